Source: an optimization exercise on an open RTL-to-GDS flow (aim: small area, a short achievable clock period and few clock cycles per item). Production flows keep margins and buffers that such runs may drop.
Function was checked by simulation only, so behaviour that the tests miss may differ from the original.
Runs are listed by start time; runs that overlapped did not see each other's results, and the first one shown may already differ from the original design.
Some runs may be left out. An edit can pass the tests and still lose a function that they never use.
Power and IR drop assume default switching activity.

## flow/run.sh

```bash
#!/bin/bash
# synth_recipe.tcl (not shown) runs the flow's synth.tcl, then flattens the netlist and writes it again
# the make line also repeats each setting of config.mk as NAME=value (left out here)
make -C /OpenROAD-flow-scripts/flow DESIGN_CONFIG=/design/flow/config.mk WORK_HOME=/design/flow/orfs CLKGATE_MAP_FILE= SYNTH_SCRIPT=/design/flow/synth_recipe.tcl finish
```

## flow/config.mk

```make
export PLATFORM = sky130hd
export DESIGN_NAME = lookahead_peak_limiter
export DESIGN_NICKNAME = lookahead_peak_limiter
export VERILOG_FILES = /design/flow/design.v
export SDC_FILE = /design/flow/constraint.sdc
export NUM_CORES = 4
export LEC_CHECK = 0
export CAP_MARGIN = 20
export CORE_MARGIN = 2
export CORE_UTILIZATION = 40
export SLEW_MARGIN = 20
```

## flow/constraint.sdc

```tcl
create_clock -name core_clock -period 8.0 [get_ports {clock}]
set_input_delay 1.6000 -clock core_clock [delete_from_list [all_inputs] [get_ports {clock}]]
set_output_delay 1.6000 -clock core_clock [all_outputs]
set_load 0.01 [all_outputs]
```

## flow/design.v

```verilog
package lpl_pkg;
   localparam int SAMPLE_W   = 16;
   localparam int GAIN_W     = 17;
   localparam int COEFF_W    = 16;
   localparam int CSR_IDX_W  = 3;
   localparam int CSR_DATA_W = 17;
   localparam int MUL_W = 20;
   localparam int CNT_W = 4;
   localparam logic [CNT_W-1:0] DIV_LAST = 4'd15;   
   localparam logic [CNT_W-1:0] MUL_LAST = 4'd7;    
   localparam logic [GAIN_W-1:0] GAIN_UNITY      = 17'd65536;
   localparam logic [GAIN_W-1:0] GAIN_NEAR_UNITY = 17'd65471;
   localparam logic [CSR_IDX_W-1:0] CSR_ENABLE    = 3'd0;
   localparam logic [CSR_IDX_W-1:0] CSR_THRESHOLD = 3'd1;
   localparam logic [CSR_IDX_W-1:0] CSR_ATTACK    = 3'd2;
   localparam logic [CSR_IDX_W-1:0] CSR_RELEASE   = 3'd3;
   localparam logic                  RST_ENABLE    = 1'b1;
   localparam logic [GAIN_W-1:0]     RST_THRESHOLD = 17'd65536;
   localparam logic [COEFF_W-1:0]    RST_ATTACK    = 16'd58982;
   localparam logic [COEFF_W-1:0]    RST_RELEASE   = 16'd65529;
   typedef struct packed {
      logic signed [SAMPLE_W-1:0] sample_in;
      logic                       block_end;
   } req_payload_type;
   typedef struct packed {
      logic signed [SAMPLE_W-1:0] sample_out;
      logic                       block_active;
   } rsp_payload_type;
   typedef enum logic [2:0] {
      ST_IDLE,
      ST_LOAD,
      ST_DIV,
      ST_PREP,
      ST_SMOOTH,
      ST_SCALE,
      ST_DONE
   } lpl_state_type;
endpackage
module lpl_ram #(
   parameter int WIDTH = 16,
   parameter int DEPTH = 64
) (
   input  logic                     clock,
   input  logic                     wr_en,
   input  logic [$clog2(DEPTH)-1:0] wr_addr,
   input  logic [WIDTH-1:0]         wr_data,
   input  logic [$clog2(DEPTH)-1:0] rd_addr,
   output logic [WIDTH-1:0]         rd_data
);
   logic [WIDTH-1:0] mem_ff [DEPTH];
   logic [WIDTH-1:0] rd_data_ff;
   always_ff @(posedge clock) begin
      if (wr_en) begin
         mem_ff[wr_addr] <= wr_data;
      end
      rd_data_ff <= mem_ff[rd_addr];
   end
   assign rd_data = rd_data_ff;
endmodule
module lookahead_peak_limiter #(
   parameter int LOOKAHEAD_DEPTH = 64
) (
   input  logic                                  clock,
   input  logic                                  reset,
   input  logic                                  req_valid,
   output logic                                  req_ready,
   input  logic [lpl_pkg::SAMPLE_W:0]            req_data,
   output logic                                  rsp_valid,
   input  logic                                  rsp_ready,
   output logic [lpl_pkg::SAMPLE_W:0]            rsp_data,
   input  logic                                  csr_valid,
   output logic                                  csr_ready,
   input  logic [lpl_pkg::CSR_IDX_W-1:0]         csr_index,
   input  logic [lpl_pkg::CSR_DATA_W-1:0]        csr_wdata
);
   localparam int PTR_W = $clog2(LOOKAHEAD_DEPTH);
   localparam logic [PTR_W-1:0] PTR_LAST = PTR_W'(LOOKAHEAD_DEPTH - 1);
   lpl_pkg::lpl_state_type              state_ff, state_in;
   logic                                enable_ff, enable_in;
   logic [lpl_pkg::GAIN_W-1:0]          thr_ff, thr_in;
   logic [lpl_pkg::COEFF_W-1:0]         attack_ff, attack_in;
   logic [lpl_pkg::COEFF_W-1:0]         release_ff, release_in;
   logic [PTR_W-1:0]                    ptr_ff, ptr_in;
   logic                                filled_ff, filled_in;
   logic [lpl_pkg::GAIN_W-1:0]          gain_ff, gain_in;
   logic                                seen_ff, seen_in;
   logic                                rsp_valid_ff, rsp_valid_in;
   logic signed [lpl_pkg::SAMPLE_W-1:0] x_ff, x_in;
   logic                                last_ff, last_in;
   logic signed [lpl_pkg::SAMPLE_W-1:0] d_ff, d_in;
   logic [lpl_pkg::GAIN_W-1:0]          absx_ff, absx_in;
   logic                                limited_ff, limited_in;
   logic [lpl_pkg::GAIN_W-1:0]          rem_ff, rem_in;
   logic [lpl_pkg::GAIN_W-1:0]          target_ff, target_in;
   logic                                falling_ff, falling_in;
   logic signed [lpl_pkg::MUL_W-1:0]    mcand_ff, mcand_in;
   logic [lpl_pkg::COEFF_W-1:0]         mplier_ff, mplier_in;
   logic signed [lpl_pkg::MUL_W-1:0]    acc_ff, acc_in;
   logic [lpl_pkg::CNT_W-1:0]           cnt_ff, cnt_in;
   lpl_pkg::rsp_payload_type            res_ff, res_in;
   lpl_pkg::rsp_payload_type            rsp_data_ff, rsp_data_in;
   lpl_pkg::req_payload_type            req_item;
   logic                                csr_write;
   logic [lpl_pkg::SAMPLE_W-1:0]        x_mag;
   logic [lpl_pkg::GAIN_W-1:0]          absx_now;
   logic [lpl_pkg::GAIN_W:0]            rem_dbl;
   logic [lpl_pkg::GAIN_W:0]            rem_sub;
   logic                                div_bit;
   logic signed [lpl_pkg::MUL_W-1:0]    addend0, addend1, step_sum, acc_step;
   logic [lpl_pkg::GAIN_W-1:0]          dist_part;
   logic [lpl_pkg::GAIN_W-1:0]          gain_calc, gain_next;
   logic                                tgt_below;
   logic [lpl_pkg::GAIN_W-1:0]          dist_now;
   logic                                ram_wr_en;
   logic [lpl_pkg::SAMPLE_W-1:0]        ram_rd_data;
   lpl_ram #(
      .WIDTH (lpl_pkg::SAMPLE_W),
      .DEPTH (LOOKAHEAD_DEPTH)
   ) u_delay (
      .clock   (clock),
      .wr_en   (ram_wr_en),
      .wr_addr (ptr_ff),
      .wr_data (x_ff),
      .rd_addr (ptr_ff),
      .rd_data (ram_rd_data)
   );
   assign csr_write = csr_valid && csr_ready;
   assign csr_ready = 1'b1;
   assign req_ready = (state_ff == lpl_pkg::ST_IDLE);
   assign rsp_valid = rsp_valid_ff;
   assign rsp_data  = rsp_data_ff;
   assign req_item  = req_data;
   assign x_mag    = x_ff[lpl_pkg::SAMPLE_W-1] ? lpl_pkg::SAMPLE_W'(-x_ff) : x_ff;
   assign absx_now = {x_mag, 1'b0};
   assign rem_dbl = {rem_ff, 1'b0};
   assign rem_sub = rem_dbl - {1'b0, absx_ff};
   assign div_bit = (rem_dbl >= {1'b0, absx_ff});
   assign addend0  = mplier_ff[0] ? mcand_ff : '0;
   assign addend1  = mplier_ff[1] ? (mcand_ff <<< 1) : '0;
   assign step_sum = acc_ff + addend0 + addend1;
   assign acc_step = step_sum >>> 2;
   assign dist_part = acc_step[lpl_pkg::GAIN_W-1:0];
   assign gain_calc = falling_ff ? (target_ff + dist_part) : (target_ff - dist_part);
   assign gain_next = (!falling_ff && gain_calc >= lpl_pkg::GAIN_NEAR_UNITY) ?
                      lpl_pkg::GAIN_UNITY : gain_calc;
   assign tgt_below = (target_ff < gain_ff);
   assign dist_now  = tgt_below ? (gain_ff - target_ff) : (target_ff - gain_ff);
   always_comb begin
      state_in     = state_ff;
      enable_in    = enable_ff;
      thr_in       = thr_ff;
      attack_in    = attack_ff;
      release_in   = release_ff;
      ptr_in       = ptr_ff;
      filled_in    = filled_ff;
      gain_in      = gain_ff;
      seen_in      = seen_ff;
      rsp_valid_in = rsp_valid_ff;
      x_in         = x_ff;
      last_in      = last_ff;
      d_in         = d_ff;
      absx_in      = absx_ff;
      limited_in   = limited_ff;
      rem_in       = rem_ff;
      target_in    = target_ff;
      falling_in   = falling_ff;
      mcand_in     = mcand_ff;
      mplier_in    = mplier_ff;
      acc_in       = acc_ff;
      cnt_in       = cnt_ff;
      res_in       = res_ff;
      rsp_data_in  = rsp_data_ff;
      ram_wr_en    = 1'b0;
      if (rsp_valid_ff && rsp_ready) begin
         rsp_valid_in = 1'b0;
      end
      case (state_ff)
         lpl_pkg::ST_IDLE: begin
            if (req_valid) begin
               x_in    = req_item.sample_in;
               last_in = req_item.block_end;
               if (enable_ff) begin
                  state_in = lpl_pkg::ST_LOAD;
               end else begin
                  res_in.sample_out   = req_item.sample_in;
                  res_in.block_active = 1'b0;
                  state_in            = lpl_pkg::ST_DONE;
               end
            end
         end
         lpl_pkg::ST_LOAD: begin
            d_in       = filled_ff ? $signed(ram_rd_data) : '0;
            ram_wr_en  = 1'b1;
            ptr_in     = (ptr_ff == PTR_LAST) ? '0 : ptr_ff + 1'b1;
            filled_in  = filled_ff || (ptr_ff == PTR_LAST);
            absx_in    = absx_now;
            limited_in = (absx_now > thr_ff);
            rem_in     = thr_ff;
            cnt_in     = '0;
            if (absx_now > thr_ff) begin
               target_in = '0;
               state_in  = lpl_pkg::ST_DIV;
            end else begin
               target_in = lpl_pkg::GAIN_UNITY;
               state_in  = lpl_pkg::ST_PREP;
            end
         end
         lpl_pkg::ST_DIV: begin
            rem_in    = div_bit ? rem_sub[lpl_pkg::GAIN_W-1:0] : rem_dbl[lpl_pkg::GAIN_W-1:0];
            target_in = {target_ff[lpl_pkg::GAIN_W-2:0], div_bit};
            cnt_in    = cnt_ff + 1'b1;
            if (cnt_ff == lpl_pkg::DIV_LAST) begin
               state_in = lpl_pkg::ST_PREP;
            end
         end
         lpl_pkg::ST_PREP: begin
            falling_in = tgt_below;
            mcand_in   = {3'b000, dist_now};
            mplier_in  = tgt_below ? attack_ff : release_ff;
            acc_in     = '0;
            cnt_in     = '0;
            state_in   = lpl_pkg::ST_SMOOTH;
         end
         lpl_pkg::ST_SMOOTH: begin
            acc_in    = acc_step;
            mplier_in = mplier_ff >> 2;
            cnt_in    = cnt_ff + 1'b1;
            if (cnt_ff == lpl_pkg::MUL_LAST) begin
               gain_in   = gain_next;
               mcand_in  = {{4{d_ff[lpl_pkg::SAMPLE_W-1]}}, d_ff};
               mplier_in = gain_next[lpl_pkg::COEFF_W-1:0];
               acc_in    = '0;
               cnt_in    = '0;
               state_in  = lpl_pkg::ST_SCALE;
            end
         end
         lpl_pkg::ST_SCALE: begin
            acc_in    = acc_step;
            mplier_in = mplier_ff >> 2;
            cnt_in    = cnt_ff + 1'b1;
            if (cnt_ff == lpl_pkg::MUL_LAST) begin
               res_in.sample_out = gain_ff[lpl_pkg::GAIN_W-1] ?
                                   d_ff : acc_step[lpl_pkg::SAMPLE_W-1:0];
               res_in.block_active = last_ff &&
                  (seen_ff || limited_ff || gain_ff < lpl_pkg::GAIN_NEAR_UNITY);
               seen_in  = last_ff ? 1'b0 : (seen_ff || limited_ff);
               state_in = lpl_pkg::ST_DONE;
            end
         end
         lpl_pkg::ST_DONE: begin
            if (!rsp_valid_ff || rsp_ready) begin
               rsp_valid_in = 1'b1;
               rsp_data_in  = res_ff;
               state_in     = lpl_pkg::ST_IDLE;
            end
         end
         default: begin
            state_in = lpl_pkg::ST_IDLE;
         end
      endcase
      if (csr_write) begin
         case (csr_index)
            lpl_pkg::CSR_ENABLE: begin
               enable_in = csr_wdata[0];
               if (!csr_wdata[0]) begin
                  ptr_in    = '0;
                  filled_in = 1'b0;
                  gain_in   = lpl_pkg::GAIN_UNITY;
                  seen_in   = 1'b0;
               end
            end
            lpl_pkg::CSR_THRESHOLD: thr_in     = csr_wdata;
            lpl_pkg::CSR_ATTACK:    attack_in  = csr_wdata[lpl_pkg::COEFF_W-1:0];
            lpl_pkg::CSR_RELEASE:   release_in = csr_wdata[lpl_pkg::COEFF_W-1:0];
            default: begin
            end
         endcase
      end
   end
   always_ff @(posedge clock) begin
      if (reset) begin
         state_ff     <= lpl_pkg::ST_IDLE;
         enable_ff    <= lpl_pkg::RST_ENABLE;
         thr_ff       <= lpl_pkg::RST_THRESHOLD;
         attack_ff    <= lpl_pkg::RST_ATTACK;
         release_ff   <= lpl_pkg::RST_RELEASE;
         ptr_ff       <= '0;
         filled_ff    <= 1'b0;
         gain_ff      <= lpl_pkg::GAIN_UNITY;
         seen_ff      <= 1'b0;
         rsp_valid_ff <= 1'b0;
      end else begin
         state_ff     <= state_in;
         enable_ff    <= enable_in;
         thr_ff       <= thr_in;
         attack_ff    <= attack_in;
         release_ff   <= release_in;
         ptr_ff       <= ptr_in;
         filled_ff    <= filled_in;
         gain_ff      <= gain_in;
         seen_ff      <= seen_in;
         rsp_valid_ff <= rsp_valid_in;
      end
   end
   always_ff @(posedge clock) begin
      x_ff        <= x_in;
      last_ff     <= last_in;
      d_ff        <= d_in;
      absx_ff     <= absx_in;
      limited_ff  <= limited_in;
      rem_ff      <= rem_in;
      target_ff   <= target_in;
      falling_ff  <= falling_in;
      mcand_ff    <= mcand_in;
      mplier_ff   <= mplier_in;
      acc_ff      <= acc_in;
      cnt_ff      <= cnt_in;
      res_ff      <= res_in;
      rsp_data_ff <= rsp_data_in;
   end
endmodule
```

==> results of run 1 <==
-- state kept, by name, summed over array words and instances (netlist names), 17 cells and up --
signal / cells
u_delay.mem_ff: 1024
acc_ff: 18
mcand_ff: 18
gain_ff: 17
rem_ff: 17
res_ff: 17
rsp_data_ff: 17
target_ff: 17
thr_ff: 17
-- per-stage QoR --
step           instances   util  hold WS (ps)  area [um2]
6_report            5634  0.460           418       60600
5_1_grt             5633  0.460           424       60600
4_1_cts             5631  0.460           420       60500
3_5_place_dp        5393  0.427           405       56200
3_3_place_gp        5393  0.427           405       56200
2_1_floorplan       3666      -           400       53100
-- layout make-up --
| type | instances | area [um2] | share of cell area |
|---|---|---|---|
| antenna | 1 | 2.50 | 0.0000413 |
| multi-input combinational | 2056 | 14100 | 0.233 |
| clock buffer | 162 | 3480 | 0.0574 |
| tap | 1755 | 2200 | 0.0363 |
| inverter | 111 | 417 | 0.00688 |
| sequential | 1294 | 37900 | 0.626 |
| clock inverter | 76 | 847 | 0.0140 |
| timing repair buffer | 179 | 1590 | 0.0262 |
-- layer usage --
layer | part of all wire | global-route usage
met3 | 0.074 | 0.0335
met2 | 0.49 | 0.358
met4 | 0.027 | 0.0714
met1 | 0.41 | 0.293
met5 | 0.000087 | 0
-- power breakdown --
group | switching, mW | internal, mW | total (mW)
Clock | 2.68 | 3.49 | 6.17
Sequential | 0.278 | 8.24 | 8.52
Combinational | 4.48 | 2.29 | 6.77
-- cell usage after synthesis (11+ instances only) --
library cell and n:
a31oi_1 85, a221oi_1 87, inv_1 109, a22oi_1 349
buf_1 35, fa_1 23, nand3b_1 27, o21a_1 19
nand3_1 42, o31ai_1 12, a21oi_1 177, nor2b_1 13
o21ai_2 12, a21o_1 26, a41oi_1 22, and2_1 61
dfxtp_1 95, edfxtp_1 1199, nand4_1 43, a22o_1 82
clkbuf_1 157, nor3_1 21, nor4_1 23, or2_2 11
nand2b_1 16, o21ai_0 91, nand2_1 233, xnor2_1 61
mux2i_1 34, xor2_1 22, ha_1 102, nor2_1 217
-- how the worst max path moves through the flow --
stage | from | to | cells past startpoint
3_3_place_gp | mplier_ff[1] | mplier_ff[1] | 24
5_1_grt | mplier_ff[1] | mplier_ff[0] | 24
4_1_cts | mplier_ff[1] | mplier_ff[0] | 24
6_report | mplier_ff[1] | mplier_ff[0] | 24
3_5_place_dp | mplier_ff[1] | mplier_ff[0] | 24
2_1_floorplan | mplier_ff[1] | mplier_ff[15] | 25
-- logic make-up after synthesis --
| logic type | count (synthesis) | share of synthesized area |
|---|---|---|
| XOR/XNOR | 84 | 0.0140 |
| other | 1 | 0.0000706 |
| flip-flops | 1294 | 0.714 |
| multiplexers | 37 | 0.00704 |
| AO/OA/AOI/OAI | 1047 | 0.140 |
| AND/OR/NAND/NOR | 762 | 0.0697 |
| buffers and inverters | 316 | 0.0230 |
| adder cells (fa/ha/maj) | 125 | 0.0327 |
==> flow_summary_export.csv, run 1 <==
group,metric,value,unit
run_status,outcome,"finished clean",
min_path,hold-path-endpoint,"rsp_data_ff[8]",
die,die_w,368,um
logic_synthesis,syn_nets,3833,
placement,hpwl,89300,um
cts,ctsLongestPathBuffers,3,
worst_setup_path,required,8460,ps
global_route,grt_pass1_wl,217000,um
sta,post-route-period-util,0.857,
routing,antenna_left,0,
power,leakagePower,19.9,nW
cts,clock_latency,780,ps
sta,drv_slew,0,
logic_synthesis,synth_ff_type,"edfxtp_1",
die,die_h,368,um
cells_and_area,nets,3940,
logic_synthesis,avgSynthCellArea,14.5,um2
global_route,antenna_found_initial,2,
cts,cts_buffers,131,
global_route,grt_start_max_net_pins,110,
run,maxCapViolations,0,
worst_setup_path,critPathLaunchType,"flop",
cells_and_area,num-fill-cells,11500,
worst_setup_path,crit_type,"reg -> reg",
min_path,min_path_cells,0,
logic_synthesis,yosysSeqAreaShare,0.714,
cts,cts.sinks,1294,
worst_setup_path,reg2regPathDepth,24,
logic_synthesis,syn-cell-area,53100,um2
routing,dr.pass1.iters,6,
logic_synthesis,synth.distinct_cells,94,
cts,htreeDepth,4,
sta,tns,0,ps
worst_setup_path,crit_path_max_incr_delay,540,ps
cts,cts_resized,0,
worst_setup_path,r2r_setup_slack,1140,ps
worst_setup_path,path_buf_inv,2,
global_route,grt_usage,0.217,
placement,dp_slack,1170,ps
sta,fin_crit,6860,ps
cells_and_area,drive_gt1_frac,0.0988,
logic_synthesis,synth_edf_count,1199,
logic_synthesis,synth_top_area_share,0.678,
die,io_pins,62,
routing,drc_errors,0,
worst_setup_path,crit_family,"simple AND/OR/NAND/NOR gates",
cts,cts_post_setup_buffers_inserted,0,
global_route,grt_pass1_vias,31200,
worst_setup_path,regToRegStartpoint,"mplier_ff[1]",
min_path,hp-start,"res_ff[8]",
routing,vias_per_cell,5.83,
sta,fmax,146,MHz
die,start_util,0.403,
sta,rsz0062_at_grt,"false",
logic_synthesis,ys_ff_latch,1294,
routing,vias,32900,
global_route,grt_overflow_total,0,
sta,maxSlewHeadroom,0.257,
worst_setup_path,worstPathArrival,7320,ps
worst_setup_path,crit_chain,"buf_4 > nand2_1 > fa_1 > and4b_1 > inv_1 > fa_1 > and2b_4 > o211ai_2 > and3_1 > o22ai_1 > and4bb_2 > and2_1 > a21oi_1 > xnor2_1 > ha_1 > a21o_1 > or4_1 > o221ai_2 > o311ai_1 > or4_1 > nor4_1 > nor2_1 > o21ai_2 > o21ai_0",
cts,postCtsHoldBufs,0,
sta,fin_skew,35.8,ps
cells_and_area,layout_commonest_cell,"edfxtp_1",
routing,drt-total-wl,150000,um
sta,fin_ws,1140,ps
die,die_area,136000,um2
placement,place_congestion,0.889,
sta,final_hold_viol_count,0,
die,core,132000,um2
power,peakVddDrop,0.313,mV
worst_setup_path,rr_endpoint,"mplier_ff[0]",
logic_synthesis,async_flop_share,0,
die,num_rows,133,
routing,wire_per_inst,26.6,um
logic_synthesis,syn_inst,3666,
min_path,min_path_type,"reg -> reg",
worst_setup_path,slowest_stage,"or4_1",
cts,cts_tree,"built",
logic_synthesis,synth_area_leaders,"edfxtp_1 68%, a22oi_1 4.9%, dfxtp_1 3.6%, ha_1 2.4%, a21oi_1 1.7%",
worst_setup_path,cp_max_fo,18,
worst_setup_path,end_kind,"flop",
logic_synthesis,yosys_warnings,2,
cts,root_buffer,"clkbuf_16",
logic_synthesis,synth_largest_area_cell,"edfxtp_1",
sta,setup_viol,0,
routing,drt_iter0_markers,3539,
cells_and_area,layout_common_cells,"1,199 x edfxtp_1, 349 x a22oi_1, 233 x nand2_1",
power,power.total,21.5,mW
cts,clkTransAtPathRegs,60,ps
sta,tightest_slew,1110,ps
cells_and_area,area_growth_syn_to_layout,14.0,%
power,p_per_area,354,nW/um2
placement,portBuffers,60,
Testbench counts, summed over its fixed seeds: cycles 250,440, items 12,000.
==> run 2: changes to the inputs <==
==> flow/design.v (replaced) <==
package lpl_pkg;
   localparam int SAMPLE_W   = 16;
   localparam int GAIN_W     = 17;
   localparam int COEFF_W    = 16;
   localparam int CSR_IDX_W  = 3;
   localparam int CSR_DATA_W = 17;
   localparam logic [GAIN_W-1:0] GAIN_UNITY      = 17'd65536;
   localparam logic [GAIN_W-1:0] GAIN_NEAR_UNITY = 17'd65471;
   localparam logic [CSR_IDX_W-1:0] CSR_ENABLE    = 3'd0;
   localparam logic [CSR_IDX_W-1:0] CSR_THRESHOLD = 3'd1;
   localparam logic [CSR_IDX_W-1:0] CSR_ATTACK    = 3'd2;
   localparam logic [CSR_IDX_W-1:0] CSR_RELEASE   = 3'd3;
   localparam logic                  RST_ENABLE    = 1'b1;
   localparam logic [GAIN_W-1:0]     RST_THRESHOLD = 17'd65536;
   localparam logic [COEFF_W-1:0]    RST_ATTACK    = 16'd58982;
   localparam logic [COEFF_W-1:0]    RST_RELEASE   = 16'd65529;
endpackage
module lpl_ram #(
   parameter int WIDTH = 16,
   parameter int DEPTH = 64
) (
   input  logic             clock,
   input  logic             wr_en,
   input  logic [WIDTH-1:0] wr_data,
   output logic [WIDTH-1:0] rd_data
);
   logic [DEPTH-1:0][WIDTH-1:0] ring_ff;
   always_ff @(posedge clock) begin
      ring_ff <= {(wr_en ? wr_data : ring_ff[0]), ring_ff[DEPTH-1:1]};
   end
   assign rd_data = ring_ff[0];
endmodule
module lookahead_peak_limiter #(
   parameter int LOOKAHEAD_DEPTH = 64,
   parameter logic [15:0] DIV_CUT = 16'b1010_0010_0010_0010
) (
   input  logic                                  clock,
   input  logic                                  reset,
   input  logic                                  req_valid,
   output logic                                  req_ready,
   input  logic [lpl_pkg::SAMPLE_W:0]            req_data,
   output logic                                  rsp_valid,
   input  logic                                  rsp_ready,
   output logic [lpl_pkg::SAMPLE_W:0]            rsp_data,
   input  logic                                  csr_valid,
   output logic                                  csr_ready,
   input  logic [lpl_pkg::CSR_IDX_W-1:0]         csr_index,
   input  logic [lpl_pkg::CSR_DATA_W-1:0]        csr_wdata
);
   localparam int PTR_W = $clog2(LOOKAHEAD_DEPTH);
   localparam int SIDE_W = 21;    
   logic                                enable_ff;
   logic [lpl_pkg::GAIN_W-1:0]          thr_ff;
   logic [lpl_pkg::COEFF_W-1:0]         attack_ff;
   logic [lpl_pkg::COEFF_W-1:0]         release_ff;
   logic [lpl_pkg::GAIN_W-1:0]          gain_ff;
   logic                                seen_ff;
   logic [PTR_W:0]                      fill_ff;     
   logic [PTR_W-1:0]                    phase_ff;    
   logic                                sc_valid_ff, sc_bypass_ff, sc_active_ff;
   logic signed [lpl_pkg::SAMPLE_W-1:0] sc_old_ff;
   logic                                rsp_valid_ff;
   logic [lpl_pkg::SAMPLE_W:0]          rsp_data_ff;
   logic                                adv;
   logic                                csr_write;
   assign csr_ready = 1'b1;
   assign csr_write = csr_valid;
   assign rsp_valid = rsp_valid_ff;
   assign rsp_data  = rsp_data_ff;
   assign req_ready = adv;
   logic [16:0][15:0]       rem;
   logic [16:0][15:0]       quo;
   logic [16:0][SIDE_W-1:0] side;
   logic [15:0][14:0]       rem_out;
   logic [15:0] x_in, x_mag;
   assign x_in  = req_data[16:1];
   assign x_mag = x_in[15] ? 16'(-x_in) : x_in;
   assign rem[0]  = thr_ff[15:0];
   assign quo[0]  = '0;
   assign side[0] = {req_valid, !enable_ff, req_data[0], x_in[15],
                     ({x_mag, 1'b0} > thr_ff), x_mag};
   for (genvar j = 0; j < 16; j++) begin : g_div
      logic [15:0] mag_j;
      logic        ge_j;
      logic [15:0] diff_j;
      assign mag_j   = side[j][15:0];
      assign ge_j    = (rem[j] >= mag_j);
      assign diff_j  = rem[j] - mag_j;
      assign rem_out[j] = ge_j ? diff_j[14:0] : rem[j][14:0];
      if (DIV_CUT[j]) begin : g_cut
         logic [14:0]       rem_ff;
         logic [15:0]       quo_ff;
         logic [SIDE_W-1:0] side_ff;
         always_ff @(posedge clock) begin
            if (adv) begin
               rem_ff  <= rem_out[j];
               quo_ff  <= (j == 15 && !side[j][16]) ? '0 : {quo[j][14:0], ge_j};
               side_ff <= side[j];
            end
            if (reset) begin
               side_ff[SIDE_W-1] <= 1'b0;
            end else if (adv) begin
               side_ff[SIDE_W-1] <= side[j][SIDE_W-1];
            end
         end
         assign rem[j+1]  = {rem_ff, 1'b0};
         assign quo[j+1]  = quo_ff;
         assign side[j+1] = side_ff;
      end else begin : g_comb
         assign rem[j+1]  = {rem_out[j], 1'b0};
         assign quo[j+1]  = {quo[j][14:0], ge_j};
         assign side[j+1] = side[j];
      end
   end
   logic                         sm_valid, sm_bypass, sm_last, sm_sign, sm_limited;
   logic [15:0]                  sm_mag;
   logic [lpl_pkg::GAIN_W-1:0]   target;
   logic                         falling;
   logic signed [lpl_pkg::GAIN_W:0] gap;
   logic [lpl_pkg::COEFF_W-1:0]  coeff;
   logic signed [34:0]           gap_sum;
   logic [lpl_pkg::GAIN_W-1:0]   glide, gain_new;
   logic [15:0]                  sm_x;
   logic                         ring_ok, ring_wr;
   logic [15:0]                  ring_rd;
   logic                         filled;
   assign {sm_valid, sm_bypass, sm_last, sm_sign, sm_limited, sm_mag} = side[16];
   assign sm_x = sm_sign ? 16'(-sm_mag) : sm_mag;
   assign target    = {!sm_limited, quo[16]};
   assign falling   = (target < gain_ff);
   assign gap       = $signed({1'b0, gain_ff}) - $signed({1'b0, target});
   assign coeff     = falling ? attack_ff : release_ff;
   assign gap_sum   = $signed({1'b0, target, 16'b0}) + gap * $signed({1'b0, coeff}) +
                      $signed({19'b0, {16{!falling}}});
   assign glide     = gap_sum[32:16];
   assign gain_new  = (!falling && glide >= lpl_pkg::GAIN_NEAR_UNITY) ?
                      lpl_pkg::GAIN_UNITY : glide;
   assign filled  = fill_ff[PTR_W];
   assign ring_ok = (fill_ff == '0) || (phase_ff == '0);
   assign ring_wr = adv && sm_valid && !sm_bypass;
   assign adv = (!rsp_valid_ff || rsp_ready) && !(sm_valid && !sm_bypass && !ring_ok);
   lpl_ram #(
      .WIDTH (lpl_pkg::SAMPLE_W),
      .DEPTH (LOOKAHEAD_DEPTH)
   ) u_delay (
      .clock   (clock),
      .wr_en   (ring_wr),
      .wr_data (sm_x),
      .rd_data (ring_rd)
   );
   always_ff @(posedge clock) begin
      if (reset) begin
         enable_ff  <= lpl_pkg::RST_ENABLE;
         thr_ff     <= lpl_pkg::RST_THRESHOLD;
         attack_ff  <= lpl_pkg::RST_ATTACK;
         release_ff <= lpl_pkg::RST_RELEASE;
         gain_ff    <= lpl_pkg::GAIN_UNITY;
         seen_ff    <= 1'b0;
         fill_ff    <= '0;
      end else begin
         if (ring_wr) begin
            gain_ff <= gain_new;
            seen_ff <= sm_last ? 1'b0 : (seen_ff || sm_limited);
            if (!filled) begin
               fill_ff <= fill_ff + 1'b1;
            end
         end
         if (csr_write) begin
            case (csr_index)
               lpl_pkg::CSR_ENABLE: begin
                  enable_ff <= csr_wdata[0];
                  if (!csr_wdata[0]) begin
                     gain_ff <= lpl_pkg::GAIN_UNITY;
                     seen_ff <= 1'b0;
                     fill_ff <= '0;
                  end
               end
               lpl_pkg::CSR_THRESHOLD: thr_ff     <= csr_wdata;
               lpl_pkg::CSR_ATTACK:    attack_ff  <= csr_wdata[lpl_pkg::COEFF_W-1:0];
               lpl_pkg::CSR_RELEASE:   release_ff <= csr_wdata[lpl_pkg::COEFF_W-1:0];
               default: begin
               end
            endcase
         end
      end
   end
   always_ff @(posedge clock) begin
      phase_ff <= ring_wr ? '0 : phase_ff + 1'b1;
   end
   always_ff @(posedge clock) begin
      if (adv) begin
         sc_bypass_ff <= sm_bypass;
         sc_old_ff    <= sm_bypass ? sm_x : (filled ? ring_rd : '0);
         sc_active_ff <= !sm_bypass && sm_last &&
                         (seen_ff || sm_limited || gain_new < lpl_pkg::GAIN_NEAR_UNITY);
      end
      if (reset) begin
         sc_valid_ff <= 1'b0;
      end else if (adv) begin
         sc_valid_ff <= sm_valid;
      end
   end
   logic signed [33:0] scale_prod;
   assign scale_prod = sc_old_ff * $signed({1'b0, gain_ff});
   always_ff @(posedge clock) begin
      if (adv) begin
         rsp_data_ff[16:1] <= (sc_bypass_ff || gain_ff[16]) ? sc_old_ff : scale_prod[31:16];
         rsp_data_ff[0]    <= sc_active_ff;
      end
      if (reset) begin
         rsp_valid_ff <= 1'b0;
      end else if (adv) begin
         rsp_valid_ff <= sc_valid_ff;
      end else if (rsp_ready) begin
         rsp_valid_ff <= 1'b0;
      end
   end
endmodule
==> run 2 against run 1 <==
Against the previous run:
- now fails the layout checks on negative setup slack
- via count rose by 42%
- register-to-register slack got worse by 1800 ps
- core utilization rose by 5.8 points
- critical path depth rose by 16
- synthesized cell count rose by 69%
- count of clock-buffer cells in the layout rose by 24
- maximum frequency fell by 21%
- cell area rose by 43%
- sequential share of layout area fell by 28 points
- flip-flop and latch count rose by 61
- wire length rose by 10%
- synthesized area rose by 26%
- critical path type unchanged
- highest routed layer is now met4
==> flow_summary_export.csv, run 2 <==
group,metric,value,unit
run_status,outcome,"finished with violations",
run_status,so.violations,"negative setup slack",
sta,fin_skew,64.3,ps
logic_synthesis,synthXorXnorAreaFrac,0.0364,
placement,portBuffers,60,
logic_synthesis,synth_top_area_share,0.332,
run,maxCapViolations,0,
logic_synthesis,synth_area_leaders,"dfxtp_1 33%, fa_1 16%, edfxtp_1 11%, ha_1 8.9%, inv_1 4.8%",
placement,hpwl,127000,um
cells_and_area,multiInputGateArea,36200,um2
cells_and_area,top_regs,"u_delay.ring_ff: 1024 flops, g_div.g_cut.side_ff: 105 flops, g_div.g_cut.rem_ff: 60 flops",
cts,cts.sinks,1355,
global_route,grt_pass1_wl,262000,um
logic_synthesis,yosysSeqAreaShare,0.441,
logic_synthesis,ys_ff_latch,1355,
min_path,min_path_type,"reg -> reg",
logic_synthesis,synth-adder-area-share,0.248,
logic_synthesis,syn-cell-area,67100,um2
routing,drt-total-wl,166000,um
routing,drt_iter0_markers,2597,
placement,place_congestion,0.908,
worst_setup_path,worstPathArrival,9210,ps
global_route,grt_usage,0.196,
logic_synthesis,synth_compound_area_frac,0.0764,
worst_setup_path,required,8500,ps
cts,cts_tree,"built",
logic_synthesis,synth_comb_area_leader,"adder cells",
cells_and_area,area_growth_syn_to_layout,28.8,%
global_route,grt_start_max_net_pins,153,
cells_and_area,layout_common_cells,"1,108 x dfxtp_1, 1,102 x buf_4, 836 x inv_1",
cts,clock_latency,770,ps
cells_and_area,layout_commonest_cell,"dfxtp_1",
sta,tns,-36620,ps
global_route,grt_pass1_vias,48400,
worst_setup_path,reg2regPathDepth,40,
logic_synthesis,synth.distinct_cells,93,
cells_and_area,regMostFlops,"u_delay.ring_ff",
logic_synthesis,avgSynthCellArea,10.8,um2
cts,clkTransAtPathRegs,70,ps
worst_setup_path,end_kind,"flop",
sta,tightest_slew,1020,ps
routing,dr.pass1.iters,6,
routing,vias,46700,
min_path,hold-path-endpoint,"u_delay.ring_ff[841]",
logic_synthesis,synth_ff_type,"dfxtp_1",
routing,drc_errors,0,
sta,finalHoldWorstSlack,296,ps
min_path,min_path_cells,0,
logic_synthesis,syn_nets,7259,
logic_synthesis,synth_edf_count,243,
logic_synthesis,yosys_warnings,2,
sta,fin_ws,-706,ps
logic_synthesis,synth_largest_area_cell,"dfxtp_1",
cts,cts_buffers,134,
sta,setup_viol,66,
sta,drv_slew,0,
sta,rsz0062_at_grt,"true",
sta,fin_crit,8710,ps
worst_setup_path,critPathLaunchType,"flop",
cts,root_buffer,"clkbuf_16",
logic_synthesis,yosys-top-cells-count,"1,112 x dfxtp_1, 857 x inv_1, 588 x nand2_1, 533 x fa_1, 477 x ha_1",
die,core,167000,um2
worst_setup_path,rr_endpoint,"g_div[9].g_cut.rem_ff[5]",
worst_setup_path,regToRegStartpoint,"g_div[5].g_cut.rem_ff[0]",
die,io_pins,62,
die,die_h,413,um
logic_synthesis,post_synth_mux_area_share,0.0304,
logic_synthesis,async_flop_share,0,
cells_and_area,register_area,29600,um2
cts,htreeDepth,4,
global_route,antenna_found_initial,6,
logic_synthesis,syn_inst,6207,
logic_synthesis,synth-simple-area-share,0.110,
routing,wire_per_inst,17.0,um
sta,maxSlewHeadroom,0.300,
worst_setup_path,crit_type,"reg -> reg",
logic_synthesis,synth_most_common_cell,"dfxtp_1",
sta,post-route-period-util,1.09,
cells_and_area,drive_gt1_frac,0.256,
worst_setup_path,r2r_setup_slack,-710,ps
cells_and_area,nets,8476,
worst_setup_path,crit_path_max_incr_delay,470,ps
sta,fmax,115,MHz
die,die_area,171000,um2
cells_and_area,num-fill-cells,14500,
cts,ctsLongestPathBuffers,3,
die,die_w,413,um
global_route,grt_overflow_total,0,
worst_setup_path,cp_max_fo,8,
die,start_util,0.402,
min_path,hp-start,"u_delay.ring_ff[857]",
cells_and_area,largest_reg_flops,1024,
routing,vias_per_cell,4.79,
die,num_rows,150,
sta,final_hold_viol_count,0,
worst_setup_path,slowest_stage,"o32a_4",
routing,antenna_left,0,
[run 2: worst max-delay path by stage]
stage                                         start                          to  slack (ps)
after floorplan           g_div[9].g_cut.side_ff[0]  g_div[13].g_cut.rem_ff[10]        -840
after global placement    g_div[15].g_cut.quo_ff[1]                 gain_ff[15]        -900
after detailed placement   g_div[1].g_cut.rem_ff[2]    g_div[5].g_cut.rem_ff[8]        -930
after CTS                 g_div[9].g_cut.side_ff[0]  g_div[13].g_cut.rem_ff[12]        -670
after global routing      g_div[15].g_cut.quo_ff[0]                 gain_ff[15]       -1010
final                      g_div[5].g_cut.rem_ff[0]    g_div[9].g_cut.rem_ff[5]        -710
[run 2: stage by stage]
step	util	cells	area, um2	setup slack (ps)
after global routing	0.518	9738	86400	-1010
after detailed placement	0.471	9339	78600	-928
after global placement	0.471	9339	78600	-899
after CTS	0.509	9673	84900	-674
final	0.518	9741	86400	-706
after floorplan	-	6207	68200	-837
[run 2: critical path: cells and delay by family (launching register included)]
family / cells / cell delay (ps)
AOI/OAI and AO/OA: 16 / 3580
buffers and inverters: 9 / 1090
muxes: 4 / 1240
DFF: 1 / 410
and+or+nand+nor: 7 / 1020
adders and majority gates: 4 / 1070
[run 2: layer usage]
layer  routed length (um)  GRT usage  vias up
met4                 4320     0.0549        0
met1                74200      0.261    22800
met5                    0          0        -
met3                 7440     0.0275      247
met2                79600      0.331      940
li1                     -          -    22700
[run 2: kinds of logic (layout without fill, tap and decap cells)]
logic type      count (synthesis)  count (layout)
simple gates                 1576            1576
flops                        1355            1355
buf+inv                      1021            2347
fa+ha+maj                    1010            1010
compound gates                782             783
xor+xnor                      277             277
mux                           185             185
other cells                     1               4
[run 2: what timing repair did]
item,in CTS,in global routing
endpoints found under the setup margin,66,82
cloned,6,3
gates resized for setup,184,218
setup buffers,83,74
pin swaps,90,157
hold buffers,0,0
[run 2: final cells by class]
| class | count | share of cell area |
|---|---|---|
| Clock buffer | 186 | 0.0439 |
| Inverter | 857 | 0.0375 |
| Multi-Input combinational cell | 3832 | 0.419 |
| Tap cell | 2204 | 0.0319 |
| Clock inverter | 60 | 0.00892 |
| Antenna cell | 3 | 0.0000869 |
| Sequential cell | 1355 | 0.342 |
| Timing Repair Buffer | 1244 | 0.117 |
Testbench counts for the RTL of run 2, summed over its fixed seeds: cycles 12,056, items 12,000.
Power of run 2 is not shown: default switching activity piles up to over one toggle a cycle in this logic, so the estimate is an artifact.
==> run 3: changes to the inputs <==
--- a/flow/design.v
+++ b/flow/design.v
@@ -33,5 +33,5 @@
 module lookahead_peak_limiter #(
    parameter int LOOKAHEAD_DEPTH = 64,
-   parameter logic [15:0] DIV_CUT = 16'b1010_0010_0010_0010
+   parameter logic [15:0] DIV_CUT = 16'b1001_0010_0100_1001
 ) (
    input  logic                                  clock,
@@ -113,27 +113,113 @@
       end
    end
-   logic                         sm_valid, sm_bypass, sm_last, sm_sign, sm_limited;
+   logic                         pre_valid, pre_bypass, pre_active;
+   logic [lpl_pkg::GAIN_W-1:0]   pre_target;
+   logic [SIDE_W-1:0]            sm_side_ff;
+   logic [lpl_pkg::GAIN_W-1:0]   sm_target_ff;
+   logic signed [lpl_pkg::GAIN_W:0] sm_gap_ff;
+   logic                         sm_falling_ff;
+   logic [8:0]                   sm_one_ff, sm_two_ff, sm_neg_ff;
+   logic                         sm_valid, sm_bypass, sm_last, sm_sign, sm_limited, sm_active;
    logic [15:0]                  sm_mag;
-   logic [lpl_pkg::GAIN_W-1:0]   target;
-   logic                         falling;
-   logic signed [lpl_pkg::GAIN_W:0] gap;
-   logic [lpl_pkg::COEFF_W-1:0]  coeff;
-   logic signed [34:0]           gap_sum;
    logic [lpl_pkg::GAIN_W-1:0]   glide, gain_new;
+   logic                         near_unity, snap;
    logic [15:0]                  sm_x;
    logic                         ring_ok, ring_wr;
    logic [15:0]                  ring_rd;
    logic                         filled;
-   assign {sm_valid, sm_bypass, sm_last, sm_sign, sm_limited, sm_mag} = side[16];
+   assign {pre_valid, pre_bypass} = side[16][SIDE_W-1:SIDE_W-2];
+   assign pre_active = pre_valid && !pre_bypass;
+   assign pre_target = {!side[16][16], quo[16]};
+   assign {sm_valid, sm_bypass, sm_last, sm_sign, sm_limited, sm_mag} = sm_side_ff;
+   assign sm_active = sm_valid && !sm_bypass;
    assign sm_x = sm_sign ? 16'(-sm_mag) : sm_mag;
-   assign target    = {!sm_limited, quo[16]};
-   assign falling   = (target < gain_ff);
-   assign gap       = $signed({1'b0, gain_ff}) - $signed({1'b0, target});
-   assign coeff     = falling ? attack_ff : release_ff;
-   assign gap_sum   = $signed({1'b0, target, 16'b0}) + gap * $signed({1'b0, coeff}) +
-                      $signed({19'b0, {16{!falling}}});
-   assign glide     = gap_sum[32:16];
-   assign gain_new  = (!falling && glide >= lpl_pkg::GAIN_NEAR_UNITY) ?
-                      lpl_pkg::GAIN_UNITY : glide;
+   function automatic logic [26:0] booth_ctl(input logic [15:0] c);
+      logic [18:0] cx;
+      logic [8:0]  one, two, neg;
+      logic        b0, b1, b2;
+      cx = {2'b00, c, 1'b0};
+      for (int i = 0; i < 9; i++) begin
+         b2 = cx[2*i+2];
+         b1 = cx[2*i+1];
+         b0 = cx[2*i];
+         one[i] = b1 ^ b0;
+         two[i] = (b2 & !b1 & !b0) | (!b2 & b1 & b0);
+         neg[i] = b2 & !(b1 & b0);
+      end
+      booth_ctl = {one, two, neg};
+   endfunction
+   function automatic logic [67:0] csa(input logic [33:0] x, input logic [33:0] y,
+                                       input logic [33:0] z);
+      csa = {x ^ y ^ z, ((x & y) | (x & z) | (y & z)) << 1};
+   endfunction
+   localparam logic [33:0] GAP_SIGN_FIX = 34'(-(
+      (36'd1 << 18) + (36'd1 << 20) + (36'd1 << 22) + (36'd1 << 24) + (36'd1 << 26) +
+      (36'd1 << 28) + (36'd1 << 30) + (36'd1 << 32) + (36'd1 << 34)));
+   logic [18:0]      gap_x;
+   logic [8:0][33:0] gap_row;
+   logic [33:0]      gap_extra, gap_base;
+   logic [33:0]      sum_s, sum_c;
+   assign gap_x = {sm_gap_ff[lpl_pkg::GAIN_W], sm_gap_ff};
+   for (genvar i = 0; i < 9; i++) begin : g_gap_pp
+      logic [18:0] sel, row;
+      assign sel = sm_one_ff[i] ? gap_x : (sm_two_ff[i] ? {gap_x[17:0], 1'b0} : '0);
+      assign row = sel ^ {19{sm_neg_ff[i]}};
+      assign gap_row[i] = 34'({!row[18], row[17:0]}) << (2*i);
+   end
+   always_comb begin
+      gap_extra = GAP_SIGN_FIX;
+      for (int i = 0; i < 9; i++) begin
+         gap_extra[2*i] = sm_neg_ff[i];
+      end
+   end
+   assign gap_base = 34'({sm_target_ff, {16{!sm_falling_ff}}});
+   logic [67:0] l1a, l1b, l1c, l2a, l2b, l3a, l3b, l4a, l5a;
+   assign l1a = csa(gap_row[0], gap_row[1], gap_row[2]);
+   assign l1b = csa(gap_row[3], gap_row[4], gap_row[5]);
+   assign l1c = csa(gap_row[6], gap_row[7], gap_row[8]);
+   assign l2a = csa(l1a[67:34], l1a[33:0], l1b[67:34]);
+   assign l2b = csa(l1b[33:0], l1c[67:34], l1c[33:0]);
+   assign l3a = csa(l2a[67:34], l2a[33:0], l2b[67:34]);
+   assign l3b = csa(l2b[33:0], gap_base, gap_extra);
+   assign l4a = csa(l3a[67:34], l3a[33:0], l3b[67:34]);
+   assign l5a = csa(l4a[67:34], l4a[33:0], l3b[33:0]);
+   assign sum_s = l5a[67:34];
+   assign sum_c = l5a[33:0];
+   logic [33:0] sum_v;
+   assign sum_v      = sum_s + sum_c;
+   assign glide      = sum_v[32:16];
+   assign near_unity = (glide >= lpl_pkg::GAIN_NEAR_UNITY);
+   assign snap       = !sm_falling_ff && near_unity;
+   assign gain_new   = snap ? lpl_pkg::GAIN_UNITY : glide;
+   logic [33:0]                     next_v;
+   logic signed [lpl_pkg::GAIN_W:0] gap_loop, gap_snap, gap_idle, gap_next;
+   logic                            fall_loop, fall_snap, fall_idle, fall_next;
+   assign next_v    = sum_s + sum_c - {1'b0, pre_target, 16'b0};
+   assign gap_loop  = next_v[33:16];
+   assign fall_loop = !gap_loop[lpl_pkg::GAIN_W] && (gap_loop != '0);
+   assign gap_snap  = $signed({2'b01, 16'b0}) - $signed({1'b0, pre_target});
+   assign fall_snap = !pre_target[16];
+   assign gap_idle  = $signed({1'b0, gain_ff}) - $signed({1'b0, pre_target});
+   assign fall_idle = (pre_target < gain_ff);
+   assign gap_next  = !sm_active ? gap_idle : (snap ? gap_snap : gap_loop);
+   assign fall_next = !sm_active ? fall_idle : (snap ? fall_snap : fall_loop);
+   logic [26:0] ctl_attack, ctl_release, ctl_next;
+   assign ctl_attack  = booth_ctl(attack_ff);
+   assign ctl_release = booth_ctl(release_ff);
+   assign ctl_next    = fall_next ? ctl_attack : ctl_release;
+   always_ff @(posedge clock) begin
+      if (adv) begin
+         sm_target_ff  <= pre_target;
+         sm_side_ff[SIDE_W-2:0] <= side[16][SIDE_W-2:0];
+         sm_gap_ff     <= gap_next;
+         sm_falling_ff <= fall_next;
+         {sm_one_ff, sm_two_ff, sm_neg_ff} <= ctl_next;
+      end
+      if (reset) begin
+         sm_side_ff[SIDE_W-1] <= 1'b0;
+      end else if (adv) begin
+         sm_side_ff[SIDE_W-1] <= pre_valid;
+      end
+   end
    assign filled  = fill_ff[PTR_W];
    assign ring_ok = (fill_ff == '0) || (phase_ff == '0);
@@ -193,5 +279,5 @@
          sc_old_ff    <= sm_bypass ? sm_x : (filled ? ring_rd : '0);
          sc_active_ff <= !sm_bypass && sm_last &&
-                         (seen_ff || sm_limited || gain_new < lpl_pkg::GAIN_NEAR_UNITY);
+                         (seen_ff || sm_limited || !near_unity);
       end
       if (reset) begin
@@ -201,6 +287,35 @@
       end
    end
-   logic signed [33:0] scale_prod;
-   assign scale_prod = sc_old_ff * $signed({1'b0, gain_ff});
+   localparam logic [31:0] SCALE_SIGN_FIX = 32'(-(
+      (34'd1 << 17) + (34'd1 << 19) + (34'd1 << 21) + (34'd1 << 23) +
+      (34'd1 << 25) + (34'd1 << 27) + (34'd1 << 29) + (34'd1 << 31)));
+   logic [17:0]      gain_x;
+   logic [7:0][17:0] scale_row;
+   logic [7:0]       scale_neg;
+   logic [31:0]      scale_prod;
+   assign gain_x = {2'b00, gain_ff[15:0]};
+   for (genvar i = 0; i < 8; i++) begin : g_scale_pp
+      logic b0, b1, b2, one, two;
+      logic [17:0] sel;
+      assign b2 = sc_old_ff[2*i+1];
+      assign b1 = sc_old_ff[2*i];
+      if (i == 0) begin : g_first
+         assign b0 = 1'b0;
+      end else begin : g_next
+         assign b0 = sc_old_ff[2*i-1];
+      end
+      assign one          = b1 ^ b0;
+      assign two          = (b2 & !b1 & !b0) | (!b2 & b1 & b0);
+      assign scale_neg[i] = b2 & !(b1 & b0);
+      assign sel          = one ? gain_x : (two ? {gain_x[16:0], 1'b0} : '0);
+      assign scale_row[i] = sel ^ {18{scale_neg[i]}};
+   end
+   always_comb begin
+      scale_prod = SCALE_SIGN_FIX;
+      for (int i = 0; i < 8; i++) begin
+         scale_prod = scale_prod + (32'({!scale_row[i][17], scale_row[i][16:0]}) << (2*i)) +
+                      (32'(scale_neg[i]) << (2*i));
+      end
+   end
    always_ff @(posedge clock) begin
       if (adv) begin
--- a/flow/config.mk
+++ b/flow/config.mk
@@ -6,6 +6,9 @@
 export NUM_CORES = 4
 export LEC_CHECK = 0
+export ABC_AREA = 1
 export CAP_MARGIN = 20
 export CORE_MARGIN = 2
-export CORE_UTILIZATION = 40
+export CORE_UTILIZATION = 55
+export GPL_TIMING_DRIVEN = 0
+export PLACE_DENSITY = 0.65
 export SLEW_MARGIN = 20
==> run 3 against run 2 <==
Against the previous run:
- clock skew rose by 8.7 ps
- synthesized area rose by 1.7%
- still fails the layout checks on negative setup slack
- count of clock-buffer cells in the layout rose by 7
- register-to-register slack improved by 680 ps
- cell count fell by 6.9%
- hold slack got worse by 24 ps
- first-iteration DRC count rose by 46%
- critical endpoint is now sm_one_ff[6]
- flip-flop and latch count rose by 121
- non-clock buffer count fell by 892
- core utilization rose by 12 points
- setup slack improved by 680 ps
==> flow_summary_export.csv, run 3 <==
group,metric,value,unit
run_status,outcome,"finished with violations",
run_status,so.violations,"negative setup slack",
die,start_util,0.553,
sta,tightest_slew,1120,ps
cts,postCtsHoldBufs,0,
logic_synthesis,synth_ff_type,"dfxtp_1",
cells_and_area,final_core_util,0.633,
die,die_h,356,um
logic_synthesis,yosys-top-cells-count,"1,114 x dfxtp_1, 928 x nand2_1, 922 x inv_1, 681 x o21ai_0, 501 x ha_1",
run,maxCapViolations,0,
cells_and_area,drive_gt1_frac,0.0991,
logic_synthesis,synth_most_common_cell,"dfxtp_1",
global_route,grt_overflow_total,0,
worst_setup_path,crit_type,"reg -> reg",
logic_synthesis,yosysSeqAreaShare,0.486,
sta,post-route-period-util,1.00,
logic_synthesis,synth_edf_count,362,
routing,drc_errors,0,
worst_setup_path,slowest_stage,"fa_1",
die,die_area,127000,um2
logic_synthesis,yosys_warnings,2,
sta,maxSlewHeadroom,0.247,
logic_synthesis,ys_ff_latch,1476,
logic_synthesis,syn_inst,7009,
cts,clkTransAtPathRegs,60,ps
worst_setup_path,required,8490,ps
logic_synthesis,synth.distinct_cells,64,
logic_synthesis,synth_area_leaders,"dfxtp_1 33%, edfxtp_1 16%, ha_1 9.2%, fa_1 6.9%, xor2_1 5.6%",
min_path,min_path_cells,0,
cts,cts_buffers,143,
die,num_rows,129,
logic_synthesis,synth_largest_area_cell,"dfxtp_1",
logic_synthesis,synth_top_area_share,0.327,
worst_setup_path,reg2regPathDepth,39,
routing,drt-total-wl,176000,um
cells_and_area,layout_common_cells,"1,114 x dfxtp_1, 900 x nand2_1, 880 x inv_1",
sta,final_hold_viol_count,0,
cells_and_area,nets,8091,
cts,root_buffer,"clkbuf_16",
routing,drt_iter0_markers,3789,
cts,htreeDepth,4,
global_route,grt_pass1_wl,271000,um
worst_setup_path,rr_endpoint,"sm_one_ff[6]",
routing,vias_per_cell,5.37,
min_path,hp-start,"u_delay.ring_ff[793]",
sta,fin_skew,73.0,ps
logic_synthesis,async_flop_share,0,
global_route,grt_start_max_net_pins,116,
logic_synthesis,syn_nets,7788,
logic_synthesis,syn-cell-area,68200,um2
sta,setup_viol,13,
die,die_w,356,um
routing,dr.pass1.iters,6,
sta,tns,-156,ps
worst_setup_path,worstPathArrival,8520,ps
routing,antenna_left,0,
min_path,hold-path-endpoint,"u_delay.ring_ff[777]",
sta,rsz0062_at_grt,"true",
cells_and_area,regMostFlops,"u_delay.ring_ff",
sta,drv_slew,0,
worst_setup_path,cp_common_cell,"fa_1",
cells_and_area,final_cells,9067,
worst_setup_path,end_kind,"flop",
sta,fmax,125,MHz
worst_setup_path,crit_path_max_incr_delay,550,ps
worst_setup_path,critPathLaunchType,"flop",
cts,ctsLongestPathBuffers,3,
cts,cts_tree,"built",
placement,hpwl,130000,um
routing,vias,48700,
placement,place_inst,8708,
cells_and_area,largest_reg_flops,1024,
cells_and_area,area_growth_syn_to_layout,14.4,%
cells_and_area,top_regs,"u_delay.ring_ff: 1024 flops, g_div.g_cut.side_ff: 126 flops, g_div.g_cut.rem_ff: 75 flops",
worst_setup_path,cp_max_fo,10,
die,core,123000,um2
die,io_pins,62,
worst_setup_path,regToRegStartpoint,"sm_two_ff[1]",
cells_and_area,layout_commonest_cell,"dfxtp_1",
routing,wire_per_inst,19.4,um
cells_and_area,num-fill-cells,10300,
placement,portBuffers,59,
logic_synthesis,avgSynthCellArea,9.73,um2
global_route,grt_pass1_vias,47300,
worst_setup_path,r2r_setup_slack,-20,ps
placement,place_congestion,0.960,
global_route,grt_usage,0.277,
global_route,antenna_found_initial,0,
cts,clock_latency,790,ps
min_path,min_path_type,"reg -> reg",
sta,fin_ws,-24.4,ps
cts,cts.sinks,1476,
sta,fin_crit,8020,ps
## run 3: changes by cell type in the layout (fill, tap and decap cells not counted), sizes merged, moves of 119 or more
| cell | delta |
|---|---|
| buf | -1003 |
| o21ai | +533 |
| nand2 | +349 |
| xor2 | +343 |
| fa | -297 |
| a21oi | +222 |
| nand3 | +171 |
| and2 | -138 |
| mux2 | -125 |
| edfxtp | +119 |
## run 3: cells by family (layout without fill, tap and decap cells)
group | after synthesis | in the layout | synth area share
AND/OR/NAND/NOR | 1681 | 1681 | 0.103
flip-flops | 1476 | 1476 | 0.486
AO/OA/AOI/OAI | 1451 | 1451 | 0.117
buffers and inverters | 1136 | 1556 | 0.0640
adder cells (fa/ha/maj) | 737 | 737 | 0.161
XOR/XNOR | 522 | 522 | 0.0671
multiplexers | 5 | 5 | 0.000825
other | 1 | 2 | 0.0000550
## run 3: area by class of cell
type / instances / area [um2] / share of cell area
Sequential cell: 1476 / 33200 / 0.425
Inverter: 942 / 3610 / 0.0462
Buffer: 175 / 953 / 0.0122
Antenna cell: 1 / 2.50 / 0.0000321
Clock inverter: 69 / 1100 / 0.0140
Clock buffer: 193 / 4000 / 0.0512
Tap cell: 1637 / 2050 / 0.0262
Timing Repair Buffer: 177 / 1600 / 0.0205
Multi-Input combinational cell: 4397 / 31600 / 0.405
## run 3: worst max-delay path, delay by kind of cell, from the launching register on
| kind | cells | cell delay, ps |
|---|---|---|
| adder cells (fa/ha/maj) | 7 | 3160 |
| AND/OR/NAND/NOR | 16 | 1910 |
| buffers and inverters | 8 | 780 |
| AO/OA/AOI/OAI | 5 | 760 |
| XOR/XNOR | 3 | 640 |
| flip-flops | 1 | 460 |
## run 3: worst max path at each step
stage	startpoint	slack [ps]	endpoint
final	sm_two_ff[1]	-20	sm_one_ff[6]
after global routing	sm_gap_ff[0]	-280	sm_two_ff[6]
after CTS	sm_two_ff[3]	1	sm_neg_ff[1]
after detailed placement	sm_gap_ff[8]	-1550	sm_one_ff[3]
after global placement	rsp_ready	-3160	req_ready
after floorplan	rsp_ready	240	fill_ff[5]
## run 3: stage by stage
stage	instance area, um2	hold slack, ps	worst slack [ps]
global route	78100	286	-282
detailed placement	70900	312	-1550
floorplan	68200	310	244
CTS	77100	273	1.32
global placement	70900	310	-3160
finish	78100	273	-24.4
## run 3: timing repair
item,CTS,global route
hold endpoints to repair,0,0
setup buffers,65,47
cloned,1,2
endpoints found under the setup margin,47,91
pin swaps,15,71
gates resized for setup,204,212
## run 3: layer usage
layer  part of all wire  track usage  wire length, um
met5                  0            0                0
met4              0.040        0.104             7030
met3              0.056       0.0413             9890
met2               0.46        0.453            81400
met1               0.44        0.373            77500
Testbench counts for the RTL of run 3, summed over its fixed seeds: cycles 12,072, items 12,000.
Power of run 3 is left out for the same reason.
==> run 4: changes to the inputs <==
--- a/flow/config.mk
+++ b/flow/config.mk
@@ -9,6 +9,4 @@
 export CAP_MARGIN = 20
 export CORE_MARGIN = 2
-export CORE_UTILIZATION = 55
-export GPL_TIMING_DRIVEN = 0
-export PLACE_DENSITY = 0.65
+export CORE_UTILIZATION = 40
 export SLEW_MARGIN = 20
==> run 4 against run 3 <==
Against the previous run:
- the run now finishes clean
- register-to-register slack gained 160 ps
- cell count up 6.8%
- critical path depth increased by 4
==> flow_summary_export.csv, run 4 <==
group,metric,value,unit
run_status,outcome,"finished clean",
placement,place_congestion,0.915,
cts,cts_tree,"built",
routing,drt_iter0_markers,3752,
cells_and_area,largest_reg_flops,1024,
placement,dp_slack,-224,ps
cells_and_area,nets,8126,
routing,dr.pass1.iters,8,
logic_synthesis,synth_comb_area_leader,"adder cells",
sta,finalHoldWorstSlack,309,ps
die,num_rows,151,
cts,ctsLongestPathBuffers,3,
cells_and_area,layout_common_cells,"1,114 x dfxtp_1, 902 x inv_1, 902 x nand2_1",
cells_and_area,register_area,33200,um2
worst_setup_path,worstPathArrival,8410,ps
sta,fin_ws,134,ps
sta,post-route-period-util,0.983,
routing,vias_per_cell,4.97,
die,die_w,417,um
cells_and_area,drive_gt1_frac,0.111,
logic_synthesis,synth_ff_type,"dfxtp_1",
cts,cts.sinks,1476,
worst_setup_path,slowest_stage,"fa_2",
sta,final_hold_viol_count,0,
global_route,grt_pass1_vias,46900,
placement,hpwl,130000,um
min_path,min_path_type,"reg -> reg",
cts,root_buffer,"clkbuf_16",
logic_synthesis,synth.distinct_cells,64,
logic_synthesis,synth_top_area_share,0.327,
die,die_h,417,um
die,io_pins,62,
sta,tightest_slew,1030,ps
global_route,antenna_found_initial,9,
global_route,grt_start_max_net_pins,143,
cts,cts_buffers,147,
worst_setup_path,cp_common_cell,"nand2_1",
logic_synthesis,yosys_warnings,2,
worst_setup_path,critPathLaunchType,"flop",
global_route,grt_pass1_wl,262000,um
cells_and_area,area_growth_syn_to_layout,16.6,%
worst_setup_path,crit_type,"reg -> reg",
sta,tns,0,ps
logic_synthesis,synth_compound_area_frac,0.117,
sta,rsz0062_at_grt,"true",
global_route,grt_usage,0.192,
logic_synthesis,ys_ff_latch,1476,
routing,drt-total-wl,169000,um
logic_synthesis,synth-adder-area-share,0.161,
logic_synthesis,synth_largest_area_cell,"dfxtp_1",
worst_setup_path,crit_path_max_incr_delay,590,ps
logic_synthesis,post_synth_mux_area_share,0.000825,
cts,clock_latency,800,ps
worst_setup_path,regToRegStartpoint,"sm_one_ff[2]",
logic_synthesis,synthXorXnorAreaFrac,0.0671,
cts,clkTransAtPathRegs,60,ps
logic_synthesis,yosys-top-cells-count,"1,114 x dfxtp_1, 928 x nand2_1, 922 x inv_1, 681 x o21ai_0, 501 x ha_1",
worst_setup_path,end_kind,"flop",
sta,maxSlewHeadroom,0.313,
cells_and_area,layout_commonest_cell,"dfxtp_1",
sta,fin_crit,7870,ps
logic_synthesis,synth_most_common_cell,"dfxtp_1",
cts,htreeDepth,4,
die,core,169000,um2
min_path,hp-start,"u_delay.ring_ff[226]",
sta,setup_viol,0,
worst_setup_path,required,8550,ps
logic_synthesis,syn_nets,7788,
logic_synthesis,syn_inst,7009,
logic_synthesis,async_flop_share,0,
routing,wire_per_inst,17.5,um
routing,antenna_left,0,
placement,portBuffers,60,
routing,drc_errors,0,
cells_and_area,regMostFlops,"u_delay.ring_ff",
worst_setup_path,cp_max_fo,7,
global_route,grt_overflow_total,0,
sta,fmax,127,MHz
run,maxCapViolations,0,
logic_synthesis,avgSynthCellArea,9.73,um2
logic_synthesis,synth_edf_count,362,
sta,drv_slew,0,
cells_and_area,final_core_util,0.469,
sta,fin_skew,46.2,ps
logic_synthesis,synth_area_leaders,"dfxtp_1 33%, edfxtp_1 16%, ha_1 9.2%, fa_1 6.9%, xor2_1 5.6%",
logic_synthesis,syn-cell-area,68200,um2
cells_and_area,multiInputGateArea,31500,um2
logic_synthesis,synth-simple-area-share,0.103,
logic_synthesis,yosysSeqAreaShare,0.486,
die,start_util,0.403,
cells_and_area,num-fill-cells,15700,
worst_setup_path,crit_start,"sm_one_ff[2]",
cells_and_area,top_regs,"u_delay.ring_ff: 1024 flops, g_div.g_cut.side_ff: 126 flops, g_div.g_cut.rem_ff: 75 flops",
die,die_area,174000,um2
routing,vias,48200,
run 4: cell counts after synthesis:
Identical to the previous run, type by type.
run 4: cell type report:
cell class | instances | area share
multi-input cells | 4398 | 0.396
clock inverters | 69 | 0.0115
well taps | 2218 | 0.0349
diodes | 2 | 0.0000629
inverters | 942 | 0.0447
clock buffers | 199 | 0.0535
flip-flops and latches | 1476 | 0.417
repair buffers | 382 | 0.0424
run 4: cells by family after synthesis:
kind of cell / after synthesis
other cells: 1
compound gates: 1451
flops: 1476
buf+inv: 1136
mux: 5
xor+xnor: 522
simple gates: 1681
fa+ha+maj: 737
run 4: metrics by stage:
stage	cell area, um2	instances
floorplan	68200	7009
global placement	73200	9385
detailed placement	73200	9385
CTS	78400	9654
global route	79500	9685
finish	79500	9686
run 4: final timing paths:
path                                              to  slack [ps]  cells past startpoint
worst min register to register  u_delay.ring_ff[210]         310                      0
worst max-delay path                    sm_two_ff[3]         130                     43
worst max register to register          sm_two_ff[3]         130                     43
worst min-delay path            u_delay.ring_ff[210]         310                      0
run 4: repair_timing:
action | 4_1_cts | 5_1_grt
setup buffers | 0 | 25
gates cloned | 1 | 5
hold buffers | 0 | 0
pin swaps | 0 | 95
endpoints found under the setup margin | 26 | 32
gates resized for setup | 23 | 214
run 4: worst max-delay path: cells and delay by family (launching register included):
kind	cells	cell delay (ps)
AOI/OAI and AO/OA	5	620
xor gates and xnor gates	2	340
DFF	1	400
adders and majority gates	8	3350
and+or+nand+nor	18	1660
buffers and inverters	10	1230
run 4: per-layer routing:
layer / wire length (um) / track usage / up-vias
met2: 78400 / 0.312 / 1098
met5: 22 / 0 / -
met4: 5580 / 0.0670 / 4
met1: 77400 / 0.259 / 22900
li1: - / - / 23900
met3: 7800 / 0.0295 / 274
Power of run 4 is left out for the same reason.
==> run 5: changes to the inputs <==
--- a/flow/design.v
+++ b/flow/design.v
@@ -186,16 +186,17 @@
    assign sum_s = l5a[67:34];
    assign sum_c = l5a[33:0];
-   logic [33:0] sum_v;
+   logic [33:0] sum_v, next_v, next_m1, near_v;
    assign sum_v      = sum_s + sum_c;
    assign glide      = sum_v[32:16];
-   assign near_unity = (glide >= lpl_pkg::GAIN_NEAR_UNITY);
+   assign near_v     = sum_s + sum_c - {1'b0, lpl_pkg::GAIN_NEAR_UNITY, 16'b0};
+   assign near_unity = !near_v[33];
    assign snap       = !sm_falling_ff && near_unity;
    assign gain_new   = snap ? lpl_pkg::GAIN_UNITY : glide;
-   logic [33:0]                     next_v;
    logic signed [lpl_pkg::GAIN_W:0] gap_loop, gap_snap, gap_idle, gap_next;
    logic                            fall_loop, fall_snap, fall_idle, fall_next;
    assign next_v    = sum_s + sum_c - {1'b0, pre_target, 16'b0};
+   assign next_m1   = sum_s + sum_c + {~{1'b0, pre_target}, 16'b0};
    assign gap_loop  = next_v[33:16];
-   assign fall_loop = !gap_loop[lpl_pkg::GAIN_W] && (gap_loop != '0);
+   assign fall_loop = !next_m1[33];
    assign gap_snap  = $signed({2'b01, 16'b0}) - $signed({1'b0, pre_target});
    assign fall_snap = !pre_target[16];
--- a/flow/config.mk
+++ b/flow/config.mk
@@ -10,3 +10,4 @@
 export CORE_MARGIN = 2
 export CORE_UTILIZATION = 40
+export SETUP_SLACK_MARGIN = 1.0
 export SLEW_MARGIN = 20
==> run 5 against run 4 <==
Against the previous run:
- the layout now fails its checks (negative setup slack)
- setup slack got worse by 180 ps
- non-clock buffer count increased by 399
- flip-flop and latch count unchanged
- die area is 1.9% lower
- synthesized cell count decreased by 4.4%
- synthesized area decreased by 1.9%
- global-route usage down 0.19 points
- core utilization grew 3.9 points
- wire length shrank 1.2%
- hold slack lost 9.0 ps
- critical path type unchanged
- highest routed layer unchanged
==> flow_summary_export.csv, run 5 <==
group,metric,value,unit
global_route,grt_pass1_vias,47200,
run,maxCapViolations,0,
routing,antenna_left,0,
cells_and_area,top_regs,"u_delay.ring_ff: 1024 flops, g_div.g_cut.side_ff: 126 flops, g_div.g_cut.rem_ff: 75 flops",
worst_setup_path,cp_max_fo,5,
routing,drt_iter0_markers,3066,
cts,cts_tree,"built",
global_route,grt_usage,0.190,
logic_synthesis,yosys-top-cells-count,"1,114 x dfxtp_1, 942 x inv_1, 774 x nand2_1, 637 x o21ai_0, 515 x ha_1",
cells_and_area,area_growth_syn_to_layout,26.6,%
sta,tns,-266,ps
placement,portBuffers,60,
routing,drt-total-wl,167000,um
cells_and_area,n_antenna_cell,0,
cells_and_area,layout_commonest_cell,"dfxtp_1",
cells_and_area,regMostFlops,"u_delay.ring_ff",
sta,post-route-period-util,1.01,
cells_and_area,final_core_util,0.508,
die,die_area,171000,um2
logic_synthesis,yosysSeqAreaShare,0.496,
logic_synthesis,synth.distinct_cells,69,
cells_and_area,largest_reg_flops,1024,
worst_setup_path,required,8520,ps
sta,fin_ws,-43.7,ps
logic_synthesis,synth_area_leaders,"dfxtp_1 33%, edfxtp_1 16%, ha_1 9.6%, fa_1 7.1%, xor2_1 5.6%",
routing,dr.pass1.iters,7,
die,die_w,413,um
logic_synthesis,syn_inst,6700,
sta,fin_crit,8040,ps
die,core,167000,um2
cts,cts.sinks,1476,
cts,htreeDepth,4,
logic_synthesis,synth_ff_type,"dfxtp_1",
run_status,outcome,"finished with violations",
die,die_h,413,um
sta,setup_viol,11,
die,start_util,0.402,
worst_setup_path,slowest_stage,"fa_1",
cells_and_area,nets,8233,
placement,place_area,73200,um2
cells_and_area,drive_gt1_frac,0.229,
sta,maxSlewHeadroom,0.328,
cts,cts_buffers,145,
sta,drv_slew,0,
placement,hpwl,118000,um
routing,wire_per_inst,17.1,um
die,num_rows,150,
cts,root_buffer,"clkbuf_16",
sta,rsz0062_at_grt,"true",
logic_synthesis,synth_most_common_cell,"dfxtp_1",
cts,postCtsHoldBufs,0,
sta,tightest_slew,1010,ps
cts,clkTransAtPathRegs,60,ps
global_route,antenna_found_initial,2,
routing,vias_per_cell,4.90,
logic_synthesis,synth_top_area_share,0.333,
global_route,grt_start_max_net_pins,173,
sta,fmax,124,MHz
global_route,grt_overflow_total,0,
logic_synthesis,async_flop_share,0,
placement,place_congestion,0.915,
logic_synthesis,avgSynthCellArea,9.99,um2
run_status,so.violations,"negative setup slack",
logic_synthesis,synth_edf_count,362,
worst_setup_path,crit_type,"reg -> reg",
cts,ctsLongestPathBuffers,3,
worst_setup_path,end_kind,"flop",
routing,vias,47800,
logic_synthesis,ys_ff_latch,1476,
logic_synthesis,syn-cell-area,66900,um2
worst_setup_path,crit_path_max_incr_delay,550,ps
die,io_pins,62,
min_path,min_path_type,"reg -> reg",
sta,fin_skew,57.2,ps
cells_and_area,layout_common_cells,"1,114 x dfxtp_1, 845 x inv_1, 635 x nand2_1",
logic_synthesis,syn_nets,7493,
logic_synthesis,yosys_warnings,2,
worst_setup_path,critPathLaunchType,"flop",
cells_and_area,design_area,84700,um2
cts,clock_latency,820,ps
routing,drc_errors,0,
sta,finalHoldWorstSlack,300,ps
global_route,grt_pass1_wl,256000,um
worst_setup_path,worstPathArrival,8560,ps
sta,final_hold_viol_count,0,
logic_synthesis,synth_largest_area_cell,"dfxtp_1",
==> run 5: changes by cell type after synthesis, moves of 11 or more <==
cell,change
o21ai_0,-44
nand4_1,-11
inv_1,+20
o21ai_2,-11
nor3_1,-13
or2_2,-20
a21oi_1,-30
nand3_1,-78
nand2_1,-154
clkbuf_1,-14
o21ai_1,+27
ha_1,+14
==> run 5: metrics by stage <==
| stage | setup WS [ps] | std cells |
|---|---|---|
| floorplan | 878 | 6700 |
| global placement | -415 | 9171 |
| detailed placement | -341 | 9171 |
| CTS | 41.1 | 9646 |
| global route | -366 | 9763 |
| finish | -43.7 | 9763 |
==> run 5: worst max-delay path: cells and delay by family, from the launching register on <==
kind / cells / cell delay (ps)
flip-flops: 1 / 540
adder cells (fa/ha/maj): 7 / 2980
XOR/XNOR: 3 / 510
multiplexers: 1 / 300
AND/OR/NAND/NOR: 7 / 750
AO/OA/AOI/OAI: 11 / 1570
buffers and inverters: 9 / 1070
==> run 5: timing repair <==
item	4_1_cts	5_1_grt
cloned	11	9
pin swaps	153	261
endpoints found under the setup margin	111	122
resized for setup	405	610
setup buffers	198	108
hold endpoints to repair	0	0
==> run 5: final timing paths <==
path | startpoint | end | slack [ps] | cells past startpoint
hold reg to reg | u_delay.ring_ff[320] | u_delay.ring_ff[304] | 300 | 0
hold / removal | u_delay.ring_ff[320] | u_delay.ring_ff[304] | 300 | 0
setup reg to reg | sm_gap_ff[12] | sm_one_ff[0] | -40 | 38
setup / recovery | sm_gap_ff[12] | sm_one_ff[0] | -40 | 38
==> run 5: layout make-up <==
class / instances / area (um2)
clock buffer: 207 / 4180
clock inverter: 59 / 772
fill: 14700 / 81900
inverter: 962 / 3680
multi-input combinational: 4073 / 33000
sequential: 1476 / 33200
tap: 2204 / 2760
timing repair buffer: 781 / 7100
timing repair inverter: 1 / 5.00
==> run 5: logic make-up after synthesis <==
kind of cell / synth area share
flip-flops: 0.496
AND/OR/NAND/NOR: 0.0865
AO/OA/AOI/OAI: 0.115
buffers and inverters: 0.0664
adder cells (fa/ha/maj): 0.167
XOR/XNOR: 0.0668
multiplexers: 0.00262
other: 0.0000560
==> run 5: metal layers <==
layer / vias up / GRT usage / part of all wire
li1: 23600 / - / -
met5: - / 0 / 0.000078
met3: 286 / 0.0320 / 0.045
met2: 1013 / 0.309 / 0.47
met4: 2 / 0.0532 / 0.027
met1: 22900 / 0.259 / 0.46
Testbench counts for the RTL of run 5, summed over its fixed seeds: cycles 12,072, items 12,000.
Power of run 5 is left out for the same reason.
==> run 6: changes to the inputs <==
--- a/flow/design.v
+++ b/flow/design.v
@@ -33,5 +33,5 @@
 module lookahead_peak_limiter #(
    parameter int LOOKAHEAD_DEPTH = 64,
-   parameter logic [15:0] DIV_CUT = 16'b1001_0010_0100_1001
+   parameter logic [15:0] DIV_CUT = 16'b0010_0100_1001_0010
 ) (
    input  logic                                  clock,
@@ -130,5 +130,5 @@
    assign {pre_valid, pre_bypass} = side[16][SIDE_W-1:SIDE_W-2];
    assign pre_active = pre_valid && !pre_bypass;
-   assign pre_target = {!side[16][16], quo[16]};
+   assign pre_target = side[16][16] ? {1'b0, quo[16]} : lpl_pkg::GAIN_UNITY;
    assign {sm_valid, sm_bypass, sm_last, sm_sign, sm_limited, sm_mag} = sm_side_ff;
    assign sm_active = sm_valid && !sm_bypass;
@@ -186,8 +186,15 @@
    assign sum_s = l5a[67:34];
    assign sum_c = l5a[33:0];
+   localparam logic [33:0] NEAR_NEG = 34'(-(36'(lpl_pkg::GAIN_NEAR_UNITY) << 16));
    logic [33:0] sum_v, next_v, next_m1, near_v;
+   logic [33:0] t_inv;
+   logic [67:0] next_cs, m1_cs, near_cs;
+   assign t_inv   = {~{1'b0, pre_target}, 16'b0};
+   assign next_cs = csa(sum_s, sum_c, t_inv | 34'hFFFF);
+   assign m1_cs   = csa(sum_s, sum_c, t_inv);
+   assign near_cs = csa(sum_s, sum_c, NEAR_NEG);
    assign sum_v      = sum_s + sum_c;
    assign glide      = sum_v[32:16];
-   assign near_v     = sum_s + sum_c - {1'b0, lpl_pkg::GAIN_NEAR_UNITY, 16'b0};
+   assign near_v     = near_cs[67:34] + near_cs[33:0];
    assign near_unity = !near_v[33];
    assign snap       = !sm_falling_ff && near_unity;
@@ -195,6 +202,6 @@
    logic signed [lpl_pkg::GAIN_W:0] gap_loop, gap_snap, gap_idle, gap_next;
    logic                            fall_loop, fall_snap, fall_idle, fall_next;
-   assign next_v    = sum_s + sum_c - {1'b0, pre_target, 16'b0};
-   assign next_m1   = sum_s + sum_c + {~{1'b0, pre_target}, 16'b0};
+   assign next_v    = next_cs[67:34] + {next_cs[33:1], 1'b1};
+   assign next_m1   = m1_cs[67:34] + m1_cs[33:0];
    assign gap_loop  = next_v[33:16];
    assign fall_loop = !next_m1[33];
--- a/flow/config.mk
+++ b/flow/config.mk
@@ -10,4 +10,5 @@
 export CORE_MARGIN = 2
 export CORE_UTILIZATION = 40
-export SETUP_SLACK_MARGIN = 1.0
+export CTS_CLUSTER_DIAMETER = 100
+export CTS_CLUSTER_SIZE = 20
 export SLEW_MARGIN = 20
==> run 6 against run 5 <==
Against the previous run:
- now clean on timing, DRC and antenna
- first-iteration DRC count increased by 28%
- global-route usage decreased by 0.36 points
- critical path depth decreased by 10
- setup slack improved by 500 ps
- non-clock buffer count decreased by 651
- synthesized cell count increased by 12%
- cell count increased by 1.7%
- register-to-register slack improved by 500 ps
- count of clock-buffer cells in the layout decreased by 98
- synthesized area increased by 5.9%
- hold slack got worse by 13 ps
- critical path type unchanged
- highest routed layer is now met4
==> flow_summary_export.csv, run 6 <==
group,metric,value,unit
routing,dr.pass1.iters,6,
worst_setup_path,worstPathArrival,7990,ps
worst_setup_path,endpoint,"sm_neg_ff[0]",
global_route,grt_pass1_vias,49100,
sta,tns,0,ps
min_path,min_path_type,"reg -> reg",
worst_setup_path,required,8440,ps
cts,root_buffer,"clkbuf_16",
cts,cts.sinks,1444,
run_status,outcome,"finished clean",
logic_synthesis,ys_ff_latch,1444,
sta,fin_crit,7540,ps
worst_setup_path,end_kind,"flop",
worst_setup_path,r2r_setup_slack,460,ps
global_route,grt_overflow_total,0,
cts,htreeDepth,3,
logic_synthesis,synth_edf_count,331,
cts,cts_buffers,88,
cells_and_area,layout_common_cells,"1,132 x nand2_1, 1,113 x dfxtp_1, 1,067 x inv_1",
die,die_area,181000,um2
worst_setup_path,cp_max_fo,28,
sta,final_hold_viol_count,0,
logic_synthesis,synth_ff_type,"dfxtp_1",
logic_synthesis,syn_inst,7527,
placement,place_congestion,0.947,
cells_and_area,n_antenna_cell,0,
routing,drt-total-wl,167000,um
routing,drt_iter0_markers,3926,
cts,clkTransAtPathRegs,90,ps
sta,setup_viol,0,
logic_synthesis,avgSynthCellArea,9.42,um2
worst_setup_path,path_buf_inv,7,
worst_setup_path,slowest_stage,"fa_1",
logic_synthesis,syn_nets,8415,
worst_setup_path,regToRegStartpoint,"sm_one_ff[7]",
logic_synthesis,synth.distinct_cells,70,
logic_synthesis,synth_top_area_share,0.314,
logic_synthesis,synth_area_leaders,"dfxtp_1 31%, edfxtp_1 14%, ha_1 10%, fa_1 7.9%, nand2_1 6.0%",
sta,maxSlewHeadroom,0.326,
worst_setup_path,crit_family,"adder cells",
worst_setup_path,crit_type,"reg -> reg",
cells_and_area,nets,8435,
worst_setup_path,reg2regPathDepth,28,
run,maxCapViolations,0,
logic_synthesis,syn-cell-area,70900,um2
routing,vias_per_cell,5.00,
logic_synthesis,yosys-top-cells-count,"1,132 x nand2_1, 1,113 x dfxtp_1, 1,068 x inv_1, 705 x o21ai_0, 566 x ha_1",
sta,fin_skew,54.6,ps
cells_and_area,layout_commonest_cell,"nand2_1",
worst_setup_path,rr_endpoint,"sm_neg_ff[0]",
global_route,grt_start_max_net_pins,127,
sta,post-route-period-util,0.943,
cells_and_area,regMostFlops,"u_delay.ring_ff",
routing,drc_errors,0,
cells_and_area,drive_gt1_frac,0.0430,
logic_synthesis,yosys_warnings,2,
die,die_w,425,um
global_route,grt_usage,0.186,
logic_synthesis,yosysSeqAreaShare,0.454,
cells_and_area,final_core_util,0.436,
die,io_pins,62,
routing,antenna_left,0,
die,die_h,425,um
cts,postCtsHoldBufs,0,
die,start_util,0.403,
global_route,grt_pass1_wl,268000,um
worst_setup_path,cp_common_cell,"inv_1",
cells_and_area,top_regs,"u_delay.ring_ff: 1024 flops, g_div.g_cut.side_ff: 105 flops, g_div.g_cut.rem_ff: 75 flops",
die,core,176000,um2
worst_setup_path,crit_start,"sm_one_ff[7]",
sta,rsz0062_at_grt,"false",
placement,portBuffers,60,
cells_and_area,largest_reg_flops,1024,
global_route,antenna_found_initial,0,
worst_setup_path,cp.depth,28,
placement,hpwl,130000,um
cells_and_area,num-fill-cells,17100,
sta,tightest_slew,1010,ps
cts,cts_tree,"built",
cts,clock_latency,760,ps
sta,drv_slew,0,
die,num_rows,154,
logic_synthesis,async_flop_share,0,
worst_setup_path,critPathLaunchType,"flop",
sta,fmax,133,MHz
routing,vias,49700,
logic_synthesis,synth_largest_area_cell,"dfxtp_1",
worst_setup_path,crit_path_max_incr_delay,620,ps
cells_and_area,area_growth_syn_to_layout,8.30,%
logic_synthesis,synth_most_common_cell,"nand2_1",
cts,ctsLongestPathBuffers,3,
routing,wire_per_inst,16.9,um
run 6: per-stage QoR:
step                hold slack, ps  cell area (um2)  setup WS [ps]  instances
CTS                            278            76800            540       9929
global placement               310            74100           -115       9797
finish                         286            76800            458       9929
detailed placement             312            74100          -70.9       9797
floorplan                      310            70900           1390       7527
global route                   288            76800           45.9       9929
run 6: repair_timing:
action | CTS | global route
setup buffers | 0 | 0
resized for setup | 0 | 2
endpoints found under the setup margin | 0 | 5
run 6: metal layers:
| layer | routed length [um] | vias up | GRT usage |
|---|---|---|---|
| met2 | 77300 | 1159 | 0.309 |
| met3 | 7660 | 256 | 0.0216 |
| met4 | 5650 | 0 | 0.0634 |
| met5 | 0 | - | 0 |
| met1 | 76900 | 23600 | 0.251 |
| li1 | - | 24600 | - |
run 6: layout make-up:
| type | instances | area, um2 | area share |
|---|---|---|---|
| Multi-Input combinational cell | 4798 | 33700 | 0.439 |
| Sequential cell | 1444 | 32200 | 0.420 |
| Inverter | 1085 | 4100 | 0.0534 |
| Tap cell | 2340 | 2930 | 0.0381 |
| Clock buffer | 109 | 2300 | 0.0300 |
| Timing Repair Buffer | 130 | 1140 | 0.0148 |
| Clock inverter | 23 | 393 | 0.00512 |
run 6: cells by family after synthesis:
family / Yosys count / share of synthesized area
mux: 2 / 0.000318
simple gates: 1989 / 0.120
buf+inv: 1285 / 0.0704
other cells: 1 / 0.0000529
compound gates: 1432 / 0.111
fa+ha+maj: 846 / 0.179
flops: 1444 / 0.454
xor+xnor: 528 / 0.0658
run 6: how the worst min path moves through the flow:
| stage | to | start | slack, ps | cells past startpoint |
|---|---|---|---|---|
| floorplan | u_delay.ring_ff[0] | u_delay.ring_ff[16] | 310 | 0 |
| global placement | u_delay.ring_ff[525] | u_delay.ring_ff[541] | 310 | 0 |
| detailed placement | u_delay.ring_ff[345] | u_delay.ring_ff[361] | 310 | 0 |
| CTS | u_delay.ring_ff[962] | u_delay.ring_ff[978] | 280 | 0 |
| global route | u_delay.ring_ff[962] | u_delay.ring_ff[978] | 290 | 0 |
| finish | u_delay.ring_ff[962] | u_delay.ring_ff[978] | 290 | 0 |
Testbench counts for the RTL of run 6, summed over its fixed seeds: cycles 12,064, items 12,000.
Power of run 6 is left out for the same reason.
==> run 7: changes to the inputs <==
--- a/flow/config.mk
+++ b/flow/config.mk
@@ -10,5 +10,3 @@
 export CORE_MARGIN = 2
 export CORE_UTILIZATION = 40
-export CTS_CLUSTER_DIAMETER = 100
-export CTS_CLUSTER_SIZE = 20
 export SLEW_MARGIN = 20
==> run 7 against run 6 <==
Against the previous run:
- maximum frequency is 0.47% higher
- wire length is 1.4% higher
- setup slack better by 35 ps
- via count is 0.83% higher
- die area stayed put
- flip-flop and latch count stayed put
- non-clock buffer count stayed put
- cell count is 1.4% higher
- register-to-register slack better by 40 ps
- critical path type unchanged
- highest routed layer unchanged
==> flow_summary_export.csv, run 7 <==
group,metric,value,unit
routing,dr.pass1.iters,5,
sta,fin_ws,493,ps
run,maxCapViolations,0,
worst_setup_path,critPathLaunchType,"flop",
global_route,grt_overflow_total,0,
cells_and_area,n_antenna_cell,0,
cells_and_area,design_area,79400,um2
cts,cts_buffers,145,
logic_synthesis,synth.distinct_cells,70,
worst_setup_path,cp_common_cell,"inv_1",
routing,vias,50100,
sta,fmax,133,MHz
cells_and_area,num-fill-cells,16800,
routing,met2_length,78400,um
routing,drc_errors,0,
run_status,outcome,"finished clean",
sta,maxSlewHeadroom,0.335,
cts,root_buffer,"clkbuf_16",
routing,met1_length,77600,um
die,io_pins,62,
cells_and_area,regMostFlops,"u_delay.ring_ff",
cells_and_area,top_regs,"u_delay.ring_ff: 1024 flops, g_div.g_cut.side_ff: 105 flops, g_div.g_cut.rem_ff: 75 flops",
sta,drv_slew,0,
cells_and_area,layout_commonest_cell,"nand2_1",
global_route,antenna_found_initial,1,
cells_and_area,multiInputGateArea,33700,um2
logic_synthesis,syn_nets,8415,
logic_synthesis,syn_inst,7527,
logic_synthesis,async_flop_share,0,
global_route,grt_pass1_wl,271000,um
die,die_h,425,um
die,die_w,425,um
routing,drt-total-wl,170000,um
die,core,176000,um2
placement,dp_slack,-70.9,ps
cts,ctsLongestPathBuffers,3,
cells_and_area,nets,8492,
cells_and_area,final_cells,10100,
logic_synthesis,synth_largest_area_cell,"dfxtp_1",
routing,antenna_left,0,
logic_synthesis,yosys_warnings,2,
worst_setup_path,crit_path_max_incr_delay,640,ps
logic_synthesis,synth_ff_type,"dfxtp_1",
sta,fin_skew,87.1,ps
sta,tightest_slew,996,ps
logic_synthesis,syn-cell-area,70900,um2
cts,clkTransAtPathRegs,60,ps
logic_synthesis,synth_top_area_share,0.314,
cts,clock_latency,800,ps
routing,highest_layer,"met4",
worst_setup_path,end_kind,"flop",
routing,wire_per_inst,16.9,um
logic_synthesis,synth_most_common_cell,"nand2_1",
cells_and_area,largest_reg_flops,1024,
cells_and_area,drive_gt1_frac,0.0589,
routing,vias_per_cell,4.98,
worst_setup_path,slowest_stage,"inv_1",
cells_and_area,register_area,32200,um2
global_route,grt_usage,0.189,
logic_synthesis,yosys-top-cells-count,"1,132 x nand2_1, 1,113 x dfxtp_1, 1,068 x inv_1, 705 x o21ai_0, 566 x ha_1",
min_path,min_path_type,"reg -> reg",
cells_and_area,layout_common_cells,"1,132 x nand2_1, 1,113 x dfxtp_1, 1,068 x inv_1",
cts,postCtsHoldBufs,0,
sta,setup_viol,0,
die,num_rows,154,
die,start_util,0.403,
sta,fin_crit,7510,ps
global_route,grt_start_max_net_pins,127,
cts,htreeDepth,4,
worst_setup_path,crit_type,"reg -> reg",
logic_synthesis,ys_ff_latch,1444,
die,die_area,181000,um2
placement,place_congestion,0.947,
placement,hpwl,130000,um
placement,portBuffers,60,
sta,final_hold_viol_count,0,
cts,cts.sinks,1444,
worst_setup_path,cp_max_fo,34,
logic_synthesis,yosysSeqAreaShare,0.454,
logic_synthesis,synth_area_leaders,"dfxtp_1 31%, edfxtp_1 14%, ha_1 10%, fa_1 7.9%, nand2_1 6.0%",
routing,wl_met3,8120,um
worst_setup_path,worstPathArrival,8010,ps
cts,cts_tree,"built",
routing,drt_iter0_markers,3725,
cells_and_area,area_growth_syn_to_layout,12.0,%
placement,place_area,74100,um2
placement,place_inst,9797,
sta,post-route-period-util,0.938,
logic_synthesis,avgSynthCellArea,9.42,um2
logic_synthesis,synth_edf_count,331,
global_route,grt_pass1_vias,50000,
worst_setup_path,required,8500,ps
sta,rsz0062_at_grt,"false",
==> run 7: cells by family after synthesis <==
kind of cell             after synthesis  share of synthesized area
AND/OR/NAND/NOR                     1989                      0.120
flip-flops                          1444                      0.454
AO/OA/AOI/OAI                       1432                      0.111
buffers and inverters               1285                     0.0704
adder cells (fa/ha/maj)              846                      0.179
XOR/XNOR                             528                     0.0658
multiplexers                           2                   0.000318
other                                  1                  0.0000529
==> run 7: layout make-up <==
class,count,share of cell area
Inverter,1085,0.0516
Sequential cell,1444,0.406
Multi-Input combinational cell,4798,0.424
Tap cell,2340,0.0369
Clock buffer,198,0.0531
Clock inverter,69,0.0139
Timing Repair Buffer,130,0.0143
==> run 7: stage by stage <==
step / TNS, ps / hold WS, ps / utilization
finish: 0 / 252 / 0.451
global route: 0 / 256 / 0.451
CTS: 0 / 253 / 0.451
detailed placement: -129 / 312 / 0.421
global placement: -303 / 310 / 0.421
floorplan: 0 / 310 / -
==> run 7: path summary, 6_finish.rpt <==
check	startpoint	endpoint	slack (ps)	cells past startpoint
max	sm_one_ff[6]	sm_neg_ff[7]	490	28
min	u_delay.ring_ff[800]	u_delay.ring_ff[784]	250	0
max reg2reg	sm_one_ff[6]	sm_neg_ff[7]	490	28
min reg2reg	u_delay.ring_ff[800]	u_delay.ring_ff[784]	250	0
==> run 7: timing repair <==
item,CTS,global route
gates resized for setup,0,1
endpoints found under the setup margin,0,2
setup buffers,0,0
==> run 7: metal layers <==
metal | vias to the layer above | track usage
li1 | 24800 | -
met1 | 23800 | 0.253
met2 | 1176 | 0.311
met3 | 279 | 0.0260
met4 | 0 | 0.0676
met5 | - | 0
==> run 7: critical path: cells and delay by family, from the launching register on <==
kind / cells / cell delay, ps
buf+inv: 7 / 1020
xor+xnor: 1 / 170
flops: 1 / 400
fa+ha+maj: 7 / 3570
simple gates: 11 / 1700
compound gates: 2 / 340
Power of run 7 is left out for the same reason.
==> run 8: changes to the inputs <==
--- a/flow/design.v
+++ b/flow/design.v
@@ -59,5 +59,5 @@
    logic [PTR_W-1:0]                    phase_ff;    
    logic                                sc_valid_ff, sc_bypass_ff, sc_active_ff;
-   logic signed [lpl_pkg::SAMPLE_W-1:0] sc_old_ff;
+   logic [7:0]                          sc_one_ff, sc_two_ff, sc_neg_ff;
    logic                                rsp_valid_ff;
    logic [lpl_pkg::SAMPLE_W:0]          rsp_data_ff;
@@ -282,8 +282,24 @@
       phase_ff <= ring_wr ? '0 : phase_ff + 1'b1;
    end
+   logic signed [lpl_pkg::SAMPLE_W-1:0] old_sel;
+   logic [16:0]                         old_x;
+   logic [7:0]                          old_one, old_two, old_neg;
+   assign old_sel = sm_bypass ? sm_x : (filled ? ring_rd : '0);
+   assign old_x   = {old_sel, 1'b0};
+   for (genvar i = 0; i < 8; i++) begin : g_old_ctl
+      logic b0, b1, b2;
+      assign b2         = old_x[2*i+2];
+      assign b1         = old_x[2*i+1];
+      assign b0         = old_x[2*i];
+      assign old_one[i] = b1 ^ b0;
+      assign old_two[i] = (b2 & !b1 & !b0) | (!b2 & b1 & b0);
+      assign old_neg[i] = b2 & !(b1 & b0);
+   end
    always_ff @(posedge clock) begin
       if (adv) begin
          sc_bypass_ff <= sm_bypass;
-         sc_old_ff    <= sm_bypass ? sm_x : (filled ? ring_rd : '0);
+         sc_one_ff    <= old_one;
+         sc_two_ff    <= old_two;
+         sc_neg_ff    <= old_neg;
          sc_active_ff <= !sm_bypass && sm_last &&
                          (seen_ff || sm_limited || !near_unity);
@@ -296,37 +312,25 @@
    end
    localparam logic [31:0] SCALE_SIGN_FIX = 32'(-(
-      (34'd1 << 17) + (34'd1 << 19) + (34'd1 << 21) + (34'd1 << 23) +
-      (34'd1 << 25) + (34'd1 << 27) + (34'd1 << 29) + (34'd1 << 31)));
-   logic [17:0]      gain_x;
-   logic [7:0][17:0] scale_row;
-   logic [7:0]       scale_neg;
+      (34'd1 << 18) + (34'd1 << 20) + (34'd1 << 22) + (34'd1 << 24) +
+      (34'd1 << 26) + (34'd1 << 28) + (34'd1 << 30) + (34'd1 << 32)));
+   logic [18:0]      gain_x;
+   logic [7:0][18:0] scale_row;
    logic [31:0]      scale_prod;
-   assign gain_x = {2'b00, gain_ff[15:0]};
+   assign gain_x = sc_bypass_ff ? {2'b00, lpl_pkg::GAIN_UNITY} : {2'b00, gain_ff};
    for (genvar i = 0; i < 8; i++) begin : g_scale_pp
-      logic b0, b1, b2, one, two;
-      logic [17:0] sel;
-      assign b2 = sc_old_ff[2*i+1];
-      assign b1 = sc_old_ff[2*i];
-      if (i == 0) begin : g_first
-         assign b0 = 1'b0;
-      end else begin : g_next
-         assign b0 = sc_old_ff[2*i-1];
-      end
-      assign one          = b1 ^ b0;
-      assign two          = (b2 & !b1 & !b0) | (!b2 & b1 & b0);
-      assign scale_neg[i] = b2 & !(b1 & b0);
-      assign sel          = one ? gain_x : (two ? {gain_x[16:0], 1'b0} : '0);
-      assign scale_row[i] = sel ^ {18{scale_neg[i]}};
+      logic [18:0] sel;
+      assign sel          = sc_one_ff[i] ? gain_x : (sc_two_ff[i] ? {gain_x[17:0], 1'b0} : '0);
+      assign scale_row[i] = sel ^ {19{sc_neg_ff[i]}};
    end
    always_comb begin
       scale_prod = SCALE_SIGN_FIX;
       for (int i = 0; i < 8; i++) begin
-         scale_prod = scale_prod + (32'({!scale_row[i][17], scale_row[i][16:0]}) << (2*i)) +
-                      (32'(scale_neg[i]) << (2*i));
+         scale_prod = scale_prod + (32'({!scale_row[i][18], scale_row[i][17:0]}) << (2*i)) +
+                      (32'(sc_neg_ff[i]) << (2*i));
       end
    end
    always_ff @(posedge clock) begin
       if (adv) begin
-         rsp_data_ff[16:1] <= (sc_bypass_ff || gain_ff[16]) ? sc_old_ff : scale_prod[31:16];
+         rsp_data_ff[16:1] <= scale_prod[31:16];
          rsp_data_ff[0]    <= sc_active_ff;
       end
--- a/flow/config.mk
+++ b/flow/config.mk
@@ -10,3 +10,5 @@
 export CORE_MARGIN = 2
 export CORE_UTILIZATION = 40
+export CTS_CLUSTER_DIAMETER = 100
+export CTS_CLUSTER_SIZE = 20
 export SLEW_MARGIN = 20
==> run 8 against run 7 <==
Against the previous run:
- flip-flop and latch count up 8
- cell count down 1.7%
- wire length down 1.8%
- non-clock buffer count up 38
- via count down 1.7%
- synthesized area down 0.14%
- clock skew down 19 ps
- maximum frequency down 1.8%
- hold slack better by 7.2 ps
- count of clock-buffer cells in the layout down 89
- global-route usage down 0.69 points
==> flow_summary_export.csv, run 8 <==
group,metric,value,unit
cts,cts_buffers,87,
logic_synthesis,synth.distinct_cells,69,
logic_synthesis,syn_nets,8350,
worst_setup_path,r2r_setup_slack,350,ps
routing,vias,49200,
worst_setup_path,endpoint,"sm_gap_ff[15]",
placement,hpwl,131000,um
sta,rsz0062_at_grt,"false",
cts,ctsLongestPathBuffers,3,
worst_setup_path,critPathLaunchType,"flop",
cells_and_area,regMostFlops,"u_delay.ring_ff",
die,num_rows,154,
die,die_h,425,um
cts,root_buffer,"clkbuf_16",
sta,tightest_slew,956,ps
cts,htreeDepth,3,
worst_setup_path,end_kind,"flop",
min_path,min_path_type,"reg -> reg",
routing,drt-total-wl,167000,um
cts,cts_post_setup_buffers_inserted,0,
routing,antenna_left,0,
routing,drt_iter0_markers,3707,
global_route,antenna_found_initial,1,
logic_synthesis,yosys_warnings,2,
logic_synthesis,synth_largest_area_cell,"dfxtp_1",
cells_and_area,nets,8412,
global_route,grt_usage,0.182,
cells_and_area,largest_reg_flops,1024,
logic_synthesis,synth_ff_type,"dfxtp_1",
global_route,grt_pass1_wl,262000,um
logic_synthesis,avgSynthCellArea,9.50,um2
worst_setup_path,crit_start,"sm_one_ff[7]",
global_route,grt_pass1_vias,47600,
cells_and_area,layout_common_cells,"1,150 x nand2_1, 1,113 x dfxtp_1, 1,050 x inv_1",
worst_setup_path,crit_type,"reg -> reg",
routing,dr.pass1.iters,7,
logic_synthesis,syn-cell-area,70800,um2
logic_synthesis,synth_most_common_cell,"nand2_1",
logic_synthesis,async_flop_share,0,
placement,place_congestion,0.976,
run,maxCapViolations,0,
sta,post-route-period-util,0.956,
placement,portBuffers,60,
worst_setup_path,reg2regPathDepth,27,
worst_setup_path,worstPathArrival,8100,ps
die,start_util,0.402,
sta,fin_skew,68.0,ps
die,die_area,180000,um2
logic_synthesis,yosys-top-cells-count,"1,150 x nand2_1, 1,113 x dfxtp_1, 1,051 x inv_1, 648 x o21ai_0, 566 x ha_1",
logic_synthesis,syn_inst,7454,
routing,vias_per_cell,4.97,
worst_setup_path,rr_endpoint,"sm_gap_ff[15]",
worst_setup_path,cp_max_fo,34,
sta,final_hold_viol_count,0,
logic_synthesis,synth_edf_count,339,
cells_and_area,layout_commonest_cell,"nand2_1",
logic_synthesis,synth_top_area_share,0.315,
worst_setup_path,required,8450,ps
die,core,176000,um2
cts,clock_latency,740,ps
global_route,grt_start_max_net_pins,78,
sta,setup_viol,0,
global_route,grt_overflow_total,0,
worst_setup_path,regToRegStartpoint,"sm_one_ff[7]",
cts,cts_tree,"built",
logic_synthesis,yosysSeqAreaShare,0.458,
sta,drv_slew,0,
run_status,outcome,"finished clean",
sta,fin_crit,7650,ps
sta,fmax,131,MHz
die,die_w,425,um
logic_synthesis,ys_ff_latch,1452,
min_path,min_path_cells,0,
logic_synthesis,synth_area_leaders,"dfxtp_1 31%, edfxtp_1 14%, ha_1 10%, fa_1 8.1%, nand2_1 6.1%",
cts,clkTransAtPathRegs,90,ps
cells_and_area,area_growth_syn_to_layout,8.60,%
cells_and_area,drive_gt1_frac,0.0424,
routing,drc_errors,0,
die,io_pins,62,
sta,tns,0,ps
cts,cts.sinks,1452,
sta,maxSlewHeadroom,0.363,
routing,wire_per_inst,16.9,um
cells_and_area,top_regs,"u_delay.ring_ff: 1024 flops, g_div.g_cut.side_ff: 105 flops, g_div.g_cut.rem_ff: 75 flops",
[run 8: cell families after synthesis]
family	Yosys count	share of synthesized area
buffers and inverters	1275	0.0690
AO/OA/AOI/OAI	1401	0.109
adder cells (fa/ha/maj)	854	0.181
XOR/XNOR	548	0.0682
other	1	0.0000530
flip-flops	1452	0.458
AND/OR/NAND/NOR	1923	0.114
[run 8: through the flow]
stage,cells,util,cell area [um2],worst slack (ps),hold WS [ps]
4_1_cts,9893,0.437,76900,446,254
6_report,9894,0.437,76900,353,259
2_1_floorplan,7454,-,70800,912,310
3_5_place_dp,9767,0.422,74300,479,312
5_1_grt,9893,0.437,76900,11.6,276
3_3_place_gp,9767,0.422,74300,522,310
[run 8: worst min-delay path by stage]
stage	from	to
5_1_grt	u_delay.ring_ff[47]	u_delay.ring_ff[31]
3_3_place_gp	u_delay.ring_ff[143]	u_delay.ring_ff[127]
3_5_place_dp	u_delay.ring_ff[237]	u_delay.ring_ff[221]
6_report	u_delay.ring_ff[47]	u_delay.ring_ff[31]
4_1_cts	u_delay.ring_ff[47]	u_delay.ring_ff[31]
2_1_floorplan	u_delay.ring_ff[16]	u_delay.ring_ff[0]
[run 8: repair_timing]
action / CTS / global route
gates resized for setup: 0 / 1
hold buffers: 0 / 0
setup endpoints to repair: 0 / 2
[run 8: cell type report]
| type | instances | area, um2 |
|---|---|---|
| antenna | 1 | 2.50 |
| clock buffer | 109 | 2310 |
| clock inverter | 17 | 253 |
| fill | 16800 | 99000 |
| inverter | 1080 | 4070 |
| multi-input combinational | 4727 | 33500 |
| sequential | 1452 | 32500 |
| tap | 2340 | 2930 |
| timing repair buffer | 168 | 1410 |
[run 8: worst max-delay path, stage by stage, from the launching register on]
cell and delay [ps]:
edfxtp_1 420, inv_1 610, o21ai_0 180, o21ai_0 140, xor2_1 170, inv_1 70, fa_1 500, inv_1 50
fa_1 510, fa_1 440, fa_1 510, fa_1 610, inv_1 100, ha_1 210, inv_1 110, fa_1 490
a21oi_1 180, o21ai_0 80, a21oi_1 190, o21a_1 170, nand2_1 60, nand2_1 90, nand3_2 230, buf_4 330
inv_1 80, buf_4 210, nand3_1 100, a21oi_1 530
[run 8: metal layers]
layer,vias to the layer above,share of wire,global-route usage
met2,1233,0.45,0.292
li1,24400,-,-
met4,0,0.020,0.0416
met1,23300,0.48,0.262
met3,216,0.046,0.0210
met5,-,0,0
Testbench counts for the RTL of run 8, summed over its fixed seeds: cycles 12,064, items 12,000.
Power of run 8 is left out for the same reason.
==> run 9: changes to the inputs <==
--- a/flow/config.mk
+++ b/flow/config.mk
@@ -12,3 +12,4 @@
 export CTS_CLUSTER_DIAMETER = 100
 export CTS_CLUSTER_SIZE = 20
+export SETUP_SLACK_MARGIN = 0.8
 export SLEW_MARGIN = 20
==> run 9 against run 8 <==
Against the previous run:
- setup slack gained 700 ps
- via count is 0.87% higher
- register-to-register slack better by 700 ps
- core utilization up 0.64 points
- hold slack improved by 1.8 ps
- first-iteration DRC count is 3.1% higher
- critical endpoint is now sm_neg_ff[3]
==> flow_summary_export.csv, run 9 <==
group,metric,value,unit
cells_and_area,nets,8508,
cells_and_area,layout_common_cells,"1,146 x nand2_1, 1,113 x dfxtp_1, 1,027 x inv_1",
cells_and_area,n_antenna_cell,0,
worst_setup_path,cp_common_cell,"fa_1",
sta,setup_viol,0,
run,maxCapViolations,0,
cts,htreeDepth,3,
sta,fmax,144,MHz
placement,hpwl,131000,um
die,io_pins,62,
routing,vias_per_cell,4.97,
min_path,min_path_cells,0,
worst_setup_path,path_buf_inv,5,
global_route,grt_usage,0.183,
cells_and_area,largest_reg_flops,1024,
logic_synthesis,avgSynthCellArea,9.50,um2
routing,drc_errors,0,
routing,vias,49600,
logic_synthesis,syn-cell-area,70800,um2
sta,tightest_slew,959,ps
sta,maxSlewHeadroom,0.361,
cts,root_buffer,"clkbuf_16",
placement,place_congestion,0.976,
logic_synthesis,synth.distinct_cells,69,
logic_synthesis,yosys-top-cells-count,"1,150 x nand2_1, 1,113 x dfxtp_1, 1,051 x inv_1, 648 x o21ai_0, 566 x ha_1",
cts,clkTransAtPathRegs,90,ps
logic_synthesis,synth_largest_area_cell,"dfxtp_1",
die,start_util,0.402,
min_path,hp-start,"u_delay.ring_ff[47]",
global_route,grt_overflow_total,0,
cts,cts_tree,"built",
worst_setup_path,end_kind,"flop",
global_route,grt_pass1_vias,47700,
logic_synthesis,syn_nets,8350,
die,core,176000,um2
logic_synthesis,ys_ff_latch,1452,
worst_setup_path,critPathLaunchType,"flop",
sta,rsz0062_at_grt,"false",
global_route,grt_pass1_wl,263000,um
logic_synthesis,yosys_warnings,2,
worst_setup_path,cp_max_fo,7,
worst_setup_path,required,8470,ps
sta,fin_skew,66.6,ps
logic_synthesis,async_flop_share,0,
logic_synthesis,synth_area_leaders,"dfxtp_1 31%, edfxtp_1 14%, ha_1 10%, fa_1 8.1%, nand2_1 6.1%",
cells_and_area,layout_commonest_cell,"nand2_1",
logic_synthesis,synth_top_area_share,0.315,
die,die_w,425,um
sta,fin_crit,6950,ps
min_path,min_path_type,"reg -> reg",
die,die_h,425,um
cts,cts_buffers,87,
die,die_area,180000,um2
sta,drv_slew,0,
worst_setup_path,rr_endpoint,"sm_neg_ff[3]",
worst_setup_path,crit_path_max_incr_delay,570,ps
run_status,outcome,"finished clean",
routing,antenna_left,0,
logic_synthesis,yosysSeqAreaShare,0.458,
cts,ctsLongestPathBuffers,3,
worst_setup_path,slowest_stage,"fa_1",
logic_synthesis,syn_inst,7454,
cells_and_area,area_growth_syn_to_layout,10.2,%
sta,post-route-period-util,0.869,
global_route,grt_start_max_net_pins,78,
cts,clock_latency,740,ps
min_path,hold-path-endpoint,"u_delay.ring_ff[31]",
routing,dr.pass1.iters,8,
cells_and_area,regMostFlops,"u_delay.ring_ff",
logic_synthesis,synth_ff_type,"dfxtp_1",
sta,final_hold_viol_count,0,
die,num_rows,154,
cells_and_area,drive_gt1_frac,0.0616,
routing,drt-total-wl,170000,um
worst_setup_path,crit_type,"reg -> reg",
logic_synthesis,synth_most_common_cell,"nand2_1",
worst_setup_path,reg2regPathDepth,26,
global_route,antenna_found_initial,1,
worst_setup_path,crit_family,"adder cells",
cts,cts.sinks,1452,
worst_setup_path,regToRegStartpoint,"sm_two_ff[1]",
cells_and_area,top_regs,"u_delay.ring_ff: 1024 flops, g_div.g_cut.side_ff: 105 flops, g_div.g_cut.rem_ff: 75 flops",
worst_setup_path,r2r_setup_slack,1050,ps
routing,drt_iter0_markers,3822,
logic_synthesis,synth_edf_count,339,
worst_setup_path,worstPathArrival,7420,ps
placement,portBuffers,60,
sta,tns,0,ps
routing,wire_per_inst,17.0,um
[run 9: cell count changes in the layout (fill, tap and decap cells not counted), moves of 8 or more]
| cell | delta |
|---|---|
| buf_4 | +67 |
| clkinvlp_4 | +29 |
| fa_1 | -8 |
| fa_2 | +8 |
| inv_1 | -23 |
| o21ai_0 | -16 |
| o21ai_1 | +14 |
[run 9: worst max path at each step]
stage	startpoint	to	slack, ps	depth (start not counted)
after global placement	sm_one_ff[7]	sm_gap_ff[3]	520	26
after detailed placement	sm_one_ff[2]	sm_gap_ff[15]	480	27
after global routing	sm_one_ff[3]	sm_gap_ff[3]	760	27
after floorplan	rsp_ready	req_ready	910	4
final	sm_two_ff[1]	sm_neg_ff[3]	1050	26
after CTS	sm_one_ff[4]	sm_gap_ff[3]	800	26
[run 9: through the flow]
step	cell area (um2)	worst slack, ps	hold WS, ps	cells	util
after global routing	78000	764	276	9989	0.443
after detailed placement	74300	479	312	9767	0.422
after CTS	77000	803	254	9901	0.438
after floorplan	70800	912	310	7454	-
final	78000	1050	261	9989	0.443
after global placement	74300	522	310	9767	0.422
[run 9: cell families after synthesis]
logic type	after synthesis	share of synthesized area
xor+xnor	548	0.0682
fa+ha+maj	854	0.181
flops	1452	0.458
simple gates	1923	0.114
buf+inv	1275	0.0690
compound gates	1401	0.109
other cells	1	0.0000530
[run 9: layer usage]
layer | wire length [um] | track usage | vias up
li1 | - | - | 24600
met1 | 81200 | 0.263 | 23500
met2 | 76300 | 0.292 | 1291
met3 | 8880 | 0.0215 | 202
met4 | 3560 | 0.0431 | 0
met5 | 0 | 0 | -
[run 9: cell type report]
cell class | instances | area (um2)
Clock buffer | 109 | 2310
Clock inverter | 17 | 253
Fill cell | 16800 | 97900
Inverter | 1080 | 4160
Multi-Input combinational cell | 4730 | 33700
Sequential cell | 1452 | 32500
Tap cell | 2340 | 2930
Timing Repair Buffer | 248 | 2140
Timing Repair inverter | 13 | 95.1
[run 9: worst register-to-register path: stages, from the launching register on]
cell and delay, ps:
edfxtp_1 440, clkinvlp_4 230, buf_4 200, o21ai_0 120, o21ai_0 140, xor2_1 180, fa_1 560, inv_1 70
fa_1 570, fa_1 530, fa_1 530, fa_2 450, fa_1 520, inv_1 50, ha_1 330, a21oi_2 190
o21ai_1 110, a21oi_1 200, nor2_1 70, nor3_2 240, nand2_2 120, xnor2_1 150, nand2_2 100, buf_4 170
nand3_2 190, nand3_1 150, nand2_1 80
[run 9: timing repair]
action,CTS,global route
gates cloned,5,13
gates resized for setup,16,100
endpoints found under the setup margin,38,124
pin swaps,1,13
hold buffers,0,0
setup buffers,3,75
Power of run 9 is left out for the same reason.
==> run 10: changes to the inputs <==
--- a/flow/design.v
+++ b/flow/design.v
@@ -120,4 +120,5 @@
    logic                         sm_falling_ff;
    logic [8:0]                   sm_one_ff, sm_two_ff, sm_neg_ff;
+   logic                         sm_carry_ff;    
    logic                         sm_valid, sm_bypass, sm_last, sm_sign, sm_limited, sm_active;
    logic [15:0]                  sm_mag;
@@ -149,41 +150,49 @@
       booth_ctl = {one, two, neg};
    endfunction
+   function automatic logic [16:0] inc17(input logic [16:0] x);
+      for (int i = 0; i < 17; i++) begin
+         inc17[i] = x[i] ^ ((x | ~(17'h1FFFF >> (17 - i))) == 17'h1FFFF);
+      end
+   endfunction
    function automatic logic [67:0] csa(input logic [33:0] x, input logic [33:0] y,
                                        input logic [33:0] z);
       csa = {x ^ y ^ z, ((x & y) | (x & z) | (y & z)) << 1};
    endfunction
-   localparam logic [33:0] GAP_SIGN_FIX = 34'(-(
-      (36'd1 << 18) + (36'd1 << 20) + (36'd1 << 22) + (36'd1 << 24) + (36'd1 << 26) +
-      (36'd1 << 28) + (36'd1 << 30) + (36'd1 << 32) + (36'd1 << 34)));
    logic [18:0]      gap_x;
-   logic [8:0][33:0] gap_row;
-   logic [33:0]      gap_extra, gap_base;
+   logic [7:0][33:0] gap_row;
+   logic [16:0]      round_w;
+   logic [16:0]      base_hi;
+   logic [33:0]      gap_base;
    logic [33:0]      sum_s, sum_c;
    assign gap_x = {sm_gap_ff[lpl_pkg::GAIN_W], sm_gap_ff};
-   for (genvar i = 0; i < 9; i++) begin : g_gap_pp
+   for (genvar i = 0; i < 8; i++) begin : g_gap_pp
       logic [18:0] sel, row;
       assign sel = sm_one_ff[i] ? gap_x : (sm_two_ff[i] ? {gap_x[17:0], 1'b0} : '0);
       assign row = sel ^ {19{sm_neg_ff[i]}};
-      assign gap_row[i] = 34'({!row[18], row[17:0]}) << (2*i);
-   end
-   always_comb begin
-      gap_extra = GAP_SIGN_FIX;
-      for (int i = 0; i < 9; i++) begin
-         gap_extra[2*i] = sm_neg_ff[i];
+      if (i == 0) begin : g_first
+         assign gap_row[i] = {13'b1_0101_0101_0101, !row[18], row[18], row[18], row[17:0]};
+      end else begin : g_next
+         assign gap_row[i] = (34'({!row[18], row[17:0]}) << (2*i)) |
+                             (34'(sm_neg_ff[i-1]) << (2*i-2));
       end
    end
-   assign gap_base = 34'({sm_target_ff, {16{!sm_falling_ff}}});
-   logic [67:0] l1a, l1b, l1c, l2a, l2b, l3a, l3b, l4a, l5a;
+   logic [16:0] gain_inc, target_inc;
+   assign round_w    = {!sm_falling_ff && sm_neg_ff[7], !sm_falling_ff && !sm_neg_ff[7],
+                        !(sm_falling_ff ^ sm_neg_ff[7]), {14{!sm_falling_ff}}};
+   assign gain_inc   = inc17(gain_ff);
+   assign target_inc = inc17(sm_target_ff);
+   assign base_hi    = sm_one_ff[8] ? (sm_carry_ff ? gain_inc : gain_ff) :
+                                      (sm_carry_ff ? target_inc : sm_target_ff);
+   assign gap_base   = {1'b0, base_hi, round_w[15:0]};
+   logic [67:0] l1a, l1b, l1c, l2a, l2b, l3a, l4a;
    assign l1a = csa(gap_row[0], gap_row[1], gap_row[2]);
    assign l1b = csa(gap_row[3], gap_row[4], gap_row[5]);
-   assign l1c = csa(gap_row[6], gap_row[7], gap_row[8]);
+   assign l1c = csa(gap_row[6], gap_row[7], gap_base);
    assign l2a = csa(l1a[67:34], l1a[33:0], l1b[67:34]);
    assign l2b = csa(l1b[33:0], l1c[67:34], l1c[33:0]);
    assign l3a = csa(l2a[67:34], l2a[33:0], l2b[67:34]);
-   assign l3b = csa(l2b[33:0], gap_base, gap_extra);
-   assign l4a = csa(l3a[67:34], l3a[33:0], l3b[67:34]);
-   assign l5a = csa(l4a[67:34], l4a[33:0], l3b[33:0]);
-   assign sum_s = l5a[67:34];
-   assign sum_c = l5a[33:0];
+   assign l4a = csa(l3a[67:34], l3a[33:0], l2b[33:0]);
+   assign sum_s = l4a[67:34];
+   assign sum_c = l4a[33:0];
    localparam logic [33:0] NEAR_NEG = 34'(-(36'(lpl_pkg::GAIN_NEAR_UNITY) << 16));
    logic [33:0] sum_v, next_v, next_m1, near_v;
@@ -200,6 +209,6 @@
    assign snap       = !sm_falling_ff && near_unity;
    assign gain_new   = snap ? lpl_pkg::GAIN_UNITY : glide;
-   logic signed [lpl_pkg::GAIN_W:0] gap_loop, gap_snap, gap_idle, gap_next;
-   logic                            fall_loop, fall_snap, fall_idle, fall_next;
+   logic signed [lpl_pkg::GAIN_W:0] gap_loop, gap_snap, gap_next;
+   logic                            fall_loop, fall_snap, fall_next;
    assign next_v    = next_cs[67:34] + {next_cs[33:1], 1'b1};
    assign next_m1   = m1_cs[67:34] + m1_cs[33:0];
@@ -208,8 +217,6 @@
    assign gap_snap  = $signed({2'b01, 16'b0}) - $signed({1'b0, pre_target});
    assign fall_snap = !pre_target[16];
-   assign gap_idle  = $signed({1'b0, gain_ff}) - $signed({1'b0, pre_target});
-   assign fall_idle = (pre_target < gain_ff);
-   assign gap_next  = !sm_active ? gap_idle : (snap ? gap_snap : gap_loop);
-   assign fall_next = !sm_active ? fall_idle : (snap ? fall_snap : fall_loop);
+   assign gap_next  = snap ? gap_snap : gap_loop;
+   assign fall_next = snap ? fall_snap : fall_loop;
    logic [26:0] ctl_attack, ctl_release, ctl_next;
    assign ctl_attack  = booth_ctl(attack_ff);
@@ -221,6 +228,7 @@
          sm_side_ff[SIDE_W-2:0] <= side[16][SIDE_W-2:0];
          sm_gap_ff     <= gap_next;
-         sm_falling_ff <= fall_next;
-         {sm_one_ff, sm_two_ff, sm_neg_ff} <= ctl_next;
+         sm_falling_ff <= !pre_active || fall_next;
+         {sm_one_ff, sm_two_ff, sm_neg_ff} <= pre_active ? ctl_next : (27'd1 << 26);
+         sm_carry_ff   <= pre_active && !fall_next && ctl_next[7];
       end
       if (reset) begin
--- a/flow/config.mk
+++ b/flow/config.mk
@@ -12,4 +12,4 @@
 export CTS_CLUSTER_DIAMETER = 100
 export CTS_CLUSTER_SIZE = 20
-export SETUP_SLACK_MARGIN = 0.8
+export SETUP_SLACK_MARGIN = 1.2
 export SLEW_MARGIN = 20
==> run 10 against run 9 <==
Against the previous run:
- still clean on timing, DRC and antenna
- synthesized cell count down 0.27%
- clock skew down 27 ps
- maximum frequency is 5.7% higher
- wire length decreased by 0.76%
- global-route usage grew 0.23 points
- flip-flop and latch count rose by 1
- non-clock buffer count fell by 35
- hold slack improved by 44 ps
- cell count decreased by 0.31%
- setup slack better by 380 ps
- count of clock-buffer cells in the layout rose by 2
- highest routed layer unchanged
==> flow_summary_export.csv, run 10 <==
group,metric,value,unit
routing,dr.pass1.iters,6,
sta,fin_skew,39.4,ps
global_route,grt_usage,0.185,
die,die_area,180000,um2
global_route,antenna_found_initial,3,
cts,ctsLongestPathBuffers,3,
die,die_w,424,um
cts,cts_buffers,90,
cells_and_area,multiInputGateArea,33500,um2
sta,fin_crit,6570,ps
placement,dp_slack,367,ps
routing,wire_per_inst,16.9,um
worst_setup_path,critPathLaunchType,"flop",
min_path,hp-start,"u_delay.ring_ff[845]",
sta,fmax,152,MHz
min_path,min_path_type,"reg -> reg",
logic_synthesis,synth_most_common_cell,"nand2_1",
die,core,176000,um2
sta,maxSlewHeadroom,0.292,
cts,cts.sinks,1453,
cells_and_area,final_cells,9958,
cells_and_area,register_area,32500,um2
logic_synthesis,syn-cell-area,70500,um2
placement,place_congestion,0.955,
cells_and_area,area_growth_syn_to_layout,10.2,%
cts,root_buffer,"clkbuf_16",
cells_and_area,layout_common_cells,"1,162 x nand2_1, 1,111 x dfxtp_1, 1,008 x inv_1",
worst_setup_path,crit_type,"reg -> reg",
routing,drt_iter0_markers,3753,
cts,cts_tree,"built",
cts,postCtsHoldBufs,0,
worst_setup_path,crit_start,"sm_two_ff[1]",
logic_synthesis,synth_ff_type,"dfxtp_1",
logic_synthesis,syn_inst,7434,
worst_setup_path,r2r_setup_slack,1430,ps
cts,htreeDepth,3,
placement,hpwl,128000,um
die,die_h,424,um
logic_synthesis,yosys-top-cells-count,"1,169 x nand2_1, 1,113 x dfxtp_1, 1,032 x inv_1, 620 x o21ai_0, 518 x ha_1",
cells_and_area,nets,8413,
logic_synthesis,syn_nets,8270,
worst_setup_path,worstPathArrival,7040,ps
die,num_rows,154,
routing,drc_errors,0,
sta,final_hold_viol_count,0,
sta,fin_ws,1430,ps
logic_synthesis,synth_area_leaders,"dfxtp_1 32%, edfxtp_1 14%, ha_1 9.2%, fa_1 7.8%, nand2_1 6.2%",
logic_synthesis,synth_edf_count,340,
cells_and_area,n_antenna_cell,0,
run_status,outcome,"finished clean",
die,io_pins,62,
cells_and_area,largest_reg_flops,1024,
cts,clkTransAtPathRegs,90,ps
global_route,grt_pass1_vias,48100,
logic_synthesis,yosysSeqAreaShare,0.461,
worst_setup_path,reg2regPathDepth,30,
logic_synthesis,synth_top_area_share,0.316,
cells_and_area,num-fill-cells,16700,
worst_setup_path,regToRegStartpoint,"sm_two_ff[1]",
global_route,grt_pass1_wl,266000,um
worst_setup_path,crit_path_max_incr_delay,650,ps
logic_synthesis,synth_largest_area_cell,"dfxtp_1",
worst_setup_path,endpoint,"sm_neg_ff[6]",
cells_and_area,drive_gt1_frac,0.0727,
worst_setup_path,rr_endpoint,"sm_neg_ff[6]",
cells_and_area,top_regs,"u_delay.ring_ff: 1024 flops, g_div.g_cut.side_ff: 105 flops, g_div.g_cut.rem_ff: 75 flops",
cells_and_area,layout_commonest_cell,"nand2_1",
routing,drt-total-wl,169000,um
sta,setup_viol,0,
worst_setup_path,slowest_stage,"fa_1",
worst_setup_path,end_kind,"flop",
routing,vias,49400,
logic_synthesis,yosys_warnings,2,
sta,post-route-period-util,0.822,
die,start_util,0.402,
worst_setup_path,cp_max_fo,13,
run,maxCapViolations,0,
placement,portBuffers,60,
sta,tightest_slew,1060,ps
global_route,grt_overflow_total,0,
routing,antenna_left,0,
cells_and_area,regMostFlops,"u_delay.ring_ff",
logic_synthesis,ys_ff_latch,1453,
global_route,grt_start_max_net_pins,120,
routing,vias_per_cell,4.96,
logic_synthesis,async_flop_share,0,
sta,drv_slew,0,
logic_synthesis,avgSynthCellArea,9.48,um2
logic_synthesis,synth.distinct_cells,73,
sta,tns,0,ps
worst_setup_path,required,8470,ps
cts,clock_latency,730,ps
sta,rsz0062_at_grt,"false",
placement,place_inst,9730,
==> run 10: cell count changes in the layout (fill, tap and decap cells not counted), moves of 12 or more <==
cell and change:
o21ai_2 +48, nand3_1 -37, nand2_1 +16, fa_1 -15, nor2_1 +35, ha_1 -61
nor3_1 +15, inv_1 -19, o21ai_0 -26, buf_4 -30, o21ai_1 -12, xor2_1 -17
nor4_1 -14
==> run 10: worst min-delay path by stage <==
stage	to	slack (ps)	cells past startpoint
floorplan	u_delay.ring_ff[0]	310	0
global placement	u_delay.ring_ff[415]	310	0
detailed placement	u_delay.ring_ff[226]	310	0
CTS	u_delay.ring_ff[829]	300	0
global route	u_delay.ring_ff[339]	320	0
finish	u_delay.ring_ff[829]	300	0
==> run 10: routing by layer <==
layer	share of wire	up-vias	global-route usage	wire length [um]
met2	0.44	1272	0.289	73500
met5	0	-	0	0
met3	0.058	231	0.0252	9760
met4	0.026	0	0.0508	4380
met1	0.48	23300	0.267	81000
li1	-	24600	-	-
==> run 10: cells by family (layout without fill, tap and decap cells) <==
| kind of cell | after synthesis | in the layout | synth area share |
|---|---|---|---|
| flip-flops | 1453 | 1453 | 0.461 |
| AND/OR/NAND/NOR | 1981 | 1982 | 0.118 |
| AO/OA/AOI/OAI | 1422 | 1422 | 0.114 |
| buffers and inverters | 1244 | 1427 | 0.0691 |
| multiplexers | 1 | 1 | 0.000142 |
| adder cells (fa/ha/maj) | 794 | 794 | 0.170 |
| XOR/XNOR | 538 | 538 | 0.0668 |
| other | 1 | 1 | 0.0000532 |
==> run 10: critical path: cells and delay by family, from the launching register on <==
kind | cells | cell delay (ps)
adders and majority gates | 6 | 3120
buffers and inverters | 10 | 1150
and+or+nand+nor | 10 | 980
DFF | 1 | 540
AOI/OAI and AO/OA | 3 | 370
xor gates and xnor gates | 1 | 140
==> run 10: through the flow <==
stage | hold slack, ps | cell area, um2 | utilization
2_1_floorplan | 310 | 70500 | -
3_3_place_gp | 310 | 73700 | 0.420
3_5_place_dp | 312 | 73700 | 0.420
4_1_cts | 300 | 76600 | 0.436
5_1_grt | 322 | 77700 | 0.443
6_report | 305 | 77700 | 0.443
==> run 10: cell type report <==
class                           instances  area share
Clock buffer                          111      0.0303
Clock inverter                         22     0.00448
Inverter                             1068      0.0531
Multi-Input combinational cell       4738       0.431
Sequential cell                      1453       0.418
Tap cell                             2340      0.0377
Timing Repair Buffer                  213      0.0236
Timing Repair inverter                 13     0.00119
==> run 10: timing repair <==
action,CTS,global route
resized for setup,17,138
endpoints found under the setup margin,43,126
pin swaps,0,25
gates cloned,6,8
setup buffers,7,74
Testbench counts for the RTL of run 10, summed over its fixed seeds: cycles 12,064, items 12,000.
Power of run 10 is left out for the same reason.
==> run 11: changes to the inputs <==
--- a/flow/config.mk
+++ b/flow/config.mk
@@ -12,4 +12,4 @@
 export CTS_CLUSTER_DIAMETER = 100
 export CTS_CLUSTER_SIZE = 20
-export SETUP_SLACK_MARGIN = 1.2
+export SETUP_SLACK_MARGIN = 1.8
 export SLEW_MARGIN = 20
==> run 11 against run 10 <==
Against the previous run:
- cell area grew 3.3%
- die area is the same
- non-clock buffer count grew 103
- register-to-register slack gained 130 ps
- count of clock-buffer cells in the layout is the same
- first-iteration DRC count is essentially flat
- setup slack gained 130 ps
- sequential share of layout area shrank 1.3 points
- critical endpoint unchanged
- highest routed layer unchanged
==> flow_summary_export.csv, run 11 <==
group,metric,value,unit
run_status,outcome,"finished clean",
die,core,176000,um2
logic_synthesis,syn_nets,8270,
cts,htreeDepth,3,
placement,hpwl,128000,um
logic_synthesis,synth_area_leaders,"dfxtp_1 32%, edfxtp_1 14%, ha_1 9.2%, fa_1 7.8%, nand2_1 6.2%",
die,die_h,424,um
cells_and_area,nets,8519,
global_route,grt_usage,0.190,
routing,wire_per_inst,17.2,um
worst_setup_path,required,8470,ps
placement,place_inst,9730,
cells_and_area,largest_reg_flops,1024,
worst_setup_path,r2r_setup_slack,1560,ps
logic_synthesis,synth_most_common_cell,"nand2_1",
cts,clkTransAtPathRegs,90,ps
sta,rsz0062_at_grt,"true",
placement,place_congestion,0.955,
logic_synthesis,syn-cell-area,70500,um2
routing,antenna_left,0,
routing,drc_errors,0,
cells_and_area,n_antenna_cell,0,
worst_setup_path,reg2regPathDepth,30,
cells_and_area,regMostFlops,"u_delay.ring_ff",
cells_and_area,drive_gt1_frac,0.117,
worst_setup_path,crit_start,"sm_two_ff[4]",
sta,setup_viol,0,
cts,clock_latency,730,ps
sta,fin_crit,6440,ps
worst_setup_path,endpoint,"sm_neg_ff[6]",
run,maxCapViolations,0,
global_route,grt_pass1_wl,273000,um
logic_synthesis,avgSynthCellArea,9.48,um2
die,io_pins,62,
worst_setup_path,cp_max_fo,12,
sta,finalHoldWorstSlack,304,ps
logic_synthesis,synth_edf_count,340,
global_route,grt_pass1_vias,49300,
cells_and_area,final_cells,10100,
cts,cts_buffers,90,
cts,ctsLongestPathBuffers,3,
worst_setup_path,worstPathArrival,6910,ps
sta,final_hold_viol_count,0,
logic_synthesis,ys_ff_latch,1453,
routing,dr.pass1.iters,8,
die,num_rows,154,
cts,cts.sinks,1453,
worst_setup_path,rr_endpoint,"sm_neg_ff[6]",
worst_setup_path,crit_path_max_incr_delay,570,ps
sta,maxSlewHeadroom,0.244,
die,die_area,180000,um2
cells_and_area,top_regs,"u_delay.ring_ff: 1024 flops, g_div.g_cut.side_ff: 105 flops, g_div.g_cut.rem_ff: 75 flops",
logic_synthesis,synth.distinct_cells,73,
global_route,grt_overflow_total,0,
worst_setup_path,crit_type,"reg -> reg",
worst_setup_path,regToRegStartpoint,"sm_two_ff[4]",
sta,fin_skew,43.0,ps
sta,tns,0,ps
global_route,grt_start_max_net_pins,120,
sta,post-route-period-util,0.805,
min_path,hp-start,"u_delay.ring_ff[845]",
sta,drv_slew,0,
routing,vias_per_cell,5.00,
routing,drt_iter0_markers,3751,
cts,root_buffer,"clkbuf_16",
sta,fmax,155,MHz
global_route,antenna_found_initial,2,
min_path,min_path_type,"reg -> reg",
cells_and_area,layout_commonest_cell,"dfxtp_1",
logic_synthesis,synth_largest_area_cell,"dfxtp_1",
routing,drt-total-wl,173000,um
sta,tightest_slew,1130,ps
logic_synthesis,syn_inst,7434,
logic_synthesis,yosys_warnings,2,
cts,cts_tree,"built",
placement,place_area,73700,um2
logic_synthesis,yosys-top-cells-count,"1,169 x nand2_1, 1,113 x dfxtp_1, 1,032 x inv_1, 620 x o21ai_0, 518 x ha_1",
routing,vias,50300,
worst_setup_path,critPathLaunchType,"flop",
placement,portBuffers,60,
logic_synthesis,synth_ff_type,"dfxtp_1",
cells_and_area,design_area,80300,um2
logic_synthesis,yosysSeqAreaShare,0.461,
cells_and_area,area_growth_syn_to_layout,13.9,%
worst_setup_path,end_kind,"flop",
worst_setup_path,slowest_stage,"fa_2",
cells_and_area,layout_common_cells,"1,111 x dfxtp_1, 1,090 x nand2_1, 985 x inv_1",
die,start_util,0.402,
logic_synthesis,synth_top_area_share,0.316,
logic_synthesis,async_flop_share,0,
die,die_w,424,um
-- run 11: cells by family after synthesis --
| family | count (synthesis) | share of synthesized area |
|---|---|---|
| buffers and inverters | 1244 | 0.0691 |
| flip-flops | 1453 | 0.461 |
| adder cells (fa/ha/maj) | 794 | 0.170 |
| AND/OR/NAND/NOR | 1981 | 0.118 |
| other | 1 | 0.0000532 |
| AO/OA/AOI/OAI | 1422 | 0.114 |
| XOR/XNOR | 538 | 0.0668 |
| multiplexers | 1 | 0.000142 |
-- run 11: layout make-up --
cell class / instances / area (um2)
fill: 16400 / 95300
timing repair inverter: 15 / 108
multi-input combinational: 4739 / 34900
clock inverter: 22 / 348
inverter: 1068 / 4200
tap: 2340 / 2930
sequential: 1453 / 32500
clock buffer: 111 / 2350
timing repair buffer: 316 / 2980
-- run 11: critical path: cells and delay by family, from the launching register on --
kind                     cells  cell delay [ps]
adder cells (fa/ha/maj)      6             2840
flip-flops                   1              530
XOR/XNOR                     1              180
AND/OR/NAND/NOR              7              660
AO/OA/AOI/OAI                6              790
buffers and inverters       10             1160
-- run 11: worst min path at each step --
stage | end | slack, ps | cells past startpoint
floorplan | u_delay.ring_ff[0] | 310 | 0
finish | u_delay.ring_ff[829] | 300 | 0
CTS | u_delay.ring_ff[829] | 300 | 0
detailed placement | u_delay.ring_ff[226] | 310 | 0
global placement | u_delay.ring_ff[415] | 310 | 0
global route | u_delay.ring_ff[339] | 320 | 0
-- run 11: repair_timing --
item,CTS,global route
setup endpoints to repair,133,149
pin swaps,53,90
endpoints found under the hold margin,0,0
gates resized for setup,275,318
setup buffers,122,56
hold buffers,0,0
cloned,23,0
-- run 11: per-layer routing --
metal  global-route usage  routed length [um]
met5                    0                   0
met4               0.0557                4910
met3               0.0291               10600
met2                0.299               76200
met1                0.271               81300
-- run 11: through the flow --
step / utilization / setup WS (ps)
after global placement: 0.420 / 460
after floorplan: - / 1980
after detailed placement: 0.420 / 367
after global routing: 0.457 / 1330
after CTS: 0.448 / 1620
final: 0.457 / 1560
Power of run 11 is left out for the same reason.
==> run 12: changes to the inputs <==
--- a/flow/design.v
+++ b/flow/design.v
@@ -33,5 +33,5 @@
 module lookahead_peak_limiter #(
    parameter int LOOKAHEAD_DEPTH = 64,
-   parameter logic [15:0] DIV_CUT = 16'b0010_0100_1001_0010
+   parameter logic [15:0] DIV_CUT = 16'b0010_1010_1010_1010
 ) (
    input  logic                                  clock,
--- a/flow/config.mk
+++ b/flow/config.mk
@@ -12,4 +12,4 @@
 export CTS_CLUSTER_DIAMETER = 100
 export CTS_CLUSTER_SIZE = 20
-export SETUP_SLACK_MARGIN = 1.8
+export SETUP_SLACK_MARGIN = 1.6
 export SLEW_MARGIN = 20
==> run 12 against run 11 <==
Against the previous run:
- sequential share of layout area is 2.8 points higher
- setup slack better by 150 ps
- register-to-register slack better by 150 ps
- critical path depth stayed put
- first-iteration DRC count is 4.3% lower
- core utilization is 0.94 points lower
- cell count is 0.20% higher
- via count is 0.46% lower
- cell area is 1.1% higher
- clock skew is 49 ps higher
- die area is 3.6% higher
- hold slack worse by 15 ps
- critical endpoint is now sm_gap_ff[14]
- highest routed layer unchanged
==> flow_summary_export.csv, run 12 <==
group,metric,value,unit
run_status,outcome,"finished clean",
placement,place_congestion,0.952,
sta,drv_slew,0,
power,power.internal,17.0,mW
worst_setup_path,crit_family,"adder cells",
global_route,antenna_found_initial,1,
logic_synthesis,syn_inst,7504,
cts,clock_latency,760,ps
placement,place_inst,9829,
cells_and_area,regMostFlops,"u_delay.ring_ff",
cts,cts.sinks,1541,
routing,drc_errors,0,
worst_setup_path,worstPathArrival,6760,ps
min_path,min_path_type,"reg -> reg",
power,p_per_area,362,nW/um2
worst_setup_path,critPathLaunchType,"flop",
routing,wire_per_inst,17.4,um
min_path,min_path_cells,0,
logic_synthesis,ys_ff_latch,1541,
sta,tightest_slew,1010,ps
power,leakagePower,37.3,nW
cts,root_buffer,"clkbuf_16",
global_route,grt_usage,0.186,
worst_setup_path,slowest_stage,"fa_1",
power,p_switching,12.4,mW
sta,rsz0062_at_grt,"true",
run,maxCapViolations,0,
sta,fin_skew,92.1,ps
power,peakVddDrop,0.247,mV
routing,vias_per_cell,4.96,
logic_synthesis,synth.distinct_cells,74,
worst_setup_path,cp_max_fo,17,
die,start_util,0.403,
power,power.share.clock,0.161,
worst_setup_path,crit_type,"reg -> reg",
die,io_pins,62,
cells_and_area,nets,8506,
sta,tns,0,ps
logic_synthesis,async_flop_share,0,
logic_synthesis,yosys-top-cells-count,"1,156 x nand2_1, 1,115 x dfxtp_1, 1,057 x inv_1, 608 x o21ai_0, 520 x ha_1",
worst_setup_path,reg2regPathDepth,30,
placement,portBuffers,60,
cts,clkTransAtPathRegs,90,ps
cts,postCtsHoldBufs,0,
die,core,181000,um2
logic_synthesis,syn_nets,8344,
power,combPwrFrac,0.511,
power,p_sw_frac,0.421,
routing,vias,50100,
cells_and_area,drive_gt1_frac,0.0818,
global_route,grt_overflow_total,0,
logic_synthesis,synth_most_common_cell,"nand2_1",
die,die_w,431,um
cts,cts_tree,"built",
worst_setup_path,required,8460,ps
die,die_h,431,um
logic_synthesis,synth_area_leaders,"dfxtp_1 31%, edfxtp_1 18%, ha_1 8.9%, fa_1 7.6%, nand2_1 5.9%",
placement,hpwl,132000,um
power,pwr-share-seq,0.328,
logic_synthesis,synth_ff_type,"dfxtp_1",
global_route,grt_pass1_vias,48900,
sta,setup_viol,0,
cts,htreeDepth,3,
die,num_rows,156,
cells_and_area,layout_common_cells,"1,134 x nand2_1, 1,112 x dfxtp_1, 1,019 x inv_1",
sta,post-route-period-util,0.786,
cts,cts_buffers,91,
logic_synthesis,synth_largest_area_cell,"dfxtp_1",
sta,maxSlewHeadroom,0.328,
routing,dr.pass1.iters,10,
cells_and_area,largest_reg_flops,1024,
logic_synthesis,avgSynthCellArea,9.73,um2
cells_and_area,final_core_util,0.448,
worst_setup_path,crit_path_max_incr_delay,550,ps
die,die_area,186000,um2
cells_and_area,area_growth_syn_to_layout,11.0,%
sta,final_hold_viol_count,0,
worst_setup_path,path_buf_inv,11,
logic_synthesis,synth_top_area_share,0.306,
global_route,grt_pass1_wl,274000,um
worst_setup_path,cp.depth,30,
cells_and_area,layout_commonest_cell,"nand2_1",
routing,drt_iter0_markers,3588,
routing,drt-total-wl,175000,um
cells_and_area,num-fill-cells,17200,
logic_synthesis,synth_edf_count,426,
cells_and_area,final_cells,10100,
routing,antenna_left,0,
logic_synthesis,yosys_warnings,2,
worst_setup_path,end_kind,"flop",
global_route,grt_start_max_net_pins,179,
logic_synthesis,yosysSeqAreaShare,0.481,
cells_and_area,top_regs,"u_delay.ring_ff: 1024 flops, g_div.g_cut.side_ff: 147 flops, g_div.g_cut.rem_ff: 105 flops",
sta,fmax,159,MHz
logic_synthesis,syn-cell-area,73000,um2
cts,ctsLongestPathBuffers,3,
sta,fin_crit,6290,ps
==> run 12: changes by cell type in the layout (fill, tap and decap cells not counted), moves of 14 or more <==
cell | previous run | this run
xor2_1 | 404 | 423
nand2_4 | 37 | 8
o21ai_1 | 76 | 99
buf_4 | 204 | 133
ha_4 | 33 | 15
nand2_1 | 1090 | 1134
edfxtp_1 | 340 | 426
inv_1 | 985 | 1019
o21ai_2 | 84 | 37
buf_6 | 22 | 8
fa_1 | 247 | 262
ha_1 | 474 | 499
o21ai_0 | 552 | 568
==> run 12: layer usage <==
layer,vias to the layer above,part of all wire,wire length (um),GRT usage
li1,24800,-,-,-
met1,23700,0.47,81600,0.260
met2,1303,0.45,78800,0.298
met3,278,0.058,10100,0.0307
met4,0,0.028,4850,0.0547
met5,-,0,0,0
==> run 12: logic make-up after synthesis <==
logic type      after synthesis  synth area share
buf+inv                    1266            0.0679
flops                      1541             0.481
simple gates               1960             0.114
other cells                   1         0.0000513
xor+xnor                    546            0.0655
fa+ha+maj                   798             0.165
compound gates             1392             0.107
==> run 12: stage by stage <==
stage	hold WS (ps)	worst slack, ps	power [mW]	cell area (um2)
after floorplan	310	2140	20.6	73000
after global placement	310	296	23.7	76300
after detailed placement	312	354	23.9	76300
after CTS	283	1600	28.9	80000
after global routing	288	1430	31.8	81100
final	289	1710	29.4	81100
==> run 12: worst paths after layout <==
| check | from | to | slack [ps] |
|---|---|---|---|
| worst min-delay path | u_delay.ring_ff[344] | u_delay.ring_ff[328] | 290 |
| worst max-delay path | sm_two_ff[6] | sm_gap_ff[14] | 1710 |
| worst min register to register | u_delay.ring_ff[344] | u_delay.ring_ff[328] | 290 |
| worst max register to register | sm_two_ff[6] | sm_gap_ff[14] | 1710 |
==> run 12: cell type report <==
cell class | instances | area [um2] | area share
clock inverters | 17 | 312 | 0.00384
diodes | 1 | 2.50 | 0.0000308
inverters | 1094 | 4260 | 0.0525
multi-input cells | 4700 | 33800 | 0.416
clock buffers | 123 | 2450 | 0.0302
flip-flops and latches | 1541 | 35100 | 0.433
repair inverters | 13 | 91.3 | 0.00113
repair buffers | 225 | 2170 | 0.0267
well taps | 2370 | 2970 | 0.0366
==> run 12: worst reg2reg max path, delay by kind of cell (launching register included) <==
kind	cells	cell delay, ps
compound gates	4	410
xor+xnor	1	180
fa+ha+maj	6	2640
buf+inv	11	1240
flops	1	540
simple gates	8	970
==> run 12: what timing repair did <==
| action | in CTS | in global routing |
|---|---|---|
| cloned | 12 | 7 |
| endpoints found under the setup margin | 79 | 87 |
| resized for setup | 59 | 238 |
| setup buffers | 63 | 32 |
| endpoints found under the hold margin | 0 | 0 |
| pin swaps | 6 | 46 |
==> run 12: power groups by stage <==
stage,Sequential [mW],Clock [mW],Combinational (mW)
2_1_floorplan,9.65,0,10.9
3_3_place_gp,9.82,0,13.8
3_5_place_dp,9.83,0,14.0
4_1_cts,9.64,4.94,14.3
5_1_grt,9.70,5.21,16.9
6_report,9.64,4.74,15.0
Testbench counts for the RTL of run 12, summed over its fixed seeds: cycles 12,080, items 12,000.
==> run 13: changes to the inputs <==
--- a/flow/design.v
+++ b/flow/design.v
@@ -33,5 +33,5 @@
 module lookahead_peak_limiter #(
    parameter int LOOKAHEAD_DEPTH = 64,
-   parameter logic [15:0] DIV_CUT = 16'b0010_1010_1010_1010
+   parameter logic [15:0] DIV_CUT = 16'b0010_0100_1001_0010
 ) (
    input  logic                                  clock,
--- a/flow/config.mk
+++ b/flow/config.mk
@@ -9,7 +9,8 @@
 export CAP_MARGIN = 20
 export CORE_MARGIN = 2
-export CORE_UTILIZATION = 40
+export CORE_UTILIZATION = 50
 export CTS_CLUSTER_DIAMETER = 100
 export CTS_CLUSTER_SIZE = 20
-export SETUP_SLACK_MARGIN = 1.6
+export PLACE_DENSITY = 0.65
+export SETUP_SLACK_MARGIN = 1.4
 export SLEW_MARGIN = 20
==> run 13 against run 12 <==
Against the previous run:
- core utilization grew 11 points
- largest cell class is now multi-input gates
- hold slack gained 21 ps
- first-iteration DRC count grew 7.1%
- cell area shrank 4.3%
- still clean on timing, DRC and antenna
- clock skew shrank 31 ps
- synthesized area shrank 3.5%
- critical path type unchanged
- via count shrank 0.95%
- non-clock buffer count grew 16
- sequential share of layout area shrank 1.4 points
- flip-flop and latch count shrank 88
==> flow_summary_export.csv, run 13 <==
group,metric,value,unit
worst_setup_path,regToRegStartpoint,"sm_two_ff[4]",
die,num_rows,137,
logic_synthesis,synth_ff_type,"dfxtp_1",
logic_synthesis,ys_ff_latch,1453,
cells_and_area,drive_gt1_frac,0.0830,
worst_setup_path,r2r_setup_slack,1490,ps
sta,fin_skew,61.1,ps
placement,hpwl,124000,um
cts,clkTransAtPathRegs,80,ps
routing,vias,49600,
logic_synthesis,synth_largest_area_cell,"dfxtp_1",
cts,postCtsHoldBufs,0,
cts,cts.sinks,1453,
logic_synthesis,syn-cell-area,70500,um2
global_route,grt_overflow_total,0,
sta,tns,0,ps
placement,place_congestion,0.949,
sta,rsz0062_at_grt,"true",
logic_synthesis,synth_area_leaders,"dfxtp_1 32%, edfxtp_1 14%, ha_1 9.2%, fa_1 7.8%, nand2_1 6.2%",
run_status,outcome,"finished clean",
worst_setup_path,end_kind,"flop",
routing,drt-total-wl,165000,um
worst_setup_path,worstPathArrival,6950,ps
min_path,hp-start,"u_delay.ring_ff[992]",
cells_and_area,layout_common_cells,"1,153 x nand2_1, 1,111 x dfxtp_1, 1,000 x inv_1",
logic_synthesis,synth_top_area_share,0.316,
worst_setup_path,cp_max_fo,8,
logic_synthesis,yosys-top-cells-count,"1,169 x nand2_1, 1,113 x dfxtp_1, 1,032 x inv_1, 620 x o21ai_0, 518 x ha_1",
global_route,antenna_found_initial,5,
logic_synthesis,avgSynthCellArea,9.48,um2
sta,drv_slew,0,
logic_synthesis,yosys_warnings,2,
run,maxCapViolations,0,
logic_synthesis,synth_most_common_cell,"nand2_1",
logic_synthesis,synth.distinct_cells,73,
sta,fin_crit,6510,ps
die,die_h,379,um
sta,post-route-period-util,0.813,
cts,clock_latency,720,ps
global_route,grt_start_max_net_pins,94,
min_path,min_path_cells,0,
die,start_util,0.505,
logic_synthesis,synth_edf_count,340,
die,core,140000,um2
routing,drt_iter0_markers,3842,
sta,fmax,154,MHz
cells_and_area,layout_commonest_cell,"nand2_1",
routing,dr.pass1.iters,7,
sta,final_hold_viol_count,0,
routing,vias_per_cell,5.21,
die,die_area,144000,um2
worst_setup_path,critPathLaunchType,"flop",
routing,wire_per_inst,17.3,um
logic_synthesis,syn_nets,8270,
global_route,grt_usage,0.229,
min_path,min_path_type,"reg -> reg",
sta,tightest_slew,1040,ps
worst_setup_path,required,8450,ps
cells_and_area,regMostFlops,"u_delay.ring_ff",
sta,maxSlewHeadroom,0.305,
cells_and_area,area_growth_syn_to_layout,10.1,%
sta,setup_viol,0,
cts,cts_tree,"built",
cells_and_area,top_regs,"u_delay.ring_ff: 1024 flops, g_div.g_cut.side_ff: 105 flops, g_div.g_cut.rem_ff: 75 flops",
cells_and_area,largest_reg_flops,1024,
logic_synthesis,yosysSeqAreaShare,0.461,
placement,portBuffers,60,
logic_synthesis,syn_inst,7434,
global_route,grt_pass1_wl,262000,um
cts,cts_buffers,87,
worst_setup_path,crit_type,"reg -> reg",
global_route,grt_pass1_vias,48300,
worst_setup_path,reg2regPathDepth,25,
worst_setup_path,rr_endpoint,"sm_gap_ff[12]",
cts,ctsLongestPathBuffers,3,
routing,antenna_left,0,
logic_synthesis,async_flop_share,0,
cells_and_area,nets,8436,
die,die_w,379,um
routing,drc_errors,0,
cts,root_buffer,"clkbuf_16",
cts,htreeDepth,3,
min_path,hold-path-endpoint,"u_delay.ring_ff[976]",
die,io_pins,62,
[run 13: changes by cell type after synthesis, moves of 13 or more]
cell / delta
a21oi_1: +21
nand2_2: -14
nand2_1: +13
nand3_1: +17
inv_1: -25
o21ai_2: +36
edfxtp_1: -86
o21ai_1: -39
xor2_1: -19
[run 13: worst max path at each step]
stage | from | end | slack [ps] | cells after the start
floorplan | req_data[1] | g_div[1].g_cut.rem_ff[11] | 1980 | 29
global placement | req_data[1] | g_div[1].g_cut.rem_ff[11] | 530 | 29
detailed placement | req_data[1] | g_div[1].g_cut.rem_ff[11] | 410 | 29
CTS | sm_one_ff[3] | sm_one_ff[3] | 1390 | 29
global route | gain_ff[0] | sm_gap_ff[12] | 1310 | 30
finish | sm_two_ff[4] | sm_gap_ff[12] | 1490 | 25
[run 13: per-stage QoR]
step	std cells	utilization	worst slack (ps)	hold WS, ps	instance area, um2
floorplan	7434	-	1980	310	70500
global placement	9264	0.523	532	310	73100
detailed placement	9264	0.523	414	312	73100
CTS	9442	0.546	1390	302	76300
global route	9515	0.555	1310	320	77600
finish	9515	0.555	1490	310	77600
[run 13: logic make-up after synthesis]
| family | after synthesis | synth area share |
|---|---|---|
| flops | 1453 | 0.461 |
| compound gates | 1422 | 0.114 |
| mux | 1 | 0.000142 |
| other cells | 1 | 0.0000532 |
| xor+xnor | 538 | 0.0668 |
| buf+inv | 1244 | 0.0691 |
| fa+ha+maj | 794 | 0.170 |
| simple gates | 1981 | 0.118 |
[run 13: per-layer routing]
metal,track usage,part of all wire
met4,0.0657,0.026
met2,0.356,0.44
met1,0.333,0.47
met5,0,0.000079
met3,0.0306,0.062
[run 13: layout make-up]
type                    instances  area, um2
fillers                     12300      62100
multi-input cells            4737      33800
flip-flops and latches       1453      32500
inverters                    1068       4150
well taps                    1876       2350
clock buffers                 111       2330
repair buffers                241       2120
clock inverters                16        231
repair inverters               12       82.6
diodes                          1       2.50
[run 13: worst max-delay path: stages (launching register included)]
cell and delay [ps]:
edfxtp_1 510, clkinvlp_4 330, o21ai_0 260, o21ai_0 140, xor2_1 150, inv_1 80
fa_1 500, inv_1 50, fa_1 480, fa_1 570, inv_1 80, fa_1 610
inv_2 100, fa_1 490, inv_1 40, ha_2 370, nand2_1 100, a21oi_1 160
nor2_1 70, o21ai_0 420, a21oi_1 70, nand2_1 180, a21oi_1 110, xnor2_1 140
nand2_1 90, nand2_2 110
[run 13: timing repair]
item | 4_1_cts | 5_1_grt
resized for setup | 49 | 207
pin swaps | 5 | 47
setup endpoints to repair | 92 | 142
setup buffers | 42 | 67
gates cloned | 9 | 4
Testbench counts for the RTL of run 13, summed over its fixed seeds: cycles 12,064, items 12,000.
Power of run 13 is not shown: the default activity estimate is doubtful for this run.
==> run 14: changes to the inputs <==
--- a/flow/design.v
+++ b/flow/design.v
@@ -85,6 +85,14 @@
       logic [15:0] diff_j;
       assign mag_j   = side[j][15:0];
-      assign ge_j    = (rem[j] >= mag_j);
-      assign diff_j  = rem[j] - mag_j;
+      if (j == 0) begin : g_first
+         logic [16:0] diff_0;
+         assign diff_0 = {1'b0, rem[0]} + ({17{!x_in[15]}} ^ {x_in[15], x_in}) +
+                         17'(!x_in[15]);
+         assign ge_j   = !diff_0[16];
+         assign diff_j = diff_0[15:0];
+      end else begin : g_next
+         assign ge_j   = (rem[j] >= mag_j);
+         assign diff_j = rem[j] - mag_j;
+      end
       assign rem_out[j] = ge_j ? diff_j[14:0] : rem[j][14:0];
       if (DIV_CUT[j]) begin : g_cut
--- a/flow/config.mk
+++ b/flow/config.mk
@@ -9,8 +9,7 @@
 export CAP_MARGIN = 20
 export CORE_MARGIN = 2
-export CORE_UTILIZATION = 50
+export CORE_UTILIZATION = 40
 export CTS_CLUSTER_DIAMETER = 100
 export CTS_CLUSTER_SIZE = 20
-export PLACE_DENSITY = 0.65
-export SETUP_SLACK_MARGIN = 1.4
+export SETUP_SLACK_MARGIN = 1.2
 export SLEW_MARGIN = 20
==> run 14 against run 13 <==
Against the previous run:
- still clean on timing, DRC and antenna
- critical path depth is 1 higher
- non-clock buffer count decreased by 103
- register-to-register slack worse by 20 ps
- clock skew is 14 ps lower
- first-iteration DRC count fell by 6.5%
- core utilization decreased by 12 points
- die area grew 25%
- setup slack worse by 22 ps
- critical endpoint is now sm_gap_ff[14]
- largest cell class unchanged
==> flow_summary_export.csv, run 14 <==
group,metric,value,unit
cts,cts.sinks,1453,
routing,antenna_left,0,
worst_setup_path,worstPathArrival,6980,ps
logic_synthesis,syn_inst,7450,
worst_setup_path,crit_type,"reg -> reg",
sta,fin_skew,47.3,ps
global_route,grt_start_max_net_pins,142,
global_route,grt_pass1_vias,48100,
cts,cts_buffers,90,
min_path,hold-path-endpoint,"u_delay.ring_ff[63]",
cells_and_area,nets,8343,
min_path,hp-start,"u_delay.ring_ff[79]",
run,maxCapViolations,0,
sta,tns,0,ps
die,core,176000,um2
min_path,min_path_cells,0,
sta,final_hold_viol_count,0,
logic_synthesis,syn_nets,8284,
worst_setup_path,regToRegStartpoint,"sm_one_ff[0]",
routing,drt-total-wl,167000,um
cells_and_area,top_regs,"u_delay.ring_ff: 1024 flops, g_div.g_cut.side_ff: 105 flops, g_div.g_cut.rem_ff: 75 flops",
cts,htreeDepth,3,
sta,finalHoldWorstSlack,303,ps
placement,place_congestion,0.949,
cells_and_area,layout_commonest_cell,"nand2_1",
logic_synthesis,synth.distinct_cells,74,
placement,portBuffers,60,
sta,fin_crit,6530,ps
worst_setup_path,required,8460,ps
worst_setup_path,r2r_setup_slack,1470,ps
global_route,grt_overflow_total,0,
logic_synthesis,synth_most_common_cell,"nand2_1",
die,die_w,425,um
die,num_rows,154,
die,io_pins,62,
sta,rsz0062_at_grt,"false",
cts,cts_tree,"built",
cells_and_area,final_core_util,0.438,
sta,fmax,153,MHz
die,die_area,180000,um2
routing,wire_per_inst,16.8,um
cells_and_area,largest_reg_flops,1024,
cells_and_area,drive_gt1_frac,0.0621,
sta,drv_slew,0,
global_route,grt_pass1_wl,265000,um
logic_synthesis,syn-cell-area,70800,um2
logic_synthesis,yosys-top-cells-count,"1,169 x nand2_1, 1,113 x dfxtp_1, 1,052 x inv_1, 552 x o21ai_0, 516 x ha_1",
worst_setup_path,rr_endpoint,"sm_gap_ff[14]",
sta,tightest_slew,991,ps
sta,maxSlewHeadroom,0.339,
die,die_h,425,um
logic_synthesis,synth_largest_area_cell,"dfxtp_1",
logic_synthesis,async_flop_share,0,
logic_synthesis,synth_edf_count,340,
logic_synthesis,yosysSeqAreaShare,0.459,
logic_synthesis,synth_top_area_share,0.315,
cts,clock_latency,740,ps
logic_synthesis,ys_ff_latch,1453,
cells_and_area,n_antenna_cell,0,
logic_synthesis,yosys_warnings,2,
global_route,grt_usage,0.183,
routing,dr.pass1.iters,6,
cts,root_buffer,"clkbuf_16",
run_status,outcome,"finished clean",
worst_setup_path,reg2regPathDepth,26,
worst_setup_path,critPathLaunchType,"flop",
cts,ctsLongestPathBuffers,3,
sta,post-route-period-util,0.816,
sta,setup_viol,0,
logic_synthesis,avgSynthCellArea,9.50,um2
routing,vias,48800,
die,start_util,0.402,
routing,drc_errors,0,
logic_synthesis,synth_ff_type,"dfxtp_1",
global_route,antenna_found_initial,1,
cts,postCtsHoldBufs,0,
worst_setup_path,cp_max_fo,12,
placement,hpwl,128000,um
cells_and_area,layout_common_cells,"1,164 x nand2_1, 1,112 x dfxtp_1, 1,042 x inv_1",
worst_setup_path,end_kind,"flop",
logic_synthesis,synth_area_leaders,"dfxtp_1 31%, edfxtp_1 14%, ha_1 9.1%, fa_1 7.8%, nand2_1 6.2%",
routing,drt_iter0_markers,3593,
min_path,min_path_type,"reg -> reg",
cells_and_area,regMostFlops,"u_delay.ring_ff",
cts,clkTransAtPathRegs,80,ps
routing,vias_per_cell,4.94,
cells_and_area,area_growth_syn_to_layout,8.93,%
run 14: cell count changes in the layout (fill, tap and decap cells not counted), sizes merged, moves of 17 or more:
cell / delta
buf: -101
o21ai: -19
clkinvlp: -17
nand2: +30
inv: +35
nor2: -24
xor2: +20
run 14: through the flow:
step / setup slack [ps] / cells / cell area (um2)
after floorplan: 1320 / 7450 / 70800
after global placement: 712 / 9722 / 73900
after detailed placement: 807 / 9722 / 73900
after CTS: 1150 / 9861 / 76600
after global routing: 1170 / 9893 / 77100
final: 1470 / 9893 / 77100
run 14: worst max-delay path: stages (launching register included):
cell and delay, ps:
edfxtp_1 430, clkinvlp_4 220, buf_4 190, o21ai_0 490, xor2_1 190, inv_1 80, fa_1 530, inv_1 80
fa_1 510, fa_1 550, inv_1 50, fa_1 600, ha_1 210, fa_1 440, a21o_1 190, nand3_1 60
nand2_1 50, a21oi_1 110, nand2_1 140, nand2_1 150, nand3_2 130, nand3_4 150, buf_12 150, clkinvlp_4 210
buf_4 210, nand2_1 50, o21ai_0 100
run 14: how the worst max path moves through the flow:
stage	startpoint	endpoint	slack (ps)	cells past startpoint
3_3_place_gp	sm_one_ff[7]	sm_neg_ff[1]	710	28
5_1_grt	sm_one_ff[8]	sm_gap_ff[13]	1170	26
3_5_place_dp	sm_one_ff[7]	sm_neg_ff[3]	810	28
2_1_floorplan	rsp_ready	gain_ff[11]	1320	11
6_report	sm_one_ff[0]	sm_gap_ff[14]	1470	26
4_1_cts	sm_target_ff[1]	sm_neg_ff[3]	1150	33
run 14: area by class of cell:
type / count / area [um2]
inverter: 1092 / 4190
timing repair inverter: 6 / 40.0
timing repair buffer: 138 / 1230
clock inverter: 22 / 387
clock buffer: 114 / 2350
tap: 2340 / 2930
multi-input combinational: 4728 / 33500
fill: 17000 / 99000
sequential: 1453 / 32500
run 14: repair_timing:
item                                    CTS  global route
endpoints found under the hold margin     0             0
pin swaps                                 0            10
resized for setup                         9            71
setup buffers                             2            25
endpoints found under the setup margin   36            98
gates cloned                              1             7
run 14: kinds of logic (layout without fill, tap and decap cells):
kind of cell	Yosys count	after routing	synth area share
DFF	1453	1453	0.459
AOI/OAI and AO/OA	1389	1389	0.111
buffers and inverters	1271	1372	0.0709
xor gates and xnor gates	563	563	0.0696
adders and majority gates	792	792	0.169
other	1	1	0.0000530
and+or+nand+nor	1981	1983	0.120
run 14: per-layer routing:
layer | GRT usage | part of all wire
met5 | 0 | 0
met4 | 0.0485 | 0.024
met3 | 0.0245 | 0.050
met2 | 0.292 | 0.44
met1 | 0.261 | 0.48
Testbench counts for the RTL of run 14, summed over its fixed seeds: cycles 12,064, items 12,000.
Power of run 14 is not shown: default switching activity piles up to over one toggle a cycle in this logic, so the estimate is an artifact.
==> run 15: changes to the inputs <==
--- a/flow/config.mk
+++ b/flow/config.mk
@@ -14,2 +14,3 @@
 export SETUP_SLACK_MARGIN = 1.2
 export SLEW_MARGIN = 20
+export TNS_END_PERCENT = 20
==> run 15 against run 14 <==
Against the previous run:
- synthesized cell count unchanged
- largest cell class unchanged
- wire length down 0.13%
- register-to-register slack better by 30 ps
- synthesized area unchanged
- still clean on timing, DRC and antenna
==> flow_summary_export.csv, run 15 <==
group,metric,value,unit
run_status,outcome,"finished clean",
sta,drv_slew,0,
routing,antenna_left,0,
cells_and_area,largest_reg_flops,1024,
logic_synthesis,async_flop_share,0,
worst_setup_path,worstPathArrival,6960,ps
sta,maxSlewHeadroom,0.339,
global_route,grt_usage,0.183,
sta,final_hold_viol_count,0,
placement,place_congestion,0.949,
cts,htreeDepth,3,
logic_synthesis,ys_ff_latch,1453,
sta,fin_skew,52.6,ps
logic_synthesis,synth-adder-area-share,0.169,
routing,drt-total-wl,166000,um
logic_synthesis,yosys_warnings,2,
cells_and_area,n_antenna_cell,0,
routing,drt_iter0_markers,3619,
logic_synthesis,synth_top_area_share,0.315,
cells_and_area,regMostFlops,"u_delay.ring_ff",
cells_and_area,drive_gt1_frac,0.0608,
cells_and_area,multiInputGateArea,33500,um2
sta,fin_crit,6490,ps
die,die_area,180000,um2
die,num_rows,154,
run,maxCapViolations,0,
min_path,min_path_type,"reg -> reg",
logic_synthesis,syn-cell-area,70800,um2
cells_and_area,layout_commonest_cell,"nand2_1",
cts,clock_latency,740,ps
global_route,grt_overflow_total,0,
logic_synthesis,yosys-top-cells-count,"1,169 x nand2_1, 1,113 x dfxtp_1, 1,052 x inv_1, 552 x o21ai_0, 516 x ha_1",
logic_synthesis,synth_edf_count,340,
cts,postCtsHoldBufs,0,
cells_and_area,num-fill-cells,17000,
global_route,globalRouteMet2Util,0.292,
logic_synthesis,syn_nets,8284,
sta,rsz0062_at_grt,"true",
logic_synthesis,synth.distinct_cells,74,
worst_setup_path,end_kind,"flop",
routing,vias_per_cell,4.94,
logic_synthesis,synth-simple-area-share,0.120,
die,core,176000,um2
cells_and_area,top_regs,"u_delay.ring_ff: 1024 flops, g_div.g_cut.side_ff: 105 flops, g_div.g_cut.rem_ff: 75 flops",
routing,dr.pass1.iters,6,
logic_synthesis,post_synth_mux_area_share,0,
placement,portBuffers,60,
die,die_h,425,um
global_route,grt_pass1_wl,264000,um
cells_and_area,final_core_util,0.438,
logic_synthesis,synth_most_common_cell,"nand2_1",
cts,cts_tree,"built",
sta,setup_viol,0,
cells_and_area,final_cells,9887,
cells_and_area,layout_common_cells,"1,165 x nand2_1, 1,112 x dfxtp_1, 1,041 x inv_1",
routing,wire_per_inst,16.8,um
global_route,antenna_found_initial,2,
routing,drc_errors,0,
worst_setup_path,critPathLaunchType,"flop",
global_route,grt_start_max_net_pins,142,
worst_setup_path,cp_max_fo,12,
sta,finalHoldWorstSlack,302,ps
die,start_util,0.402,
logic_synthesis,synth_compound_area_frac,0.111,
worst_setup_path,crit_path_max_incr_delay,570,ps
global_route,use_met1,0.261,
die,io_pins,62,
cts,cts.sinks,1453,
routing,vias,48800,
global_route,busiest_layer,"met2",
sta,fmax,154,MHz
global_route,use_met3,0.0246,
worst_setup_path,required,8460,ps
sta,tightest_slew,991,ps
worst_setup_path,crit_type,"reg -> reg",
logic_synthesis,synthXorXnorAreaFrac,0.0696,
worst_setup_path,slowest_stage,"fa_1",
logic_synthesis,synth_largest_area_cell,"dfxtp_1",
logic_synthesis,synth_area_leaders,"dfxtp_1 31%, edfxtp_1 14%, ha_1 9.1%, fa_1 7.8%, nand2_1 6.2%",
logic_synthesis,syn_inst,7450,
cts,cts_buffers,90,
die,die_w,425,um
cells_and_area,nets,8337,
logic_synthesis,synth_comb_area_leader,"adder cells",
logic_synthesis,yosysSeqAreaShare,0.459,
sta,tns,0,ps
cts,root_buffer,"clkbuf_16",
cts,clkTransAtPathRegs,90,ps
placement,hpwl,128000,um
cells_and_area,register_area,32500,um2
logic_synthesis,synth_ff_type,"dfxtp_1",
cts,ctsLongestPathBuffers,3,
worst_setup_path,cp_common_cell,"nand2_1",
logic_synthesis,avgSynthCellArea,9.50,um2
global_route,grt_pass1_vias,48100,
placement,place_inst,9722,
cells_and_area,area_growth_syn_to_layout,8.84,%
sta,post-route-period-util,0.812,
run 15: cell count changes in the layout (fill, tap and decap cells not counted), sizes merged:
cell	previous run	this run
buf	78	73
clkinvlp	17	18
inv	1078	1077
nor2	319	318
run 15: path summary, 6_finish.rpt:
| kind | from | end | slack, ps | cells past startpoint |
|---|---|---|---|---|
| max reg2reg | sm_target_ff[1] | sm_gap_ff[4] | 1510 | 32 |
| min | u_delay.ring_ff[79] | u_delay.ring_ff[63] | 300 | 0 |
| min reg2reg | u_delay.ring_ff[79] | u_delay.ring_ff[63] | 300 | 0 |
| max | sm_target_ff[1] | sm_gap_ff[4] | 1510 | 32 |
run 15: per-layer routing:
layer	part of all wire	vias up
met5	0	-
met4	0.024	0
met3	0.051	233
met2	0.44	1189
met1	0.48	23000
li1	-	24300
run 15: critical path, delay by kind of cell, from the launching register on:
family                     cells  cell delay, ps
adders and majority gates      7            2860
and+or+nand+nor               15            1800
buffers and inverters          8             860
DFF                            1             370
xor gates and xnor gates       1             170
AOI/OAI and AO/OA              1             170
run 15: final cells by class:
type / instances / share of cell area
Clock buffer: 114 / 0.0305
Clock inverter: 22 / 0.00502
Inverter: 1092 / 0.0543
Multi-Input combinational cell: 4727 / 0.435
Sequential cell: 1453 / 0.422
Tap cell: 2340 / 0.0380
Timing Repair Buffer: 133 / 0.0155
Timing Repair inverter: 6 / 0.000520
run 15: stage by stage:
stage,area [um2],setup slack [ps]
floorplan,70800,1320
global placement,73900,712
detailed placement,73900,807
CTS,76600,1100
global route,77100,1130
finish,77100,1510
run 15: timing repair:
action,4_1_cts,5_1_grt
setup buffers,1,21
resized for setup,5,68
endpoints found under the hold margin,0,0
endpoints found under the setup margin,36,101
cloned,0,7
pin swaps,0,9
run 15: cell families (layout without fill, tap and decap cells):
| logic type | Yosys count | in the layout |
|---|---|---|
| AO/OA/AOI/OAI | 1389 | 1389 |
| XOR/XNOR | 563 | 563 |
| adder cells (fa/ha/maj) | 792 | 792 |
| buffers and inverters | 1271 | 1367 |
| flip-flops | 1453 | 1453 |
| other | 1 | 1 |
| AND/OR/NAND/NOR | 1981 | 1982 |
Power of run 15 is left out for the same reason.
==> run 16: changes to the inputs <==
--- a/flow/config.mk
+++ b/flow/config.mk
@@ -12,5 +12,5 @@
 export CTS_CLUSTER_DIAMETER = 100
 export CTS_CLUSTER_SIZE = 20
-export SETUP_SLACK_MARGIN = 1.2
+export SETUP_SLACK_MARGIN = 1.5
 export SLEW_MARGIN = 20
 export TNS_END_PERCENT = 20
==> run 16 against run 15 <==
Against the previous run:
- still clean
- first-iteration DRC count decreased by 3.2%
- flip-flop and latch count did not move
- setup slack better by 83 ps
- synthesized cell count stayed put
- non-clock buffer count is 78 higher
- cell count up 0.77%
- sequential share of layout area down 0.52 points
- count of clock-buffer cells in the layout increased by 3
- via count up 0.25%
- critical path depth down 3
- synthesized area is the same
- register-to-register slack better by 80 ps
==> flow_summary_export.csv, run 16 <==
group,metric,value,unit
global_route,grt_overflow_total,0,
worst_setup_path,regToRegStartpoint,"sm_one_ff[1]",
min_path,min_path_type,"reg -> reg",
cells_and_area,drive_gt1_frac,0.0790,
worst_setup_path,end_kind,"flop",
worst_setup_path,path_buf_inv,8,
global_route,globalRouteMet2Util,0.291,
global_route,grt_usage,0.182,
cts,ctsLongestPathBuffers,3,
run,maxCapViolations,0,
cts,clock_latency,710,ps
logic_synthesis,synth_top_area_share,0.315,
worst_setup_path,crit_type,"reg -> reg",
logic_synthesis,synth_ff_type,"dfxtp_1",
cells_and_area,top_regs,"u_delay.ring_ff: 1024 flops, g_div.g_cut.side_ff: 105 flops, g_div.g_cut.rem_ff: 75 flops",
logic_synthesis,yosysSeqAreaShare,0.459,
global_route,grt_pass1_vias,47700,
cells_and_area,largest_reg_flops,1024,
cts,clkTransAtPathRegs,90,ps
die,die_area,180000,um2
sta,maxSlewHeadroom,0.378,
routing,vias_per_cell,4.91,
worst_setup_path,cp_max_fo,24,
cells_and_area,area_growth_syn_to_layout,10.2,%
logic_synthesis,synth_edf_count,340,
min_path,min_path_cells,0,
run_status,outcome,"finished clean",
global_route,grt_start_max_net_pins,171,
global_route,use_met3,0.0240,
sta,rsz0062_at_grt,"true",
die,io_pins,62,
worst_setup_path,crit_path_max_incr_delay,610,ps
logic_synthesis,yosys-top-cells-count,"1,169 x nand2_1, 1,113 x dfxtp_1, 1,052 x inv_1, 552 x o21ai_0, 516 x ha_1",
global_route,use_met1,0.261,
placement,place_inst,9734,
worst_setup_path,r2r_setup_slack,1590,ps
logic_synthesis,syn_nets,8284,
logic_synthesis,synth.distinct_cells,74,
cells_and_area,layout_commonest_cell,"nand2_1",
sta,fin_crit,6410,ps
sta,tns,0,ps
sta,post-route-period-util,0.801,
logic_synthesis,synth_area_leaders,"dfxtp_1 31%, edfxtp_1 14%, ha_1 9.1%, fa_1 7.8%, nand2_1 6.2%",
cts,root_buffer,"clkbuf_16",
worst_setup_path,rr_endpoint,"sm_gap_ff[15]",
die,die_h,425,um
cells_and_area,layout_common_cells,"1,149 x nand2_1, 1,111 x dfxtp_1, 1,031 x inv_1",
worst_setup_path,reg2regPathDepth,29,
worst_setup_path,required,8460,ps
sta,fin_skew,27.2,ps
sta,tightest_slew,928,ps
cells_and_area,num-fill-cells,17000,
cts,postCtsHoldBufs,0,
global_route,grt_pass1_wl,263000,um
routing,wire_per_inst,16.7,um
worst_setup_path,crit_family,"adder cells",
sta,drv_slew,0,
cells_and_area,register_area,32500,um2
worst_setup_path,crit_start,"sm_one_ff[1]",
die,start_util,0.402,
sta,setup_viol,0,
sta,fmax,156,MHz
routing,antenna_left,0,
min_path,hp-start,"u_delay.ring_ff[829]",
logic_synthesis,ys_ff_latch,1453,
logic_synthesis,syn-cell-area,70800,um2
routing,dr.pass1.iters,6,
cts,htreeDepth,3,
logic_synthesis,syn_inst,7450,
global_route,antenna_found_initial,2,
worst_setup_path,critPathLaunchType,"flop",
placement,hpwl,128000,um
worst_setup_path,worstPathArrival,6870,ps
global_route,busiest_layer,"met2",
sta,final_hold_viol_count,0,
logic_synthesis,yosys_warnings,2,
worst_setup_path,slowest_stage,"fa_1",
logic_synthesis,async_flop_share,0,
placement,portBuffers,60,
cells_and_area,final_cells,9963,
cts,cts_buffers,88,
die,core,176000,um2
routing,drt-total-wl,167000,um
logic_synthesis,synth_most_common_cell,"nand2_1",
min_path,hold-path-endpoint,"u_delay.ring_ff[813]",
cells_and_area,regMostFlops,"u_delay.ring_ff",
die,num_rows,154,
cts,cts_tree,"built",
placement,place_congestion,0.947,
die,die_w,425,um
routing,drc_errors,0,
cts,cts.sinks,1453,
logic_synthesis,avgSynthCellArea,9.50,um2
routing,vias,48900,
logic_synthesis,synth_largest_area_cell,"dfxtp_1",
cells_and_area,nets,8411,
routing,drt_iter0_markers,3505,
cells_and_area,multiInputGateArea,33800,um2
-- run 16: how the worst max path moves through the flow --
| stage | to | slack [ps] | cells past startpoint |
|---|---|---|---|
| floorplan | sm_one_ff[5] | 2110 | 28 |
| global placement | sm_gap_ff[7] | 800 | 28 |
| detailed placement | sm_gap_ff[7] | 720 | 28 |
| CTS | sm_gap_ff[7] | 1440 | 32 |
| global route | sm_gap_ff[15] | 1370 | 33 |
| finish | sm_gap_ff[15] | 1590 | 29 |
-- run 16: stage by stage --
| step | cell area, um2 | hold slack (ps) | utilization | setup WS (ps) |
|---|---|---|---|---|
| floorplan | 70800 | 310 | - | 2110 |
| global placement | 73900 | 310 | 0.420 | 795 |
| detailed placement | 73900 | 312 | 0.420 | 716 |
| CTS | 76900 | 303 | 0.437 | 1440 |
| global route | 78000 | 317 | 0.443 | 1370 |
| finish | 78000 | 308 | 0.443 | 1590 |
-- run 16: worst register-to-register path: cells and delay by family (launching register included) --
kind / cells / cell delay [ps]
fa+ha+maj: 6 / 3060
simple gates: 11 / 1370
buf+inv: 8 / 810
flops: 1 / 450
xor+xnor: 2 / 250
compound gates: 2 / 240
-- run 16: area by class of cell --
type | count | area share
clock buffer | 117 | 0.0303
inverter | 1092 | 0.0540
multi-input combinational | 4727 | 0.434
sequential | 1453 | 0.416
timing repair buffer | 211 | 0.0244
timing repair inverter | 4 | 0.000289
tap | 2340 | 0.0375
antenna | 1 | 0.0000321
clock inverter | 18 | 0.00358
-- run 16: kinds of logic after synthesis --
logic type                 synth area share
adders and majority gates             0.169
other                             0.0000530
and+or+nand+nor                       0.120
buffers and inverters                0.0709
xor gates and xnor gates             0.0696
DFF                                   0.459
AOI/OAI and AO/OA                     0.111
-- run 16: metal layers --
layer  part of all wire  routed length, um  up-vias
met5                  0                  0        -
met1               0.48              80500    23100
li1                   -                  -    24500
met2               0.45              74400     1101
met4              0.020               3320        0
met3              0.051               8480      190
-- run 16: repair_timing --
action,4_1_cts,5_1_grt
gates resized for setup,61,151
pin swaps,2,36
endpoints found under the setup margin,68,121
setup buffers,8,77
cloned,4,4
Power of run 16 is left out for the same reason.
==> run 17: changes to the inputs <==
--- a/flow/config.mk
+++ b/flow/config.mk
@@ -7,10 +7,10 @@
 export LEC_CHECK = 0
 export ABC_AREA = 1
-export CAP_MARGIN = 20
+export CAP_MARGIN = 10
 export CORE_MARGIN = 2
 export CORE_UTILIZATION = 40
 export CTS_CLUSTER_DIAMETER = 100
 export CTS_CLUSTER_SIZE = 20
-export SETUP_SLACK_MARGIN = 1.5
-export SLEW_MARGIN = 20
+export SETUP_SLACK_MARGIN = 1.3
+export SLEW_MARGIN = 10
 export TNS_END_PERCENT = 20
==> run 17 against run 16 <==
Against the previous run:
- still clean
- count of clock-buffer cells in the layout down 3
- maximum frequency down 1.3%
- wire length up 0.31%
- setup slack worse by 84 ps
- register-to-register slack worse by 80 ps
- flip-flop and latch count unchanged
- cell count down 0.50%
- critical endpoint unchanged
==> flow_summary_export.csv, run 17 <==
group,metric,value,unit
cts,clock_latency,740,ps
worst_setup_path,worstPathArrival,6970,ps
worst_setup_path,cp_max_fo,6,
global_route,antenna_found_initial,1,
cts,clkTransAtPathRegs,90,ps
worst_setup_path,end_kind,"flop",
die,die_h,425,um
placement,dp_slack,807,ps
routing,vias,48900,
run,maxCapViolations,0,
sta,post-route-period-util,0.812,
cts,cts_buffers,90,
logic_synthesis,syn-cell-area,70800,um2
worst_setup_path,required,8480,ps
global_route,grt_overflow_total,0,
cells_and_area,register_area,32500,um2
sta,final_hold_viol_count,0,
global_route,grt_pass1_vias,48100,
placement,place_inst,9722,
global_route,grt_pass1_wl,265000,um
cells_and_area,largest_reg_flops,1024,
cells_and_area,layout_common_cells,"1,162 x nand2_1, 1,112 x dfxtp_1, 1,037 x inv_1",
routing,drc_errors,0,
worst_setup_path,slowest_stage,"fa_1",
global_route,grt_start_max_net_pins,142,
cts,cts.sinks,1453,
die,core,176000,um2
routing,drt_iter0_markers,3605,
die,num_rows,154,
cells_and_area,nets,8363,
worst_setup_path,crit_path_max_incr_delay,580,ps
cells_and_area,final_cells,9913,
worst_setup_path,cp_common_cell,"nand2_1",
logic_synthesis,yosys-top-cells-count,"1,169 x nand2_1, 1,113 x dfxtp_1, 1,052 x inv_1, 552 x o21ai_0, 516 x ha_1",
logic_synthesis,synth_edf_count,340,
logic_synthesis,synth_area_leaders,"dfxtp_1 31%, edfxtp_1 14%, ha_1 9.1%, fa_1 7.8%, nand2_1 6.2%",
logic_synthesis,async_flop_share,0,
cells_and_area,top_regs,"u_delay.ring_ff: 1024 flops, g_div.g_cut.side_ff: 105 flops, g_div.g_cut.rem_ff: 75 flops",
sta,fin_crit,6490,ps
logic_synthesis,avgSynthCellArea,9.50,um2
die,start_util,0.402,
run_status,outcome,"finished clean",
cells_and_area,area_growth_syn_to_layout,9.36,%
logic_synthesis,yosysSeqAreaShare,0.459,
sta,drv_slew,0,
sta,fin_skew,49.7,ps
cells_and_area,regMostFlops,"u_delay.ring_ff",
placement,place_congestion,0.949,
sta,fmax,154,MHz
cells_and_area,n_antenna_cell,0,
cts,cts_tree,"built",
cts,ctsLongestPathBuffers,3,
worst_setup_path,critPathLaunchType,"flop",
logic_synthesis,synth_top_area_share,0.315,
die,io_pins,62,
logic_synthesis,synth_most_common_cell,"nand2_1",
sta,maxSlewHeadroom,0.339,
sta,fin_ws,1510,ps
worst_setup_path,r2r_setup_slack,1510,ps
worst_setup_path,crit_type,"reg -> reg",
logic_synthesis,syn_nets,8284,
logic_synthesis,syn_inst,7450,
routing,drt-total-wl,167000,um
logic_synthesis,ys_ff_latch,1453,
cts,htreeDepth,3,
cts,postCtsHoldBufs,0,
cells_and_area,num-fill-cells,17000,
routing,vias_per_cell,4.93,
sta,rsz0062_at_grt,"true",
global_route,grt_usage,0.183,
cells_and_area,final_core_util,0.440,
die,die_w,425,um
logic_synthesis,synth_ff_type,"dfxtp_1",
routing,antenna_left,0,
placement,portBuffers,60,
logic_synthesis,synth.distinct_cells,74,
cells_and_area,multiInputGateArea,33600,um2
cells_and_area,drive_gt1_frac,0.0671,
die,die_area,180000,um2
cts,root_buffer,"clkbuf_16",
logic_synthesis,synth_largest_area_cell,"dfxtp_1",
min_path,min_path_type,"reg -> reg",
routing,dr.pass1.iters,6,
sta,tightest_slew,991,ps
cells_and_area,layout_commonest_cell,"nand2_1",
worst_setup_path,crit_family,"adder cells",
worst_setup_path,path_buf_inv,7,
sta,tns,0,ps
routing,wire_per_inst,16.9,um
sta,setup_viol,0,
placement,hpwl,128000,um
logic_synthesis,yosys_warnings,2,
[run 17: kinds of logic (layout without fill, tap and decap cells)]
logic type                 after synthesis  after routing  share of synthesized area
and+or+nand+nor                       1981           1983                      0.120
DFF                                   1453           1453                      0.459
AOI/OAI and AO/OA                     1389           1389                      0.111
buffers and inverters                 1271           1392                     0.0709
adders and majority gates              792            792                      0.169
xor gates and xnor gates               563            563                     0.0696
other                                    1              1                  0.0000530
[run 17: layout make-up]
type / count / area share
repair buffers: 156 / 0.0186
multi-input cells: 4728 / 0.434
well taps: 2340 / 0.0378
clock buffers: 114 / 0.0304
inverters: 1092 / 0.0542
repair inverters: 8 / 0.000679
flip-flops and latches: 1453 / 0.420
clock inverters: 22 / 0.00499
[run 17: final timing paths]
kind,from,endpoint,depth (start not counted)
max,sm_one_ff[0],sm_gap_ff[15],27
min,u_delay.ring_ff[79],u_delay.ring_ff[63],0
max reg2reg,sm_one_ff[0],sm_gap_ff[15],27
min reg2reg,u_delay.ring_ff[79],u_delay.ring_ff[63],0
[run 17: metal layers]
layer	share of wire	wire length, um	track usage
met5	0	0	0
met4	0.024	3940	0.0485
met3	0.051	8480	0.0251
met2	0.44	74200	0.292
met1	0.48	80700	0.260
[run 17: repair_timing]
action                     CTS  global route
cloned                       1            10
pin swaps                    2            13
setup endpoints to repair   41           107
setup buffers                2            42
gates resized for setup     14            99
[run 17: worst register-to-register path, cell delays in order (launching register included)]
cell	delay (ps)
edfxtp_1	430
clkinvlp_4	210
buf_4	190
o21ai_0	400
xor2_1	180
inv_1	70
fa_1	580
inv_1	90
fa_1	520
fa_1	550
inv_1	50
fa_1	540
ha_1	400
inv_1	60
ha_1	320
nand2_1	110
nor2_1	110
inv_1	60
nor3_1	510
nand3_1	170
nand3_1	200
nand2_1	80
nand2_1	130
nand2_1	60
nand2_1	70
xor2_1	60
nand2_1	60
nand2_1	50
[run 17: per-stage QoR]
stage / instance area (um2) / hold slack, ps
2_1_floorplan: 70800 / 310
3_3_place_gp: 73900 / 310
3_5_place_dp: 73900 / 312
4_1_cts: 76700 / 310
5_1_grt: 77400 / 318
6_report: 77400 / 302
Power of run 17 is left out for the same reason.
==> run 18: changes to the inputs <==
--- a/flow/design.v
+++ b/flow/design.v
@@ -79,10 +79,10 @@
    assign quo[0]  = '0;
    assign side[0] = {req_valid, !enable_ff, req_data[0], x_in[15],
-                     ({x_mag, 1'b0} > thr_ff), x_mag};
+                     ({x_mag, 1'b0} > thr_ff), ~x_mag};
    for (genvar j = 0; j < 16; j++) begin : g_div
-      logic [15:0] mag_j;
+      logic [15:0] mag_n_j;
       logic        ge_j;
       logic [15:0] diff_j;
-      assign mag_j   = side[j][15:0];
+      assign mag_n_j = side[j][15:0];    
       if (j == 0) begin : g_first
          logic [16:0] diff_0;
@@ -92,6 +92,8 @@
          assign diff_j = diff_0[15:0];
       end else begin : g_next
-         assign ge_j   = (rem[j] >= mag_j);
-         assign diff_j = rem[j] - mag_j;
+         logic [16:0] diff_f;
+         assign diff_f = {1'b0, rem[j]} + {1'b1, mag_n_j} + 17'd1;
+         assign ge_j   = !diff_f[16];
+         assign diff_j = diff_f[15:0];
       end
       assign rem_out[j] = ge_j ? diff_j[14:0] : rem[j][14:0];
@@ -130,5 +132,5 @@
    logic                         sm_carry_ff;    
    logic                         sm_valid, sm_bypass, sm_last, sm_sign, sm_limited, sm_active;
-   logic [15:0]                  sm_mag;
+   logic [15:0]                  sm_mag_n;
    logic [lpl_pkg::GAIN_W-1:0]   glide, gain_new;
    logic                         near_unity, snap;
@@ -140,7 +142,7 @@
    assign pre_active = pre_valid && !pre_bypass;
    assign pre_target = side[16][16] ? {1'b0, quo[16]} : lpl_pkg::GAIN_UNITY;
-   assign {sm_valid, sm_bypass, sm_last, sm_sign, sm_limited, sm_mag} = sm_side_ff;
+   assign {sm_valid, sm_bypass, sm_last, sm_sign, sm_limited, sm_mag_n} = sm_side_ff;
    assign sm_active = sm_valid && !sm_bypass;
-   assign sm_x = sm_sign ? 16'(-sm_mag) : sm_mag;
+   assign sm_x = sm_sign ? 16'(sm_mag_n + 1'b1) : ~sm_mag_n;
    function automatic logic [26:0] booth_ctl(input logic [15:0] c);
       logic [18:0] cx;
--- a/flow/config.mk
+++ b/flow/config.mk
@@ -7,10 +7,10 @@
 export LEC_CHECK = 0
 export ABC_AREA = 1
-export CAP_MARGIN = 10
+export CAP_MARGIN = 20
 export CORE_MARGIN = 2
 export CORE_UTILIZATION = 40
 export CTS_CLUSTER_DIAMETER = 100
 export CTS_CLUSTER_SIZE = 20
-export SETUP_SLACK_MARGIN = 1.3
-export SLEW_MARGIN = 10
+export SETUP_SLACK_MARGIN = 1.5
+export SLEW_MARGIN = 20
 export TNS_END_PERCENT = 20
==> run 18 against run 17 <==
Against the previous run:
- synthesized area shrank 2.8%
- register-to-register slack worse by 20 ps
- wire length barely moved
- critical path depth unchanged
- cell count shrank 3.2%
- hold slack worse by 21 ps
- core utilization up 0.41 points
- setup slack worse by 21 ps
- global-route usage up 0.59 points
- synthesized cell count shrank 4.6%
- critical path type unchanged
- critical endpoint is now sm_one_ff[4]
==> flow_summary_export.csv, run 18 <==
group,metric,value,unit
sta,fin_skew,123,ps
routing,antenna_left,0,
logic_synthesis,yosys_warnings,2,
logic_synthesis,synthXorXnorAreaFrac,0.0692,
logic_synthesis,syn_inst,7108,
worst_setup_path,crit_path_max_incr_delay,620,ps
logic_synthesis,synth.distinct_cells,67,
logic_synthesis,ys_ff_latch,1453,
sta,final_hold_viol_count,0,
cells_and_area,layout_commonest_cell,"dfxtp_1",
cells_and_area,drive_gt1_frac,0.0677,
global_route,grt_overflow_total,0,
die,die_area,175000,um2
cells_and_area,design_area,76100,um2
routing,drt-total-wl,167000,um
worst_setup_path,crit_type,"reg -> reg",
cells_and_area,area_growth_syn_to_layout,10.5,%
worst_setup_path,worstPathArrival,7020,ps
placement,hpwl,126000,um
cells_and_area,top_regs,"u_delay.ring_ff: 1024 flops, g_div.g_cut.side_ff: 105 flops, g_div.g_cut.rem_ff: 75 flops",
global_route,grt_pass1_wl,262000,um
die,core,171000,um2
placement,place_area,72000,um2
sta,fmax,153,MHz
cts,clock_latency,800,ps
logic_synthesis,avgSynthCellArea,9.68,um2
logic_synthesis,synth_area_leaders,"dfxtp_1 32%, edfxtp_1 15%, ha_1 9.3%, fa_1 8.0%, nand2_1 5.8%",
sta,setup_viol,0,
min_path,hp-start,"u_delay.ring_ff[546]",
logic_synthesis,synth_top_area_share,0.324,
logic_synthesis,synth_edf_count,340,
worst_setup_path,critPathLaunchType,"flop",
routing,wire_per_inst,17.4,um
logic_synthesis,synth_most_common_cell,"dfxtp_1",
worst_setup_path,slowest_stage,"fa_2",
logic_synthesis,synth_largest_area_cell,"dfxtp_1",
logic_synthesis,synth_compound_area_frac,0.111,
logic_synthesis,yosys-top-cells-count,"1,113 x dfxtp_1, 1,064 x nand2_1, 919 x inv_1, 623 x o21ai_0, 510 x ha_1",
worst_setup_path,crit_start,"sm_gap_ff[12]",
routing,dr.pass1.iters,6,
die,die_h,419,um
cts,ctsLongestPathBuffers,3,
cts,cts.sinks,1453,
cts,root_buffer,"clkbuf_16",
cells_and_area,largest_reg_flops,1024,
cells_and_area,final_core_util,0.444,
logic_synthesis,async_flop_share,0,
logic_synthesis,synth-simple-area-share,0.111,
cts,cts_buffers,89,
min_path,min_path_type,"reg -> reg",
global_route,antenna_found_initial,0,
worst_setup_path,crit_family,"adder cells",
placement,place_congestion,0.930,
sta,fin_ws,1490,ps
global_route,grt_usage,0.189,
sta,tns,0,ps
routing,drc_errors,0,
cts,clkTransAtPathRegs,90,ps
routing,vias,47500,
sta,maxSlewHeadroom,0.251,
sta,post-route-period-util,0.814,
logic_synthesis,post_synth_mux_area_share,0,
sta,drv_slew,0,
worst_setup_path,required,8500,ps
routing,vias_per_cell,4.95,
cells_and_area,nets,8073,
global_route,grt_pass1_vias,46300,
sta,tightest_slew,1110,ps
run_status,outcome,"finished clean",
logic_synthesis,synth-adder-area-share,0.173,
worst_setup_path,regToRegStartpoint,"sm_gap_ff[12]",
sta,rsz0062_at_grt,"true",
cells_and_area,layout_common_cells,"1,113 x dfxtp_1, 1,051 x nand2_1, 893 x inv_1",
run,maxCapViolations,0,
die,num_rows,152,
die,start_util,0.402,
logic_synthesis,yosysSeqAreaShare,0.472,
placement,dp_slack,852,ps
global_route,grt_start_max_net_pins,154,
worst_setup_path,end_kind,"flop",
routing,drt_iter0_markers,3151,
cts,htreeDepth,3,
die,die_w,419,um
logic_synthesis,synth_comb_area_leader,"adder cells",
cells_and_area,regMostFlops,"u_delay.ring_ff",
logic_synthesis,syn-cell-area,68800,um2
cts,cts_tree,"built",
sta,fin_crit,6510,ps
die,io_pins,62,
logic_synthesis,synth_ff_type,"dfxtp_1",
worst_setup_path,path_buf_inv,5,
logic_synthesis,syn_nets,7936,
worst_setup_path,cp_max_fo,14,
placement,portBuffers,60,
-- run 18: timing repair --
action	in CTS	in global routing
gates cloned	8	5
endpoints found under the setup margin	109	154
gates resized for setup	60	94
pin swaps	5	13
hold buffers	0	0
endpoints found under the hold margin	0	0
setup buffers	44	39
-- run 18: stage by stage --
| step | hold WS (ps) | instances |
|---|---|---|
| final | 281 | 9592 |
| after detailed placement | 312 | 9368 |
| after global routing | 277 | 9591 |
| after CTS | 266 | 9547 |
| after global placement | 310 | 9368 |
| after floorplan | 310 | 7108 |
-- run 18: final timing paths --
check / end / slack [ps] / depth (start not counted)
worst max-delay path: sm_one_ff[4] / 1490 / 27
worst min-delay path: u_delay.ring_ff[530] / 280 / 0
worst max register to register: sm_one_ff[4] / 1490 / 27
worst min register to register: u_delay.ring_ff[530] / 280 / 0
-- run 18: final cells by class --
type                       count  area (um2)
inverter                     952        3690
timing repair inverter        10        70.1
timing repair buffer         205        1830
clock inverter                20         389
fill                       16300       95300
antenna                        1        2.50
sequential                  1453       32500
tap                         2310        2890
clock buffer                 107        2300
multi-input combinational   4534       32400
-- run 18: logic make-up (layout without fill, tap and decap cells) --
family,Yosys count,count (layout)
other,1,2
buffers and inverters,1124,1294
XOR/XNOR,544,544
AO/OA/AOI/OAI,1377,1380
adder cells (fa/ha/maj),786,786
flip-flops,1453,1453
AND/OR/NAND/NOR,1823,1823
-- run 18: layer usage --
metal | global-route usage | share of wire | vias up
li1 | - | - | 23500
met1 | 0.262 | 0.47 | 22700
met2 | 0.308 | 0.46 | 1034
met3 | 0.0255 | 0.046 | 238
met4 | 0.0553 | 0.029 | 0
met5 | 0 | 0 | -
-- run 18: worst reg2reg max path, cell delays in order, from the launching register on --
cell	delay, ps
edfxtp_1	540
clkinvlp_4	290
buf_4	210
o21ai_0	150
o21ai_0	140
xor2_1	180
fa_1	560
inv_1	60
fa_2	500
fa_1	570
inv_1	60
fa_2	620
ha_2	220
fa_1	450
a21o_1	190
a21oi_2	140
nor2_1	60
nor2_1	110
nand3_2	140
nand3_2	120
nand2_1	70
nand2_2	110
nand3_4	160
nand3_4	140
nand2_4	100
buf_6	160
o21ai_0	160
nor2_1	60
Testbench counts for the RTL of run 18, summed over its fixed seeds: cycles 12,064, items 12,000.
Power of run 18 is left out for the same reason.
==> run 19: changes to the inputs <==
--- a/flow/config.mk
+++ b/flow/config.mk
@@ -12,5 +12,5 @@
 export CTS_CLUSTER_DIAMETER = 100
 export CTS_CLUSTER_SIZE = 20
-export SETUP_SLACK_MARGIN = 1.5
+export SETUP_SLACK_MARGIN = 1.2
 export SLEW_MARGIN = 20
 export TNS_END_PERCENT = 20
==> run 19 against run 18 <==
Against the previous run:
- wire length down 0.27%
- count of clock-buffer cells in the layout unchanged
- via count down 0.18%
- non-clock buffer count down 11
- first-iteration DRC count up 7.0%
- synthesized area unchanged
- register-to-register slack worse by 90 ps
- synthesized cell count unchanged
- maximum frequency down 1.4%
- cell count down 0.13%
- die area unchanged
- critical path type unchanged
==> flow_summary_export.csv, run 19 <==
group,metric,value,unit
min_path,hold-path-endpoint,"u_delay.ring_ff[962]",
routing,antenna_left,0,
min_path,min_path_cells,0,
logic_synthesis,syn_nets,7936,
global_route,grt_usage,0.187,
logic_synthesis,synth_largest_area_cell,"dfxtp_1",
worst_setup_path,crit_family,"adder cells",
cts,ctsLongestPathBuffers,3,
logic_synthesis,yosys_warnings,2,
logic_synthesis,synth_comb_area_leader,"adder cells",
worst_setup_path,regToRegStartpoint,"sm_gap_ff[8]",
min_path,hp-start,"u_delay.ring_ff[978]",
logic_synthesis,synth_ff_type,"dfxtp_1",
worst_setup_path,end_kind,"flop",
worst_setup_path,cp_common_cell,"inv_1",
worst_setup_path,crit_path_max_incr_delay,630,ps
sta,tns,0,ps
routing,dr.pass1.iters,6,
logic_synthesis,syn_inst,7108,
worst_setup_path,rr_endpoint,"sm_one_ff[4]",
cts,clkTransAtPathRegs,90,ps
worst_setup_path,path_buf_inv,9,
worst_setup_path,critPathLaunchType,"flop",
logic_synthesis,yosysSeqAreaShare,0.472,
die,num_rows,152,
routing,wl_met3,7640,um
routing,met1_length,78300,um
worst_setup_path,reg2regPathDepth,27,
cts,cts.sinks,1453,
die,start_util,0.402,
logic_synthesis,synth-adder-area-share,0.173,
cts,root_buffer,"clkbuf_16",
placement,portBuffers,60,
sta,fmax,151,MHz
logic_synthesis,synth-simple-area-share,0.111,
cts,htreeDepth,3,
worst_setup_path,required,8500,ps
die,core,171000,um2
cts,postCtsHoldBufs,0,
logic_synthesis,synth_area_leaders,"dfxtp_1 32%, edfxtp_1 15%, ha_1 9.3%, fa_1 8.0%, nand2_1 5.8%",
placement,hpwl,126000,um
cells_and_area,drive_gt1_frac,0.0605,
run,maxCapViolations,0,
logic_synthesis,post_synth_mux_area_share,0,
logic_synthesis,yosys-top-cells-count,"1,113 x dfxtp_1, 1,064 x nand2_1, 919 x inv_1, 623 x o21ai_0, 510 x ha_1",
logic_synthesis,ys_ff_latch,1453,
placement,place_congestion,0.930,
cells_and_area,nets,8061,
cells_and_area,regMostFlops,"u_delay.ring_ff",
sta,drv_slew,0,
global_route,grt_pass1_wl,259000,um
cts,cts_tree,"built",
cells_and_area,top_regs,"u_delay.ring_ff: 1024 flops, g_div.g_cut.side_ff: 105 flops, g_div.g_cut.rem_ff: 75 flops",
global_route,grt_pass1_vias,46000,
logic_synthesis,syn-cell-area,68800,um2
global_route,grt_start_max_net_pins,154,
routing,drt-total-wl,167000,um
die,die_area,175000,um2
min_path,min_path_type,"reg -> reg",
sta,maxSlewHeadroom,0.275,
cts,clock_latency,800,ps
routing,met2_length,76000,um
worst_setup_path,cp_max_fo,14,
die,io_pins,62,
worst_setup_path,crit_type,"reg -> reg",
sta,post-route-period-util,0.826,
logic_synthesis,synth_most_common_cell,"dfxtp_1",
sta,tightest_slew,1090,ps
placement,place_inst,9368,
logic_synthesis,synthXorXnorAreaFrac,0.0692,
worst_setup_path,worstPathArrival,7110,ps
logic_synthesis,synth_compound_area_frac,0.111,
logic_synthesis,synth_top_area_share,0.324,
routing,drt_iter0_markers,3370,
sta,setup_viol,0,
routing,highest_layer,"met4",
cells_and_area,layout_commonest_cell,"dfxtp_1",
logic_synthesis,synth.distinct_cells,67,
die,die_h,419,um
routing,vias,47400,
die,die_w,419,um
sta,rsz0062_at_grt,"true",
logic_synthesis,avgSynthCellArea,9.68,um2
logic_synthesis,synth_edf_count,340,
sta,final_hold_viol_count,0,
run_status,outcome,"finished clean",
cells_and_area,area_growth_syn_to_layout,10.0,%
sta,fin_crit,6610,ps
routing,drc_errors,0,
worst_setup_path,r2r_setup_slack,1390,ps
global_route,antenna_found_initial,1,
sta,fin_skew,123,ps
worst_setup_path,slowest_stage,"fa_2",
cells_and_area,largest_reg_flops,1024,
cells_and_area,final_cells,9580,
routing,wire_per_inst,17.4,um
cells_and_area,layout_common_cells,"1,113 x dfxtp_1, 1,059 x nand2_1, 900 x inv_1",
logic_synthesis,async_flop_share,0,
routing,vias_per_cell,4.95,
global_route,grt_overflow_total,0,
cts,cts_buffers,89,
-- run 19: logic make-up (layout without fill, tap and decap cells) --
kind of cell             after synthesis  after routing
AND/OR/NAND/NOR                     1823           1823
flip-flops                          1453           1453
AO/OA/AOI/OAI                       1377           1380
buffers and inverters               1124           1282
adder cells (fa/ha/maj)              786            786
XOR/XNOR                             544            544
other                                  1              2
-- run 19: area by class of cell --
cell class	count	area, um2
fillers	16300	95600
well taps	2310	2890
repair inverters	9	65.1
clock buffers	107	2300
multi-input cells	4534	32200
clock inverters	20	389
flip-flops and latches	1453	32500
inverters	952	3670
diodes	1	2.50
repair buffers	194	1690
-- run 19: metal layers --
metal	up-vias	GRT usage
met5	-	0
met4	0	0.0560
met3	229	0.0232
met2	1048	0.305
met1	22600	0.260
li1	23500	-
-- run 19: how the worst max path moves through the flow --
stage	from	end	slack, ps	cells after the start
3_5_place_dp	sm_carry_ff	sm_one_ff[4]	850	28
6_report	sm_gap_ff[8]	sm_one_ff[4]	1390	27
3_3_place_gp	sm_carry_ff	sm_one_ff[0]	870	27
2_1_floorplan	sm_neg_ff[0]	sm_one_ff[7]	1720	25
4_1_cts	g_div[7].g_cut.side_ff[0]	g_div[10].g_cut.rem_ff[13]	1160	29
5_1_grt	sm_gap_ff[8]	sm_gap_ff[16]	1130	27
-- run 19: timing repair --
action,4_1_cts,5_1_grt
gates cloned,2,10
endpoints found under the setup margin,58,132
setup buffers,8,64
pin swaps,3,9
resized for setup,13,74
-- run 19: metrics by stage --
step           worst slack [ps]  hold WS [ps]   util  area (um2)
2_1_floorplan              1720           310      -       68800
3_3_place_gp                871           310  0.420       72000
3_5_place_dp                852           312  0.420       72000
4_1_cts                    1160           266  0.437       74900
5_1_grt                    1130           277  0.442       75700
6_report                   1390           273  0.442       75700
Power of run 19 is left out for the same reason.
==> run 20: changes to the inputs <==
--- a/flow/config.mk
+++ b/flow/config.mk
@@ -11,6 +11,6 @@
 export CORE_UTILIZATION = 40
 export CTS_CLUSTER_DIAMETER = 100
-export CTS_CLUSTER_SIZE = 20
-export SETUP_SLACK_MARGIN = 1.2
+export CTS_CLUSTER_SIZE = 26
+export SETUP_SLACK_MARGIN = 1.5
 export SLEW_MARGIN = 20
-export TNS_END_PERCENT = 20
+export TNS_END_PERCENT = 10
==> run 20 against run 19 <==
Against the previous run:
- register-to-register slack better by 98 ps
- critical path depth is 1 lower
- critical path type unchanged
- non-clock buffer count is 26 higher
- die area stayed put
- maximum frequency is 1.5% higher
- global-route usage is 0.084 points higher
- core utilization is 0.15 points higher
- setup slack better by 98 ps
- highest routed layer unchanged
- largest cell class unchanged
- first-iteration DRC count is 4.0% lower
- synthesized cell count stayed put
- count of clock-buffer cells in the layout is 22 lower
- critical endpoint is now sm_one_ff[2]
==> flow_summary_export.csv, run 20 <==
group,metric,value,unit
run_status,outcome,"finished clean",
routing,vias_per_cell,4.95,
placement,place_area,72000,um2
routing,wire_per_inst,17.4,um
die,num_rows,152,
cts,cts.sinks,1453,
cts,cts_tree,"built",
sta,maxSlewHeadroom,0.346,
logic_synthesis,yosys-top-cells-count,"1,113 x dfxtp_1, 1,064 x nand2_1, 919 x inv_1, 623 x o21ai_0, 510 x ha_1",
die,die_w,419,um
logic_synthesis,synth_comb_area_leader,"adder cells",
die,core,171000,um2
sta,rsz0062_at_grt,"true",
global_route,grt_pass1_vias,46100,
logic_synthesis,synth.distinct_cells,67,
cells_and_area,num-fill-cells,16200,
sta,final_hold_viol_count,0,
global_route,use_met1,0.262,
cells_and_area,final_cells,9592,
logic_synthesis,ys_ff_latch,1453,
logic_synthesis,syn-cell-area,68800,um2
cells_and_area,regMostFlops,"u_delay.ring_ff",
min_path,min_path_type,"reg -> reg",
worst_setup_path,worstPathArrival,6980,ps
logic_synthesis,syn_nets,7936,
global_route,globalRouteMet2Util,0.306,
cells_and_area,area_growth_syn_to_layout,10.4,%
cts,cts_buffers,74,
worst_setup_path,cp_max_fo,14,
global_route,busiest_layer,"met2",
logic_synthesis,yosysSeqAreaShare,0.472,
cells_and_area,design_area,76000,um2
routing,antenna_left,0,
die,io_pins,62,
sta,finalHoldWorstSlack,307,ps
sta,fmax,154,MHz
logic_synthesis,synth_compound_area_frac,0.111,
min_path,min_path_cells,0,
logic_synthesis,synth-adder-area-share,0.173,
global_route,grt_usage,0.188,
worst_setup_path,crit_path_max_incr_delay,620,ps
routing,vias,47500,
cells_and_area,layout_commonest_cell,"dfxtp_1",
placement,portBuffers,60,
logic_synthesis,avgSynthCellArea,9.68,um2
die,start_util,0.402,
logic_synthesis,syn_inst,7108,
sta,fin_skew,73.6,ps
worst_setup_path,crit_type,"reg -> reg",
sta,post-route-period-util,0.814,
sta,drv_slew,0,
global_route,grt_pass1_wl,261000,um
worst_setup_path,reg2regPathDepth,26,
cells_and_area,top_regs,"u_delay.ring_ff: 1024 flops, g_div.g_cut.side_ff: 105 flops, g_div.g_cut.rem_ff: 75 flops",
logic_synthesis,yosys_warnings,2,
logic_synthesis,async_flop_share,0,
logic_synthesis,synth_edf_count,340,
global_route,use_met3,0.0234,
routing,drt-total-wl,167000,um
worst_setup_path,critPathLaunchType,"flop",
worst_setup_path,required,8470,ps
routing,dr.pass1.iters,8,
cts,ctsLongestPathBuffers,3,
cells_and_area,layout_common_cells,"1,113 x dfxtp_1, 1,046 x nand2_1, 890 x inv_1",
die,die_h,419,um
cells_and_area,multiInputGateArea,32500,um2
logic_synthesis,synth_top_area_share,0.324,
placement,place_inst,9368,
cells_and_area,drive_gt1_frac,0.0709,
sta,setup_viol,0,
placement,place_congestion,0.930,
cells_and_area,register_area,32500,um2
cts,root_buffer,"clkbuf_16",
placement,hpwl,126000,um
global_route,grt_overflow_total,0,
cts,clock_latency,740,ps
sta,tightest_slew,980,ps
global_route,antenna_found_initial,1,
cts,clkTransAtPathRegs,90,ps
cells_and_area,nets,8076,
sta,fin_crit,6510,ps
cts,htreeDepth,3,
run,maxCapViolations,0,
cells_and_area,largest_reg_flops,1024,
die,die_area,175000,um2
logic_synthesis,synthXorXnorAreaFrac,0.0692,
worst_setup_path,slowest_stage,"fa_2",
routing,drc_errors,0,
logic_synthesis,post_synth_mux_area_share,0,
sta,tns,0,ps
global_route,grt_start_max_net_pins,154,
logic_synthesis,synth_area_leaders,"dfxtp_1 32%, edfxtp_1 15%, ha_1 9.3%, fa_1 8.0%, nand2_1 5.8%",
worst_setup_path,cp_common_cell,"fa_1",
worst_setup_path,end_kind,"flop",
logic_synthesis,synth_ff_type,"dfxtp_1",
routing,drt_iter0_markers,3236,
logic_synthesis,synth_largest_area_cell,"dfxtp_1",
logic_synthesis,synth_most_common_cell,"dfxtp_1",
logic_synthesis,synth-simple-area-share,0.111,
run 20: cell types whose count changed in the layout (fill, tap and decap cells not counted), moves of 10 or more:
| cell | previous run | this run |
|---|---|---|
| buf_4 | 125 | 146 |
| o21ai_0 | 613 | 594 |
| o21ai_1 | 56 | 73 |
| clkbuf_16 | 89 | 74 |
| nand2_1 | 1059 | 1046 |
| ha_1 | 510 | 498 |
| inv_1 | 900 | 890 |
run 20: routing by layer:
metal / wire [um] / vias up
li1: - / 23500
met1: 78000 / 22700
met2: 76600 / 1092
met3: 8300 / 218
met4: 4330 / 0
met5: 0 / -
run 20: cells by family after synthesis:
family / after synthesis
DFF: 1453
other: 1
adders and majority gates: 786
AOI/OAI and AO/OA: 1377
and+or+nand+nor: 1823
buffers and inverters: 1124
xor gates and xnor gates: 544
run 20: cell type report:
class | instances | share of cell area
repair inverters | 13 | 0.00122
clock buffers | 85 | 0.0252
well taps | 2310 | 0.0380
diodes | 2 | 0.0000659
multi-input cells | 4534 | 0.427
repair buffers | 220 | 0.0256
flip-flops and latches | 1453 | 0.428
clock inverters | 23 | 0.00593
inverters | 952 | 0.0488
run 20: per-stage QoR:
stage,setup slack [ps],utilization
floorplan,1720,-
global placement,871,0.420
detailed placement,852,0.420
CTS,1400,0.438
global route,1270,0.443
finish,1490,0.443
run 20: worst paths after layout:
kind | from | end | slack [ps]
setup reg to reg | sm_gap_ff[12] | sm_one_ff[2] | 1490
hold reg to reg | u_delay.ring_ff[31] | u_delay.ring_ff[15] | 310
setup / recovery | sm_gap_ff[12] | sm_one_ff[2] | 1490
hold / removal | u_delay.ring_ff[31] | u_delay.ring_ff[15] | 310
run 20: critical path: cells and delay by family (launching register included):
family | cells | cell delay, ps
adder cells (fa/ha/maj) | 6 | 2970
AND/OR/NAND/NOR | 10 | 1150
AO/OA/AOI/OAI | 5 | 860
buffers and inverters | 4 | 590
flip-flops | 1 | 550
XOR/XNOR | 1 | 180
run 20: timing repair:
action | CTS | global route
setup buffers | 48 | 50
gates cloned | 8 | 8
hold buffers | 0 | 0
pin swaps | 6 | 26
gates resized for setup | 52 | 139
setup endpoints to repair | 110 | 155
Power of run 20 is left out for the same reason.

[what the ideal ports hide]
No port has a modelled driver above. Below, the same layouts with a new extraction and two added sets of constraints. Step 1, drivers: a clkbuf_16 drives clock and a buf_2 each remaining input, both assumed. Step 2 also shifts input and output timing later by t, the mid clock arrival at the registers, as if the neighbouring blocks saw the same clock. Slacks: ideal / step 1 / step 2; pairs: ideal / step 1.
run	t (ns)	setup slack, ns	worst register clock-pin slew, ns	worst slew at a driven data input, ns	pins driven straight from the clock port
run 1	0.831	1.143 / 1.143 / 1.143	0.07 / 0.07	0.08	1
run 2	0.818	-0.706 / -0.706 / -0.706	0.08 / 0.08	0.09	1
run 3	0.833	-0.024 / -0.024 / -0.024	0.07 / 0.07	0.12	1
run 4	0.863	0.134 / 0.134 / 0.134	0.07 / 0.07	0.17	1
run 5	0.863	-0.044 / -0.044 / -0.044	0.07 / 0.07	0.04	1
run 6	0.808	0.458 / 0.458 / 0.320	0.09 / 0.09	0.06	1
run 7	0.841	0.493 / 0.493 / 0.299	0.07 / 0.07	0.06	1
run 8	0.789	0.353 / 0.353 / 0.353	0.09 / 0.09	0.07	1
run 9	0.789	1.051 / 1.051 / 0.782	0.09 / 0.09	0.07	1
run 10	0.787	1.427 / 1.427 / 0.852	0.09 / 0.09	0.06	1
run 11	0.787	1.557 / 1.557 / 1.233	0.09 / 0.09	0.06	1
run 12	0.794	1.708 / 1.708 / 1.131	0.09 / 0.09	0.10	1
run 13	0.770	1.494 / 1.494 / 1.026	0.09 / 0.09	0.07	1
run 14	0.794	1.472 / 1.472 / 1.246	0.09 / 0.09	0.06	1
run 15	0.795	1.507 / 1.507 / 1.270	0.09 / 0.09	0.06	1
run 16	0.775	1.590 / 1.590 / 1.065	0.09 / 0.09	0.07	1
run 17	0.794	1.506 / 1.506 / 1.253	0.09 / 0.09	0.06	1
run 18	0.823	1.485 / 1.485 / 1.284	0.09 / 0.09	0.09	1
run 19	0.830	1.394 / 1.394 / 1.025	0.09 / 0.09	0.09	1
run 20	0.782	1.491 / 1.491 / 1.273	0.10 / 0.10	0.11	1
For run 12, which loses most, drivers alone change the setup slack by 0.000 ns; drivers and shift together by -0.577 ns.
